From an optimization exercise on the open Yosys and OpenROAD flow, aimed at small area, a short achievable clock period and few clock cycles per item; shortcuts taken in it are not production practice. Only simulation tests tie the RTL to the original design; equivalence was not proved. The runs stand in the order in which they began. Some may have run side by side, so a run need not build on the results above it, and the first need not be the original design. The series may have gaps, and a smaller design here may also do less where the tests do not look.

==> flow/design.v <==
`timescale 1ns / 1ps
module gscm_front #(
   parameter int MAX_STOPS = 6
) (
   input  logic         clock,
   input  logic         reset,
   input  logic         csr_we,
   input  logic [2:0]   csr_index,
   input  logic [31:0]  csr_wdata,
   input  logic         in_valid,
   output logic         in_ready,
   input  logic [7:0]   in_level,
   output logic         out_valid,
   input  logic         out_ready,
   output logic [59:0]  out_item
);
   localparam int         STOP_REGS  = 6;
   localparam int         NUM_W      = 17;
   localparam int         CNT_W      = $clog2(MAX_STOPS + 1);
   localparam int         IDX_W      = $clog2(MAX_STOPS);
   localparam logic [3:0] MAX_CNT    = 4'(MAX_STOPS);
   localparam logic [7:0] LEVEL_MAX  = 8'hFF;
   logic [2:0]              stop_count_ff, stop_count_in;
   logic [MAX_STOPS*32-1:0] stops_ff, stops_in;
   logic                    a_valid_ff;
   logic [7:0]              a_span_ff, a_span_in;
   logic [7:0]              a_delta_ff, a_delta_in;
   logic [31:0]             a_sa_ff, a_sb_ff;
   logic                    b_valid_ff;
   logic [59:0]             b_item_ff, b_item_in;
   logic                    advance;
   logic [7:0]              lvl;
   logic [3:0]              cnt_ext;
   logic [CNT_W-1:0]        n_use;
   logic [IDX_W-1:0]        k_idx, kb_idx;
   logic [CNT_W-1:0]        k_next;
   logic                    stop_found;
   logic [31:0]             sa, sb;
   function automatic logic [NUM_W-1:0] mix_num(input logic [7:0] ca, input logic [7:0] cb,
                                                input logic [7:0] d, input logic [7:0] span);
      logic [15:0] prod_a;
      logic [15:0] prod_b;
      logic [15:0] num;
      prod_a  = {8'd0, ca} * {8'd0, 8'(span - d)};
      prod_b  = {8'd0, cb} * {8'd0, d};
      num     = prod_a + prod_b;
      mix_num = {num, 1'b0} + {9'd0, span};
   endfunction
   always_comb begin
      stop_count_in = stop_count_ff;
      stops_in      = stops_ff;
      if (csr_we) begin
         if (csr_index == 3'd0) begin
            stop_count_in = csr_wdata[2:0];
         end
         for (int i = 0; i < MAX_STOPS; i++) begin
            if ((i < STOP_REGS) && (csr_index == 3'(i + 1))) begin
               stops_in[i*32 +: 32] = csr_wdata;
            end
         end
      end
   end
   always_comb begin
      lvl     = (in_level > LEVEL_MAX) ? LEVEL_MAX : in_level;
      cnt_ext = {1'b0, stop_count_ff};
      if (cnt_ext == 4'd0) begin
         n_use = CNT_W'(1);
      end else if (cnt_ext > MAX_CNT) begin
         n_use = CNT_W'(MAX_STOPS);
      end else begin
         n_use = CNT_W'(cnt_ext);
      end
      k_idx      = '0;
      stop_found = 1'b0;
      for (int i = 1; i < MAX_STOPS; i++) begin
         if (!stop_found) begin
            if ((CNT_W'(i) < n_use) && (stops_ff[i*32 + 24 +: 8] < lvl)) begin
               k_idx = IDX_W'(i);
            end else begin
               stop_found = 1'b1;
            end
         end
      end
      k_next = CNT_W'(k_idx) + CNT_W'(1);
      kb_idx = (k_next < n_use) ? IDX_W'(k_next) : IDX_W'(n_use - CNT_W'(1));
      sa = '0;
      sb = '0;
      for (int i = 0; i < MAX_STOPS; i++) begin
         if (k_idx == IDX_W'(i)) begin
            sa = stops_ff[i*32 +: 32];
         end
         if (kb_idx == IDX_W'(i)) begin
            sb = stops_ff[i*32 +: 32];
         end
      end
      if (sb[31:24] > sa[31:24]) begin
         a_span_in = sb[31:24] - sa[31:24];
         if (lvl <= sa[31:24]) begin
            a_delta_in = 8'd0;
         end else if (lvl - sa[31:24] > a_span_in) begin
            a_delta_in = a_span_in;
         end else begin
            a_delta_in = lvl - sa[31:24];
         end
      end else begin
         a_span_in  = 8'd1;
         a_delta_in = 8'd0;
      end
   end
   always_comb begin
      advance   = !b_valid_ff || out_ready;
      b_item_in = {mix_num(a_sa_ff[23:16], a_sb_ff[23:16], a_delta_ff, a_span_ff),
                   mix_num(a_sa_ff[15:8],  a_sb_ff[15:8],  a_delta_ff, a_span_ff),
                   mix_num(a_sa_ff[7:0],   a_sb_ff[7:0],   a_delta_ff, a_span_ff),
                   a_span_ff, 1'b0};
   end
   assign in_ready  = advance;
   assign out_valid = b_valid_ff;
   assign out_item  = b_item_ff;
   always_ff @(posedge clock) begin
      if (reset) begin
         stop_count_ff <= 3'd2;
         stops_ff      <= '0;
         if (MAX_STOPS > 1) begin
            stops_ff[32 +: 32] <= 32'hFFFF_FFFF;
         end
         a_valid_ff    <= 1'b0;
         b_valid_ff    <= 1'b0;
      end else begin
         stop_count_ff <= stop_count_in;
         stops_ff      <= stops_in;
         if (advance) begin
            a_valid_ff <= in_valid;
            b_valid_ff <= a_valid_ff;
         end
      end
   end
   always_ff @(posedge clock) begin
      if (advance) begin
         a_span_ff  <= a_span_in;
         a_delta_ff <= a_delta_in;
         a_sa_ff    <= sa;
         a_sb_ff    <= sb;
         b_item_ff  <= b_item_in;
      end
   end
endmodule
`timescale 1ns / 1ps
module gscm_queue #(
   parameter int WIDTH = 60,
   parameter int DEPTH = 4
) (
   input  logic             clock,
   input  logic             reset,
   input  logic             in_valid,
   output logic             in_ready,
   input  logic [WIDTH-1:0] in_item,
   output logic             out_valid,
   input  logic             out_ready,
   output logic [WIDTH-1:0] out_item
);
   localparam int PTR_W = $clog2(DEPTH);
   localparam int CNT_W = $clog2(DEPTH + 1);
   logic [WIDTH-1:0]   slot_ff [DEPTH];
   logic [PTR_W-1:0]   wr_ptr_ff, wr_ptr_in;
   logic [PTR_W-1:0]   rd_ptr_ff, rd_ptr_in;
   logic [CNT_W-1:0]   count_ff, count_in;
   logic               push;
   logic               pop;
   always_comb begin
      push      = in_valid && in_ready;
      pop       = out_valid && out_ready;
      wr_ptr_in = wr_ptr_ff;
      rd_ptr_in = rd_ptr_ff;
      count_in  = count_ff;
      if (push) begin
         wr_ptr_in = (wr_ptr_ff == PTR_W'(DEPTH - 1)) ? '0 : wr_ptr_ff + PTR_W'(1);
      end
      if (pop) begin
         rd_ptr_in = (rd_ptr_ff == PTR_W'(DEPTH - 1)) ? '0 : rd_ptr_ff + PTR_W'(1);
      end
      if (push && !pop) begin
         count_in = count_ff + CNT_W'(1);
      end else if (pop && !push) begin
         count_in = count_ff - CNT_W'(1);
      end
   end
   assign in_ready  = (count_ff != CNT_W'(DEPTH));
   assign out_valid = (count_ff != '0);
   assign out_item  = slot_ff[rd_ptr_ff];
   always_ff @(posedge clock) begin
      if (reset) begin
         wr_ptr_ff <= '0;
         rd_ptr_ff <= '0;
         count_ff  <= '0;
      end else begin
         wr_ptr_ff <= wr_ptr_in;
         rd_ptr_ff <= rd_ptr_in;
         count_ff  <= count_in;
      end
   end
   always_ff @(posedge clock) begin
      if (push) begin
         slot_ff[wr_ptr_ff] <= in_item;
      end
   end
endmodule
`timescale 1ns / 1ps
module gscm_back (
   input  logic         clock,
   input  logic         reset,
   input  logic         in_valid,
   output logic         in_ready,
   input  logic [59:0]  in_item,
   output logic         out_valid,
   input  logic         out_ready,
   output logic [7:0]   out_red,
   output logic [7:0]   out_green,
   output logic [7:0]   out_blue
);
   localparam int STAGES   = 8;
   localparam int CHANNELS = 3;
   localparam int NUM_W    = 17;
   localparam int DEN_W    = 9;
   localparam int QUOT_W   = 8;
   logic [STAGES-1:0]                  vld_ff, vld_in;
   logic [STAGES*CHANNELS*NUM_W-1:0]   rem_ff, rem_in;
   logic [STAGES*CHANNELS*QUOT_W-1:0]  quo_ff, quo_in;
   logic [STAGES*DEN_W-1:0]            den_ff, den_in;
   logic                               advance;
   logic [CHANNELS*NUM_W-1:0]          src_rem;
   logic [CHANNELS*QUOT_W-1:0]         src_quo;
   logic [CHANNELS*QUOT_W-1:0]         new_quo;
   logic [DEN_W-1:0]                   src_den;
   logic                               src_vld;
   logic [NUM_W:0]                     dsh;
   logic [NUM_W:0]                     diff;
   always_comb begin
      advance = !vld_ff[STAGES-1] || out_ready;
      rem_in  = '0;
      quo_in  = '0;
      den_in  = '0;
      vld_in  = '0;
      for (int s = 0; s < STAGES; s++) begin
         if (s == 0) begin
            src_rem = {in_item[25:9], in_item[42:26], in_item[59:43]};
            src_quo = '0;
            src_den = in_item[8:0];
            src_vld = in_valid;
         end else begin
            src_rem = rem_ff[(s-1)*CHANNELS*NUM_W +: CHANNELS*NUM_W];
            src_quo = quo_ff[(s-1)*CHANNELS*QUOT_W +: CHANNELS*QUOT_W];
            src_den = den_ff[(s-1)*DEN_W +: DEN_W];
            src_vld = vld_ff[s-1];
         end
         dsh     = (NUM_W + 1)'(src_den) << (STAGES - 1 - s);
         new_quo = src_quo;
         for (int c = 0; c < CHANNELS; c++) begin
            diff = {1'b0, src_rem[c*NUM_W +: NUM_W]} - dsh;
            rem_in[(s*CHANNELS + c)*NUM_W +: NUM_W] = src_rem[c*NUM_W +: NUM_W];
            if (!diff[NUM_W]) begin
               rem_in[(s*CHANNELS + c)*NUM_W +: NUM_W] = diff[NUM_W-1:0];
               new_quo[c*QUOT_W + STAGES - 1 - s]      = 1'b1;
            end
         end
         quo_in[s*CHANNELS*QUOT_W +: CHANNELS*QUOT_W] = new_quo;
         den_in[s*DEN_W +: DEN_W] = src_den;
         vld_in[s]                = src_vld;
      end
   end
   assign in_ready  = advance;
   assign out_valid = vld_ff[STAGES-1];
   assign out_red   = quo_ff[(STAGES-1)*CHANNELS*QUOT_W + 0*QUOT_W +: QUOT_W];
   assign out_green = quo_ff[(STAGES-1)*CHANNELS*QUOT_W + 1*QUOT_W +: QUOT_W];
   assign out_blue  = quo_ff[(STAGES-1)*CHANNELS*QUOT_W + 2*QUOT_W +: QUOT_W];
   always_ff @(posedge clock) begin
      if (reset) begin
         vld_ff <= '0;
      end else if (advance) begin
         vld_ff <= vld_in;
      end
   end
   always_ff @(posedge clock) begin
      if (advance) begin
         rem_ff <= rem_in;
         quo_ff <= quo_in;
         den_ff <= den_in;
      end
   end
endmodule
`timescale 1ns / 1ps
module gradient_stop_colormap_unit #(
   parameter int MAX_STOPS = 6
) (
   input  logic         clock,
   input  logic         reset,
   input  logic         csr_we,
   input  logic [2:0]   csr_index,
   input  logic [31:0]  csr_wdata,
   input  logic         req_tvalid,
   output logic         req_tready,
   input  logic [7:0]   req_tdata,    
   output logic         rsp_tvalid,
   input  logic         rsp_tready,
   output logic [23:0]  rsp_tdata     
);
   logic        front_valid;
   logic        front_ready;
   logic [59:0] front_item;
   logic        queue_valid;
   logic        queue_ready;
   logic [59:0] queue_item;
   logic [7:0]  red;
   logic [7:0]  green;
   logic [7:0]  blue;
   gscm_front #(
      .MAX_STOPS (MAX_STOPS)
   ) u_front (
      .clock     (clock),
      .reset     (reset),
      .csr_we    (csr_we),
      .csr_index (csr_index),
      .csr_wdata (csr_wdata),
      .in_valid  (req_tvalid),
      .in_ready  (req_tready),
      .in_level  (req_tdata),
      .out_valid (front_valid),
      .out_ready (front_ready),
      .out_item  (front_item)
   );
   gscm_queue #(
      .WIDTH (60),
      .DEPTH (4)
   ) u_queue (
      .clock     (clock),
      .reset     (reset),
      .in_valid  (front_valid),
      .in_ready  (front_ready),
      .in_item   (front_item),
      .out_valid (queue_valid),
      .out_ready (queue_ready),
      .out_item  (queue_item)
   );
   gscm_back u_back (
      .clock     (clock),
      .reset     (reset),
      .in_valid  (queue_valid),
      .in_ready  (queue_ready),
      .in_item   (queue_item),
      .out_valid (rsp_tvalid),
      .out_ready (rsp_tready),
      .out_red   (red),
      .out_green (green),
      .out_blue  (blue)
   );
   assign rsp_tdata = {blue, green, red};
endmodule
==> flow/run.sh <==
#!/bin/bash
# synth_recipe.tcl (not shown) runs the flow's synth.tcl, then flattens the netlist and writes it again
# the make line also repeats each setting of config.mk as NAME=value (left out here)
make -C /OpenROAD-flow-scripts/flow DESIGN_CONFIG=/design/flow/config.mk WORK_HOME=/design/flow/orfs CLKGATE_MAP_FILE= SYNTH_SCRIPT=/design/flow/synth_recipe.tcl finish
==> flow/config.mk <==
export PLATFORM = sky130hd
export DESIGN_NAME = gradient_stop_colormap_unit
export DESIGN_NICKNAME = gradient_stop_colormap_unit
export VERILOG_FILES = /design/flow/design.v
export SDC_FILE = /design/flow/constraint.sdc
export NUM_CORES = 4
export LEC_CHECK = 0
export CAP_MARGIN = 20
export CORE_MARGIN = 2
export CORE_UTILIZATION = 40
export SLEW_MARGIN = 20
==> flow/constraint.sdc <==
create_clock -name core_clock -period 9.0 [get_ports {clock}]
set_input_delay 1.8000 -clock core_clock [delete_from_list [all_inputs] [get_ports {clock}]]
set_output_delay 1.8000 -clock core_clock [all_outputs]
set_load 0.01 [all_outputs]
==> flow_metrics.py, run 1 <==
metrics = {
    "run": {
        "cap_violations": 0,
    },
    "floorplanning": {
        "fp.coreArea_sq_um": 158000,
        "fp.dieH_um": 402.4,
        "io_pins": 74,
        "die_width_um": 402.4,
        "placementRows": 146,
        "dieArea_sq_um": 161900,
        "initial_core_util_pct": 40.18,
    },
    "sta": {
        "hold_slack_ns": 0.4136,
        "finalMaxSlewViolations": 0,
        "final_hold_viol_count": 0,
        "relSlewSlack_pct": 25.12,
        "setup_viol": 0,
        "fin_crit_ns": 8.663,
        "finClkSkew_ns": 0.06551,
        "worstMarginPinSlew_ns": 1.120,
        "period_share_pct": 96.26,
        "max_freq_ghz": 0.1154,
    },
    "routing": {
        "drc": 0,
        "wire_per_inst_um": 18.55,
        "viasPerCell": 5.203,
        "wl_mm": 149.7,
        "firstDrtPassIters": 6,
        "drt_iter0_drc": 2965,
        "via_count": 42000,
        "antenna_left": 0,
    },
    "cts": {
        "htreeDepth": 3,
        "clk_pin_slew_ns": 0.06,
        "insertion_delay_ns": 0.74,
        "cts_tree": "done",
        "clockBufferDepth": 3,
        "cts-root-buf": "clkbuf_16",
        "clock-sinks": 1058,
        "cts_made_buffers": 109,
    },
    "place": {
        "hpwl_mm": 110.6,
        "place_congestion": 0.9524,
        "dp_cells": 7870,
        "portBuffers": 73,
    },
    "worst_setup_path": {
        "cp-start-kind": "input port",
        "critPathKind": "input port to flop",
        "critical_path.max_stage_delay_ns": 0.52,
        "cp-end-kind": "flop",
        "crit_arrival_ns": 9.13,
        "slowest_stage": "clkdlybuf4s50_1",
        "cp.required_ns": 9.46,
        "worstPathMaxFanout": 7,
    },
    "synth": {
        "yosysWarnings": 3,
        "syn_avg_cell_area_sq_um": 11.00,
        "synth_edf_count": 844,
        "synth_cell_type_count": 86,
        "syn_area_sq_um": 63480,
        "netlist_instances": 5770,
        "yosysSeqAreaShare_pct": 46.67,
        "ys_seq_elements": 1058,
        "syn_nets": 6612,
        "ys.flop_type": "edfxtp_1",
        "async_reset_ff_share_pct": 0,
    },
    "grt": {
        "grt_max_degree": 183,
        "grt_pass1_wl_mm": 239.3,
        "grt-ovfl-total": 0,
        "grt_pass1_vias": 43010,
        "antenna_found_initial": 2,
        "grt_usage_pct": 18.72,
    },
    "final_layout": {
        "layout.nets": 6754,
        "synthToLayoutAreaGrowth_pct": 12.07,
        "final_cells": 8073,
        "fill_cells": 14500,
        "drive_gt1_share_pct": 7.733,
        "layout.area.seq_sq_um": 29630,
        "utilization_pct": 45.03,
        "multi_input_area_sq_um": 31060,
    },
    "min_path": {
        "hp-class": "flop to flop",
    },
    "run_status": {
        "status": "complete, no violations",
    },
}
-- cells in the mapped netlist, types with 26 or more instances --
master	count	area [sq um]
clkbuf_1	173	649.4
inv_1	595	2233
ha_1	478	5981
a21o_1	103	773.2
mux2i_1	72	720.7
a21oi_1	445	2227
o21bai_1	26	195.2
dfxtp_1	214	4284
xor2_1	92	805.8
a221oi_1	35	306.5
and2_1	218	1364
edfxtp_1	844	25340
nand3b_1	37	277.8
nor3_1	48	240.2
nand2_1	784	2943
o21ai_0	184	920.9
mux4_2	56	1261
nor2_1	329	1235
nor2b_1	84	525.5
xnor2_1	149	1305
nand2b_1	84	525.5
fa_1	316	6326
nand3_1	43	215.2
o311ai_0	28	245.2
-- state kept, by name (all words and copies together), names as in the netlist, 2 cells and up, named ones only --
name / cells
u_front.a_span_ff: 8
u_queue.wr_ptr_ff: 2
u_queue.slot_ff: 224
u_queue.count_ff: 3
u_back.quo_ff: 108
u_back.vld_ff: 8
u_front.b_item_ff: 56
u_back.den_ff: 49
u_queue.rd_ptr_ff: 2
u_front.a_sa_ff: 24
u_front.a_sb_ff: 24
u_back.rem_ff: 343
u_front.a_delta_ff: 8
u_front.stops_ff: 192
u_front.stop_count_ff: 3
-- layout by cell type (no fill, tap or decap), types with 111 or more instances in the layout --
master	count
fa_1	316
dfxtp_1	212
edfxtp_1	844
ha_1	473
nor2_1	322
and2_1	214
buf_4	165
xnor2_1	145
a21oi_1	444
o21ai_0	183
nand2_1	782
inv_1	593
clkbuf_16	111
-- cell families (layout without fill, tap and decap cells) --
kind of cell	Yosys count	in the layout	synth area share, %
other	0	1	0
AO/OA/AOI/OAI	1005	1005	9.726
multiplexers	142	142	3.376
flip-flops	1058	1058	46.67
buffers and inverters	811	1041	4.941
AND/OR/NAND/NOR	1718	1718	12.56
XOR/XNOR	241	241	3.325
adder cells (fa/ha/maj)	795	795	19.40
-- routing by layer --
layer | vias up | GRT usage (%) | wire length, um | share of wire [%]
met5 | - | 0 | 0 | 0
met4 | 0 | 5.600 | 4503 | 3.0
met3 | 243 | 2.585 | 6844 | 4.6
met2 | 910 | 32.11 | 72670 | 49
met1 | 20690 | 24.60 | 65730 | 44
li1 | 20160 | - | - | -
-- stage by stage --
step / TNS, ns / worst slack, ns / area [sq um]
final: 0 / 0.3366 / 71150
after global routing: -0.2142 / -0.04089 / 71150
after CTS: 0 / 0.2518 / 71010
after detailed placement: -3.685 / -0.4791 / 67500
after global placement: -3.755 / -0.4750 / 67500
after floorplan: 0 / 0.008813 / 63570
-- path summary, 6_finish.rpt --
path | endpoint | slack, ns | depth (start not counted) | startpoint
setup / recovery | u_front.a_delta_ff[0] | 0.34 | 40 | req_tdata[5]
hold / removal | u_back.rem_ff[120] | 0.41 | 0 | u_back.rem_ff[69]
setup reg to reg | u_front.b_item_ff[59] | 0.62 | 27 | u_front.a_span_ff[1]
hold reg to reg | u_back.rem_ff[120] | 0.41 | 0 | u_back.rem_ff[69]
-- what timing repair did --
action / in CTS / in global routing
hold buffers: 0 / 0
setup endpoints to repair: 0 / 8
resized for setup: 0 / 20
setup buffers: 0 / 3
-- area by class of cell --
class | instances | area share, %
multi-input combinational | 3901 | 43.66
sequential | 1058 | 41.65
clock buffer | 142 | 4.096
tap | 2072 | 3.644
inverter | 598 | 3.192
timing repair buffer | 244 | 2.926
clock inverter | 57 | 0.8336
antenna | 1 | 0.003517
-- worst max-delay path: cells and delay by family --
kind / cells / cell delay [ns]
xor+xnor: 1 / 0.11
mux: 2 / 0.48
simple gates: 7 / 0.92
fa+ha+maj: 6 / 1.68
buf+inv: 7 / 1.20
compound gates: 17 / 2.95
Testbench counts, summed over its fixed seeds: cycles 18,403, items 16,000.
Power of run 1 is not shown: default switching activity piles up to over one toggle a cycle in this logic, so the estimate is an artifact.
==> run 2, diff against run 1 <==
==> flow/design.v (replaced) <==
`timescale 1ns / 1ps
module gscm_front (
   input  logic         clock,
   input  logic         reset,
   input  logic         csr_we,
   input  logic [2:0]   csr_index,
   input  logic [31:0]  csr_wdata,
   input  logic         in_acc,
   input  logic [7:0]   in_level,
   output logic         out_valid,
   output logic [23:0]  out_ca,      
   output logic [23:0]  out_cb,      
   output logic [7:0]   out_pa,      
   output logic [7:0]   out_pb,      
   output logic [7:0]   out_lvl,
   output logic         out_last     
);
   logic [2:0]   cnt_ff;
   logic [191:0] stops_ff;
   logic         wr_ff;
   logic [2:0]   wr_idx_ff;
   logic [31:0]  wr_data_ff;
   logic         l_valid_ff;
   logic [7:0]   l_level_ff;
   logic [5:1]   in_use, below, run;
   logic [5:0]   sel;
   logic         last;
   logic [31:0]  sa, sb;
   logic         r_valid_ff;
   logic [31:0]  r_sa_ff, r_sb_ff;
   logic [7:0]   r_lvl_ff;
   logic         r_last_ff;
   always_ff @(posedge clock) begin
      wr_ff      <= csr_we && !reset;
      wr_idx_ff  <= csr_index;
      wr_data_ff <= csr_wdata;
   end
   always_ff @(posedge clock) begin
      if (reset) begin
         cnt_ff   <= 3'd2;
         stops_ff <= {128'd0, 32'hFFFF_FFFF, 32'd0};
      end else if (wr_ff) begin
         if (wr_idx_ff == 3'd0) cnt_ff <= wr_data_ff[2:0];
         for (int i = 0; i < 6; i++) begin
            if (wr_idx_ff == 3'(i + 1)) stops_ff[i*32 +: 32] <= wr_data_ff;
         end
      end
   end
   always_ff @(posedge clock) begin
      l_valid_ff <= in_acc && !reset;
      l_level_ff <= in_level;
   end
   always_comb begin
      for (int i = 1; i < 6; i++) begin
         in_use[i] = (cnt_ff > 3'(i));
         below[i]  = in_use[i] && (stops_ff[i*32 + 24 +: 8] < l_level_ff);
      end
      run[1] = below[1];
      for (int i = 2; i < 6; i++) run[i] = run[i-1] && below[i];
      sel[0] = !run[1];
      for (int i = 1; i < 5; i++) sel[i] = run[i] && !run[i+1];
      sel[5] = run[5];
      last = run[5] || !in_use[1];
      for (int i = 1; i < 5; i++) begin
         if (run[i] && !in_use[i+1]) last = 1'b1;
      end
      sa = '0;
      sb = '0;
      for (int i = 0; i < 6; i++) begin
         sa = sa | ({32{sel[i]}} & stops_ff[i*32 +: 32]);
      end
      for (int i = 0; i < 5; i++) begin
         sb = sb | ({32{sel[i]}} & stops_ff[(i+1)*32 +: 32]);
      end
   end
   always_ff @(posedge clock) begin
      r_valid_ff <= l_valid_ff && !reset;
      r_sa_ff    <= sa;
      r_sb_ff    <= sb;
      r_lvl_ff   <= l_level_ff;
      r_last_ff  <= last;
   end
   assign out_valid = r_valid_ff;
   assign out_ca    = r_sa_ff[23:0];
   assign out_cb    = r_sb_ff[23:0];
   assign out_pa    = r_sa_ff[31:24];
   assign out_pb    = r_sb_ff[31:24];
   assign out_lvl   = r_lvl_ff;
   assign out_last  = r_last_ff;
endmodule
`timescale 1ns / 1ps
module gscm_queue #(
   parameter int DEPTH = 6
) (
   input  logic         clock,
   input  logic         reset,
   input  logic         in_valid,
   input  logic [23:0]  in_data,
   output logic         out_valid,
   input  logic         out_ready,
   output logic [23:0]  out_data
);
   localparam int CW = $clog2(DEPTH + 1);
   logic [23:0]      slot_ff [DEPTH];
   logic [DEPTH-1:0] wr_ff, rd_ff;
   logic [CW-1:0]    cnt_ff;
   logic             head_v_ff;
   logic [23:0]      head_ff;
   logic             head_free, fifo_empty, take_fifo, take_in, push;
   logic [23:0]      fifo_head;
   always_comb begin
      fifo_empty = (cnt_ff == '0);
      head_free  = !head_v_ff || out_ready;
      take_fifo  = head_free && !fifo_empty;
      take_in    = head_free && fifo_empty && in_valid;
      push       = in_valid && !take_in;
      fifo_head  = '0;
      for (int i = 0; i < DEPTH; i++) begin
         fifo_head = fifo_head | ({24{rd_ff[i]}} & slot_ff[i]);
      end
   end
   always_ff @(posedge clock) begin
      if (reset) begin
         head_v_ff <= 1'b0;
         cnt_ff    <= '0;
         wr_ff     <= DEPTH'(1);
         rd_ff     <= DEPTH'(1);
      end else begin
         if (head_free) head_v_ff <= !fifo_empty || in_valid;
         if (push && !take_fifo) cnt_ff <= cnt_ff + CW'(1);
         else if (take_fifo && !push) cnt_ff <= cnt_ff - CW'(1);
         if (push) wr_ff <= {wr_ff[DEPTH-2:0], wr_ff[DEPTH-1]};
         if (take_fifo) rd_ff <= {rd_ff[DEPTH-2:0], rd_ff[DEPTH-1]};
      end
   end
   always_ff @(posedge clock) begin
      if (take_fifo) head_ff <= fifo_head;
      else if (take_in) head_ff <= in_data;
   end
   always_ff @(posedge clock) begin
      for (int i = 0; i < DEPTH; i++) begin
         if (push && wr_ff[i]) slot_ff[i] <= in_data;
      end
   end
   assign out_valid = head_v_ff;
   assign out_data  = head_ff;
endmodule
`timescale 1ns / 1ps
module gscm_back #(
   parameter bit       CUT_SD  = 1'b1,        
   parameter bit       CUT_MUL = 1'b1,        
   parameter bit [7:0] CUT_DIV = 8'b0010_1010  
) (
   input  logic         clock,
   input  logic         reset,
   input  logic         in_valid,
   input  logic [23:0]  in_ca,
   input  logic [23:0]  in_cb,
   input  logic [7:0]   in_pa,
   input  logic [7:0]   in_pb,
   input  logic [7:0]   in_lvl,
   input  logic         in_last,
   output logic         out_valid,
   output logic [23:0]  out_rgb      
);
   logic        interp;
   logic [7:0]  span, dlt, rdlt;
   always_comb begin
      interp = !in_last && (in_pb > in_pa);
      span   = 8'd1;
      dlt   = 8'd0;
      rdlt  = 8'd1;
      if (interp) begin
         span = in_pb - in_pa;
         if (in_lvl > in_pa) begin
            dlt  = in_lvl - in_pa;
            rdlt = in_pb - in_lvl;
         end else begin
            rdlt = in_pb - in_pa;
         end
      end
   end
   logic        m_valid;
   logic [23:0] m_ca, m_cb;
   logic [7:0]  m_span, m_dist, m_rdist;
   generate
      if (CUT_SD) begin : g_cut_sd
         always_ff @(posedge clock) begin
            m_valid <= in_valid && !reset;
            m_ca    <= in_ca;
            m_cb    <= in_cb;
            m_span  <= span;
            m_dist  <= dlt;
            m_rdist <= rdlt;
         end
      end else begin : g_pass_sd
         assign m_valid = in_valid;
         assign m_ca    = in_ca;
         assign m_cb    = in_cb;
         assign m_span  = span;
         assign m_dist  = dlt;
         assign m_rdist = rdlt;
      end
   endgenerate
   logic [47:0] num;
   always_comb begin
      for (int c = 0; c < 3; c++) begin
         num[c*16 +: 16] = ({8'd0, m_ca[c*8 +: 8]} * {8'd0, m_rdist})
                         + ({8'd0, m_cb[c*8 +: 8]} * {8'd0, m_dist})
                         + {9'd0, m_span[7:1]};
      end
   end
   localparam int SW = 57;
   function automatic logic [SW-1:0] div_step(input logic [SW-1:0] st);
      logic [8:0] x;
      logic [8:0] diff;
      div_step = st;
      for (int c = 0; c < 3; c++) begin
         x    = {st[c*16 + 8 +: 8], st[c*16 + 7]};
         diff = x - {1'b0, st[55:48]};
         div_step[c*16 + 8 +: 8] = diff[8] ? x[7:0] : diff[7:0];
         div_step[c*16 +: 8]     = {st[c*16 +: 7], !diff[8]};
      end
   endfunction
   wire [9*SW-1:0] dv;
   wire [SW-1:0]   dv_in = {m_valid, m_span, num};
   generate
      if (CUT_MUL) begin : g_cut_mul
         logic [SW-1:0] r;
         always_ff @(posedge clock) begin
            r <= {dv_in[SW-1] && !reset, dv_in[SW-2:0]};
         end
         assign dv[0 +: SW] = r;
      end else begin : g_pass_mul
         assign dv[0 +: SW] = dv_in;
      end
      for (genvar j = 0; j < 8; j++) begin : g_step
         wire [SW-1:0] st = div_step(dv[j*SW +: SW]);
         if (CUT_DIV[j]) begin : g_cut
            logic [SW-1:0] r;
            always_ff @(posedge clock) begin
               r <= {st[SW-1] && !reset, st[SW-2:0]};
            end
            assign dv[(j+1)*SW +: SW] = r;
         end else begin : g_pass
            assign dv[(j+1)*SW +: SW] = st;
         end
      end
   endgenerate
   assign out_valid = dv[8*SW + SW-1];
   assign out_rgb   = {dv[8*SW + 32 +: 8], dv[8*SW + 16 +: 8], dv[8*SW + 0 +: 8]};
endmodule
`timescale 1ns / 1ps
module gradient_stop_colormap_unit (
   input  logic         clock,
   input  logic         reset,
   input  logic         csr_we,
   input  logic [2:0]   csr_index,
   input  logic [31:0]  csr_wdata,
   input  logic         req_tvalid,
   output logic         req_tready,
   input  logic [7:0]   req_tdata,    
   output logic         rsp_tvalid,
   input  logic         rsp_tready,
   output logic [23:0]  rsp_tdata     
);
   localparam int QDEPTH = 8;
   localparam int CAP    = QDEPTH + 1;    
   localparam int CW     = $clog2(CAP + 1);
   logic        acc, pop;
   logic [CW-1:0] cnt_ff, cnt_in;
   logic        rdy_ff;
   logic        f_valid, f_last;
   logic [23:0] f_ca, f_cb;
   logic [7:0]  f_pa, f_pb, f_lvl;
   logic        b_valid;
   logic [23:0] b_rgb;
   logic [23:0] q_data;
   assign acc = req_tvalid && rdy_ff;
   assign pop = rsp_tvalid && rsp_tready;
   always_comb begin
      cnt_in = cnt_ff;
      if (acc && !pop) cnt_in = cnt_ff + CW'(1);
      else if (pop && !acc) cnt_in = cnt_ff - CW'(1);
   end
   always_ff @(posedge clock) begin
      if (reset) begin
         cnt_ff <= '0;
         rdy_ff <= 1'b1;
      end else begin
         cnt_ff <= cnt_in;
         rdy_ff <= (cnt_in < CW'(CAP));
      end
   end
   assign req_tready = rdy_ff;
   gscm_front u_front (
      .clock     (clock),
      .reset     (reset),
      .csr_we    (csr_we),
      .csr_index (csr_index),
      .csr_wdata (csr_wdata),
      .in_acc    (acc),
      .in_level  (req_tdata),
      .out_valid (f_valid),
      .out_ca    (f_ca),
      .out_cb    (f_cb),
      .out_pa    (f_pa),
      .out_pb    (f_pb),
      .out_lvl   (f_lvl),
      .out_last  (f_last)
   );
   gscm_back u_back (
      .clock     (clock),
      .reset     (reset),
      .in_valid  (f_valid),
      .in_ca     (f_ca),
      .in_cb     (f_cb),
      .in_pa     (f_pa),
      .in_pb     (f_pb),
      .in_lvl    (f_lvl),
      .in_last   (f_last),
      .out_valid (b_valid),
      .out_rgb   (b_rgb)
   );
   gscm_queue #(
      .DEPTH (QDEPTH)
   ) u_queue (
      .clock     (clock),
      .reset     (reset),
      .in_valid  (b_valid),
      .in_data   (b_rgb),
      .out_valid (rsp_tvalid),
      .out_ready (rsp_tready),
      .out_data  (q_data)
   );
   assign rsp_tdata = {q_data[7:0], q_data[15:8], q_data[23:16]};
endmodule
==> run 2 against run 1 <==
Non-clock buffer count down 118. Flip-flop and latch count down 201. Worst setup slack better by 2.6 ns.
==> flow_metrics.py, run 2 <==
metrics = {
    "run_status": {
        "status": "complete, no violations",
    },
    "synth": {
        "synth_edf_count": 216,
        "ys.flop_type": "dfxtp_1",
        "yosysSeqAreaShare_pct": 37.28,
        "synth_most_common_cell": "nand2_1",
        "netlist_instances": 5361,
        "ys_seq_elements": 857,
        "syn_area_sq_um": 51820,
        "synth_area_leaders": "dfxtp_1, fa_1, edfxtp_1, ha_1, nand2_1",
        "synth_cell_type_count": 73,
        "yosysWarnings": 5,
        "yosys.area.top_type": "dfxtp_1",
        "async_reset_ff_share_pct": 0,
        "syn_avg_cell_area_sq_um": 9.667,
        "synth_common_cells": "nand2_1, dfxtp_1, inv_1",
        "syn_nets": 6192,
        "synth_top_area_share_pct": 24.76,
    },
    "place": {
        "portBuffers": 73,
        "hpwl_mm": 91.82,
        "place_congestion": 0.8672,
    },
    "sta": {
        "finClkSkew_ns": 0.02366,
        "setup_viol": 0,
        "finalMaxSlewViolations": 0,
        "final_hold_viol_count": 0,
        "worstMarginPinSlew_ns": 1.152,
        "tns_ns": 0,
        "period_share_pct": 67.60,
        "relSlewSlack_pct": 23.11,
        "fin_crit_ns": 6.084,
        "max_freq_ghz": 0.1644,
        "rsz0062_at_grt": "false",
    },
    "run": {
        "cap_violations": 0,
    },
    "cts": {
        "cts_resized": 0,
        "clockBufferDepth": 3,
        "cts_made_buffers": 88,
        "postCtsSetupBuffers": 0,
        "clk_pin_slew_ns": 0.06,
        "clock-sinks": 857,
        "insertion_delay_ns": 0.70,
        "cts_tree": "done",
        "cts_hold_buf": 0,
        "htreeDepth": 3,
        "cts-root-buf": "clkbuf_16",
    },
    "routing": {
        "wire_per_inst_um": 18.22,
        "viasPerCell": 5.190,
        "firstDrtPassIters": 6,
        "drt_iter0_drc": 2602,
        "drc": 0,
        "wl_mm": 131.1,
        "antenna_left": 0,
        "via_count": 37340,
    },
    "grt": {
        "grt_max_degree": 77,
        "antenna_found_initial": 1,
        "grt_pass1_wl_mm": 209.2,
        "grt_pass1_vias": 37300,
        "grt-ovfl-total": 0,
        "grt_usage_pct": 19.99,
    },
    "worst_setup_path": {
        "cp-start-kind": "flop",
        "cp-end-kind": "flop",
        "worstPathMaxFanout": 24,
        "slowest_stage": "dfxtp_1",
        "critical_path.top_delay_family": "adder cells",
        "critical_path.max_stage_delay_ns": 1.08,
        "cpMostUsedCell": "fa_1",
        "cp_cell_sequence": "nand2_1 -> fa_1 -> fa_1 -> fa_1 -> inv_1 -> fa_1 -> fa_1 -> inv_1 -> fa_1 -> inv_1 -> ha_1 -> a21o_1 -> a21o_1 -> nand2_1 -> nand2_1 -> a311oi_1 -> a21oi_1 -> xnor2_1",
        "critPathKind": "flop to flop",
        "crit_arrival_ns": 6.64,
        "cp.required_ns": 9.55,
        "cp_num_buf_inv": 3,
    },
    "final_layout": {
        "largest_registers": "u_front.stops_ff (192), u_queue.slot_ff (192), u_back.g_step.g_cut.r (171)",
        "layout.nets": 6212,
        "fill_cells": 12160,
        "layout.area.seq_sq_um": 19320,
        "final_common_cell": "nand2_1",
        "final_cell_mix": "nand2_1, dfxtp_1, inv_1",
        "num_antenna_cells": 0,
        "synthToLayoutAreaGrowth_pct": 10.88,
        "drive_gt1_share_pct": 6.235,
        "multi_input_area_sq_um": 29450,
    },
    "floorplanning": {
        "io_pins": 74,
        "fp.dieH_um": 363.9,
        "fp.coreArea_sq_um": 129000,
        "placementRows": 132,
        "die_width_um": 363.9,
        "dieArea_sq_um": 132500,
        "initial_core_util_pct": 40.18,
    },
    "min_path": {
        "hp-class": "flop to flop",
    },
}
[run 2: kinds of logic (layout without fill, tap and decap cells)]
group | after synthesis | count (layout) | share of synthesized area [%]
and+or+nand+nor | 1581 | 1581 | 14.14
AOI/OAI and AO/OA | 942 | 942 | 11.82
DFF | 857 | 857 | 37.28
buffers and inverters | 829 | 921 | 6.048
adders and majority gates | 783 | 783 | 23.74
xor gates and xnor gates | 192 | 192 | 3.361
muxes | 177 | 177 | 3.614
[run 2: per-layer routing]
layer	wire length (um)	up-vias	GRT usage, %
li1	-	18070	-
met4	3597	0	6.013
met5	0	-	0
met3	6499	208	2.912
met1	59340	18130	26.52
met2	61670	932	33.68
[run 2: path summary, 6_finish.rpt]
path                            from                     end  slack [ns]  depth (start not counted)
setup / recovery   u_back.m_rdist[2]  u_back.g_cut_mul.r[15]        2.92                         18
hold / removal    u_front.r_sa_ff[7]          u_back.m_ca[7]        0.32                          0
setup reg to reg   u_back.m_rdist[2]  u_back.g_cut_mul.r[15]        2.92                         18
hold reg to reg   u_front.r_sa_ff[7]          u_back.m_ca[7]        0.32                          0
[run 2: through the flow]
stage / cells / utilization (%) / instance area (sq um) / worst slack (ns) / hold WS, ns
after CTS: 7195 / 44.55 / 57460 / 2.919 / 0.3061
after floorplan: 5361 / - / 51820 / 3.787 / 0.3096
after global placement: 7033 / 42.22 / 54450 / 3.088 / 0.3106
final: 7195 / 44.55 / 57460 / 2.916 / 0.3163
after detailed placement: 7033 / 42.22 / 54450 / 2.945 / 0.3121
after global routing: 7195 / 44.55 / 57460 / 2.626 / 0.3155
[run 2: area by class of cell]
type                    instances  share of cell area [%]
clock buffers                 113                   4.303
clock inverters                49                  0.9276
inverters                     633                   4.135
multi-input cells            3675                   51.25
flip-flops and latches        857                   33.62
well taps                    1742                   3.793
repair buffers                126                   1.966
Testbench counts for the RTL of run 2, summed over its fixed seeds: cycles 18,378, items 16,000.
Power of run 2 is not shown: the default activity estimate is doubtful for this run.
==> run 3, diff against run 2 <==
--- a/flow/config.mk
+++ b/flow/config.mk
@@ -7,5 +7,6 @@
 export LEC_CHECK = 0
 export CAP_MARGIN = 20
 export CORE_MARGIN = 2
-export CORE_UTILIZATION = 40
+export CORE_UTILIZATION = 55
+export SETUP_SLACK_MARGIN = 5
 export SLEW_MARGIN = 20
==> run 3 against run 2 <==
Sequential share of layout area fell by 2.5 points. Cell area up 8.9%. Worst setup slack improved by 0.85 ns. Critical endpoint is now u_back.g_cut_mul.r[14].
==> flow_metrics.py, run 3 <==
metrics = {
    "synth": {
        "synth_common_cells": "nand2_1, dfxtp_1, inv_1",
        "synth_most_common_cell": "nand2_1",
        "syn_avg_cell_area_sq_um": 9.667,
        "yosysSeqAreaShare_pct": 37.28,
        "ys_seq_elements": 857,
        "syn_area_sq_um": 51820,
        "netlist_instances": 5361,
        "ys.flop_type": "dfxtp_1",
        "syn_nets": 6192,
        "synth_edf_count": 216,
        "synth_cell_type_count": 73,
        "async_reset_ff_share_pct": 0,
        "synth_area_leaders": "dfxtp_1, fa_1, edfxtp_1, ha_1, nand2_1",
        "synth_top_area_share_pct": 24.76,
        "yosysWarnings": 5,
        "yosys.area.top_type": "dfxtp_1",
    },
    "final_layout": {
        "largest_registers": "u_front.stops_ff (192), u_queue.slot_ff (192), u_back.g_step.g_cut.r (171)",
        "num_antenna_cells": 0,
        "drive_gt1_share_pct": 17.78,
        "layout.nets": 6468,
        "synthToLayoutAreaGrowth_pct": 20.75,
        "final_cell_mix": "nand2_1, inv_1, dfxtp_1",
        "final_common_cell": "nand2_1",
    },
    "worst_setup_path": {
        "worstPathMaxFanout": 13,
        "cp-end-kind": "flop",
        "crit_start": "u_back.m_dist[5]",
        "r2r_cells": 18,
        "r2r-start": "u_back.m_dist[5]",
        "cp-start-kind": "flop",
        "cp.required_ns": 9.49,
        "critPathKind": "flop to flop",
        "crit_arrival_ns": 5.72,
        "timing.rr.end": "u_back.g_cut_mul.r[14]",
        "regToRegSetupSlack_ns": 3.77,
        "critical_path.max_stage_delay_ns": 0.73,
        "crit_end": "u_back.g_cut_mul.r[14]",
        "cpMostUsedCell": "inv_1",
        "cp_cell_sequence": "buf_6 -> nand2_1 -> fa_1 -> inv_1 -> ha_1 -> inv_1 -> fa_1 -> inv_1 -> fa_1 -> inv_1 -> fa_1 -> inv_1 -> ha_1 -> ha_1 -> inv_1 -> and3_1 -> a2111oi_1 -> o311ai_4",
        "slowest_stage": "a2111oi_1",
    },
    "sta": {
        "finalMaxSlewViolations": 0,
        "rsz0062_at_grt": "true",
        "setup_viol": 0,
        "tns_ns": 0,
        "worstMarginPinSlew_ns": 1.118,
        "period_share_pct": 58.11,
        "finClkSkew_ns": 0.03869,
        "hold_slack_ns": 0.3043,
        "fin_crit_ns": 5.230,
        "final_hold_viol_count": 0,
        "relSlewSlack_pct": 25.20,
        "max_freq_ghz": 0.1912,
    },
    "cts": {
        "cts_tree": "done",
        "htreeDepth": 3,
        "clockBufferDepth": 3,
        "cts_made_buffers": 91,
        "clock-sinks": 857,
        "insertion_delay_ns": 0.69,
        "cts_hold_buf": 0,
        "cts-root-buf": "clkbuf_16",
        "clk_pin_slew_ns": 0.06,
    },
    "grt": {
        "grt-ovfl-total": 0,
        "grt_pass1_wl_mm": 222.5,
        "grt_usage_pct": 29.58,
        "grt_max_degree": 87,
        "antenna_found_initial": 4,
        "grt_pass1_vias": 38920,
    },
    "routing": {
        "drc": 0,
        "via_count": 39200,
        "viasPerCell": 5.625,
        "drt_iter0_drc": 2659,
        "wl_mm": 146.0,
        "firstDrtPassIters": 8,
        "antenna_left": 0,
        "wire_per_inst_um": 20.95,
    },
    "floorplanning": {
        "die_width_um": 311.0,
        "io_pins": 74,
        "fp.dieH_um": 311.0,
        "dieArea_sq_um": 96700,
        "fp.coreArea_sq_um": 93330,
        "placementRows": 112,
        "initial_core_util_pct": 55.53,
    },
    "place": {
        "hpwl_mm": 95.10,
        "portBuffers": 73,
        "place_congestion": 0.8699,
    },
    "run": {
        "cap_violations": 0,
    },
    "min_path": {
        "hold_depth": 0,
        "hp-class": "flop to flop",
    },
    "run_status": {
        "status": "complete, no violations",
    },
}
run 3: cell types whose count changed in the layout (fill, tap and decap cells not counted), moves of 34 or more:
| cell | delta |
|---|---|
| ha_4 | +82 |
| mux2_4 | +59 |
| a21oi_1 | -47 |
| dfxtp_2 | +34 |
| mux2_2 | -59 |
| dfxtp_1 | -59 |
| o21ai_0 | -43 |
| buf_4 | +167 |
| ha_1 | -91 |
| inv_1 | -41 |
| buf_6 | +50 |
run 3: cells by family after synthesis:
kind of cell | count (synthesis) | share of synthesized area, %
and+or+nand+nor | 1581 | 14.14
AOI/OAI and AO/OA | 942 | 11.82
DFF | 857 | 37.28
buffers and inverters | 829 | 6.048
adders and majority gates | 783 | 23.74
xor gates and xnor gates | 192 | 3.361
muxes | 177 | 3.614
run 3: metrics by stage:
stage                     util (%)  cell area (sq um)  setup WS [ns]  std cells
after global placement       58.47              54570          3.366       6538
after global routing         67.05              62580          3.580       6968
after floorplan                  -              52770          4.000       5361
final                        67.05              62580          3.770       6968
after CTS                    64.80              60480          3.787       6855
after detailed placement     58.48              54580          3.329       6538
run 3: worst min path at each step:
| stage | startpoint | slack, ns | endpoint |
|---|---|---|---|
| 6_report | u_front.r_sa_ff[21] | 0.30 | u_back.m_ca[21] |
| 5_1_grt | u_front.r_sa_ff[21] | 0.32 | u_back.m_ca[21] |
| 3_5_place_dp | u_back.g_step[1].g_cut.r[19] | 0.31 | u_back.g_step[3].g_cut.r[21] |
| 4_1_cts | u_front.r_sa_ff[21] | 0.31 | u_back.m_ca[21] |
| 3_3_place_gp | u_back.g_step[3].g_cut.r[20] | 0.31 | u_back.g_step[5].g_cut.r[22] |
| 2_1_floorplan | u_back.m_span[0] | 0.31 | u_back.g_cut_mul.r[48] |
run 3: timing repair:
action	in CTS	in global routing
gates resized for setup	281	250
pin swaps	81	120
setup buffers	143	109
setup endpoints to repair	146	148
gates cloned	4	4
run 3: area by class of cell:
class,count,area (sq um)
Sequential cell,857,19450
Timing Repair Buffer,377,3612
Clock inverter,49,681.9
Multi-Input combinational cell,3677,32240
Tap cell,1254,1569
Fill cell,7474,30750
Clock buffer,121,2592
Inverter,633,2432
run 3: metal layers:
| metal | vias to the layer above | global-route usage, % | share of wire [%] |
|---|---|---|---|
| met5 | - | 0 | 0.028 |
| met4 | 6 | 12.62 | 4.4 |
| met3 | 294 | 3.952 | 5.0 |
| met2 | 1035 | 50.65 | 48 |
| met1 | 19250 | 37.59 | 42 |
| li1 | 18610 | - | - |
run 3: critical path: cells and delay by family (launching register included):
kind / cells / cell delay (ns)
compound gates: 2 / 0.93
flops: 1 / 0.47
fa+ha+maj: 7 / 2.75
buf+inv: 7 / 0.63
simple gates: 2 / 0.28
Power of run 3 is not shown: default switching activity piles up to over one toggle a cycle in this logic, so the estimate is an artifact.
==> run 4, diff against run 3 <==
--- a/flow/design.v
+++ b/flow/design.v
@@ -35,15 +35,19 @@
       wr_idx_ff  <= csr_index;
       wr_data_ff <= csr_wdata;
    end
+   logic [6:0]  reg_en;
+   logic [31:0] dat0, dat1;
+   always_comb begin
+      for (int i = 0; i < 7; i++) begin
+         reg_en[i] = reset || (wr_ff && (wr_idx_ff == 3'(i)));
+      end
+      dat0 = reset ? 32'd0 : wr_data_ff;
+      dat1 = reset ? 32'hFFFF_FFFF : wr_data_ff;
+   end
    always_ff @(posedge clock) begin
-      if (reset) begin
-         cnt_ff   <= 3'd2;
-         stops_ff <= {128'd0, 32'hFFFF_FFFF, 32'd0};
-      end else if (wr_ff) begin
-         if (wr_idx_ff == 3'd0) cnt_ff <= wr_data_ff[2:0];
-         for (int i = 0; i < 6; i++) begin
-            if (wr_idx_ff == 3'(i + 1)) stops_ff[i*32 +: 32] <= wr_data_ff;
-         end
+      if (reg_en[0]) cnt_ff <= reset ? 3'd2 : wr_data_ff[2:0];
+      for (int i = 0; i < 6; i++) begin
+         if (reg_en[i+1]) stops_ff[i*32 +: 32] <= (i == 1) ? dat1 : dat0;
       end
    end
    always_ff @(posedge clock) begin
@@ -146,11 +150,7 @@
    assign out_data  = head_ff;
 endmodule
 `timescale 1ns / 1ps
-module gscm_back #(
-   parameter bit       CUT_SD  = 1'b1,        
-   parameter bit       CUT_MUL = 1'b1,        
-   parameter bit [7:0] CUT_DIV = 8'b0010_1010  
-) (
+module gscm_back (
    input  logic         clock,
    input  logic         reset,
    input  logic         in_valid,
@@ -165,11 +165,12 @@
 );
    logic        interp;
    logic [7:0]  span, dlt, rdlt;
+   logic [23:0] base, dif, wgt;
    always_comb begin
       interp = !in_last && (in_pb > in_pa);
       span   = 8'd1;
-      dlt   = 8'd0;
-      rdlt  = 8'd1;
+      dlt    = 8'd0;
+      rdlt   = 8'd1;
       if (interp) begin
          span = in_pb - in_pa;
          if (in_lvl > in_pa) begin
@@ -179,76 +180,289 @@
             rdlt = in_pb - in_pa;
          end
       end
-   end
-   logic        m_valid;
-   logic [23:0] m_ca, m_cb;
-   logic [7:0]  m_span, m_dist, m_rdist;
-   generate
-      if (CUT_SD) begin : g_cut_sd
-         always_ff @(posedge clock) begin
-            m_valid <= in_valid && !reset;
-            m_ca    <= in_ca;
-            m_cb    <= in_cb;
-            m_span  <= span;
-            m_dist  <= dlt;
-            m_rdist <= rdlt;
-         end
-      end else begin : g_pass_sd
-         assign m_valid = in_valid;
-         assign m_ca    = in_ca;
-         assign m_cb    = in_cb;
-         assign m_span  = span;
-         assign m_dist  = dlt;
-         assign m_rdist = rdlt;
-      end
-   endgenerate
-   logic [47:0] num;
-   always_comb begin
       for (int c = 0; c < 3; c++) begin
-         num[c*16 +: 16] = ({8'd0, m_ca[c*8 +: 8]} * {8'd0, m_rdist})
-                         + ({8'd0, m_cb[c*8 +: 8]} * {8'd0, m_dist})
-                         + {9'd0, m_span[7:1]};
+         logic [8:0] ba, ab;
+         ba = {1'b0, in_cb[c*8 +: 8]} - {1'b0, in_ca[c*8 +: 8]};
+         ab = {1'b0, in_ca[c*8 +: 8]} - {1'b0, in_cb[c*8 +: 8]};
+         if (!ba[8]) begin
+            base[c*8 +: 8] = in_ca[c*8 +: 8];
+            dif[c*8 +: 8]  = ba[7:0];
+            wgt[c*8 +: 8]  = dlt;
+         end else begin
+            base[c*8 +: 8] = in_cb[c*8 +: 8];
+            dif[c*8 +: 8]  = ab[7:0];
+            wgt[c*8 +: 8]  = rdlt;
+         end
       end
    end
-   localparam int SW = 57;
+   logic [95:0] rows;
+   for (genvar c = 0; c < 3; c++) begin : g_mul
+      gscm_mul8h u_mul (
+         .a    (dif[c*8 +: 8]),
+         .b    (wgt[c*8 +: 8]),
+         .h    (span[7:1]),
+         .row0 (rows[c*32 +: 16]),
+         .row1 (rows[c*32 + 16 +: 16])
+      );
+   end
+   logic        p_valid;
+   logic [7:0]  p_span;
+   logic [23:0] p_base;
+   logic [95:0] p_rows;
+   always_ff @(posedge clock) begin
+      p_valid <= in_valid && !reset;
+      p_span  <= span;
+      p_base  <= base;
+      p_rows  <= rows;
+   end
+   localparam int SW = 1 + 8 + 72;
    function automatic logic [SW-1:0] div_step(input logic [SW-1:0] st);
       logic [8:0] x;
       logic [8:0] diff;
       div_step = st;
       for (int c = 0; c < 3; c++) begin
-         x    = {st[c*16 + 8 +: 8], st[c*16 + 7]};
-         diff = x - {1'b0, st[55:48]};
-         div_step[c*16 + 8 +: 8] = diff[8] ? x[7:0] : diff[7:0];
-         div_step[c*16 +: 8]     = {st[c*16 +: 7], !diff[8]};
+         x    = {st[c*24 + 8 +: 8], st[c*24 + 7]};
+         diff = x - {1'b0, st[79:72]};
+         div_step[c*24 + 8 +: 8] = diff[8] ? x[7:0] : diff[7:0];
+         div_step[c*24 +: 8]     = {st[c*24 +: 7], !diff[8]};
       end
    endfunction
-   wire [9*SW-1:0] dv;
-   wire [SW-1:0]   dv_in = {m_valid, m_span, num};
-   generate
-      if (CUT_MUL) begin : g_cut_mul
-         logic [SW-1:0] r;
-         always_ff @(posedge clock) begin
-            r <= {dv_in[SW-1] && !reset, dv_in[SW-2:0]};
-         end
-         assign dv[0 +: SW] = r;
-      end else begin : g_pass_mul
-         assign dv[0 +: SW] = dv_in;
-      end
-      for (genvar j = 0; j < 8; j++) begin : g_step
-         wire [SW-1:0] st = div_step(dv[j*SW +: SW]);
-         if (CUT_DIV[j]) begin : g_cut
-            logic [SW-1:0] r;
-            always_ff @(posedge clock) begin
-               r <= {st[SW-1] && !reset, st[SW-2:0]};
-            end
-            assign dv[(j+1)*SW +: SW] = r;
-         end else begin : g_pass
-            assign dv[(j+1)*SW +: SW] = st;
-         end
+   logic [SW-1:0] n0, s0, s2, s4, s6;
+   logic [SW-1:0] d1, d3, d5, d7;
+   always_comb begin
+      n0 = {p_valid, p_span, 72'd0};
+      for (int c = 0; c < 3; c++) begin
+         n0[c*24 +: 24] = {p_base[c*8 +: 8], p_rows[c*32 +: 16] + p_rows[c*32 + 16 +: 16]};
+      end
+   end
+   assign s0 = div_step(n0);
+   always_ff @(posedge clock) d1 <= {s0[SW-1] && !reset, s0[SW-2:0]};
+   assign s2 = div_step(div_step(d1));
+   always_ff @(posedge clock) d3 <= {s2[SW-1] && !reset, s2[SW-2:0]};
+   assign s4 = div_step(div_step(d3));
+   always_ff @(posedge clock) d5 <= {s4[SW-1] && !reset, s4[SW-2:0]};
+   assign s6 = div_step(div_step(d5));
+   always_ff @(posedge clock) d7 <= {s6[SW-1] && !reset, s6[SW-2:0]};
+   always_comb begin
+      for (int c = 0; c < 3; c++) begin
+         logic [8:0] x;
+         logic [8:0] diff;
+         logic [7:0] q_hi, sum0, sum1;
+         x    = {d7[c*24 + 8 +: 8], d7[c*24 + 7]};
+         diff = x - {1'b0, d7[79:72]};
+         q_hi = {d7[c*24 +: 7], 1'b0};
+         sum0 = d7[c*24 + 16 +: 8] + q_hi;
+         sum1 = d7[c*24 + 16 +: 8] + (q_hi | 8'd1);
+         out_rgb[c*8 +: 8] = diff[8] ? sum0 : sum1;
       end
-   endgenerate
-   assign out_valid = dv[8*SW + SW-1];
-   assign out_rgb   = {dv[8*SW + 32 +: 8], dv[8*SW + 16 +: 8], dv[8*SW + 0 +: 8]};
+   end
+   assign out_valid = d7[SW-1];
+endmodule
+module gscm_mul8h (
+   input  logic [7:0]  a,
+   input  logic [7:0]  b,
+   input  logic [6:0]  h,
+   output logic [15:0] row0,
+   output logic [15:0] row1
+);
+   logic [7:0] pp [8];
+   always_comb begin
+      for (int i = 0; i < 8; i++) pp[i] = a & {8{b[i]}};
+   end
+   logic c2;
+   logic c4;
+   logic c6;
+   logic c8;
+   logic c10;
+   logic c12;
+   logic c14;
+   logic c16;
+   logic c18;
+   logic c20;
+   logic c22;
+   logic c24;
+   logic c26;
+   logic c28;
+   logic c30;
+   logic c32;
+   logic c34;
+   logic c36;
+   logic c38;
+   logic c40;
+   logic c42;
+   logic c44;
+   logic c46;
+   logic c48;
+   logic c50;
+   logic c52;
+   logic c54;
+   logic c56;
+   logic c58;
+   logic c60;
+   logic c62;
+   logic c64;
+   logic c66;
+   logic c68;
+   logic c70;
+   logic c72;
+   logic c74;
+   logic c76;
+   logic c78;
+   logic c80;
+   logic c82;
+   logic c84;
+   logic c86;
+   logic c88;
+   logic c90;
+   logic c92;
+   logic c94;
+   logic c96;
+   logic s1;
+   logic s3;
+   logic s5;
+   logic s7;
+   logic s9;
+   logic s11;
+   logic s13;
+   logic s15;
+   logic s17;
+   logic s19;
+   logic s21;
+   logic s23;
+   logic s25;
+   logic s27;
+   logic s29;
+   logic s31;
+   logic s33;
+   logic s35;
+   logic s37;
+   logic s39;
+   logic s41;
+   logic s43;
+   logic s45;
+   logic s47;
+   logic s49;
+   logic s51;
+   logic s53;
+   logic s55;
+   logic s57;
+   logic s59;
+   logic s61;
+   logic s63;
+   logic s65;
+   logic s67;
+   logic s69;
+   logic s71;
+   logic s73;
+   logic s75;
+   logic s77;
+   logic s79;
+   logic s81;
+   logic s83;
+   logic s85;
+   logic s87;
+   logic s89;
+   logic s91;
+   logic s93;
+   logic s95;
+   assign s1 = pp[0][5] ^ pp[1][4];
+   assign c2 = pp[0][5] & pp[1][4];
+   assign s3 = pp[0][6] ^ pp[1][5] ^ pp[2][4];
+   assign c4 = (pp[0][6] & pp[1][5]) | (pp[0][6] & pp[2][4]) | (pp[1][5] & pp[2][4]);
+   assign s5 = pp[3][3] ^ pp[4][2];
+   assign c6 = pp[3][3] & pp[4][2];
+   assign s7 = pp[0][7] ^ pp[1][6] ^ pp[2][5];
+   assign c8 = (pp[0][7] & pp[1][6]) | (pp[0][7] & pp[2][5]) | (pp[1][6] & pp[2][5]);
+   assign s9 = pp[3][4] ^ pp[4][3] ^ pp[5][2];
+   assign c10 = (pp[3][4] & pp[4][3]) | (pp[3][4] & pp[5][2]) | (pp[4][3] & pp[5][2]);
+   assign s11 = pp[1][7] ^ pp[2][6] ^ pp[3][5];
+   assign c12 = (pp[1][7] & pp[2][6]) | (pp[1][7] & pp[3][5]) | (pp[2][6] & pp[3][5]);
+   assign s13 = pp[4][4] ^ pp[5][3];
+   assign c14 = pp[4][4] & pp[5][3];
+   assign s15 = pp[2][7] ^ pp[3][6] ^ pp[4][5];
+   assign c16 = (pp[2][7] & pp[3][6]) | (pp[2][7] & pp[4][5]) | (pp[3][6] & pp[4][5]);
+   assign s17 = pp[0][3] ^ pp[1][2];
+   assign c18 = pp[0][3] & pp[1][2];
+   assign s19 = pp[0][4] ^ pp[1][3] ^ pp[2][2];
+   assign c20 = (pp[0][4] & pp[1][3]) | (pp[0][4] & pp[2][2]) | (pp[1][3] & pp[2][2]);
+   assign s21 = pp[3][1] ^ pp[4][0];
+   assign c22 = pp[3][1] & pp[4][0];
+   assign s23 = pp[2][3] ^ pp[3][2] ^ pp[4][1];
+   assign c24 = (pp[2][3] & pp[3][2]) | (pp[2][3] & pp[4][1]) | (pp[3][2] & pp[4][1]);
+   assign s25 = pp[5][0] ^ h[5] ^ s1;
+   assign c26 = (pp[5][0] & h[5]) | (pp[5][0] & s1) | (h[5] & s1);
+   assign s27 = pp[5][1] ^ pp[6][0] ^ h[6];
+   assign c28 = (pp[5][1] & pp[6][0]) | (pp[5][1] & h[6]) | (pp[6][0] & h[6]);
+   assign s29 = c2 ^ s3 ^ s5;
+   assign c30 = (c2 & s3) | (c2 & s5) | (s3 & s5);
+   assign s31 = pp[6][1] ^ pp[7][0] ^ c4;
+   assign c32 = (pp[6][1] & pp[7][0]) | (pp[6][1] & c4) | (pp[7][0] & c4);
+   assign s33 = c6 ^ s7 ^ s9;
+   assign c34 = (c6 & s7) | (c6 & s9) | (s7 & s9);
+   assign s35 = pp[6][2] ^ pp[7][1] ^ c8;
+   assign c36 = (pp[6][2] & pp[7][1]) | (pp[6][2] & c8) | (pp[7][1] & c8);
+   assign s37 = c10 ^ s11 ^ s13;
+   assign c38 = (c10 & s11) | (c10 & s13) | (s11 & s13);
+   assign s39 = pp[5][4] ^ pp[6][3] ^ pp[7][2];
+   assign c40 = (pp[5][4] & pp[6][3]) | (pp[5][4] & pp[7][2]) | (pp[6][3] & pp[7][2]);
+   assign s41 = c12 ^ c14 ^ s15;
+   assign c42 = (c12 & c14) | (c12 & s15) | (c14 & s15);
+   assign s43 = pp[3][7] ^ pp[4][6] ^ pp[5][5];
+   assign c44 = (pp[3][7] & pp[4][6]) | (pp[3][7] & pp[5][5]) | (pp[4][6] & pp[5][5]);
+   assign s45 = pp[6][4] ^ pp[7][3] ^ c16;
+   assign c46 = (pp[6][4] & pp[7][3]) | (pp[6][4] & c16) | (pp[7][3] & c16);
+   assign s47 = pp[4][7] ^ pp[5][6] ^ pp[6][5];
+   assign c48 = (pp[4][7] & pp[5][6]) | (pp[4][7] & pp[6][5]) | (pp[5][6] & pp[6][5]);
+   assign s49 = pp[0][2] ^ pp[1][1];
+   assign c50 = pp[0][2] & pp[1][1];
+   assign s51 = pp[2][1] ^ pp[3][0] ^ h[3];
+   assign c52 = (pp[2][1] & pp[3][0]) | (pp[2][1] & h[3]) | (pp[3][0] & h[3]);
+   assign s53 = h[4] ^ c18 ^ s19;
+   assign c54 = (h[4] & c18) | (h[4] & s19) | (c18 & s19);
+   assign s55 = c20 ^ c22 ^ s23;
+   assign c56 = (c20 & c22) | (c20 & s23) | (c22 & s23);
+   assign s57 = c24 ^ c26 ^ s27;
+   assign c58 = (c24 & c26) | (c24 & s27) | (c26 & s27);
+   assign s59 = c28 ^ c30 ^ s31;
+   assign c60 = (c28 & c30) | (c28 & s31) | (c30 & s31);
+   assign s61 = c32 ^ c34 ^ s35;
+   assign c62 = (c32 & c34) | (c32 & s35) | (c34 & s35);
+   assign s63 = c36 ^ c38 ^ s39;
+   assign c64 = (c36 & c38) | (c36 & s39) | (c38 & s39);
+   assign s65 = c40 ^ c42 ^ s43;
+   assign c66 = (c40 & c42) | (c40 & s43) | (c42 & s43);
+   assign s67 = pp[7][4] ^ c44 ^ c46;
+   assign c68 = (pp[7][4] & c44) | (pp[7][4] & c46) | (c44 & c46);
+   assign s69 = pp[5][7] ^ pp[6][6] ^ pp[7][5];
+   assign c70 = (pp[5][7] & pp[6][6]) | (pp[5][7] & pp[7][5]) | (pp[6][6] & pp[7][5]);
+   assign s71 = pp[0][1] ^ pp[1][0];
+   assign c72 = pp[0][1] & pp[1][0];
+   assign s73 = pp[2][0] ^ h[2] ^ s49;
+   assign c74 = (pp[2][0] & h[2]) | (pp[2][0] & s49) | (h[2] & s49);
+   assign s75 = s17 ^ c50 ^ s51;
+   assign c76 = (s17 & c50) | (s17 & s51) | (c50 & s51);
+   assign s77 = s21 ^ c52 ^ s53;
+   assign c78 = (s21 & c52) | (s21 & s53) | (c52 & s53);
+   assign s79 = s25 ^ c54 ^ s55;
+   assign c80 = (s25 & c54) | (s25 & s55) | (c54 & s55);
+   assign s81 = s29 ^ c56 ^ s57;
+   assign c82 = (s29 & c56) | (s29 & s57) | (c56 & s57);
+   assign s83 = s33 ^ c58 ^ s59;
+   assign c84 = (s33 & c58) | (s33 & s59) | (c58 & s59);
+   assign s85 = s37 ^ c60 ^ s61;
+   assign c86 = (s37 & c60) | (s37 & s61) | (c60 & s61);
+   assign s87 = s41 ^ c62 ^ s63;
+   assign c88 = (s41 & c62) | (s41 & s63) | (c62 & s63);
+   assign s89 = s45 ^ c64 ^ s65;
+   assign c90 = (s45 & c64) | (s45 & s65) | (c64 & s65);
+   assign s91 = s47 ^ c66 ^ s67;
+   assign c92 = (s47 & c66) | (s47 & s67) | (c66 & s67);
+   assign s93 = c48 ^ c68 ^ s69;
+   assign c94 = (c48 & c68) | (c48 & s69) | (c68 & s69);
+   assign s95 = pp[6][7] ^ pp[7][6] ^ c70;
+   assign c96 = (pp[6][7] & pp[7][6]) | (pp[6][7] & c70) | (pp[7][6] & c70);
+   assign row0 = {1'b0, pp[7][7], c94, c92, c90, c88, c86, c84, c82, c80, c78, c76, c74, c72, h[1], pp[0][0]};
+   assign row1 = {1'b0, c96, s95, s93, s91, s89, s87, s85, s83, s81, s79, s77, s75, s73, s71, h[0]};
 endmodule
 `timescale 1ns / 1ps
 module gradient_stop_colormap_unit (
--- a/flow/config.mk
+++ b/flow/config.mk
@@ -8,5 +8,5 @@
 export CAP_MARGIN = 20
 export CORE_MARGIN = 2
 export CORE_UTILIZATION = 55
-export SETUP_SLACK_MARGIN = 5
+export SETUP_SLACK_MARGIN = 4.5
 export SLEW_MARGIN = 20
==> run 4 against run 3 <==
Global-route usage decreased by 2.7 points. Flip-flop and latch count is 140 higher. Cell area fell by 3.5%. First-iteration DRC count decreased by 6.7%. Critical endpoint is now u_back.p_rows[58]. Fmax rose by 9.5%. Register-to-register slack improved by 0.46 ns. Utilization shrank 0.97 points. Largest cell class unchanged. Count of clock-buffer cells in the layout increased by 8. Die area down 2.4%.
==> flow_metrics.py, run 4 <==
metrics = {
    "cts": {
        "cts_tree": "done",
        "clockBufferDepth": 3,
        "clk_pin_slew_ns": 0.06,
        "insertion_delay_ns": 0.72,
        "htreeDepth": 3,
        "cts_made_buffers": 103,
        "cts-root-buf": "clkbuf_16",
        "cts_hold_buf": 0,
        "clock-sinks": 997,
    },
    "sta": {
        "relSlewSlack_pct": 34.97,
        "finalMaxSlewViolations": 0,
        "period_share_pct": 53.06,
        "finClkSkew_ns": 0.05210,
        "max_freq_ghz": 0.2094,
        "worstMarginPinSlew_ns": 0.9483,
        "tns_ns": 0,
        "finalWorstSetupSlack_ns": 4.225,
        "rsz0062_at_grt": "true",
        "final_hold_viol_count": 0,
        "fin_crit_ns": 4.775,
        "setup_viol": 0,
    },
    "synth": {
        "synth_most_common_cell": "dfxtp_1",
        "yosys.area.top_type": "edfxtp_1",
        "ys.flop_type": "dfxtp_1",
        "syn_area_sq_um": 50580,
        "async_reset_ff_share_pct": 0,
        "yosysWarnings": 7,
        "synth_cell_type_count": 84,
        "synth_area_leaders": "edfxtp_1, dfxtp_1, ha_1, fa_1, inv_1",
        "synth_edf_count": 411,
        "synth_top_area_share_pct": 24.40,
        "yosysSeqAreaShare_pct": 47.59,
        "syn_nets": 5153,
        "ys_seq_elements": 997,
        "netlist_instances": 4562,
        "synth_common_cells": "dfxtp_1, edfxtp_1, ha_1",
        "syn_avg_cell_area_sq_um": 11.09,
    },
    "routing": {
        "drc": 0,
        "wl_mm": 129.5,
        "firstDrtPassIters": 6,
        "drt_iter0_drc": 2480,
        "via_count": 35300,
        "wire_per_inst_um": 21.02,
        "antenna_left": 0,
        "viasPerCell": 5.730,
    },
    "worst_setup_path": {
        "crit_arrival_ns": 5.39,
        "timing.rr.end": "u_back.p_rows[58]",
        "regToRegSetupSlack_ns": 4.22,
        "cp.depth": 19,
        "critical_path.max_stage_delay_ns": 0.53,
        "critical_path.top_delay_family": "adder cells",
        "r2r_cells": 19,
        "cp-end-kind": "flop",
        "cp-start-kind": "flop",
        "cp_cell_sequence": "inv_2 -> ha_4 -> inv_2 -> fa_2 -> a21oi_4 -> o211ai_4 -> o41ai_4 -> buf_6 -> a211oi_4 -> o311ai_4 -> buf_12 -> xor2_4 -> buf_6 -> nand2_4 -> fa_2 -> fa_2 -> fa_2 -> inv_2 -> fa_2",
        "slowest_stage": "fa_2",
        "r2r-start": "u_front.r_sb_ff[8]",
        "critPathKind": "flop to flop",
        "cpMostUsedCell": "fa_2",
        "worstPathMaxFanout": 7,
        "cp.required_ns": 9.62,
        "cp_num_buf_inv": 6,
    },
    "final_layout": {
        "layout.nets": 5476,
        "final_common_cell": "dfxtp_1",
        "synthToLayoutAreaGrowth_pct": 19.40,
        "final_cell_mix": "dfxtp_1, edfxtp_1, ha_1",
        "largest_registers": "u_front.stops_ff (192), u_queue.slot_ff (192), u_back.p_rows (86)",
        "drive_gt1_share_pct": 19.71,
    },
    "place": {
        "place_congestion": 0.8827,
        "hpwl_mm": 89.17,
        "portBuffers": 73,
        "place_ws_ns": 3.351,
    },
    "min_path": {
        "holdPathEnd": "u_back.d7[41]",
        "min-delay-start": "u_back.d5[41]",
        "hold_depth": 0,
        "hp-class": "flop to flop",
    },
    "grt": {
        "grt_pass1_wl_mm": 195.6,
        "grt_pass1_vias": 34720,
        "antenna_found_initial": 9,
        "grt-ovfl-total": 0,
        "grt_max_degree": 78,
        "grt_usage_pct": 26.90,
    },
    "floorplanning": {
        "placementRows": 111,
        "io_pins": 74,
        "fp.dieH_um": 307.3,
        "fp.coreArea_sq_um": 91390,
        "dieArea_sq_um": 94410,
        "die_width_um": 307.3,
        "initial_core_util_pct": 55.35,
    },
    "run_status": {
        "status": "complete, no violations",
    },
    "run": {
        "cap_violations": 0,
    },
}
run 4: layer usage:
layer / global-route usage, % / vias up / part of all wire [%]
met4: 10.13 / 6 / 3.7
li1: - / 16920 / -
met5: 0 / - / 0.025
met2: 44.67 / 939 / 48
met1: 35.07 / 17160 / 43
met3: 4.989 / 267 / 5.7
run 4: layout make-up:
class	instances	area (sq um)
Inverter	378	1459
Fill cell	7090	30990
Timing Repair Buffer	353	3218
Multi-Input combinational cell	3052	26500
Antenna cell	1	2.502
Tap cell	1186	1484
Clock buffer	129	2820
Sequential cell	997	24110
Clock inverter	64	792.0
run 4: timing repair:
item,in CTS,in global routing
endpoints found under the setup margin,172,150
gates cloned,10,6
gates resized for setup,202,228
pin swaps,60,103
setup buffers,86,133
run 4: worst max-delay path by stage:
stage	startpoint	to	slack, ns
2_1_floorplan	u_front.r_sb_ff[16]	u_back.p_rows[88]	4.23
3_3_place_gp	u_front.r_sb_ff[24]	u_back.p_rows[88]	3.46
3_5_place_dp	u_back.d3[73]	u_back.d5[57]	3.35
4_1_cts	u_front.r_sa_ff[24]	u_back.p_rows[88]	4.25
5_1_grt	u_front.r_sa_ff[25]	u_back.p_rows[88]	4.09
6_report	u_front.r_sb_ff[8]	u_back.p_rows[58]	4.22
run 4: per-stage QoR:
step	hold slack, ns	cell area, sq um	util, %	std cells
after floorplan	0.3096	50770	-	4562
after CTS	0.3177	58360	63.87	6019
after global routing	0.3190	60390	66.08	6160
after global placement	0.3096	52830	57.81	5730
final	0.3149	60390	66.08	6160
after detailed placement	0.3121	52830	57.81	5730
run 4: logic make-up after synthesis:
kind of cell | count (synthesis) | synth area share (%)
muxes | 162 | 3.476
buffers and inverters | 517 | 3.896
and+or+nand+nor | 1090 | 10.33
DFF | 997 | 47.59
AOI/OAI and AO/OA | 1000 | 14.32
adders and majority gates | 543 | 15.85
xor gates and xnor gates | 253 | 4.529
Testbench counts for the RTL of run 4, summed over its fixed seeds: cycles 18,378, items 16,000.
Power of run 4 is left out for the same reason.
==> run 5, diff against run 4 <==
--- a/flow/design.v
+++ b/flow/design.v
@@ -17,11 +17,11 @@
 );
    logic [2:0]   cnt_ff;
    logic [191:0] stops_ff;
-   logic         wr_ff;
-   logic [2:0]   wr_idx_ff;
-   logic [31:0]  wr_data_ff;
-   logic         l_valid_ff;
-   logic [7:0]   l_level_ff;
+   logic         wr_en;
+   logic [2:0]   wr_idx;
+   logic [31:0]  wr_data;
+   logic         acc_v;
+   logic [7:0]   lvl;
    logic [5:1]   in_use, below, run;
    logic [5:0]   sel;
    logic         last;
@@ -30,34 +30,30 @@
    logic [31:0]  r_sa_ff, r_sb_ff;
    logic [7:0]   r_lvl_ff;
    logic         r_last_ff;
-   always_ff @(posedge clock) begin
-      wr_ff      <= csr_we && !reset;
-      wr_idx_ff  <= csr_index;
-      wr_data_ff <= csr_wdata;
-   end
+   assign wr_en      = csr_we;
+   assign wr_idx  = csr_index;
+   assign wr_data = csr_wdata;
    logic [6:0]  reg_en;
    logic [31:0] dat0, dat1;
    always_comb begin
       for (int i = 0; i < 7; i++) begin
-         reg_en[i] = reset || (wr_ff && (wr_idx_ff == 3'(i)));
+         reg_en[i] = reset || (wr_en && (wr_idx == 3'(i)));
       end
-      dat0 = reset ? 32'd0 : wr_data_ff;
-      dat1 = reset ? 32'hFFFF_FFFF : wr_data_ff;
+      dat0 = reset ? 32'd0 : wr_data;
+      dat1 = reset ? 32'hFFFF_FFFF : wr_data;
    end
    always_ff @(posedge clock) begin
-      if (reg_en[0]) cnt_ff <= reset ? 3'd2 : wr_data_ff[2:0];
+      if (reg_en[0]) cnt_ff <= reset ? 3'd2 : wr_data[2:0];
       for (int i = 0; i < 6; i++) begin
          if (reg_en[i+1]) stops_ff[i*32 +: 32] <= (i == 1) ? dat1 : dat0;
       end
    end
-   always_ff @(posedge clock) begin
-      l_valid_ff <= in_acc && !reset;
-      l_level_ff <= in_level;
-   end
+   assign acc_v = in_acc;
+   assign lvl = in_level;
    always_comb begin
       for (int i = 1; i < 6; i++) begin
          in_use[i] = (cnt_ff > 3'(i));
-         below[i]  = in_use[i] && (stops_ff[i*32 + 24 +: 8] < l_level_ff);
+         below[i]  = in_use[i] && (stops_ff[i*32 + 24 +: 8] < lvl);
       end
       run[1] = below[1];
       for (int i = 2; i < 6; i++) run[i] = run[i-1] && below[i];
@@ -78,10 +74,10 @@
       end
    end
    always_ff @(posedge clock) begin
-      r_valid_ff <= l_valid_ff && !reset;
+      r_valid_ff <= acc_v && !reset;
       r_sa_ff    <= sa;
       r_sb_ff    <= sb;
-      r_lvl_ff   <= l_level_ff;
+      r_lvl_ff   <= lvl;
       r_last_ff  <= last;
    end
    assign out_valid = r_valid_ff;
@@ -216,15 +212,43 @@
       p_rows  <= rows;
    end
    localparam int SW = 1 + 8 + 72;
+   function automatic logic [8:0] sub_step(input logic [7:0] r, input logic w,
+                                           input logic [7:0] s);
+      logic [7:0] x, g, p, g1, p1, g2, p2, g3, d;
+      logic [8:0] b;
+      x  = {r[6:0], w};
+      g  = ~x & s;
+      p  = ~(x ^ s);
+      g1 = g;
+      p1 = p;
+      for (int i = 1; i < 8; i += 2) begin
+         g1[i] = g[i] | (p[i] & g[i-1]);
+         p1[i] = p[i] & p[i-1];
+      end
+      g2 = g1;
+      p2 = p1;
+      for (int i = 0; i < 8; i++) begin
+         if (i % 4 >= 2) begin
+            g2[i] = g1[i] | (p1[i] & g1[(i/4)*4 + 1]);
+            p2[i] = p1[i] & p1[(i/4)*4 + 1];
+         end
+      end
+      g3 = g2;
+      for (int i = 4; i < 8; i++) begin
+         g3[i] = g2[i] | (p2[i] & g2[3]);
+      end
+      b = {g3, 1'b0};
+      d = x ^ s ^ b[7:0];
+      if (r[7] || !b[8]) sub_step = {1'b1, d};
+      else               sub_step = {1'b0, x};
+   endfunction
    function automatic logic [SW-1:0] div_step(input logic [SW-1:0] st);
-      logic [8:0] x;
-      logic [8:0] diff;
+      logic [8:0] qr;
       div_step = st;
       for (int c = 0; c < 3; c++) begin
-         x    = {st[c*24 + 8 +: 8], st[c*24 + 7]};
-         diff = x - {1'b0, st[79:72]};
-         div_step[c*24 + 8 +: 8] = diff[8] ? x[7:0] : diff[7:0];
-         div_step[c*24 +: 8]     = {st[c*24 +: 7], !diff[8]};
+         qr = sub_step(st[c*24 + 8 +: 8], st[c*24 + 7], st[79:72]);
+         div_step[c*24 + 8 +: 8] = qr[7:0];
+         div_step[c*24 +: 8]     = {st[c*24 +: 7], qr[8]};
       end
    endfunction
    logic [SW-1:0] n0, s0, s2, s4, s6;
@@ -245,15 +269,13 @@
    always_ff @(posedge clock) d7 <= {s6[SW-1] && !reset, s6[SW-2:0]};
    always_comb begin
       for (int c = 0; c < 3; c++) begin
-         logic [8:0] x;
-         logic [8:0] diff;
+         logic [8:0] qr;
          logic [7:0] q_hi, sum0, sum1;
-         x    = {d7[c*24 + 8 +: 8], d7[c*24 + 7]};
-         diff = x - {1'b0, d7[79:72]};
+         qr   = sub_step(d7[c*24 + 8 +: 8], d7[c*24 + 7], d7[79:72]);
          q_hi = {d7[c*24 +: 7], 1'b0};
          sum0 = d7[c*24 + 16 +: 8] + q_hi;
          sum1 = d7[c*24 + 16 +: 8] + (q_hi | 8'd1);
-         out_rgb[c*8 +: 8] = diff[8] ? sum0 : sum1;
+         out_rgb[c*8 +: 8] = qr[8] ? sum1 : sum0;
       end
    end
    assign out_valid = d7[SW-1];
@@ -478,7 +500,7 @@
    input  logic         rsp_tready,
    output logic [23:0]  rsp_tdata     
 );
-   localparam int QDEPTH = 8;
+   localparam int QDEPTH = 7;
    localparam int CAP    = QDEPTH + 1;    
    localparam int CW     = $clog2(CAP + 1);
    logic        acc, pop;
==> run 5 against run 4 <==
Still clean. Cell area down 6.8%. Sequential share of layout area is 0.072 points lower. Count of clock-buffer cells in the layout grew 2. Critical path depth shrank 1. Register-to-register slack improved by 0.12 ns. Wire length is 3.1% lower. Final cell count down 4.0%. Utilization down 0.19 points. Worst hold slack got worse by 0.011 ns. Critical path type unchanged. Highest routed layer unchanged.
==> flow_metrics.py, run 5 <==
metrics = {
    "worst_setup_path": {
        "cp_num_buf_inv": 6,
        "cp.required_ns": 9.51,
        "cp.depth": 18,
        "cp-end-kind": "flop",
        "critical_path.max_stage_delay_ns": 0.47,
        "worstPathMaxFanout": 21,
        "cp-start-kind": "flop",
        "r2r_cells": 18,
        "crit_start": "u_front.r_sa_ff[19]",
        "critical_path.top_delay_family": "adder cells",
        "crit_arrival_ns": 5.16,
        "cp_cell_sequence": "inv_1 -> ha_2 -> inv_1 -> o21ai_1 -> a21oi_2 -> buf_6 -> a21oi_4 -> buf_12 -> mux2_2 -> xor2_4 -> nand2_1 -> nor2_1 -> fa_1 -> fa_2 -> inv_2 -> fa_1 -> inv_1 -> fa_2",
        "critPathKind": "flop to flop",
        "slowest_stage": "fa_1",
        "r2r-start": "u_front.r_sa_ff[19]",
        "cpMostUsedCell": "inv_1",
    },
    "sta": {
        "final_hold_viol_count": 0,
        "finClkSkew_ns": 0.07345,
        "setup_viol": 0,
        "relSlewSlack_pct": 28.48,
        "tns_ns": 0,
        "fin_crit_ns": 4.659,
        "period_share_pct": 51.77,
        "worstMarginPinSlew_ns": 1.062,
        "rsz0062_at_grt": "true",
        "finalMaxSlewViolations": 0,
        "max_freq_ghz": 0.2146,
    },
    "grt": {
        "grt-ovfl-total": 0,
        "grt_usage_pct": 27.56,
        "grt_max_degree": 102,
        "grt_pass1_vias": 32590,
        "antenna_found_initial": 7,
        "grt_pass1_wl_mm": 189.4,
    },
    "final_layout": {
        "largest_reg_flops": 192,
        "largest_registers": "u_front.stops_ff (192), u_queue.slot_ff (168), u_back.p_rows (86)",
        "fill_cells": 6729,
        "final_common_cell": "dfxtp_1",
        "drive_gt1_share_pct": 17.65,
        "layout.nets": 5301,
        "synthToLayoutAreaGrowth_pct": 18.40,
        "top_register": "u_front.stops_ff",
        "final_cell_mix": "dfxtp_1, inv_1, edfxtp_1",
    },
    "min_path": {
        "hp-class": "flop to flop",
        "hold_depth": 0,
        "min-delay-start": "u_back.d5[42]",
    },
    "synth": {
        "synth_common_cells": "dfxtp_1, inv_1, edfxtp_1",
        "yosysWarnings": 7,
        "syn_area_sq_um": 47540,
        "synth_cell_type_count": 84,
        "synth_edf_count": 387,
        "synth_top_area_share_pct": 24.44,
        "synth_area_leaders": "edfxtp_1, dfxtp_1, ha_1, fa_1, a21oi_1",
        "ys_seq_elements": 925,
        "yosys.area.top_type": "edfxtp_1",
        "ys.flop_type": "dfxtp_1",
        "synth_most_common_cell": "dfxtp_1",
        "netlist_instances": 4456,
        "syn_nets": 5068,
        "syn_avg_cell_area_sq_um": 10.67,
        "yosysSeqAreaShare_pct": 47.10,
        "async_reset_ff_share_pct": 0,
    },
    "floorplanning": {
        "io_pins": 74,
        "placementRows": 107,
        "fp.dieH_um": 298,
        "dieArea_sq_um": 88800,
        "fp.coreArea_sq_um": 85410,
        "die_width_um": 298,
        "initial_core_util_pct": 55.66,
    },
    "cts": {
        "cts_made_buffers": 96,
        "insertion_delay_ns": 0.69,
        "clockBufferDepth": 3,
        "cts-root-buf": "clkbuf_16",
        "clock-sinks": 925,
        "cts_tree": "done",
        "htreeDepth": 3,
        "clk_pin_slew_ns": 0.06,
        "cts_hold_buf": 0,
    },
    "routing": {
        "antenna_left": 0,
        "firstDrtPassIters": 8,
        "drc": 0,
        "drt_iter0_drc": 2572,
        "wire_per_inst_um": 21.21,
        "via_count": 33620,
        "wl_mm": 125.5,
        "viasPerCell": 5.684,
    },
    "run_status": {
        "status": "complete, no violations",
    },
    "run": {
        "cap_violations": 0,
    },
    "place": {
        "hpwl_mm": 84.77,
        "portBuffers": 73,
        "place_congestion": 0.8830,
    },
}
-- run 5: cell types whose count changed in the layout (fill, tap and decap cells not counted), moves of 45 or more --
cell / change
a221o_1: -116
inv_1: +107
a21oi_1: +105
mux2_2: -75
a2bb2oi_1: -68
dfxtp_1: -56
nor2_1: +46
fa_1: +45
-- run 5: layer usage --
metal  up-vias  GRT usage [%]  wire length [um]
met2       974          46.74             61040
met5         -              0                13
met1     16430          36.60             53670
met4         2          8.650              3858
met3       219          3.872              6891
li1      16000              -                 -
-- run 5: area by class of cell --
cell class              instances  area, sq um  area share, %
diodes                          1        2.502       0.004446
clock buffers                 131         2780          4.939
clock inverters                48        611.8          1.087
inverters                     462         1740          3.092
multi-input cells            2904        24520          43.56
flip-flops and latches        925        22440          39.86
well taps                    1144         1431          2.543
repair buffers                300         2764          4.910
-- run 5: worst paths after layout --
check,slack (ns),end
worst max-delay path,4.34,u_back.p_rows[88]
worst min-delay path,0.30,u_back.d7[42]
worst max register to register,4.34,u_back.p_rows[88]
worst min register to register,0.30,u_back.d7[42]
-- run 5: kinds of logic (layout without fill, tap and decap cells) --
group	Yosys count	count (layout)	synth area share [%]
other	0	1	0
flip-flops	925	925	47.10
AO/OA/AOI/OAI	964	969	13.39
XOR/XNOR	167	167	3.092
AND/OR/NAND/NOR	1098	1101	10.96
multiplexers	103	103	2.250
buffers and inverters	635	941	5.119
adder cells (fa/ha/maj)	564	564	18.08
-- run 5: through the flow --
stage | setup WS [ns] | utilization, % | cell area (sq um) | hold WS (ns) | std cells
after floorplan | 4.502 | - | 47550 | 0.3096 | 4456
after global placement | 3.280 | 57.88 | 49440 | 0.3104 | 5549
after detailed placement | 3.230 | 57.88 | 49440 | 0.3121 | 5549
after CTS | 4.384 | 64.39 | 55000 | 0.3068 | 5858
after global routing | 4.210 | 65.90 | 56280 | 0.3155 | 5914
final | 4.341 | 65.90 | 56290 | 0.3039 | 5915
-- run 5: repair_timing --
action                     in CTS  in global routing
gates resized for setup       280                226
setup endpoints to repair     234                175
setup buffers                 120                 53
pin swaps                      72                122
gates cloned                   10                  3
Testbench counts for the RTL of run 5, summed over its fixed seeds: cycles 18,373, items 16,000.
Power of run 5 is not shown: the default activity estimate is doubtful for this run.
==> run 6, diff against run 5 <==
--- a/flow/design.v
+++ b/flow/design.v
@@ -13,7 +13,8 @@
    output logic [7:0]   out_pa,      
    output logic [7:0]   out_pb,      
    output logic [7:0]   out_lvl,
-   output logic         out_last     
+   output logic         out_interp,  
+   output logic         out_gta      
 );
    logic [2:0]   cnt_ff;
    logic [191:0] stops_ff;
@@ -24,12 +25,12 @@
    logic [7:0]   lvl;
    logic [5:1]   in_use, below, run;
    logic [5:0]   sel;
-   logic         last;
+   logic         last, interp, gta;
    logic [31:0]  sa, sb;
    logic         r_valid_ff;
    logic [31:0]  r_sa_ff, r_sb_ff;
    logic [7:0]   r_lvl_ff;
-   logic         r_last_ff;
+   logic         r_interp_ff, r_gta_ff;
    assign wr_en      = csr_we;
    assign wr_idx  = csr_index;
    assign wr_data = csr_wdata;
@@ -64,6 +65,8 @@
       for (int i = 1; i < 5; i++) begin
          if (run[i] && !in_use[i+1]) last = 1'b1;
       end
+      interp = !last && (!sel[0] || (stops_ff[56 +: 8] > stops_ff[24 +: 8]));
+      gta    = !sel[0] || (stops_ff[24 +: 8] < lvl);
       sa = '0;
       sb = '0;
       for (int i = 0; i < 6; i++) begin
@@ -78,7 +81,8 @@
       r_sa_ff    <= sa;
       r_sb_ff    <= sb;
       r_lvl_ff   <= lvl;
-      r_last_ff  <= last;
+      r_interp_ff <= interp;
+      r_gta_ff    <= gta;
    end
    assign out_valid = r_valid_ff;
    assign out_ca    = r_sa_ff[23:0];
@@ -86,7 +90,8 @@
    assign out_pa    = r_sa_ff[31:24];
    assign out_pb    = r_sb_ff[31:24];
    assign out_lvl   = r_lvl_ff;
-   assign out_last  = r_last_ff;
+   assign out_interp = r_interp_ff;
+   assign out_gta    = r_gta_ff;
 endmodule
 `timescale 1ns / 1ps
 module gscm_queue #(
@@ -155,7 +160,8 @@
    input  logic [7:0]   in_pa,
    input  logic [7:0]   in_pb,
    input  logic [7:0]   in_lvl,
-   input  logic         in_last,
+   input  logic         in_interp,
+   input  logic         in_gta,
    output logic         out_valid,
    output logic [23:0]  out_rgb      
 );
@@ -163,13 +169,13 @@
    logic [7:0]  span, dlt, rdlt;
    logic [23:0] base, dif, wgt;
    always_comb begin
-      interp = !in_last && (in_pb > in_pa);
+      interp = in_interp;
       span   = 8'd1;
       dlt    = 8'd0;
       rdlt   = 8'd1;
       if (interp) begin
          span = in_pb - in_pa;
-         if (in_lvl > in_pa) begin
+         if (in_gta) begin
             dlt  = in_lvl - in_pa;
             rdlt = in_pb - in_lvl;
          end else begin
@@ -177,41 +183,57 @@
          end
       end
       for (int c = 0; c < 3; c++) begin
-         logic [8:0] ba, ab;
+         logic [8:0] ba;
          ba = {1'b0, in_cb[c*8 +: 8]} - {1'b0, in_ca[c*8 +: 8]};
-         ab = {1'b0, in_ca[c*8 +: 8]} - {1'b0, in_cb[c*8 +: 8]};
+         dif[c*8 +: 8] = (ba[7:0] ^ {8{ba[8]}}) + {7'd0, ba[8]};
          if (!ba[8]) begin
             base[c*8 +: 8] = in_ca[c*8 +: 8];
-            dif[c*8 +: 8]  = ba[7:0];
             wgt[c*8 +: 8]  = dlt;
          end else begin
             base[c*8 +: 8] = in_cb[c*8 +: 8];
-            dif[c*8 +: 8]  = ab[7:0];
             wgt[c*8 +: 8]  = rdlt;
          end
       end
    end
+   logic        m_valid;
+   logic [7:0]  m_span;
+   logic [23:0] m_base, m_dif, m_wgt;
+   always_ff @(posedge clock) begin
+      m_valid <= in_valid && !reset;
+      m_span  <= span;
+      m_base  <= base;
+      m_dif   <= dif;
+      m_wgt   <= wgt;
+   end
    logic [95:0] rows;
    for (genvar c = 0; c < 3; c++) begin : g_mul
       gscm_mul8h u_mul (
-         .a    (dif[c*8 +: 8]),
-         .b    (wgt[c*8 +: 8]),
-         .h    (span[7:1]),
+         .a    (m_dif[c*8 +: 8]),
+         .b    (m_wgt[c*8 +: 8]),
+         .h    (m_span[7:1]),
          .row0 (rows[c*32 +: 16]),
          .row1 (rows[c*32 + 16 +: 16])
       );
    end
-   logic        p_valid;
-   logic [7:0]  p_span;
-   logic [23:0] p_base;
-   logic [95:0] p_rows;
-   always_ff @(posedge clock) begin
-      p_valid <= in_valid && !reset;
-      p_span  <= span;
-      p_base  <= base;
-      p_rows  <= rows;
-   end
    localparam int SW = 1 + 8 + 72;
+   function automatic logic [15:0] carries16(input logic [15:0] a, input logic [15:0] b);
+      logic [15:0] gg, pp, gn, pn;
+      gg = a & b;
+      pp = a ^ b;
+      for (int l = 0; l < 4; l++) begin
+         gn = gg;
+         pn = pp;
+         for (int i = 0; i < 16; i++) begin
+            if ((i >> l) % 2 == 1) begin
+               gn[i] = gg[i] | (pp[i] & gg[((i >> l) << l) - 1]);
+               pn[i] = pp[i] & pp[((i >> l) << l) - 1];
+            end
+         end
+         gg = gn;
+         pp = pn;
+      end
+      carries16 = {gg[14:0], 1'b0};
+   endfunction
    function automatic logic [8:0] sub_step(input logic [7:0] r, input logic w,
                                            input logic [7:0] s);
       logic [7:0] x, g, p, g1, p1, g2, p2, g3, d;
@@ -251,34 +273,52 @@
          div_step[c*24 +: 8]     = {st[c*24 +: 7], qr[8]};
       end
    endfunction
-   logic [SW-1:0] n0, s0, s2, s4, s6;
-   logic [SW-1:0] d1, d3, d5, d7;
+   logic [SW-1:0] n0, s1, s3, s5, s6;
+   logic [SW-1:0] d0, d2, d4, d6;
    always_comb begin
-      n0 = {p_valid, p_span, 72'd0};
+      n0 = {m_valid, m_span, 72'd0};
       for (int c = 0; c < 3; c++) begin
-         n0[c*24 +: 24] = {p_base[c*8 +: 8], p_rows[c*32 +: 16] + p_rows[c*32 + 16 +: 16]};
+         logic [15:0] r0, r1;
+         r0 = rows[c*32 +: 16];
+         r1 = rows[c*32 + 16 +: 16];
+         n0[c*24 +: 24] = {m_base[c*8 +: 8], r0 ^ r1 ^ carries16(r0, r1)};
       end
    end
-   assign s0 = div_step(n0);
-   always_ff @(posedge clock) d1 <= {s0[SW-1] && !reset, s0[SW-2:0]};
-   assign s2 = div_step(div_step(d1));
-   always_ff @(posedge clock) d3 <= {s2[SW-1] && !reset, s2[SW-2:0]};
-   assign s4 = div_step(div_step(d3));
-   always_ff @(posedge clock) d5 <= {s4[SW-1] && !reset, s4[SW-2:0]};
-   assign s6 = div_step(div_step(d5));
-   always_ff @(posedge clock) d7 <= {s6[SW-1] && !reset, s6[SW-2:0]};
+   always_ff @(posedge clock) d0 <= {n0[SW-1] && !reset, n0[SW-2:0]};
+   assign s1 = div_step(div_step(d0));
+   always_ff @(posedge clock) d2 <= {s1[SW-1] && !reset, s1[SW-2:0]};
+   assign s3 = div_step(div_step(d2));
+   always_ff @(posedge clock) d4 <= {s3[SW-1] && !reset, s3[SW-2:0]};
+   assign s5 = div_step(div_step(d4));
+   always_ff @(posedge clock) d6 <= {s5[SW-1] && !reset, s5[SW-2:0]};
+   assign s6 = div_step(d6);
    always_comb begin
       for (int c = 0; c < 3; c++) begin
          logic [8:0] qr;
-         logic [7:0] q_hi, sum0, sum1;
-         qr   = sub_step(d7[c*24 + 8 +: 8], d7[c*24 + 7], d7[79:72]);
-         q_hi = {d7[c*24 +: 7], 1'b0};
-         sum0 = d7[c*24 + 16 +: 8] + q_hi;
-         sum1 = d7[c*24 + 16 +: 8] + (q_hi | 8'd1);
-         out_rgb[c*8 +: 8] = qr[8] ? sum1 : sum0;
+         logic [7:0] ba, qh, g, p, gg, pp, gn, pn;
+         qr = sub_step(s6[c*24 + 8 +: 8], s6[c*24 + 7], s6[79:72]);
+         ba = s6[c*24 + 16 +: 8];
+         qh = {s6[c*24 +: 7], 1'b0};
+         g  = ba & qh;
+         p  = ba ^ qh;
+         gg = g;
+         pp = p;
+         for (int l = 0; l < 3; l++) begin
+            gn = gg;
+            pn = pp;
+            for (int i = 0; i < 8; i++) begin
+               if ((i >> l) % 2 == 1) begin
+                  gn[i] = gg[i] | (pp[i] & gg[((i >> l) << l) - 1]);
+                  pn[i] = pp[i] & pp[((i >> l) << l) - 1];
+               end
+            end
+            gg = gn;
+            pp = pn;
+         end
+         out_rgb[c*8 +: 8] = p ^ ({gg[6:0], 1'b0} | ({pp[6:0], 1'b1} & {8{qr[8]}}));
       end
    end
-   assign out_valid = d7[SW-1];
+   assign out_valid = d6[SW-1];
 endmodule
 module gscm_mul8h (
    input  logic [7:0]  a,
@@ -506,7 +546,7 @@
    logic        acc, pop;
    logic [CW-1:0] cnt_ff, cnt_in;
    logic        rdy_ff;
-   logic        f_valid, f_last;
+   logic        f_valid, f_interp, f_gta;
    logic [23:0] f_ca, f_cb;
    logic [7:0]  f_pa, f_pb, f_lvl;
    logic        b_valid;
@@ -543,7 +583,8 @@
       .out_pa    (f_pa),
       .out_pb    (f_pb),
       .out_lvl   (f_lvl),
-      .out_last  (f_last)
+      .out_interp (f_interp),
+      .out_gta   (f_gta)
    );
    gscm_back u_back (
       .clock     (clock),
@@ -554,7 +595,8 @@
       .in_pa     (f_pa),
       .in_pb     (f_pb),
       .in_lvl    (f_lvl),
-      .in_last   (f_last),
+      .in_interp (f_interp),
+      .in_gta    (f_gta),
       .out_valid (b_valid),
       .out_rgb   (b_rgb)
    );
==> run 6 against run 5 <==
Cell area down 7.9%. Sequential share of layout area up 2.0 points. Wire length down 9.3%. Clock skew down 0.025 ns. Global-route usage down 0.77 points. Non-clock buffer count down 107. Die area down 4.9%. Critical path type is now input port to flop. Largest cell class unchanged.
==> flow_metrics.py, run 6 <==
metrics = {
    "run_status": {
        "status": "complete, no violations",
    },
    "sta": {
        "setup_viol": 0,
        "fin_crit_ns": 4.362,
        "final_hold_viol_count": 0,
        "hold_slack_ns": 0.3014,
        "max_freq_ghz": 0.2292,
        "finClkSkew_ns": 0.04838,
        "rsz0062_at_grt": "true",
        "finalMaxSlewViolations": 0,
        "tns_ns": 0,
        "finalWorstSetupSlack_ns": 4.638,
        "worstMarginPinSlew_ns": 1.059,
        "period_share_pct": 48.47,
        "relSlewSlack_pct": 29.43,
    },
    "routing": {
        "wire_per_inst_um": 21.63,
        "antenna_left": 0,
        "via_count": 29950,
        "drt_iter0_drc": 1744,
        "wl_mm": 113.7,
        "viasPerCell": 5.696,
        "firstDrtPassIters": 5,
        "drc": 0,
    },
    "cts": {
        "clockBufferDepth": 3,
        "clock-sinks": 890,
        "cts_made_buffers": 93,
        "htreeDepth": 3,
        "cts_tree": "done",
        "clk_pin_slew_ns": 0.06,
        "cts_hold_buf": 0,
        "insertion_delay_ns": 0.67,
        "cts-root-buf": "clkbuf_16",
    },
    "worst_setup_path": {
        "critical_path.top_delay_family": "compound AO/OA/AOI/OAI gates",
        "slowest_stage": "clkdlybuf4s50_1",
        "r2r-start": "u_back.d4[72]",
        "regToRegSetupSlack_ns": 4.66,
        "crit_arrival_ns": 4.88,
        "cp.required_ns": 9.52,
        "critPathKind": "input port to flop",
        "cp_cell_sequence": "clkdlybuf4s50_1 -> inv_1 -> ha_1 -> a21o_1 -> a21oi_1 -> o21ai_0 -> a211oi_4 -> buf_4 -> nor2_4 -> buf_12 -> a221o_1",
        "cp-start-kind": "input port",
        "cp_num_buf_inv": 4,
        "cp-end-kind": "flop",
        "critical_path.max_stage_delay_ns": 0.47,
        "worstPathMaxFanout": 18,
        "timing.rr.end": "u_back.d6[9]",
        "r2r_cells": 22,
        "cp.depth": 11,
    },
    "floorplanning": {
        "dieArea_sq_um": 84470,
        "io_pins": 74,
        "initial_core_util_pct": 55.30,
        "placementRows": 105,
        "die_width_um": 290.6,
        "fp.dieH_um": 290.6,
        "fp.coreArea_sq_um": 81720,
    },
    "synth": {
        "syn_nets": 4529,
        "synth_compound_area_share_pct": 12.95,
        "yosysSeqAreaShare_pct": 48.00,
        "syn_avg_cell_area_sq_um": 11.52,
        "synth_most_common_cell": "dfxtp_1",
        "synth_cell_type_count": 76,
        "yosys.area.top_type": "edfxtp_1",
        "synth_area_leaders": "edfxtp_1, dfxtp_1, ha_1, fa_1, inv_1",
        "syn_area_sq_um": 45190,
        "yosys.area_share.simple_pct": 9.103,
        "synth_mux_area_share_pct": 3.414,
        "synth_xor_area_share_pct": 3.275,
        "netlist_instances": 3922,
        "synth_comb_area_leader": "adder cells",
        "yosysWarnings": 7,
        "synth_common_cells": "dfxtp_1, inv_1, edfxtp_1",
        "ys_seq_elements": 890,
        "synth_top_area_share_pct": 25.72,
        "synth_edf_count": 387,
        "synthAdderAreaFrac_pct": 18.88,
        "async_reset_ff_share_pct": 0,
        "ys.flop_type": "dfxtp_1",
    },
    "final_layout": {
        "top_register": "u_front.stops_ff",
        "fin_area_sq_um": 51830,
        "synthToLayoutAreaGrowth_pct": 14.69,
        "largest_registers": "u_front.stops_ff (192), u_queue.slot_ff (168)",
        "multi_input_area_sq_um": 22200,
        "fill_cells": 6415,
        "drive_gt1_share_pct": 11.91,
        "largest_reg_flops": 192,
        "layout.area.seq_sq_um": 21720,
        "num_antenna_cells": 0,
        "final_cell_mix": "dfxtp_1, inv_1, edfxtp_1",
        "final_common_cell": "dfxtp_1",
        "layout.nets": 4715,
    },
    "run": {
        "cap_violations": 0,
    },
    "place": {
        "place_area_sq_um": 47140,
        "place_congestion": 0.8722,
        "portBuffers": 73,
        "place_ws_ns": 3.208,
        "hpwl_mm": 79.98,
    },
    "grt": {
        "grt_pass1_vias": 31180,
        "grt-ovfl-total": 0,
        "antenna_found_initial": 2,
        "grt_use_met1_pct": 34.42,
        "grt_pass1_wl_mm": 176.0,
        "busiest_layer": "met2",
        "grt_usage_pct": 26.79,
        "use_met3_pct": 2.753,
        "grt_use_met2_pct": 48.03,
        "grt_max_degree": 102,
    },
    "min_path": {
        "min-delay-start": "u_back.d0[69]",
        "hold_depth": 0,
        "holdPathEnd": "u_back.d2[69]",
        "hp-class": "flop to flop",
    },
}
[run 6: final cells by class]
type	instances	share of cell area [%]
sequential	890	41.91
multi-input combinational	2527	42.84
timing repair buffer	193	3.339
clock inverter	57	1.429
tap	1070	2.583
clock buffer	118	4.985
inverter	403	2.919
[run 6: how the worst max path moves through the flow]
| stage | startpoint | slack (ns) | endpoint |
|---|---|---|---|
| 6_report | req_tdata[1] | 4.64 | u_front.r_sb_ff[30] |
| 3_3_place_gp | req_tdata[6] | 3.23 | u_front.r_sb_ff[25] |
| 3_5_place_dp | req_tdata[6] | 3.21 | u_front.r_sb_ff[30] |
| 5_1_grt | u_back.d0[72] | 4.43 | u_back.d2[35] |
| 2_1_floorplan | u_back.d6[72] | 4.62 | u_queue.slot_ff[0][21] |
| 4_1_cts | req_tdata[2] | 4.50 | u_front.r_sa_ff[30] |
[run 6: routing by layer]
metal  vias to the layer above  routed length, um
met1                     14930              48410
met5                         -                  0
li1                      14190                  -
met3                       171               4356
met2                       662              58050
met4                         0               2929
[run 6: cell families after synthesis]
kind of cell,count (synthesis)
muxes,150
DFF,890
AOI/OAI and AO/OA,805
adders and majority gates,559
buffers and inverters,514
and+or+nand+nor,835
xor gates and xnor gates,169
[run 6: per-stage QoR]
step           utilization [%]  cells
5_1_grt                  63.43   5258
2_1_floorplan                -   3922
3_5_place_dp             57.69   4989
3_3_place_gp             57.69   4989
6_report                 63.43   5258
4_1_cts                  62.61   5213
[run 6: worst register-to-register path, cell delays in order, from the launching register on]
cell and delay [ns]:
dfxtp_4 0.39, ha_1 0.15, inv_1 0.05, fa_1 0.44, nor2b_1 0.15, o21ai_2 0.09, a21boi_2 0.15, o211a_1 0.20
o21bai_1 0.08, buf_6 0.16, mux2_4 0.33, inv_1 0.06, ha_1 0.22, a21o_1 0.20, a21o_1 0.20, a21o_1 0.20
a21o_1 0.20, a21o_1 0.21, a21oi_4 0.19, a2111oi_4 0.08, buf_4 0.18, buf_4 0.15, mux2i_1 0.11
[run 6: what timing repair did]
item                                    in CTS  in global routing
gates resized for setup                     79                 81
gates cloned                                 4                  5
setup buffers                               45                 40
endpoints found under the setup margin     323                288
pin swaps                                   20                 43
Testbench counts for the RTL of run 6, summed over its fixed seeds: cycles 18,373, items 16,000.
Power of run 6 is not shown: the default activity estimate is doubtful for this run.
==> run 7, diff against run 6 <==
--- a/flow/config.mk
+++ b/flow/config.mk
@@ -7,6 +7,6 @@
 export LEC_CHECK = 0
 export CAP_MARGIN = 20
 export CORE_MARGIN = 2
-export CORE_UTILIZATION = 55
-export SETUP_SLACK_MARGIN = 4.5
+export CORE_UTILIZATION = 70
+export SETUP_SLACK_MARGIN = 3.5
 export SLEW_MARGIN = 20
==> run 7 against run 6 <==
Non-clock buffer count decreased by 88. Largest cell class is now sequential cells. Wire length decreased by 2.4%. Utilization increased by 15 points. First-iteration DRC count increased by 63%. Cell area decreased by 3.5%. Highest routed layer unchanged.
==> flow_metrics.py, run 7 <==
metrics = {
    "synth": {
        "syn_avg_cell_area_sq_um": 11.52,
        "yosysSeqAreaShare_pct": 48.00,
        "ys.flop_type": "dfxtp_1",
        "ys_seq_elements": 890,
        "synth_mux_area_share_pct": 3.414,
        "yosys.area_share.simple_pct": 9.103,
        "async_reset_ff_share_pct": 0,
        "syn_nets": 4529,
        "synth_most_common_cell": "dfxtp_1",
        "synth_edf_count": 387,
        "yosysWarnings": 7,
        "syn_area_sq_um": 45190,
        "synth_cell_type_count": 76,
        "netlist_instances": 3922,
        "yosys.area.top_type": "edfxtp_1",
        "synth_compound_area_share_pct": 12.95,
        "synth_common_cells": "dfxtp_1, inv_1, edfxtp_1",
        "synth_area_leaders": "edfxtp_1, dfxtp_1, ha_1, fa_1, inv_1",
        "synthAdderAreaFrac_pct": 18.88,
        "synth_top_area_share_pct": 25.72,
        "synth_xor_area_share_pct": 3.275,
        "synth_comb_area_leader": "adder cells",
    },
    "run": {
        "cap_violations": 0,
    },
    "floorplanning": {
        "fp.coreArea_sq_um": 64120,
        "dieArea_sq_um": 66610,
        "initial_core_util_pct": 70.48,
        "io_pins": 74,
        "fp.dieH_um": 258.1,
        "die_width_um": 258.1,
        "placementRows": 93,
    },
    "grt": {
        "grt_usage_pct": 33.55,
        "grt-ovfl-total": 0,
        "grt_use_met2_pct": 58.90,
        "grt_pass1_wl_mm": 173.3,
        "antenna_found_initial": 1,
        "use_met3_pct": 4.417,
        "grt_max_degree": 102,
        "busiest_layer": "met2",
        "grt_use_met1_pct": 41.99,
        "grt_pass1_vias": 31650,
    },
    "routing": {
        "drc": 0,
        "viasPerCell": 6.222,
        "firstDrtPassIters": 8,
        "drt_iter0_drc": 2837,
        "wl_mm": 111.0,
        "via_count": 30700,
        "wire_per_inst_um": 22.50,
        "antenna_left": 0,
    },
    "cts": {
        "htreeDepth": 3,
        "cts_tree": "done",
        "cts_made_buffers": 88,
        "clk_pin_slew_ns": 0.07,
        "cts_hold_buf": 0,
        "cts-root-buf": "clkbuf_16",
        "clockBufferDepth": 3,
        "insertion_delay_ns": 0.66,
        "clock-sinks": 890,
    },
    "sta": {
        "setup_viol": 0,
        "max_freq_ghz": 0.1946,
        "rsz0062_at_grt": "true",
        "worstMarginPinSlew_ns": 1.143,
        "fin_crit_ns": 5.137,
        "finalMaxSlewViolations": 0,
        "tns_ns": 0,
        "relSlewSlack_pct": 23.78,
        "final_hold_viol_count": 0,
        "period_share_pct": 57.08,
        "finClkSkew_ns": 0.05597,
    },
    "worst_setup_path": {
        "cp.required_ns": 9.53,
        "worstPathMaxFanout": 12,
        "critPathKind": "flop to flop",
        "cp-end-kind": "flop",
        "crit_arrival_ns": 5.67,
        "r2r_cells": 20,
        "r2r-start": "u_back.d6[72]",
        "cp-start-kind": "flop",
        "crit_start": "u_back.d6[72]",
    },
    "final_layout": {
        "drive_gt1_share_pct": 7.355,
        "largest_reg_flops": 192,
        "num_antenna_cells": 0,
        "final_cells": 4934,
        "final_common_cell": "dfxtp_1",
        "multi_input_area_sq_um": 21680,
        "layout.nets": 4613,
        "final_cell_mix": "dfxtp_1, inv_1, edfxtp_1",
        "layout.area.seq_sq_um": 21690,
        "top_register": "u_front.stops_ff",
        "fin_area_sq_um": 49990,
        "largest_registers": "u_front.stops_ff (192), u_queue.slot_ff (168)",
        "synthToLayoutAreaGrowth_pct": 10.63,
        "fill_cells": 3855,
    },
    "place": {
        "place_area_sq_um": 46850,
        "portBuffers": 73,
        "hpwl_mm": 76.88,
        "dp_cells": 4770,
        "place_congestion": 0.8860,
    },
    "min_path": {
        "min-delay-start": "u_back.d2[71]",
        "hp-class": "flop to flop",
        "hold_depth": 0,
    },
    "run_status": {
        "status": "complete, no violations",
    },
}
-- run 7: cell counts after synthesis --
Identical to the previous run, type by type.
-- run 7: through the flow --
step / utilization [%] / setup WS, ns / hold slack (ns)
after global routing: 77.97 / 3.428 / 0.3083
after global placement: 73.06 / 3.444 / 0.3101
after floorplan: - / 4.616 / 0.3096
after detailed placement: 73.07 / 3.353 / 0.3121
after CTS: 77.84 / 3.619 / 0.2911
final: 77.97 / 3.863 / 0.2941
-- run 7: logic make-up after synthesis --
family                   Yosys count
buffers and inverters            514
multiplexers                     150
flip-flops                       890
AND/OR/NAND/NOR                  835
XOR/XNOR                         169
adder cells (fa/ha/maj)          559
AO/OA/AOI/OAI                    805
-- run 7: worst paths after layout --
kind                                            end  slack (ns)
worst max register to register  u_queue.head_ff[23]        3.86
worst min register to register        u_back.d4[71]        0.29
worst min-delay path                  u_back.d4[71]        0.29
worst max-delay path            u_queue.head_ff[23]        3.86
-- run 7: metal layers --
layer	wire length [um]	up-vias	share of wire (%)
met5	0	-	0
met2	55810	1342	50
met1	42920	15100	39
met3	7543	275	6.8
met4	4723	0	4.3
li1	-	13980	-
-- run 7: final cells by class --
type / count / area share, %
multi-input cells: 2518 / 43.38
clock buffers: 121 / 5.006
well taps: 855 / 2.140
clock inverters: 42 / 1.109
flip-flops and latches: 890 / 43.39
repair buffers: 105 / 1.957
inverters: 403 / 3.026
-- run 7: repair_timing --
| action | CTS | global route |
|---|---|---|
| resized for setup | 1 | 14 |
| pin swaps | 0 | 1 |
| gates cloned | 0 | 0 |
| setup endpoints to repair | 17 | 97 |
| setup buffers | 0 | 1 |
| hold endpoints to repair | 0 | 0 |
-- run 7: critical path, stage by stage (launching register included) --
cell and delay (ns):
dfxtp_1 0.46, ha_1 0.21, inv_1 0.06, fa_1 0.47, nor2b_1 0.17, o2111ai_1 0.17
a21boi_0 0.33, o21ai_0 0.21, a21oi_4 0.38, inv_1 0.11, o21a_1 0.12, a21oi_1 0.12
ha_1 0.26, nand2_1 0.09, nor2_1 0.05, a211oi_1 0.25, a2bb2oi_1 0.14, a31oi_1 0.53
a21oi_1 0.27, mux2i_2 0.43, a21o_1 0.18
Power of run 7 is not shown: the default activity estimate is doubtful for this run.
==> run 8, diff against run 7 <==
--- a/flow/config.mk
+++ b/flow/config.mk
@@ -7,6 +7,8 @@
 export LEC_CHECK = 0
 export CAP_MARGIN = 20
 export CORE_MARGIN = 2
-export CORE_UTILIZATION = 70
-export SETUP_SLACK_MARGIN = 3.5
+export CORE_UTILIZATION = 55
+export CTS_BUF_LIST = sky130_fd_sc_hd__clkbuf_4 sky130_fd_sc_hd__clkbuf_8
+export CTS_CLUSTER_SIZE = 24
+export SETUP_SLACK_MARGIN = 4.5
 export SLEW_MARGIN = 20
==> run 8 against run 7 <==
Utilization decreased by 15 points. Final cell count increased by 8.6%. Global-route usage decreased by 6.6 points. Via count decreased by 1.4%. Worst setup slack improved by 0.75 ns. Critical path depth decreased by 7. Fmax increased by 17%.
==> flow_metrics.py, run 8 <==
metrics = {
    "synth": {
        "ys_seq_elements": 890,
        "synth_common_cells": "dfxtp_1, inv_1, edfxtp_1",
        "synth_area_leaders": "edfxtp_1, dfxtp_1, ha_1, fa_1, inv_1",
        "synth_most_common_cell": "dfxtp_1",
        "synth_cell_type_count": 76,
        "syn_nets": 4529,
        "yosysSeqAreaShare_pct": 48.00,
        "synth_edf_count": 387,
        "syn_avg_cell_area_sq_um": 11.52,
        "netlist_instances": 3922,
        "yosysWarnings": 7,
        "yosys.area.top_type": "edfxtp_1",
        "syn_area_sq_um": 45190,
        "async_reset_ff_share_pct": 0,
        "synth_top_area_share_pct": 25.72,
        "ys.flop_type": "dfxtp_1",
    },
    "worst_setup_path": {
        "regToRegSetupSlack_ns": 4.64,
        "cp-start-kind": "input port",
        "crit_arrival_ns": 5.04,
        "slowest_stage": "clkdlybuf4s50_1",
        "crit_start": "req_tdata[5]",
        "timing.rr.end": "u_back.d6[37]",
        "crit_end": "u_front.r_sb_ff[6]",
        "r2r-start": "u_back.d4[72]",
        "cp.required_ns": 9.66,
        "r2r_cells": 22,
        "cp-end-kind": "flop",
        "critical_path.max_stage_delay_ns": 0.49,
        "worstPathMaxFanout": 69,
        "cp_cell_sequence": "clkdlybuf4s50_1 -> inv_1 -> ha_1 -> o2111ai_1 -> o211ai_1 -> nor2b_4 -> buf_8 -> nor3_1 -> nand2_2 -> buf_6 -> nor2_4 -> buf_12 -> a221o_1",
        "critPathKind": "input port to flop",
    },
    "sta": {
        "period_share_pct": 48.70,
        "finClkSkew_ns": 0.05586,
        "tns_ns": 0,
        "worstMarginPinSlew_ns": 1.070,
        "fin_crit_ns": 4.383,
        "setup_viol": 0,
        "rsz0062_at_grt": "true",
        "relSlewSlack_pct": 28.67,
        "max_freq_ghz": 0.2281,
        "hold_slack_ns": 0.2875,
        "final_hold_viol_count": 0,
        "finalMaxSlewViolations": 0,
    },
    "cts": {
        "clock-sinks": 890,
        "cts_made_buffers": 146,
        "clk_pin_slew_ns": 0.06,
        "cts_tree": "done",
        "cts-root-buf": "clkbuf_8",
        "htreeDepth": 4,
        "cts_hold_buf": 0,
        "insertion_delay_ns": 0.83,
        "clockBufferDepth": 3,
    },
    "final_layout": {
        "top_register": "u_front.stops_ff",
        "fill_cells": 6426,
        "largest_registers": "u_front.stops_ff (192), u_queue.slot_ff (168)",
        "final_common_cell": "dfxtp_1",
        "drive_gt1_share_pct": 14.14,
        "synthToLayoutAreaGrowth_pct": 14.32,
        "final_cell_mix": "dfxtp_1, inv_1, edfxtp_1",
        "layout.area.seq_sq_um": 21730,
        "largest_reg_flops": 192,
        "layout.nets": 4774,
        "multi_input_area_sq_um": 22250,
    },
    "grt": {
        "grt_pass1_vias": 31620,
        "grt-ovfl-total": 0,
        "antenna_found_initial": 3,
        "grt_max_degree": 102,
        "grt_pass1_wl_mm": 176.3,
        "grt_usage_pct": 26.95,
    },
    "routing": {
        "firstDrtPassIters": 8,
        "wire_per_inst_um": 21.27,
        "via_count": 30260,
        "drt_iter0_drc": 1696,
        "antenna_left": 0,
        "viasPerCell": 5.646,
        "drc": 0,
        "wl_mm": 114.0,
    },
    "place": {
        "portBuffers": 73,
        "hpwl_mm": 79.98,
        "place_congestion": 0.8722,
    },
    "run_status": {
        "status": "complete, no violations",
    },
    "floorplanning": {
        "dieArea_sq_um": 84470,
        "fp.coreArea_sq_um": 81720,
        "placementRows": 105,
        "initial_core_util_pct": 55.30,
        "die_width_um": 290.6,
        "io_pins": 74,
        "fp.dieH_um": 290.6,
    },
    "run": {
        "cap_violations": 0,
    },
    "min_path": {
        "hp-class": "flop to flop",
    },
}
## run 8: cell counts after synthesis
No cell type changed its count.
## run 8: routing by layer
| metal | global-route usage [%] | vias up | wire length (um) |
|---|---|---|---|
| li1 | - | 14340 | - |
| met1 | 33.99 | 14980 | 48250 |
| met2 | 47.70 | 733 | 57790 |
| met3 | 3.243 | 208 | 4559 |
| met4 | 9.604 | 0 | 3416 |
| met5 | 0 | - | 0 |
## run 8: kinds of logic (layout without fill, tap and decap cells)
group / count (synthesis) / in the layout / synth area share [%]
flip-flops: 890 / 890 / 48.00
AND/OR/NAND/NOR: 835 / 837 / 9.104
AO/OA/AOI/OAI: 805 / 809 / 12.95
adder cells (fa/ha/maj): 559 / 559 / 18.88
buffers and inverters: 514 / 873 / 4.372
XOR/XNOR: 169 / 169 / 3.275
multiplexers: 150 / 150 / 3.414
other: 0 / 2 / 0
## run 8: cell type report
type	instances	share of cell area [%]
clock buffers	221	5.161
well taps	1070	2.591
flip-flops and latches	890	42.06
inverters	403	2.928
multi-input cells	2524	43.06
diodes	2	0.009687
repair buffers	202	3.475
clock inverters	47	0.7193
## run 8: worst min path at each step
stage                           from             to  slack [ns]  cells past startpoint
floorplan           u_back.m_base[0]  u_back.d0[16]        0.31                      0
global placement       u_back.d0[49]  u_back.d2[51]        0.31                      0
detailed placement     u_back.d0[47]  u_back.d2[47]        0.31                      0
CTS                     u_back.d4[4]   u_back.d6[6]        0.28                      0
global route           u_back.d0[19]  u_back.d2[19]        0.31                      0
finish                  u_back.d4[4]   u_back.d6[6]        0.29                      0
## run 8: metrics by stage
step	cell area, sq um	setup WS [ns]	std cells	util, %
after floorplan	45190	4.616	3922	-
after global routing	51660	4.411	5358	63.22
final	51660	4.617	5359	63.22
after detailed placement	47140	3.208	4989	57.69
after global placement	47140	3.228	4989	57.69
after CTS	50910	4.510	5304	62.31
## run 8: timing repair
action | in CTS | in global routing
setup endpoints to repair | 291 | 292
setup buffers | 44 | 50
cloned | 3 | 3
resized for setup | 81 | 85
pin swaps | 21 | 50
## run 8: critical path: cells and delay by family
family                     cells  cell delay (ns)
buffers and inverters          5             1.58
AOI/OAI and AO/OA              3             0.69
and+or+nand+nor                4             0.55
adders and majority gates      1             0.35
Power of run 8 is not shown: the default activity estimate is doubtful for this run.
==> run 9, diff against run 8 <==
--- a/flow/config.mk
+++ b/flow/config.mk
@@ -8,7 +8,5 @@
 export CAP_MARGIN = 20
 export CORE_MARGIN = 2
 export CORE_UTILIZATION = 55
-export CTS_BUF_LIST = sky130_fd_sc_hd__clkbuf_4 sky130_fd_sc_hd__clkbuf_8
-export CTS_CLUSTER_SIZE = 24
-export SETUP_SLACK_MARGIN = 4.5
+export SETUP_SLACK_MARGIN = 5
 export SLEW_MARGIN = 20
==> run 9 against run 8 <==
Flip-flop and latch count is the same. Synthesized cell count is the same. Worst hold slack improved by 0.0081 ns. Critical path depth is 7 higher.
==> flow_metrics.py, run 9 <==
metrics = {
    "worst_setup_path": {
        "worstPathMaxFanout": 5,
        "r2r_cells": 20,
        "slowest_stage": "dfxtp_4",
        "cp-start-kind": "flop",
        "critical_path.max_stage_delay_ns": 0.40,
        "regToRegSetupSlack_ns": 4.82,
        "crit_start": "u_back.d6[72]",
        "crit_end": "u_queue.head_ff[9]",
        "cp_num_buf_inv": 4,
        "cpMostUsedCell": "buf_4",
        "crit_arrival_ns": 4.70,
        "critPathKind": "flop to flop",
        "cp.depth": 20,
        "cp-end-kind": "flop",
        "cp.required_ns": 9.52,
        "cp_cell_sequence": "buf_4 -> ha_2 -> inv_2 -> fa_2 -> nand2b_4 -> a21oi_4 -> o41a_1 -> o21bai_4 -> buf_4 -> nand2_1 -> o21ai_0 -> ha_1 -> a2111oi_4 -> o21a_2 -> or3_4 -> buf_12 -> ha_4 -> xor2_4 -> nor2_1 -> a31oi_1",
        "timing.rr.end": "u_queue.head_ff[9]",
        "r2r-start": "u_back.d6[72]",
        "critical_path.top_delay_family": "compound AO/OA/AOI/OAI gates",
    },
    "synth": {
        "netlist_instances": 3922,
        "syn_avg_cell_area_sq_um": 11.52,
        "synth_area_leaders": "edfxtp_1, dfxtp_1, ha_1, fa_1, inv_1",
        "yosys.area.top_type": "edfxtp_1",
        "yosysSeqAreaShare_pct": 48.00,
        "ys.flop_type": "dfxtp_1",
        "synth_common_cells": "dfxtp_1, inv_1, edfxtp_1",
        "ys_seq_elements": 890,
        "yosysWarnings": 7,
        "async_reset_ff_share_pct": 0,
        "syn_nets": 4529,
        "synth_cell_type_count": 76,
        "synth_edf_count": 387,
        "syn_area_sq_um": 45190,
        "synth_most_common_cell": "dfxtp_1",
        "synth_top_area_share_pct": 25.72,
    },
    "routing": {
        "firstDrtPassIters": 6,
        "viasPerCell": 5.775,
        "via_count": 31190,
        "wire_per_inst_um": 22.39,
        "routed-wl-met2_mm": 61.42,
        "wl_mm": 120.9,
        "antenna_left": 0,
        "dr_wl_met3_mm": 5.306,
        "wl_met1_mm": 49.41,
        "drt_iter0_drc": 1993,
        "top_layer": "met4",
        "drc": 0,
    },
    "sta": {
        "worstMarginPinSlew_ns": 1.082,
        "period_share_pct": 46.43,
        "fin_crit_ns": 4.179,
        "max_freq_ghz": 0.2393,
        "relSlewSlack_pct": 27.86,
        "final_hold_viol_count": 0,
        "tns_ns": 0,
        "finClkSkew_ns": 0.05584,
        "setup_viol": 0,
        "finalMaxSlewViolations": 0,
        "rsz0062_at_grt": "true",
    },
    "final_layout": {
        "utilization_pct": 67.54,
        "layout.nets": 4862,
        "largest_registers": "u_front.stops_ff (192), u_queue.slot_ff (168)",
        "top_register": "u_front.stops_ff",
        "largest_reg_flops": 192,
        "final_cell_mix": "dfxtp_1, edfxtp_1, inv_1",
        "drive_gt1_share_pct": 21.09,
        "final_common_cell": "dfxtp_1",
        "synthToLayoutAreaGrowth_pct": 22.13,
    },
    "cts": {
        "insertion_delay_ns": 0.67,
        "clockBufferDepth": 3,
        "cts_tree": "done",
        "cts_made_buffers": 93,
        "clock-sinks": 890,
        "cts_hold_buf": 0,
        "htreeDepth": 3,
        "clk_pin_slew_ns": 0.06,
        "cts-root-buf": "clkbuf_16",
    },
    "floorplanning": {
        "initial_core_util_pct": 55.30,
        "fp.dieH_um": 290.6,
        "fp.coreArea_sq_um": 81720,
        "dieArea_sq_um": 84470,
        "io_pins": 74,
        "placementRows": 105,
        "die_width_um": 290.6,
    },
    "grt": {
        "grt-ovfl-total": 0,
        "antenna_found_initial": 5,
        "grt_pass1_vias": 32320,
        "grt_max_degree": 102,
        "grt_pass1_wl_mm": 182.9,
        "grt_usage_pct": 27.80,
    },
    "place": {
        "portBuffers": 73,
        "place_congestion": 0.8891,
        "hpwl_mm": 79.95,
    },
    "run_status": {
        "status": "complete, no violations",
    },
    "run": {
        "cap_violations": 0,
    },
    "min_path": {
        "hp-class": "flop to flop",
    },
}
run 9: cell counts after synthesis:
Identical to the previous run, type by type.
run 9: how the worst min path moves through the flow:
stage,startpoint,to,slack [ns],depth (start not counted)
after floorplan,u_back.m_span[0],u_back.d0[72],0.31,0
after global placement,u_back.d0[2],u_back.d2[4],0.31,0
after detailed placement,u_back.m_base[4],u_back.d0[20],0.31,0
after CTS,u_back.d0[71],u_back.d2[71],0.30,0
after global routing,u_back.d0[71],u_back.d2[71],0.30,0
final,u_back.d0[71],u_back.d2[71],0.30,0
run 9: cells by family after synthesis:
kind of cell	count (synthesis)	synth area share, %
simple gates	835	9.104
compound gates	805	12.95
fa+ha+maj	559	18.88
flops	890	48.00
buf+inv	514	4.372
xor+xnor	169	3.275
mux	150	3.414
run 9: what timing repair did:
action | in CTS | in global routing
gates resized for setup | 291 | 306
pin swaps | 152 | 184
setup buffers | 161 | 76
setup endpoints to repair | 358 | 318
gates cloned | 8 | 2
run 9: metal layers:
layer	vias to the layer above	track usage (%)
met5	-	0
met3	236	2.837
li1	14490	-
met4	0	10.60
met2	868	49.71
met1	15590	34.70
run 9: area by class of cell:
cell class                      count  area [sq um]
Sequential cell                   890         21850
Inverter                          403          1555
Timing Repair Buffer              344          3443
Tap cell                         1070          1339
Fill cell                        6002         26520
Multi-Input combinational cell   2523         23700
Antenna cell                        1         2.502
Clock buffer                      120          2532
Clock inverter                     49         763.2
run 9: stage by stage:
stage	hold slack [ns]	cell area, sq um	setup slack, ns	std cells
after floorplan	0.3095	45440	5.003	3922
after global placement	0.3120	47310	3.462	4983
after detailed placement	0.3121	47310	3.406	4983
after CTS	0.2988	53280	4.865	5321
after global routing	0.2974	55190	4.653	5399
final	0.2955	55190	4.821	5400
Power of run 9 is left out: the tool's default activity adds up to more than one toggle a clock period on the data nets, which glitch-free logic cannot reach.
==> run 10, diff against run 9 <==
--- a/flow/config.mk
+++ b/flow/config.mk
@@ -7,6 +7,6 @@
 export LEC_CHECK = 0
 export CAP_MARGIN = 20
 export CORE_MARGIN = 2
-export CORE_UTILIZATION = 55
-export SETUP_SLACK_MARGIN = 5
+export CORE_UTILIZATION = 70
+export SETUP_SLACK_MARGIN = 4.5
 export SLEW_MARGIN = 20
==> run 10 against run 9 <==
Still clean on timing, DRC and antenna. Sequential share of layout area rose by 2.7 points. Flip-flop and latch count did not move. Count of clock-buffer cells in the layout rose by 1. Worst hold slack improved by 0.0048 ns. First-iteration DRC count rose by 40%. Synthesized cell count did not move. Critical path depth rose by 1. Utilization rose by 13 points. Critical path type unchanged. Critical endpoint is now u_back.d2[58].
==> flow_metrics.py, run 10 <==
metrics = {
    "worst_setup_path": {
        "regToRegSetupSlack_ns": 4.61,
        "cp.required_ns": 9.53,
        "cp-end-kind": "flop",
        "timing.rr.end": "u_back.d2[58]",
        "cp_num_buf_inv": 4,
        "cp-start-kind": "flop",
        "crit_start": "u_back.d0[55]",
        "critPathKind": "flop to flop",
        "slowest_stage": "mux2_2",
        "crit_arrival_ns": 4.92,
        "critical_path.top_delay_family": "compound AO/OA/AOI/OAI gates",
        "critical_path.max_stage_delay_ns": 0.42,
        "cpMostUsedCell": "a21o_1",
        "cp_cell_sequence": "inv_1 -> ha_1 -> inv_1 -> fa_1 -> nor2b_1 -> o21ai_1 -> a21boi_2 -> o211a_1 -> o21bai_4 -> mux2_2 -> inv_1 -> ha_1 -> a21o_1 -> a21o_1 -> a21o_1 -> a21o_1 -> a21o_1 -> a21oi_2 -> a2111oi_4 -> buf_12 -> mux2_2",
        "r2r_cells": 21,
        "r2r-start": "u_back.d0[55]",
        "worstPathMaxFanout": 9,
    },
    "synth": {
        "synth_top_area_share_pct": 25.72,
        "yosysWarnings": 7,
        "ys.flop_type": "dfxtp_1",
        "yosysSeqAreaShare_pct": 48.00,
        "synth_common_cells": "dfxtp_1, inv_1, edfxtp_1",
        "async_reset_ff_share_pct": 0,
        "synth_cell_type_count": 76,
        "synth_most_common_cell": "dfxtp_1",
        "synth_edf_count": 387,
        "synth_area_leaders": "edfxtp_1, dfxtp_1, ha_1, fa_1, inv_1",
        "yosys.area.top_type": "edfxtp_1",
        "ys_seq_elements": 890,
        "netlist_instances": 3922,
        "syn_area_sq_um": 45190,
        "syn_avg_cell_area_sq_um": 11.52,
        "syn_nets": 4529,
    },
    "grt": {
        "grt_pass1_wl_mm": 177.0,
        "grt_max_degree": 102,
        "grt-ovfl-total": 0,
        "grt_pass1_vias": 32240,
        "grt_usage_pct": 34.34,
        "antenna_found_initial": 1,
    },
    "place": {
        "place_ws_ns": 3.353,
        "portBuffers": 73,
        "place_congestion": 0.8860,
        "hpwl_mm": 76.88,
    },
    "sta": {
        "period_share_pct": 48.79,
        "setup_viol": 0,
        "max_freq_ghz": 0.2277,
        "fin_crit_ns": 4.391,
        "finClkSkew_ns": 0.05937,
        "rsz0062_at_grt": "true",
        "finalMaxSlewViolations": 0,
        "finalWorstSetupSlack_ns": 4.609,
        "tns_ns": 0,
        "relSlewSlack_pct": 24.15,
        "final_hold_viol_count": 0,
        "worstMarginPinSlew_ns": 1.138,
    },
    "cts": {
        "clockBufferDepth": 3,
        "clk_pin_slew_ns": 0.06,
        "cts_made_buffers": 88,
        "clock-sinks": 890,
        "cts-root-buf": "clkbuf_16",
        "cts_hold_buf": 0,
        "cts_tree": "done",
        "htreeDepth": 3,
        "insertion_delay_ns": 0.66,
    },
    "final_layout": {
        "drive_gt1_share_pct": 11.42,
        "final_cell_mix": "dfxtp_1, inv_1, edfxtp_1",
        "num_antenna_cells": 0,
        "top_register": "u_front.stops_ff",
        "largest_reg_flops": 192,
        "largest_registers": "u_front.stops_ff (192), u_queue.slot_ff (168)",
        "final_common_cell": "dfxtp_1",
        "synthToLayoutAreaGrowth_pct": 13.67,
        "layout.nets": 4702,
    },
    "routing": {
        "drt_iter0_drc": 2798,
        "drc": 0,
        "viasPerCell": 6.269,
        "wl_mm": 116.1,
        "antenna_left": 0,
        "firstDrtPassIters": 7,
        "via_count": 31490,
        "wire_per_inst_um": 23.11,
    },
    "floorplanning": {
        "placementRows": 93,
        "io_pins": 74,
        "fp.dieH_um": 258.1,
        "initial_core_util_pct": 70.48,
        "die_width_um": 258.1,
        "fp.coreArea_sq_um": 64120,
        "dieArea_sq_um": 66610,
    },
    "run_status": {
        "status": "complete, no violations",
    },
    "run": {
        "cap_violations": 0,
    },
    "min_path": {
        "hp-class": "flop to flop",
        "holdPathEnd": "u_back.d4[71]",
        "min-delay-start": "u_back.d2[71]",
        "hold_depth": 0,
    },
}
## run 10: cells by family after synthesis
kind of cell | count (synthesis) | synth area share (%)
flip-flops | 890 | 48.00
AND/OR/NAND/NOR | 835 | 9.104
AO/OA/AOI/OAI | 805 | 12.95
adder cells (fa/ha/maj) | 559 | 18.88
buffers and inverters | 514 | 4.372
XOR/XNOR | 169 | 3.275
multiplexers | 150 | 3.414
## run 10: routing by layer
layer	share of wire [%]	track usage (%)	up-vias
met5	0	0	-
met2	50	59.80	1486
met3	6.7	4.535	326
met4	5.0	15.74	0
li1	-	-	14160
met1	38	42.83	15520
## run 10: worst register-to-register path, cell delays in order (launching register included)
cell and delay, ns:
dfxtp_1 0.39, inv_1 0.07, ha_1 0.19, inv_1 0.08, fa_1 0.19, nor2b_1 0.06, o21ai_1 0.23, a21boi_2 0.11
o211a_1 0.27, o21bai_4 0.27, mux2_2 0.42, inv_1 0.07, ha_1 0.22, a21o_1 0.17, a21o_1 0.21, a21o_1 0.18
a21o_1 0.20, a21o_1 0.21, a21oi_2 0.20, a2111oi_4 0.08, buf_12 0.17, mux2_2 0.29
## run 10: worst max path at each step
| stage | to | cells past startpoint |
|---|---|---|
| global route | u_queue.head_ff[23] | 22 |
| floorplan | u_queue.slot_ff[0][21] | 20 |
| finish | u_back.d2[58] | 21 |
| CTS | u_queue.head_ff[6] | 21 |
| detailed placement | u_front.r_sb_ff[20] | 11 |
| global placement | u_front.r_sb_ff[9] | 11 |
## run 10: through the flow
| stage | std cells | util (%) | hold slack (ns) | cell area (sq um) |
|---|---|---|---|---|
| 2_1_floorplan | 3922 | - | 0.3096 | 45190 |
| 3_3_place_gp | 4770 | 73.06 | 0.3101 | 46840 |
| 3_5_place_dp | 4770 | 73.07 | 0.3121 | 46850 |
| 4_1_cts | 4969 | 78.95 | 0.2911 | 50620 |
| 5_1_grt | 5023 | 80.12 | 0.3118 | 51370 |
| 6_report | 5023 | 80.12 | 0.3004 | 51370 |
## run 10: area by class of cell
cell class,count,area [sq um]
clock buffers,121,2502
multi-input cells,2522,22260
clock inverters,42,554.3
well taps,855,1070
fillers,3620,12750
flip-flops and latches,890,21720
repair buffers,190,1744
inverters,403,1513
## run 10: repair_timing
item / CTS / global route
cloned: 1 / 3
resized for setup: 89 / 95
setup buffers: 35 / 51
pin swaps: 19 / 43
endpoints found under the setup margin: 323 / 318
Power of run 10 is not shown: the default activity estimate is doubtful for this run.
==> run 11, diff against run 10 <==
--- a/flow/config.mk
+++ b/flow/config.mk
@@ -7,6 +7,6 @@
 export LEC_CHECK = 0
 export CAP_MARGIN = 20
 export CORE_MARGIN = 2
-export CORE_UTILIZATION = 70
-export SETUP_SLACK_MARGIN = 4.5
+export CORE_UTILIZATION = 55
+export SETUP_SLACK_MARGIN = 4.75
 export SLEW_MARGIN = 20
==> run 11 against run 10 <==
Critical endpoint is now u_back.d4[10]. Largest cell class unchanged. Die area grew 27%. Worst hold slack gained 0.011 ns. Synthesized area is the same. Worst setup slack gained 0.21 ns. Cell area grew 3.0%. Still clean on timing, DRC and antenna.
==> flow_metrics.py, run 11 <==
metrics = {
    "run_status": {
        "status": "complete, no violations",
    },
    "worst_setup_path": {
        "crit_arrival_ns": 4.74,
        "cp-end-kind": "flop",
        "critPathKind": "flop to flop",
        "worstPathMaxFanout": 6,
        "cp-start-kind": "flop",
        "cp.required_ns": 9.56,
    },
    "run": {
        "cap_violations": 0,
    },
    "grt": {
        "grt_usage_pct": 26.85,
        "grt_use_met2_pct": 47.47,
        "use_met3_pct": 3.120,
        "busiest_layer": "met2",
        "grt_use_met1_pct": 33.93,
        "antenna_found_initial": 3,
        "grt_max_degree": 102,
        "grt-ovfl-total": 0,
        "grt_pass1_wl_mm": 176.4,
        "grt_pass1_vias": 31540,
    },
    "final_layout": {
        "drive_gt1_share_pct": 15.24,
        "largest_registers": "u_front.stops_ff (192), u_queue.slot_ff (168)",
        "final_common_cell": "dfxtp_1",
        "layout.nets": 4791,
        "final_cell_mix": "dfxtp_1, inv_1, edfxtp_1",
        "synthToLayoutAreaGrowth_pct": 17.12,
        "layout.area.seq_sq_um": 21750,
        "largest_reg_flops": 192,
        "multi_input_area_sq_um": 22640,
        "fill_cells": 6265,
        "top_register": "u_front.stops_ff",
    },
    "cts": {
        "cts_tree": "done",
        "clk_pin_slew_ns": 0.06,
        "clock-sinks": 890,
        "clockBufferDepth": 3,
        "htreeDepth": 3,
        "insertion_delay_ns": 0.68,
        "cts_hold_buf": 0,
        "cts-root-buf": "clkbuf_16",
        "cts_made_buffers": 95,
    },
    "routing": {
        "antenna_left": 0,
        "wl_mm": 117.1,
        "drt_iter0_drc": 2080,
        "firstDrtPassIters": 5,
        "viasPerCell": 5.723,
        "wire_per_inst_um": 21.95,
        "via_count": 30530,
        "drc": 0,
    },
    "synth": {
        "synth_top_area_share_pct": 25.72,
        "synth_common_cells": "dfxtp_1, inv_1, edfxtp_1",
        "synth_edf_count": 387,
        "synth_cell_type_count": 76,
        "ys_seq_elements": 890,
        "syn_avg_cell_area_sq_um": 11.52,
        "ys.flop_type": "dfxtp_1",
        "synth_most_common_cell": "dfxtp_1",
        "netlist_instances": 3922,
        "yosys.area.top_type": "edfxtp_1",
        "syn_nets": 4529,
        "synth_area_leaders": "edfxtp_1, dfxtp_1, ha_1, fa_1, inv_1",
        "syn_area_sq_um": 45190,
        "yosysWarnings": 7,
        "yosysSeqAreaShare_pct": 48.00,
        "async_reset_ff_share_pct": 0,
    },
    "floorplanning": {
        "initial_core_util_pct": 55.30,
        "die_width_um": 290.6,
        "fp.coreArea_sq_um": 81720,
        "fp.dieH_um": 290.6,
        "placementRows": 105,
        "io_pins": 74,
        "dieArea_sq_um": 84470,
    },
    "min_path": {
        "hp-class": "flop to flop",
    },
    "sta": {
        "finalMaxSlewViolations": 0,
        "fin_crit_ns": 4.181,
        "rsz0062_at_grt": "true",
        "period_share_pct": 46.45,
        "relSlewSlack_pct": 27.15,
        "worstMarginPinSlew_ns": 1.093,
        "setup_viol": 0,
        "max_freq_ghz": 0.2392,
        "tns_ns": 0,
        "final_hold_viol_count": 0,
        "finClkSkew_ns": 0.04698,
    },
    "place": {
        "place_congestion": 0.8663,
        "portBuffers": 73,
        "hpwl_mm": 80.48,
    },
}
-- run 11: per-layer routing --
metal / up-vias / wire length, um
li1: 14350 / -
met1: 15150 / 48710
met2: 815 / 58690
met3: 222 / 5274
met4: 0 / 4446
met5: - / 0
-- run 11: path summary, 6_finish.rpt --
path                   end          start  depth (start not counted)  slack, ns
max          u_back.d4[10]   u_back.d2[7]                         22       4.82
min          u_back.d2[26]  u_back.d0[24]                          0       0.31
min reg2reg  u_back.d2[26]  u_back.d0[24]                          0       0.31
max reg2reg  u_back.d4[10]   u_back.d2[7]                         22       4.82
-- run 11: logic make-up after synthesis --
kind of cell	share of synthesized area (%)
buffers and inverters	4.372
flip-flops	48.00
AO/OA/AOI/OAI	12.95
adder cells (fa/ha/maj)	18.88
XOR/XNOR	3.275
AND/OR/NAND/NOR	9.104
multiplexers	3.414
-- run 11: area by class of cell --
cell class | instances | area share (%)
Tap cell | 1070 | 2.530
Sequential cell | 890 | 41.10
Multi-Input combinational cell | 2521 | 42.78
Clock buffer | 127 | 4.967
Antenna cell | 1 | 0.004728
Clock inverter | 50 | 1.111
Inverter | 403 | 2.872
Timing Repair Buffer | 273 | 4.636
-- run 11: critical path, stage by stage (launching register included) --
cell and delay, ns:
dfxtp_2 0.33, inv_1 0.05, ha_1 0.20, inv_1 0.07
fa_2 0.21, nor2b_2 0.05, o21ai_2 0.19, a21boi_2 0.10
o211a_1 0.25, o21bai_1 0.23, buf_6 0.17, mux2_4 0.31
inv_1 0.06, ha_1 0.22, a21o_1 0.18, a21o_1 0.22
a21o_1 0.19, a21o_1 0.17, a21o_1 0.20, a21oi_4 0.19
a2111oi_4 0.06, buf_6 0.17, mux2_2 0.26
-- run 11: repair_timing --
| item | CTS | global route |
|---|---|---|
| setup endpoints to repair | 340 | 305 |
| cloned | 3 | 6 |
| resized for setup | 157 | 165 |
| setup buffers | 72 | 88 |
| pin swaps | 56 | 129 |
-- run 11: through the flow --
step	util (%)	hold slack [ns]	std cells	worst slack (ns)	area [sq um]
after floorplan	-	0.3096	3922	4.791	45190
after global placement	57.68	0.3111	4988	3.360	47140
after detailed placement	57.68	0.3121	4988	3.310	47140
after CTS	63.10	0.3051	5240	4.723	51560
after global routing	64.77	0.3144	5334	4.635	52920
final	64.77	0.3111	5335	4.820	52930
Power of run 11 is not shown: the default activity estimate is doubtful for this run.
==> run 12, diff against run 11 <==
--- a/flow/design.v
+++ b/flow/design.v
@@ -240,7 +240,7 @@
       logic [8:0] b;
       x  = {r[6:0], w};
       g  = ~x & s;
-      p  = ~(x ^ s);
+      p  = (x & s) | ~(x | s);
       g1 = g;
       p1 = p;
       for (int i = 1; i < 8; i += 2) begin
@@ -260,7 +260,7 @@
          g3[i] = g2[i] | (p2[i] & g2[3]);
       end
       b = {g3, 1'b0};
-      d = x ^ s ^ b[7:0];
+      d = ~p ^ b[7:0];
       if (r[7] || !b[8]) sub_step = {1'b1, d};
       else               sub_step = {1'b0, x};
    endfunction
==> run 12 against run 11 <==
Wire length decreased by 2.9%. Cell area increased by 1.7%. Worst hold slack got worse by 0.0077 ns. Synthesized cell count decreased by 0.15%. Count of clock-buffer cells in the layout decreased by 9. Final cell count increased by 0.26%. Still clean on timing, DRC and antenna. Utilization increased by 2.0 points. Synthesized area decreased by 0.99%. Register-to-register slack got worse by 0.17 ns. Via count decreased by 0.73%.
==> flow_metrics.py, run 12 <==
metrics = {
    "final_layout": {
        "largest_reg_flops": 192,
        "final_cell_mix": "dfxtp_1, edfxtp_1, inv_1",
        "synthToLayoutAreaGrowth_pct": 20.26,
        "fill_cells": 5957,
        "top_register": "u_front.stops_ff",
        "largest_registers": "u_front.stops_ff (192), u_queue.slot_ff (168)",
        "num_antenna_cells": 0,
        "final_common_cell": "dfxtp_1",
        "drive_gt1_share_pct": 19.58,
        "multi_input_area_sq_um": 23180,
        "utilization_pct": 66.80,
        "layout.nets": 4821,
        "layout.area.seq_sq_um": 21790,
    },
    "floorplanning": {
        "die_width_um": 289.2,
        "fp.dieH_um": 289.2,
        "fp.coreArea_sq_um": 80550,
        "io_pins": 74,
        "placementRows": 104,
        "initial_core_util_pct": 55.55,
        "dieArea_sq_um": 83650,
    },
    "synth": {
        "syn_area_sq_um": 44740,
        "synth_edf_count": 387,
        "yosys.area.top_type": "edfxtp_1",
        "synth_cell_type_count": 68,
        "synth_most_common_cell": "dfxtp_1",
        "synth_area_leaders": "edfxtp_1, dfxtp_1, ha_1, fa_1, inv_1",
        "yosysSeqAreaShare_pct": 48.48,
        "syn_nets": 4523,
        "async_reset_ff_share_pct": 0,
        "synth_common_cells": "dfxtp_1, inv_1, edfxtp_1",
        "ys_seq_elements": 890,
        "yosysWarnings": 7,
        "synth_top_area_share_pct": 25.97,
        "netlist_instances": 3916,
        "syn_avg_cell_area_sq_um": 11.43,
        "ys.flop_type": "dfxtp_1",
    },
    "grt": {
        "grt_pass1_vias": 30470,
        "grt_pass1_wl_mm": 169.8,
        "antenna_found_initial": 1,
        "grt-ovfl-total": 0,
        "grt_max_degree": 108,
        "grt_usage_pct": 26.40,
    },
    "worst_setup_path": {
        "cp-end-kind": "flop",
        "worstPathMaxFanout": 7,
        "critical_path.max_stage_delay_ns": 0.41,
        "cp-start-kind": "flop",
        "r2r_cells": 24,
        "regToRegSetupSlack_ns": 4.65,
        "slowest_stage": "fa_2",
        "r2r-start": "u_back.d6[72]",
        "cp.required_ns": 9.38,
        "cp_cell_sequence": "buf_6 -> ha_4 -> inv_2 -> fa_2 -> nor2b_4 -> o2111ai_4 -> a21boi_2 -> o21ai_2 -> a21oi_4 -> buf_6 -> inv_1 -> o21a_1 -> a21oi_2 -> ha_1 -> a21oi_1 -> o21ai_1 -> o22ai_2 -> o211ai_1 -> buf_4 -> a211oi_2 -> buf_4 -> nor2_4 -> buf_4 -> o211a_4",
        "crit_arrival_ns": 4.73,
        "critPathKind": "flop to flop",
        "cpMostUsedCell": "buf_4",
        "timing.rr.end": "u_queue.slot_ff[2][23]",
    },
    "min_path": {
        "hold_depth": 0,
        "hp-class": "flop to flop",
        "min-delay-start": "u_back.m_base[6]",
        "holdPathEnd": "u_back.d0[22]",
    },
    "routing": {
        "drc": 0,
        "wire_per_inst_um": 21.27,
        "via_count": 30310,
        "viasPerCell": 5.666,
        "drt_iter0_drc": 1634,
        "antenna_left": 0,
        "firstDrtPassIters": 7,
        "wl_mm": 113.8,
    },
    "sta": {
        "final_hold_viol_count": 0,
        "finClkSkew_ns": 0.05244,
        "relSlewSlack_pct": 28.99,
        "rsz0062_at_grt": "true",
        "period_share_pct": 48.30,
        "fin_crit_ns": 4.347,
        "setup_viol": 0,
        "worstMarginPinSlew_ns": 1.052,
        "finalMaxSlewViolations": 0,
        "tns_ns": 0,
        "max_freq_ghz": 0.2300,
    },
    "place": {
        "place_congestion": 0.8550,
        "hpwl_mm": 76.88,
        "portBuffers": 73,
    },
    "cts": {
        "clock-sinks": 890,
        "cts-root-buf": "clkbuf_16",
        "insertion_delay_ns": 0.67,
        "cts_made_buffers": 92,
        "cts_hold_buf": 0,
        "clk_pin_slew_ns": 0.07,
        "cts_tree": "done",
        "htreeDepth": 3,
        "clockBufferDepth": 3,
    },
    "run": {
        "cap_violations": 0,
    },
    "run_status": {
        "status": "complete, no violations",
    },
}
run 12: changes by cell type in the layout (fill, tap and decap cells not counted), moves of 30 or more:
cell,delta
a211o_1,+37
a21o_1,-40
a21oi_1,+36
a221o_1,-32
a22o_1,+45
buf_6,+34
inv_1,-30
mux2i_1,-54
o211ai_1,-42
run 12: logic make-up after synthesis:
family          after synthesis  synth area share [%]
mux                         132                 3.059
xor+xnor                    171                 3.347
simple gates                834                 9.035
buf+inv                     506                 4.332
compound gates              824                 12.68
fa+ha+maj                   559                 19.07
flops                       890                 48.48
run 12: final cells by class:
type                       instances  share of cell area, %
clock buffer                     118                  4.746
multi-input combinational       2523                  43.08
sequential                       890                  40.49
clock inverter                    51                  1.105
inverter                         393                  2.760
timing repair buffer             314                  5.355
tap                             1060                  2.465
run 12: layer usage:
metal,up-vias,routed length [um],global-route usage (%)
met2,656,58590,47.55
met5,-,0,0
met1,15170,47450,33.60
li1,14310,-,-
met4,0,3274,7.887
met3,178,4444,2.614
run 12: how the worst max path moves through the flow:
stage	startpoint	endpoint	slack [ns]
floorplan	u_back.d6[72]	u_queue.head_ff[7]	4.65
global placement	req_tdata[1]	u_front.r_sa_ff[11]	3.29
global route	u_back.d0[72]	u_back.d2[32]	4.45
detailed placement	req_tdata[1]	u_front.r_sa_ff[6]	3.22
finish	u_back.d6[72]	u_queue.slot_ff[2][23]	4.65
CTS	u_back.d6[72]	u_queue.head_ff[7]	4.67
run 12: per-stage QoR:
step	hold WS, ns	area (sq um)	setup WS, ns	cells
floorplan	0.3096	44800	4.653	3916
global placement	0.3101	46680	3.291	4968
detailed placement	0.3121	46680	3.217	4968
CTS	0.2972	51730	4.675	5248
global route	0.3077	53810	4.449	5349
finish	0.3034	53810	4.653	5349
run 12: worst max-delay path: cells and delay by family (launching register included):
family          cells  cell delay, ns
buf+inv             7            0.79
compound gates     12            1.95
simple gates        2            0.20
fa+ha+maj           3            0.78
flops               1            0.38
run 12: timing repair:
| action | 4_1_cts | 5_1_grt |
|---|---|---|
| gates cloned | 4 | 1 |
| setup buffers | 107 | 100 |
| pin swaps | 88 | 173 |
| hold endpoints to repair | 0 | 0 |
| gates resized for setup | 269 | 307 |
| endpoints found under the setup margin | 344 | 288 |
Testbench counts for the RTL of run 12, summed over its fixed seeds: cycles 18,373, items 16,000.
Power of run 12 is left out: the tool's default activity adds up to more than one toggle a clock period on the data nets, which glitch-free logic cannot reach.
==> run 13, diff against run 12 <==
--- a/flow/design.v
+++ b/flow/design.v
@@ -240,7 +240,7 @@
       logic [8:0] b;
       x  = {r[6:0], w};
       g  = ~x & s;
-      p  = (x & s) | ~(x | s);
+      p  = ~(x ^ s);
       g1 = g;
       p1 = p;
       for (int i = 1; i < 8; i += 2) begin
@@ -260,7 +260,7 @@
          g3[i] = g2[i] | (p2[i] & g2[3]);
       end
       b = {g3, 1'b0};
-      d = ~p ^ b[7:0];
+      d = x ^ s ^ b[7:0];
       if (r[7] || !b[8]) sub_step = {1'b1, d};
       else               sub_step = {1'b0, x};
    endfunction
--- a/flow/config.mk
+++ b/flow/config.mk
@@ -8,5 +8,7 @@
 export CAP_MARGIN = 20
 export CORE_MARGIN = 2
 export CORE_UTILIZATION = 55
+export CTS_CLUSTER_DIAMETER = 80
+export CTS_CLUSTER_SIZE = 28
 export SETUP_SLACK_MARGIN = 4.75
 export SLEW_MARGIN = 20
==> run 13 against run 12 <==
Utilization decreased by 4.2 points. Critical path type unchanged. First-iteration DRC count increased by 21%. Still clean. Synthesized cell count grew 0.15%.
==> flow_metrics.py, run 13 <==
metrics = {
    "run": {
        "cap_violations": 0,
    },
    "synth": {
        "netlist_instances": 3922,
        "synth_common_cells": "dfxtp_1, inv_1, edfxtp_1",
        "syn_nets": 4529,
        "synth_most_common_cell": "dfxtp_1",
        "synth_edf_count": 387,
        "ys_seq_elements": 890,
        "yosysWarnings": 7,
        "synth_area_leaders": "edfxtp_1, dfxtp_1, ha_1, fa_1, inv_1",
        "yosysSeqAreaShare_pct": 48.00,
        "yosys.area.top_type": "edfxtp_1",
        "syn_area_sq_um": 45190,
        "async_reset_ff_share_pct": 0,
        "synth_top_area_share_pct": 25.72,
        "syn_avg_cell_area_sq_um": 11.52,
        "ys.flop_type": "dfxtp_1",
        "synth_cell_type_count": 76,
    },
    "worst_setup_path": {
        "critPathKind": "flop to flop",
        "r2r-start": "u_back.d6[72]",
        "cp-start-kind": "flop",
        "regToRegSetupSlack_ns": 4.83,
        "cp-end-kind": "flop",
        "crit_arrival_ns": 4.56,
        "worstPathMaxFanout": 6,
        "cp.required_ns": 9.39,
        "crit_start": "u_back.d6[72]",
    },
    "cts": {
        "cts_made_buffers": 46,
        "cts-root-buf": "clkbuf_16",
        "cts_hold_buf": 0,
        "clock-sinks": 890,
        "insertion_delay_ns": 0.65,
        "clockBufferDepth": 3,
        "htreeDepth": 2,
        "cts_tree": "done",
        "clk_pin_slew_ns": 0.10,
    },
    "final_layout": {
        "largest_registers": "u_front.stops_ff (192), u_queue.slot_ff (168)",
        "layout.nets": 4724,
        "top_register": "u_front.stops_ff",
        "final_cell_mix": "dfxtp_1, inv_1, edfxtp_1",
        "drive_gt1_share_pct": 13.54,
        "final_common_cell": "dfxtp_1",
        "synthToLayoutAreaGrowth_pct": 13.13,
        "largest_reg_flops": 192,
        "num_antenna_cells": 0,
        "final_cells": 5222,
        "utilization_pct": 62.56,
    },
    "min_path": {
        "min-delay-start": "u_back.d0[21]",
        "hp-class": "flop to flop",
    },
    "place": {
        "hpwl_mm": 80.48,
        "dp_cells": 4988,
        "place_congestion": 0.8663,
        "portBuffers": 73,
    },
    "routing": {
        "viasPerCell": 5.768,
        "antenna_left": 0,
        "wl_mm": 115.2,
        "drc": 0,
        "firstDrtPassIters": 7,
        "drt_iter0_drc": 1983,
        "via_count": 30120,
        "wire_per_inst_um": 22.05,
    },
    "sta": {
        "worstMarginPinSlew_ns": 1.093,
        "fin_crit_ns": 4.171,
        "tns_ns": 0,
        "period_share_pct": 46.34,
        "max_freq_ghz": 0.2398,
        "relSlewSlack_pct": 27.11,
        "finClkSkew_ns": 0.03996,
        "final_hold_viol_count": 0,
        "setup_viol": 0,
        "rsz0062_at_grt": "true",
        "finalMaxSlewViolations": 0,
    },
    "grt": {
        "grt-ovfl-total": 0,
        "grt_pass1_vias": 30930,
        "grt_pass1_wl_mm": 174.1,
        "antenna_found_initial": 5,
        "grt_usage_pct": 26.48,
        "grt_max_degree": 102,
    },
    "run_status": {
        "status": "complete, no violations",
    },
    "floorplanning": {
        "fp.coreArea_sq_um": 81720,
        "fp.dieH_um": 290.6,
        "io_pins": 74,
        "die_width_um": 290.6,
        "placementRows": 105,
        "initial_core_util_pct": 55.30,
        "dieArea_sq_um": 84470,
    },
}
run 13: per-stage QoR:
step                setup WS, ns  cell area, sq um  hold slack, ns
CTS                        4.717             49830          0.3252
floorplan                  4.791             45190          0.3096
detailed placement         3.310             47140          0.3121
finish                     4.829             51130          0.3194
global route               4.650             51130          0.3353
global placement           3.360             47140          0.3111
run 13: worst paths after layout:
path | endpoint | cells past startpoint
max | u_queue.head_ff[22] | 23
min | u_back.d2[21] | 0
max reg2reg | u_queue.head_ff[22] | 23
min reg2reg | u_back.d2[21] | 0
run 13: layer usage:
layer  vias up  GRT usage (%)  share of wire (%)  routed length (um)
li1      14160              -                  -                   -
met1     15020          33.84                 42               48410
met2       747          47.16                 50               57910
met3       192          2.539                4.2                4850
met4         0          8.884                3.5                3984
met5         -              0                  0                   0
run 13: layout make-up:
cell class | instances | area, sq um
sequential | 890 | 21770
inverter | 403 | 1520
clock buffer | 60 | 1235
timing repair buffer | 256 | 2345
tap | 1070 | 1339
fill | 6433 | 30590
clock inverter | 23 | 336.6
multi-input combinational | 2520 | 22580
run 13: logic make-up after synthesis:
logic type | after synthesis | synth area share [%]
AOI/OAI and AO/OA | 805 | 12.95
xor gates and xnor gates | 169 | 3.275
adders and majority gates | 559 | 18.88
buffers and inverters | 514 | 4.372
DFF | 890 | 48.00
muxes | 150 | 3.414
and+or+nand+nor | 835 | 9.104
run 13: critical path, stage by stage (launching register included):
cell and delay [ns]:
dfxtp_4 0.39, buf_6 0.11, ha_4 0.11, inv_2 0.03, fa_2 0.36, nor2b_2 0.15, o2111ai_2 0.20, a21boi_2 0.22
o21ai_2 0.10, a21oi_4 0.19, buf_12 0.13, buf_8 0.10, buf_4 0.11, a21oi_2 0.05, ha_1 0.27, nand2_1 0.05
nor2_1 0.12, o21ai_1 0.09, a2bb2oi_2 0.23, a31oi_4 0.18, a211oi_2 0.32, xnor2_2 0.11, buf_6 0.14, a21o_1 0.15
run 13: timing repair:
item | CTS | global route
endpoints found under the setup margin | 340 | 306
resized for setup | 157 | 173
pin swaps | 50 | 119
gates cloned | 4 | 4
setup buffers | 62 | 81
Testbench counts for the RTL of run 13, summed over its fixed seeds: cycles 18,373, items 16,000.
Power of run 13 is not shown: the default activity estimate is doubtful for this run.
==> run 14, diff against run 13 <==
--- a/flow/design.v
+++ b/flow/design.v
@@ -240,7 +240,7 @@
       logic [8:0] b;
       x  = {r[6:0], w};
       g  = ~x & s;
-      p  = ~(x ^ s);
+      p  = (x & s) | ~(x | s);
       g1 = g;
       p1 = p;
       for (int i = 1; i < 8; i += 2) begin
@@ -260,7 +260,7 @@
          g3[i] = g2[i] | (p2[i] & g2[3]);
       end
       b = {g3, 1'b0};
-      d = x ^ s ^ b[7:0];
+      d = ~p ^ b[7:0];
       if (r[7] || !b[8]) sub_step = {1'b1, d};
       else               sub_step = {1'b0, x};
    endfunction
--- a/flow/config.mk
+++ b/flow/config.mk
@@ -8,7 +8,7 @@
 export CAP_MARGIN = 20
 export CORE_MARGIN = 2
 export CORE_UTILIZATION = 55
-export CTS_CLUSTER_DIAMETER = 80
-export CTS_CLUSTER_SIZE = 28
+export CTS_CLUSTER_DIAMETER = 60
+export CTS_CLUSTER_SIZE = 22
 export SETUP_SLACK_MARGIN = 4.75
 export SLEW_MARGIN = 20
==> run 14 against run 13 <==
Still clean. Via count is 0.36% lower. Critical path type unchanged. First-iteration DRC count decreased by 13%. Synthesized cell count shrank 0.15%. Largest cell class unchanged. Flip-flop and latch count unchanged. Final cell count increased by 1.4%.
==> flow_metrics.py, run 14 <==
metrics = {
    "run_status": {
        "status": "complete, no violations",
    },
    "worst_setup_path": {
        "cp-end-kind": "flop",
        "timing.rr.end": "u_queue.head_ff[23]",
        "critPathKind": "flop to flop",
        "regToRegSetupSlack_ns": 4.69,
        "crit_arrival_ns": 4.70,
        "cp-start-kind": "flop",
        "r2r_cells": 26,
        "r2r-start": "u_back.d6[55]",
        "worstPathMaxFanout": 3,
        "cp.required_ns": 9.39,
    },
    "min_path": {
        "hold_depth": 0,
        "holdPathEnd": "u_back.d6[2]",
        "hp-class": "flop to flop",
        "min-delay-start": "u_back.d4[0]",
    },
    "synth": {
        "synth_common_cells": "dfxtp_1, inv_1, edfxtp_1",
        "synth_edf_count": 387,
        "synth_compound_area_share_pct": 12.68,
        "synthAdderAreaFrac_pct": 19.07,
        "synth_area_leaders": "edfxtp_1, dfxtp_1, ha_1, fa_1, inv_1",
        "syn_avg_cell_area_sq_um": 11.43,
        "netlist_instances": 3916,
        "syn_area_sq_um": 44740,
        "synth_most_common_cell": "dfxtp_1",
        "ys.flop_type": "dfxtp_1",
        "synth_top_area_share_pct": 25.97,
        "yosys.area_share.simple_pct": 9.035,
        "async_reset_ff_share_pct": 0,
        "ys_seq_elements": 890,
        "syn_nets": 4523,
        "yosysWarnings": 7,
        "yosys.area.top_type": "edfxtp_1",
        "synth_mux_area_share_pct": 3.059,
        "synth_comb_area_leader": "adder cells",
        "yosysSeqAreaShare_pct": 48.48,
        "synth_cell_type_count": 68,
        "synth_xor_area_share_pct": 3.347,
    },
    "routing": {
        "viasPerCell": 5.669,
        "wl_mm": 112.1,
        "drc": 0,
        "drt_iter0_drc": 1721,
        "antenna_left": 0,
        "via_count": 30010,
        "firstDrtPassIters": 5,
        "wire_per_inst_um": 21.17,
    },
    "final_layout": {
        "num_antenna_cells": 0,
        "largest_reg_flops": 192,
        "synthToLayoutAreaGrowth_pct": 18.46,
        "layout.nets": 4787,
        "final_cells": 5294,
        "utilization_pct": 65.80,
        "final_cell_mix": "dfxtp_1, edfxtp_1, inv_1",
        "layout.area.seq_sq_um": 21800,
        "largest_registers": "u_front.stops_ff (192), u_queue.slot_ff (168)",
        "fill_cells": 6049,
        "drive_gt1_share_pct": 18.54,
        "top_register": "u_front.stops_ff",
        "fin_area_sq_um": 53000,
        "multi_input_area_sq_um": 23000,
        "final_common_cell": "dfxtp_1",
    },
    "grt": {
        "grt_max_degree": 108,
        "grt_pass1_wl_mm": 168.4,
        "grt_usage_pct": 26.17,
        "antenna_found_initial": 2,
        "grt_pass1_vias": 30110,
        "grt-ovfl-total": 0,
    },
    "sta": {
        "final_hold_viol_count": 0,
        "max_freq_ghz": 0.2318,
        "relSlewSlack_pct": 29.47,
        "fin_crit_ns": 4.315,
        "finClkSkew_ns": 0.04086,
        "finalMaxSlewViolations": 0,
        "setup_viol": 0,
        "tns_ns": 0,
        "period_share_pct": 47.94,
        "worstMarginPinSlew_ns": 1.045,
        "rsz0062_at_grt": "true",
    },
    "cts": {
        "htreeDepth": 3,
        "clock-sinks": 890,
        "insertion_delay_ns": 0.65,
        "cts-root-buf": "clkbuf_16",
        "cts_made_buffers": 71,
        "cts_tree": "done",
        "clk_pin_slew_ns": 0.08,
        "clockBufferDepth": 3,
    },
    "floorplanning": {
        "die_width_um": 289.2,
        "fp.coreArea_sq_um": 80550,
        "placementRows": 104,
        "fp.dieH_um": 289.2,
        "initial_core_util_pct": 55.55,
        "io_pins": 74,
        "dieArea_sq_um": 83650,
    },
    "run": {
        "cap_violations": 0,
    },
    "place": {
        "place_area_sq_um": 46680,
        "dp_cells": 4968,
        "portBuffers": 73,
        "hpwl_mm": 76.88,
        "place_congestion": 0.8550,
    },
}
run 14: cell types whose count changed after synthesis, moves of 32 or more:
cell	delta
a21oi_1	+36
a21o_1	-42
a211o_1	+38
a221o_1	-32
a22o_1	+45
o211ai_1	-42
run 14: through the flow:
| step | hold slack [ns] | setup WS [ns] |
|---|---|---|
| 4_1_cts | 0.2980 | 4.675 |
| 3_5_place_dp | 0.3121 | 3.217 |
| 5_1_grt | 0.2912 | 4.498 |
| 6_report | 0.2942 | 4.685 |
| 3_3_place_gp | 0.3101 | 3.291 |
| 2_1_floorplan | 0.3096 | 4.653 |
run 14: layout make-up:
cell class,count,area share (%)
inverter,393,2.823
sequential,890,41.13
tap,1060,2.502
clock inverter,44,1.282
clock buffer,83,3.574
timing repair buffer,302,5.288
multi-input combinational,2522,43.40
run 14: worst max-delay path: stages, from the launching register on:
cell and delay, ns:
dfxtp_2 0.34, inv_4 0.07, ha_4 0.12, inv_2 0.04, fa_2 0.41, nor2b_4 0.15, o2111ai_4 0.13, a21boi_2 0.21
buf_4 0.14, buf_6 0.08, buf_6 0.08, buf_6 0.08, buf_6 0.08, buf_6 0.09, o21a_1 0.12, a21oi_2 0.04
ha_1 0.31, nand2_2 0.08, nor2_2 0.09, o21a_1 0.13, o22ai_2 0.10, o211ai_1 0.34, a211oi_2 0.12, buf_4 0.17
nor2_4 0.18, nand2_2 0.10, a41o_1 0.24
run 14: how the worst max path moves through the flow:
stage / from / to / slack (ns) / depth (start not counted)
final: u_back.d6[55] / u_queue.head_ff[23] / 4.69 / 26
after global routing: u_back.d6[72] / u_queue.head_ff[3] / 4.50 / 21
after CTS: u_back.d6[72] / u_queue.head_ff[7] / 4.67 / 19
after detailed placement: req_tdata[1] / u_front.r_sa_ff[6] / 3.22 / 12
after global placement: req_tdata[1] / u_front.r_sa_ff[11] / 3.29 / 12
after floorplan: u_back.d6[72] / u_queue.head_ff[7] / 4.65 / 20
run 14: metal layers:
| metal | global-route usage, % | vias up | wire, um |
|---|---|---|---|
| met5 | 0 | - | 0 |
| met4 | 7.539 | 0 | 3061 |
| met3 | 2.614 | 167 | 3894 |
| met2 | 47.09 | 619 | 57720 |
| met1 | 33.44 | 15000 | 47410 |
| li1 | - | 14230 | - |
run 14: repair_timing:
action,CTS,global route
setup buffers,106,89
setup endpoints to repair,344,314
cloned,3,1
gates resized for setup,265,298
hold endpoints to repair,0,0
pin swaps,80,153
hold buffers,0,0
run 14: cell families after synthesis:
kind of cell	Yosys count
compound gates	824
mux	132
fa+ha+maj	559
buf+inv	506
simple gates	834
xor+xnor	171
flops	890
Testbench counts for the RTL of run 14, summed over its fixed seeds: cycles 18,373, items 16,000.
Power of run 14 is left out: the tool's default activity adds up to more than one toggle a clock period on the data nets, which glitch-free logic cannot reach.
==> run 15, diff against run 14 <==
--- a/flow/design.v
+++ b/flow/design.v
@@ -240,7 +240,7 @@
       logic [8:0] b;
       x  = {r[6:0], w};
       g  = ~x & s;
-      p  = (x & s) | ~(x | s);
+      p  = ~(x ^ s);
       g1 = g;
       p1 = p;
       for (int i = 1; i < 8; i += 2) begin
@@ -260,7 +260,7 @@
          g3[i] = g2[i] | (p2[i] & g2[3]);
       end
       b = {g3, 1'b0};
-      d = ~p ^ b[7:0];
+      d = x ^ s ^ b[7:0];
       if (r[7] || !b[8]) sub_step = {1'b1, d};
       else               sub_step = {1'b0, x};
    endfunction
--- a/flow/config.mk
+++ b/flow/config.mk
@@ -8,7 +8,7 @@
 export CAP_MARGIN = 20
 export CORE_MARGIN = 2
 export CORE_UTILIZATION = 55
-export CTS_CLUSTER_DIAMETER = 60
-export CTS_CLUSTER_SIZE = 22
-export SETUP_SLACK_MARGIN = 4.75
+export CTS_CLUSTER_DIAMETER = 80
+export CTS_CLUSTER_SIZE = 28
+export SETUP_SLACK_MARGIN = 5
 export SLEW_MARGIN = 20
==> run 15 against run 14 <==
Still clean. Flip-flop and latch count unchanged. Register-to-register slack improved by 0.11 ns. Synthesized cell count increased by 0.15%. Clock skew decreased by 0.011 ns. Worst setup slack improved by 0.11 ns. Worst hold slack improved by 0.024 ns. Utilization increased by 0.22 points. Sequential share of layout area decreased by 0.62 points. Via count increased by 2.6%. Critical endpoint is now u_back.d2[58].
==> flow_metrics.py, run 15 <==
metrics = {
    "sta": {
        "worstMarginPinSlew_ns": 1.083,
        "max_freq_ghz": 0.2376,
        "rsz0062_at_grt": "true",
        "relSlewSlack_pct": 27.79,
        "tns_ns": 0,
        "final_hold_viol_count": 0,
        "fin_crit_ns": 4.209,
        "period_share_pct": 46.77,
        "finClkSkew_ns": 0.02961,
        "setup_viol": 0,
        "finalMaxSlewViolations": 0,
    },
    "cts": {
        "cts_tree": "done",
        "cts-root-buf": "clkbuf_16",
        "clk_pin_slew_ns": 0.10,
        "clock-sinks": 890,
        "insertion_delay_ns": 0.64,
        "cts_made_buffers": 47,
        "clockBufferDepth": 3,
        "htreeDepth": 2,
    },
    "synth": {
        "async_reset_ff_share_pct": 0,
        "syn_area_sq_um": 45190,
        "syn_avg_cell_area_sq_um": 11.52,
        "yosys.area.top_type": "edfxtp_1",
        "synth_edf_count": 387,
        "synth_top_area_share_pct": 25.72,
        "synth_cell_type_count": 76,
        "netlist_instances": 3922,
        "synth_area_leaders": "edfxtp_1, dfxtp_1, ha_1, fa_1, inv_1",
        "ys_seq_elements": 890,
        "synth_common_cells": "dfxtp_1, inv_1, edfxtp_1",
        "yosysWarnings": 7,
        "ys.flop_type": "dfxtp_1",
        "synth_most_common_cell": "dfxtp_1",
        "yosysSeqAreaShare_pct": 48.00,
        "syn_nets": 4529,
    },
    "min_path": {
        "hp-class": "flop to flop",
    },
    "worst_setup_path": {
        "cp-end-kind": "flop",
        "cp.required_ns": 9.52,
        "cp-start-kind": "flop",
        "critPathKind": "flop to flop",
        "crit_arrival_ns": 4.72,
        "worstPathMaxFanout": 5,
    },
    "final_layout": {
        "largest_reg_flops": 192,
        "drive_gt1_share_pct": 20.36,
        "synthToLayoutAreaGrowth_pct": 19.39,
        "final_cell_mix": "dfxtp_1, edfxtp_1, inv_1",
        "final_common_cell": "dfxtp_1",
        "final_cells": 5347,
        "largest_registers": "u_front.stops_ff (192), u_queue.slot_ff (168)",
        "fin_area_sq_um": 53950,
        "layout.nets": 4846,
        "num_antenna_cells": 0,
        "top_register": "u_front.stops_ff",
    },
    "routing": {
        "viasPerCell": 5.758,
        "wl_mm": 118.4,
        "via_count": 30790,
        "antenna_left": 0,
        "drt_iter0_drc": 1815,
        "wire_per_inst_um": 22.14,
        "drc": 0,
        "firstDrtPassIters": 7,
    },
    "place": {
        "place_congestion": 0.8891,
        "portBuffers": 73,
        "dp_cells": 4983,
        "hpwl_mm": 79.95,
        "place_area_sq_um": 47310,
    },
    "grt": {
        "grt_pass1_wl_mm": 181.3,
        "antenna_found_initial": 3,
        "grt_max_degree": 102,
        "grt_pass1_vias": 31880,
        "grt-ovfl-total": 0,
        "grt_usage_pct": 27.50,
    },
    "floorplanning": {
        "initial_core_util_pct": 55.30,
        "die_width_um": 290.6,
        "fp.coreArea_sq_um": 81720,
        "io_pins": 74,
        "placementRows": 105,
        "fp.dieH_um": 290.6,
        "dieArea_sq_um": 84470,
    },
    "run_status": {
        "status": "complete, no violations",
    },
    "run": {
        "cap_violations": 0,
    },
}
run 15: cell types whose count changed after synthesis, sizes merged, moves of 24 or more:
cell    previous run  this run
xnor2            106        81
a221o             32        65
a21oi            160       124
o211ai             3        45
a211o             39         1
a21o              51        95
o21bai            12        36
a22o              59        14
a22oi             61        33
run 15: per-stage QoR:
step | util, % | worst slack, ns | hold WS (ns)
floorplan | - | 5.003 | 0.3095
global placement | 57.89 | 3.462 | 0.3120
detailed placement | 57.89 | 3.406 | 0.3121
CTS | 63.75 | 4.808 | 0.3232
global route | 66.02 | 4.664 | 0.3318
finish | 66.02 | 4.791 | 0.3180
run 15: routing by layer:
metal	track usage (%)	up-vias	wire length [um]	share of wire, %
met5	0	-	0	0
met4	9.339	0	4152	3.5
met3	2.248	189	4849	4.1
met2	49.64	752	60630	51
met1	34.78	15440	48770	41
li1	-	14410	-	-
run 15: critical path, cell delays in order, from the launching register on:
cell and delay [ns]:
dfxtp_1 0.39, inv_1 0.10, ha_1 0.30, nor2b_2 0.16
o21ai_2 0.18, a21boi_2 0.09, o211a_1 0.27, o21bai_4 0.25
buf_6 0.15, o21ai_4 0.06, fa_2 0.36, a21o_1 0.19
a21o_1 0.21, a21o_1 0.17, a21o_1 0.18, a21o_1 0.21
a21oi_2 0.19, a2111oi_4 0.07, buf_6 0.15, buf_12 0.13
mux2_4 0.29
run 15: final cells by class:
cell class                 instances  area [sq um]
clock buffer                      62          1285
fill                            6110         27760
tap                             1070          1339
inverter                         403          1546
sequential                       890         21850
multi-input combinational       2522         23810
clock inverter                    25         394.1
timing repair buffer             375          3719
run 15: kinds of logic (layout without fill, tap and decap cells):
family                   Yosys count  in the layout  share of synthesized area [%]
XOR/XNOR                         169            169                          3.275
adder cells (fa/ha/maj)          559            559                          18.88
multiplexers                     150            150                          3.414
flip-flops                       890            890                          48.00
AND/OR/NAND/NOR                  835            837                          9.104
buffers and inverters            514            865                          4.372
AO/OA/AOI/OAI                    805            807                          12.95
run 15: path summary, 6_finish.rpt:
path / startpoint / cells past startpoint / end / slack [ns]
min reg2reg: u_back.d4[65] / 0 / u_back.d6[65] / 0.32
max: u_back.d0[57] / 20 / u_back.d2[58] / 4.79
min: u_back.d4[65] / 0 / u_back.d6[65] / 0.32
max reg2reg: u_back.d0[57] / 20 / u_back.d2[58] / 4.79
run 15: repair_timing:
item,4_1_cts,5_1_grt
pin swaps,187,153
gates resized for setup,348,289
setup endpoints to repair,358,338
hold buffers,0,0
setup buffers,182,87
gates cloned,7,1
Testbench counts for the RTL of run 15, summed over its fixed seeds: cycles 18,373, items 16,000.
Power of run 15 is left out for the same reason.
==> run 16, diff against run 15 <==
--- a/flow/config.mk
+++ b/flow/config.mk
@@ -10,5 +10,5 @@
 export CORE_UTILIZATION = 55
 export CTS_CLUSTER_DIAMETER = 80
 export CTS_CLUSTER_SIZE = 28
-export SETUP_SLACK_MARGIN = 5
+export SETUP_SLACK_MARGIN = 4.5
 export SLEW_MARGIN = 20
==> run 16 against run 15 <==
Still clean. Critical path depth fell by 9. Die area did not move. Synthesized cell count did not move. Sequential share of layout area rose by 2.8 points. Global-route usage fell by 1.1 points. Non-clock buffer count fell by 178. Via count fell by 3.7%. First-iteration DRC count fell by 7.8%. Final cell count fell by 3.3%. Worst hold slack barely moved. Critical path type is now input port to flop.
==> flow_metrics.py, run 16 <==
metrics = {
    "floorplanning": {
        "fp.coreArea_sq_um": 81720,
        "io_pins": 74,
        "fp.dieH_um": 290.6,
        "initial_core_util_pct": 55.30,
        "die_width_um": 290.6,
        "placementRows": 105,
        "dieArea_sq_um": 84470,
    },
    "synth": {
        "synth_edf_count": 387,
        "ys.flop_type": "dfxtp_1",
        "syn_avg_cell_area_sq_um": 11.52,
        "synth_common_cells": "dfxtp_1, inv_1, edfxtp_1",
        "synth_most_common_cell": "dfxtp_1",
        "syn_area_sq_um": 45190,
        "ys_seq_elements": 890,
        "synth_top_area_share_pct": 25.72,
        "netlist_instances": 3922,
        "syn_nets": 4529,
        "synth_area_leaders": "edfxtp_1, dfxtp_1, ha_1, fa_1, inv_1",
        "yosysSeqAreaShare_pct": 48.00,
        "async_reset_ff_share_pct": 0,
        "yosys.area.top_type": "edfxtp_1",
        "yosysWarnings": 7,
        "synth_cell_type_count": 76,
    },
    "grt": {
        "antenna_found_initial": 2,
        "grt_pass1_vias": 30530,
        "grt_max_degree": 102,
        "grt_pass1_wl_mm": 173.4,
        "grt-ovfl-total": 0,
        "grt_usage_pct": 26.36,
    },
    "final_layout": {
        "final_cells": 5170,
        "final_cell_mix": "dfxtp_1, inv_1, edfxtp_1",
        "synthToLayoutAreaGrowth_pct": 11.04,
        "fin_area_sq_um": 50180,
        "layout.nets": 4671,
        "fill_cells": 6543,
        "largest_registers": "u_front.stops_ff (192), u_queue.slot_ff (168)",
        "final_common_cell": "dfxtp_1",
        "largest_reg_flops": 192,
        "drive_gt1_share_pct": 9.856,
        "top_register": "u_front.stops_ff",
    },
    "worst_setup_path": {
        "critical_path.top_delay_family": "compound AO/OA/AOI/OAI gates",
        "crit_arrival_ns": 4.90,
        "cp_cell_sequence": "clkdlybuf4s50_1 -> inv_1 -> ha_1 -> a21o_1 -> a21oi_1 -> o21ai_0 -> a211oi_4 -> buf_4 -> nor2_4 -> buf_12 -> a221o_1",
        "timing.rr.end": "u_back.d6[37]",
        "critical_path.max_stage_delay_ns": 0.47,
        "slowest_stage": "clkdlybuf4s50_1",
        "r2r_cells": 22,
        "cp-end-kind": "flop",
        "critPathKind": "input port to flop",
        "cp.depth": 11,
        "cp-start-kind": "input port",
        "cp.required_ns": 9.53,
        "regToRegSetupSlack_ns": 4.70,
        "cp_num_buf_inv": 4,
        "r2r-start": "u_back.d4[31]",
        "worstPathMaxFanout": 18,
    },
    "run_status": {
        "status": "complete, no violations",
    },
    "routing": {
        "wire_per_inst_um": 21.76,
        "drt_iter0_drc": 1673,
        "firstDrtPassIters": 6,
        "antenna_left": 0,
        "drc": 0,
        "wl_mm": 112.5,
        "via_count": 29640,
        "viasPerCell": 5.733,
    },
    "cts": {
        "cts_tree": "done",
        "insertion_delay_ns": 0.64,
        "clockBufferDepth": 3,
        "cts_hold_buf": 0,
        "clk_pin_slew_ns": 0.10,
        "htreeDepth": 2,
        "cts_made_buffers": 47,
        "clock-sinks": 890,
        "cts-root-buf": "clkbuf_16",
    },
    "run": {
        "cap_violations": 0,
    },
    "sta": {
        "rsz0062_at_grt": "true",
        "fin_crit_ns": 4.371,
        "finalMaxSlewViolations": 0,
        "max_freq_ghz": 0.2288,
        "setup_viol": 0,
        "worstMarginPinSlew_ns": 1.071,
        "final_hold_viol_count": 0,
        "period_share_pct": 48.57,
        "tns_ns": 0,
        "relSlewSlack_pct": 28.59,
        "finClkSkew_ns": 0.02815,
        "hold_slack_ns": 0.3185,
    },
    "place": {
        "hpwl_mm": 79.98,
        "portBuffers": 73,
        "place_congestion": 0.8722,
        "dp_cells": 4989,
        "place_area_sq_um": 47140,
    },
    "min_path": {
        "min-delay-start": "u_back.d4[18]",
        "hp-class": "flop to flop",
        "hold_depth": 0,
        "holdPathEnd": "u_back.d6[18]",
    },
}
-- run 16: kinds of logic (layout without fill, tap and decap cells) --
kind of cell	count (synthesis)	after routing	synth area share, %
AOI/OAI and AO/OA	805	809	12.95
other	0	1	0
xor gates and xnor gates	169	169	3.275
adders and majority gates	559	559	18.88
DFF	890	890	48.00
muxes	150	150	3.414
buffers and inverters	514	684	4.372
and+or+nand+nor	835	838	9.104
-- run 16: repair_timing --
item	4_1_cts	5_1_grt
pin swaps	22	37
setup buffers	47	42
resized for setup	82	77
cloned	3	4
endpoints found under the setup margin	331	310
-- run 16: layout make-up --
class                           instances  area, sq um  share of cell area [%]
Sequential cell                       890        21720                   43.29
Timing Repair Buffer                  197         1760                   3.508
Clock buffer                           59         1231                   2.454
Multi-Input combinational cell       2525        22210                   44.27
Clock inverter                         25        394.1                  0.7855
Antenna cell                            1        2.502                0.004987
Inverter                              403         1513                   3.015
Tap cell                             1070         1339                   2.668
-- run 16: worst max path at each step --
stage,from,end,slack (ns)
after floorplan,u_back.d6[72],u_queue.slot_ff[0][21],4.62
after CTS,u_back.d6[72],u_queue.head_ff[23],4.46
final,req_tdata[1],u_front.r_sb_ff[30],4.63
after global routing,u_back.d6[72],u_queue.head_ff[23],4.46
after detailed placement,req_tdata[6],u_front.r_sb_ff[30],3.21
after global placement,req_tdata[6],u_front.r_sb_ff[25],3.23
-- run 16: per-layer routing --
metal / share of wire, % / up-vias / track usage [%]
li1: - / 14050 / -
met1: 42 / 14740 / 34.20
met2: 51 / 677 / 47.28
met3: 3.9 / 178 / 1.935
met4: 3.0 / 0 / 7.785
met5: 0 / - / 0
-- run 16: worst reg2reg max path: cells and delay by family, from the launching register on --
| family | cells | cell delay (ns) |
|---|---|---|
| DFF | 1 | 0.35 |
| buffers and inverters | 5 | 0.53 |
| muxes | 2 | 0.53 |
| adders and majority gates | 3 | 0.62 |
| AOI/OAI and AO/OA | 11 | 2.11 |
| and+or+nand+nor | 1 | 0.05 |
-- run 16: per-stage QoR --
stage | worst slack [ns] | utilization, %
3_5_place_dp | 3.208 | 57.69
2_1_floorplan | 4.616 | -
5_1_grt | 4.457 | 61.40
6_report | 4.629 | 61.41
3_3_place_gp | 3.228 | 57.69
4_1_cts | 4.455 | 60.62
Power of run 16 is not shown: the default activity estimate is doubtful for this run.

-- port drivers added, routing unchanged --
No port has a modelled driver above. Below, the same layouts with a new extraction and two added sets of constraints.
Step 1, drivers: a clkbuf_16 drives clock and a buf_2 each remaining input, both assumed.
Step 2 times the ports against the registers' clock, not the clock port: input delays grow and output delays shrink by t, the midpoint of the rising clock arrivals with the driver on.
Three values: ideal, step 1, step 2; two values: the first two.
| run | t (ns) | slack for setup (ns) | worst hold slack (ns) | worst setup path at the end | slew at the worst register clock pin (ns) |
|---|---|---|---|---|---|
| run 1 | 0.780 | 0.337 / 0.389 / -0.391 | 0.414 / 0.414 / 0.414 | input to register | 0.07 / 0.07 |
| run 2 | 0.770 | 2.916 / 2.916 / 2.916 | 0.316 / 0.316 / 0.316 | register to register | 0.07 / 0.07 |
| run 3 | 0.741 | 3.770 / 3.770 / 3.770 | 0.304 / 0.304 / 0.304 | register to register | 0.07 / 0.07 |
| run 4 | 0.763 | 4.225 / 4.225 / 4.225 | 0.315 / 0.315 / 0.315 | register to register | 0.07 / 0.07 |
| run 5 | 0.730 | 4.341 / 4.341 / 3.965 | 0.304 / 0.304 / 0.304 | input to register | 0.07 / 0.07 |
| run 6 | 0.711 | 4.638 / 4.664 / 3.965 | 0.301 / 0.301 / 0.301 | input to register | 0.07 / 0.07 |
| run 7 | 0.693 | 3.863 / 3.863 / 3.322 | 0.294 / 0.294 / 0.294 | input to register | 0.07 / 0.07 |
| run 8 | 0.858 | 4.617 / 4.643 / 3.794 | 0.287 / 0.287 / 0.287 | input to register | 0.07 / 0.07 |
| run 9 | 0.707 | 4.821 / 4.821 / 4.429 | 0.296 / 0.296 / 0.296 | input to register | 0.07 / 0.07 |
| run 10 | 0.695 | 4.609 / 4.609 / 4.090 | 0.300 / 0.300 / 0.300 | input to register | 0.07 / 0.07 |
| run 11 | 0.724 | 4.819 / 4.819 / 4.202 | 0.311 / 0.311 / 0.311 | input to register | 0.07 / 0.07 |
| run 12 | 0.714 | 4.653 / 4.653 / 4.142 | 0.303 / 0.303 / 0.303 | input to register | 0.07 / 0.07 |
| run 13 | 0.699 | 4.829 / 4.829 / 4.237 | 0.319 / 0.319 / 0.319 | input to register | 0.11 / 0.11 |
| run 14 | 0.701 | 4.685 / 4.685 / 4.180 | 0.294 / 0.294 / 0.294 | input to register | 0.09 / 0.09 |
| run 15 | 0.685 | 4.791 / 4.791 / 4.461 | 0.318 / 0.318 / 0.318 | input to register | 0.11 / 0.11 |
| run 16 | 0.694 | 4.629 / 4.665 / 3.971 | 0.318 / 0.318 / 0.318 | input to register | 0.11 / 0.11 |
With both steps, setup timing fails in run 1, where it was met with ideal ports. For run 8, which loses most, drivers alone change the setup slack by +0.026 ns; drivers and shift together by -0.823 ns.
